Context: an optimization exercise on an open-source flow, tuned for small area, a short achievable clock period and few clock cycles per item. The choices shown serve that exercise and are no tape-out recipe.
Where RTL was checked, it was by simulation tests only, not by an equivalence proof against the original.
Runs are listed by start time; runs that overlapped did not see each other's results, and the first one shown may already differ from the original design.
Not every run is shown, and edits may drop behaviour that the tests do not exercise.
Function not checked in runs 3 to 8, 10 to 14, 16, 17, 22 and 23: the RTL went through the layout flow alone.

==> design/flow/design.v <==
package tlbrr_pkg;
	localparam int ENTRIES    = 32;
	localparam int PAGE_BITS  = 11;
	localparam int FRAME_BITS = 10;
	localparam int SLOT_W     = $clog2(ENTRIES);
	localparam int LFSR_W     = 16;
	localparam int DEPTH      = 4;
	localparam int OUT_W      = 1 + FRAME_BITS + SLOT_W + 1;
	localparam logic [LFSR_W-1:0] LFSR_TAPS = 16'hB400;
	localparam logic [LFSR_W-1:0] LFSR_SEED = 16'hACE1;
	localparam logic [1:0] ACT_LOOKUP = 2'd0;
	localparam logic [1:0] ACT_FILL   = 2'd1;
	localparam logic [1:0] ACT_FLUSH  = 2'd2;
	typedef struct packed {
		logic [1:0]            action;
		logic [PAGE_BITS-1:0]  page_number;
		logic [FRAME_BITS-1:0] frame_number;
	} in_item_t;
	typedef struct packed {
		logic                  hit;
		logic [FRAME_BITS-1:0] found_frame;
		logic [SLOT_W-1:0]     slot;
		logic                  evicted;
	} out_item_t;
	function automatic logic [ENTRIES-1:0] first_oh(input logic [ENTRIES-1:0] vec);
		logic [ENTRIES-1:0] below;
		below[0] = 1'b0;
		for (int i = 1; i < ENTRIES; i++) begin
			below[i] = below[i-1] | vec[i-1];
		end
		first_oh = vec & ~below;
	endfunction
	function automatic logic [SLOT_W-1:0] enc(input logic [ENTRIES-1:0] oh);
		logic [SLOT_W-1:0] idx;
		idx = '0;
		for (int i = 0; i < ENTRIES; i++) begin
			if (oh[i]) begin
				idx = idx | SLOT_W'(i);
			end
		end
		enc = idx;
	endfunction
	function automatic logic [ENTRIES-1:0] dec(input logic [SLOT_W-1:0] idx);
		dec = '0;
		dec[idx] = 1'b1;
	endfunction
	function automatic logic [LFSR_W-1:0] lfsr_step(input logic [LFSR_W-1:0] cur);
		logic [LFSR_W-1:0] nxt;
		nxt = cur >> 1;
		if (cur[0]) begin
			nxt = nxt ^ LFSR_TAPS;
		end
		lfsr_step = nxt;
	endfunction
endpackage
module tlbrr_ctrl(
	input  logic                 clk,
	input  logic                 arst_n,
	input  logic                 in_valid,
	output logic                 in_stall,
	output logic                 acc,
	input  logic                 r_v,
	input  tlbrr_pkg::out_item_t r_data,
	output logic                 out_valid,
	input  logic                 out_stall,
	output tlbrr_pkg::out_item_t out_data
);
	localparam int D = tlbrr_pkg::DEPTH;
	logic [D:0]           cnt_q;
	logic                 stall_q;
	logic [D-1:0]         qv_q;
	logic [D-1:0][tlbrr_pkg::OUT_W-1:0] q_q;
	logic                 pop;
	logic [D-1:0]         push_pop, push_keep;
	assign acc       = in_valid & ~stall_q;
	assign in_stall  = stall_q;
	assign pop       = qv_q[0] & ~out_stall;
	assign out_valid = qv_q[0];
	assign out_data  = q_q[0];
	always_comb begin
		for (int k = 0; k < D; k++) begin
			push_keep[k] = r_v & ~qv_q[k] & ((k == 0) ? 1'b1 : qv_q[(k + D - 1) % D]);
			push_pop[k]  = r_v & ((k + 1 < D) ? ~qv_q[(k + 1) % D] : 1'b1) & qv_q[k];
		end
	end
	always_ff @(posedge clk or negedge arst_n) begin
		if (!arst_n) begin
			cnt_q   <= (D + 1)'(1);
			stall_q <= 1'b0;
			qv_q    <= '0;
		end else begin
			if (acc && !pop) begin
				cnt_q <= {cnt_q[D-1:0], 1'b0};
			end else if (pop && !acc) begin
				cnt_q <= {1'b0, cnt_q[D:1]};
			end
			stall_q <= !pop && (cnt_q[D] || (cnt_q[D-1] && acc));
			for (int k = 0; k < D; k++) begin
				if (pop) begin
					qv_q[k] <= ((k + 1 < D) ? qv_q[(k + 1) % D] : 1'b0) | push_pop[k];
				end else begin
					qv_q[k] <= qv_q[k] | push_keep[k];
				end
			end
		end
	end
	always_ff @(posedge clk) begin
		for (int k = 0; k < D; k++) begin
			if (pop) begin
				if (push_pop[k]) begin
					q_q[k] <= r_data;
				end else if (k + 1 < D) begin
					q_q[k] <= q_q[(k + 1) % D];
				end
			end else if (push_keep[k]) begin
				q_q[k] <= r_data;
			end
		end
	end
endmodule
module tlbrr_datapath(
	input  logic                 clk,
	input  logic                 arst_n,
	input  logic                 cfg_we,
	input  logic                 cfg_data,
	input  logic                 acc,
	input  tlbrr_pkg::in_item_t  in_data,
	output logic                 r_v,
	output tlbrr_pkg::out_item_t r_data
);
	localparam int N  = tlbrr_pkg::ENTRIES;
	localparam int SW = tlbrr_pkg::SLOT_W;
	logic [N-1:0]                          valid_q;
	logic [N-1:0][tlbrr_pkg::PAGE_BITS-1:0]  page_q;
	logic [N-1:0][tlbrr_pkg::FRAME_BITS-1:0] frame_q;
	logic [N-1:0][SW-1:0]                  lru_q;
	logic                                  used_q;
	logic                                  pu_v_q;
	logic [SW-1:0]                         pu_slot_q;
	logic                                  pu_front_q;
	logic [tlbrr_pkg::LFSR_W-1:0]          lfsr_q;
	logic                                  mode_q;
	logic                 a_v_q;
	tlbrr_pkg::in_item_t  a_q;
	logic                 b_v_q;
	tlbrr_pkg::in_item_t  b_q;
	logic [N-1:0]         b_match_q;
	logic [N-1:0] a_match;
	logic         a_peq;
	logic                 b_lookup, b_fill, b_flush;
	logic [N-1:0]         hit_oh, free_oh, fill_oh, vict_oh;
	logic                 hit_any, free_any;
	logic [SW-1:0]        hit_idx, free_idx, front, vict_idx, fill_idx;
	logic [tlbrr_pkg::LFSR_W-1:0] lfsr_next;
	logic [tlbrr_pkg::FRAME_BITS-1:0] hit_frame;
	logic                 use_rec;
	logic [SW-1:0]        use_slot;
	logic [N-1:0]         pu_at, pu_ge;
	assign a_peq = (b_q.page_number == a_q.page_number);
	always_comb begin
		for (int i = 0; i < N; i++) begin
			if (b_flush) begin
				a_match[i] = 1'b0;
			end else if (fill_oh[i]) begin
				a_match[i] = a_peq;
			end else begin
				a_match[i] = valid_q[i] && (page_q[i] == a_q.page_number);
			end
		end
	end
	assign b_lookup = b_v_q && (b_q.action == tlbrr_pkg::ACT_LOOKUP);
	assign b_fill   = b_v_q && (b_q.action == tlbrr_pkg::ACT_FILL);
	assign b_flush  = b_v_q && (b_q.action == tlbrr_pkg::ACT_FLUSH);
	assign hit_oh    = tlbrr_pkg::first_oh(b_match_q);
	assign hit_any   = |b_match_q;
	assign hit_idx   = tlbrr_pkg::enc(hit_oh);
	assign free_oh   = tlbrr_pkg::first_oh(~valid_q);
	assign free_any  = ~&valid_q;
	assign free_idx  = tlbrr_pkg::enc(free_oh);
	assign lfsr_next = tlbrr_pkg::lfsr_step(lfsr_q);
	assign front     = pu_front_q ? lru_q[1] : lru_q[0];
	assign vict_idx  = mode_q ? lfsr_next[SW-1:0] : front;
	assign vict_oh   = tlbrr_pkg::dec(vict_idx);
	assign fill_idx  = free_any ? free_idx : vict_idx;
	assign fill_oh   = !b_fill ? '0 : (free_any ? free_oh : vict_oh);
	always_comb begin
		hit_frame = '0;
		for (int i = 0; i < N; i++) begin
			if (hit_oh[i]) begin
				hit_frame = hit_frame | frame_q[i];
			end
		end
	end
	assign use_rec  = !mode_q && ((b_lookup && hit_any) || b_fill);
	assign use_slot = b_fill ? fill_idx : hit_idx;
	assign r_v = b_v_q;
	always_comb begin
		r_data = '0;
		if (b_lookup && hit_any) begin
			r_data.hit         = 1'b1;
			r_data.found_frame = hit_frame;
			r_data.slot        = hit_idx;
		end else if (b_fill) begin
			r_data.slot    = fill_idx;
			r_data.evicted = !free_any;
		end
	end
	always_comb begin
		for (int k = 0; k < N; k++) begin
			pu_at[k] = (lru_q[k] == pu_slot_q);
			pu_ge[k] = (k == 0) ? pu_at[k] : (pu_ge[(k + N - 1) % N] | pu_at[k]);
		end
	end
	always_ff @(posedge clk or negedge arst_n) begin
		if (!arst_n) begin
			a_v_q   <= 1'b0;
			b_v_q   <= 1'b0;
			valid_q <= '0;
			used_q  <= 1'b0;
			pu_v_q  <= 1'b0;
			pu_front_q <= 1'b0;
			lfsr_q  <= tlbrr_pkg::LFSR_SEED;
			mode_q  <= 1'b0;
			for (int k = 0; k < N; k++) begin
				lru_q[k] <= SW'(k);
			end
		end else begin
			a_v_q <= acc;
			b_v_q <= a_v_q;
			if (cfg_we) begin
				mode_q <= cfg_data;
			end
			if (b_flush) begin
				valid_q <= '0;
			end else begin
				valid_q <= valid_q | fill_oh;
			end
			if (b_fill && !free_any && mode_q) begin
				lfsr_q <= lfsr_next;
			end
			if (use_rec) begin
				used_q <= 1'b1;
			end
			pu_v_q <= use_rec && used_q;
			pu_front_q <= use_rec && used_q && (use_slot == front);
			if (pu_v_q) begin
				for (int k = 0; k < N - 1; k++) begin
					if (pu_ge[k]) begin
						lru_q[k] <= lru_q[k + 1];
					end
				end
				lru_q[N-1] <= pu_slot_q;
			end
		end
	end
	always_ff @(posedge clk) begin
		a_q       <= in_data;
		b_q       <= a_q;
		b_match_q <= a_match;
		pu_slot_q <= use_slot;
		for (int i = 0; i < N; i++) begin
			if (fill_oh[i]) begin
				page_q[i]  <= b_q.page_number;
				frame_q[i] <= b_q.frame_number;
			end
		end
	end
endmodule
module tlb_lru_random_replace_top(
	input  logic                 clk,
	input  logic                 arst_n,
	input  logic                 cfg_we,
	input  logic                 cfg_data,
	input  logic                 in_valid,
	output logic                 in_stall,
	input  tlbrr_pkg::in_item_t  in_data,
	output logic                 out_valid,
	input  logic                 out_stall,
	output tlbrr_pkg::out_item_t out_data
);
	logic                 acc;
	logic                 r_v;
	tlbrr_pkg::out_item_t r_data;
	tlbrr_ctrl u_ctrl (
		.clk       (clk),
		.arst_n    (arst_n),
		.in_valid  (in_valid),
		.in_stall  (in_stall),
		.acc       (acc),
		.r_v       (r_v),
		.r_data    (r_data),
		.out_valid (out_valid),
		.out_stall (out_stall),
		.out_data  (out_data)
	);
	tlbrr_datapath u_dp (
		.clk      (clk),
		.arst_n   (arst_n),
		.cfg_we   (cfg_we),
		.cfg_data (cfg_data),
		.acc      (acc),
		.in_data  (in_data),
		.r_v      (r_v),
		.r_data   (r_data)
	);
endmodule
==> design/flow/run.sh <==
#!/bin/bash
# synth_recipe.tcl (not shown) runs the flow's synth.tcl, then flattens the netlist and writes it again
# the make line also repeats each setting of config.mk as NAME=value (left out here)
make -C /OpenROAD-flow-scripts/flow DESIGN_CONFIG=/design/flow/config.mk WORK_HOME=/design/flow/orfs CLKGATE_MAP_FILE= SYNTH_SCRIPT=/design/flow/synth_recipe.tcl finish
==> design/flow/config.mk <==
export PLATFORM = sky130hd
export DESIGN_NAME = tlb_lru_random_replace_top
export DESIGN_NICKNAME = tlb_lru_random_replace_top
export VERILOG_FILES = /design/flow/design.v
export SDC_FILE = /design/flow/constraint.sdc
export NUM_CORES = 4
export LEC_CHECK = 0
export CAP_MARGIN = 20
export CORE_MARGIN = 2
export CORE_UTILIZATION = 40
export SLEW_MARGIN = 20
==> design/flow/constraint.sdc <==
create_clock -name core_clock -period 7.5 [get_ports {clk}]
set_input_delay 1.5000 -clock core_clock [delete_from_list [all_inputs] [get_ports {clk}]]
set_output_delay 1.5000 -clock core_clock [all_outputs]
set_load 0.01 [all_outputs]
==> summary.txt, run 1 <==
final WL 117,000 µm; synth warn 2; CP Class reg -> reg; num ports 48; clock skew after layout 59.2 ps; initial antenna violation count 1; R2R Path Start u_dp.pu_front_q; Seq cells post-synth 1,047; Critical path origin u_dp.pu_front_q; drt initial violations 2,690; wire per inst 23.8 µm; RSZ-0062 raised after global routing no; CTS Hold Bufs 0; Finished Cell Area 0.0508 mm²; GRT Util Overall 20.2%; Fin. Hold Viols 0; crit path cell chain mux2_2, mux2i_1, ha_1, nand4_1, a21oi_1, nand2_1, a2bb2oi_1, nor2_2, buf_4; root buf cell clkbuf_16; Die ar. 0.114 mm²; post-route antenna net violation count 0; CP max stage delay 750 ps; status timing/DRC/antenna clean; postcts setup bufs 0; Yosys top cell by area edfxtp_1; cells on worst reg2reg path 9; Post-DP HPWL 71,600 µm; Syn Inst Count 3,256; Initial Util 40.4%; largest net degree at the start of global routing 94; Die Y 338 µm; core area 0.111 mm²; H-Tree Depth 3; max-cap viol count 0; Final Cycle Share 59.0%; Remaining DRCs 0; port bufs 47; top post-synthesis cells by count edfxtp_1 (706), xor2_1 (266), xnor2_1 (263), mux2_2 (181), nand2_1 (178); Critical Path RT 7870 ps; total CTS buffers 108; ys flop type edfxtp_1; CP startpoint kind register; Area growth, synth to finish 13.8%; first-pass GRT wire length 176,000 µm; busiest grt layer met2; Post-CTS Resized 0; Cell Area, Placed 0.0471 mm²; syn_area_per_cell 13.7 µm²; synthesized cell area 0.0447 mm²; antenna fix cells 0; Clock Pin Slew Worst Setup and Hold Paths 60 ps; Tightest Pin Transition 1180 ps; met2 GRT Util 33.4%; CTS tree built; most frequent cell after synthesis edfxtp_1; Die Width 338 µm; routed vias 27,300; reg2reg end u_dp.frame_q[226]; proportion of layout cells with a drive suffix above 1 18.4%; Top Family by Delay on Critical Path simple AND/OR/NAND/NOR gates; post-synth top area share 47.4%; met3 Use GR 2.82%; post-route minimum period 4430 ps; Netlist cell types 90; top cells by area, synth edfxtp_1 (47%), dfrtp_1 (7.6%), dfxtp_1 (5.2%), dfstp_2 (5.2%), xor2_1 (5.2%); Worst path depth 9; Skew-Pair Late Insertion Delay 710 ps; reg-to-reg slack, setup 3070 ps; relative slew slack 20.8%; clk sinks 1,047; Post-synth EDFFs 706; Syn Nets 3,289; CP Capture Type register; Critical Path Sink u_dp.frame_q[226]; gp weighted congestion 0.960; final setup fails 0; gr ovfl total 0; TNS Setup 0 ps; fillcell total 9,878; Max Clk Rate 226 MHz; number of global-route vias before repair 27,200; Final Slew Violations 0; 1st-pass router iterations 5; CP max stage cell a21oi_1; Row Count 122; Final nets 3,373; Hold WC Path Type reg -> reg; number of buffers and inverters on the critical path 1; post-synthesis sequential area ratio 65.5%; asr flop ratio synth 21.4%; met1 usage 27.3%; crit path DAT 4800 ps; Via-to-Cell Ratio 5.55; Crit Path Max Fanout 14; clk buf depth 3
[metrics by stage]
step           instances  hold WS [ps]  worst slack, ps  util, %
3_5_place_dp        4718           312             3110     42.6
6_report            4920           326             3070     45.9
2_1_floorplan       3256           310             3270        -
3_3_place_gp        4718           311             3180     42.5
4_1_cts             4920           327             3090     45.9
5_1_grt             4920           334             2790     45.9
[layout make-up]
type,instances,area [µm²],share of cell area [%]
Tap cell,1488,1860,3.66
Sequential cell,1047,29300,57.6
Clock buffer,146,3090,6.08
Clock inverter,56,649,1.28
Inverter,36,135,0.266
Multi-Input combinational cell,2004,14600,28.8
Timing Repair Buffer,143,1200,2.35
[per-layer routing]
metal,wire length (µm),part of all wire (%)
met3,6790,5.8
met5,13,0.011
met2,55600,48
met1,50600,43
met4,4050,3.5
[worst reg2reg max path: stages, from the launching register on]
cell	delay, ps
dfrtp_1	440
mux2_2	390
mux2i_1	560
ha_1	390
nand4_1	150
a21oi_1	750
nand2_1	280
a2bb2oi_1	210
nor2_2	640
buf_4	340
[how the worst min path moves through the flow]
stage / from / endpoint / slack (ps) / cells after the start
6_report: u_dp.a_q[3] / u_dp.b_q[3] / 330 / 0
3_3_place_gp: u_dp.a_q[3] / u_dp.b_q[3] / 310 / 0
4_1_cts: u_dp.a_q[6] / u_dp.b_q[6] / 330 / 0
2_1_floorplan: u_dp.a_q[0] / u_dp.b_q[0] / 310 / 0
3_5_place_dp: u_dp.a_q[6] / u_dp.b_q[6] / 310 / 0
5_1_grt: u_dp.a_q[8] / u_dp.b_q[8] / 330 / 0
[layout by cell type, fill, tap and decap left out, types with 21 or more instances in the layout]
cell	count
nor2_1	130
nand2_1	176
dfxtp_1	98
clkinv_2	23
clkdlybuf4s50_1	46
xnor2_1	263
mux2_2	181
mux2i_1	43
xor2_1	266
inv_1	34
o22ai_1	22
nor4_1	84
dfrtp_1	135
clkbuf_16	113
dfstp_2	89
edfxtp_1	706
nor2_2	23
nand3_1	69
nand4_1	101
o21ai_0	71
a31oi_1	23
a22oi_1	32
buf_4	96
nor3_1	75
a21oi_1	68
a211oi_1	21
[cell families (layout without fill, tap and decap cells)]
| kind of cell | Yosys count | after routing | synth area share, % |
|---|---|---|---|
| flops | 1047 | 1047 | 65.5 |
| simple gates | 806 | 806 | 9.53 |
| xor+xnor | 529 | 529 | 10.4 |
| compound gates | 441 | 441 | 6.88 |
| mux | 224 | 224 | 5.53 |
| buf+inv | 205 | 381 | 2.10 |
| fa+ha+maj | 4 | 4 | 0.112 |
[sequential cells by signal, indices dropped and copies added, names as in the netlist]
| register | cells |
|---|---|
| u_dp.a_q | 23 |
| u_ctrl.cnt_q | 5 |
| u_dp.b_q | 23 |
| u_dp.pu_front_q | 1 |
| u_dp.lfsr_q | 16 |
| u_dp.lru_q | 160 |
| u_dp.used_q | 1 |
| u_dp.valid_q | 32 |
| u_dp.page_q | 352 |
| u_dp.b_v_q | 1 |
| u_dp.mode_q | 1 |
| u_ctrl.stall_q | 1 |
| u_dp.b_match_q | 32 |
| u_dp.frame_q | 320 |
| u_dp.a_v_q | 1 |
| u_ctrl.q_q | 68 |
| u_dp.pu_v_q | 1 |
| u_ctrl.qv_q | 4 |
| u_dp.pu_slot_q | 5 |
Testbench counts, summed over its fixed seeds: cycles 20,848, items 20,800.
Power of run 1 is not shown: the default activity estimate is doubtful for this run.
==> run 2, diff against run 1 <==
--- a/design/flow/design.v
+++ b/design/flow/design.v
@@ -68,17 +68,27 @@
 	localparam int D = tlbrr_pkg::DEPTH;
+	localparam int S = D - 1;
 	logic [D:0]           cnt_q;
 	logic                 stall_q;
-	logic [D-1:0]         qv_q;
-	logic [D-1:0][tlbrr_pkg::OUT_W-1:0] q_q;
-	logic                 pop;
-	logic [D-1:0]         push_pop, push_keep;
+	logic                 hv_q;
+	logic [tlbrr_pkg::OUT_W-1:0] h_q;
+	logic [S-1:0][tlbrr_pkg::OUT_W-1:0] s_q;
+	logic [S-1:0]         rd_q, wr_q;     
+	logic [S:0]           sn_q;           
+	logic                 pop, take, s_any, s_pop, s_push;
+	logic [tlbrr_pkg::OUT_W-1:0] s_rd;
 	assign acc       = in_valid & ~stall_q;
 	assign in_stall  = stall_q;
-	assign pop       = qv_q[0] & ~out_stall;
-	assign out_valid = qv_q[0];
-	assign out_data  = q_q[0];
+	assign pop       = hv_q & ~out_stall;
+	assign out_valid = hv_q;
+	assign out_data  = h_q;
+	assign s_any  = ~sn_q[0];
+	assign take   = ~hv_q | ~out_stall;
+	assign s_pop  = take & s_any;
+	assign s_push = r_v & (s_any | ~take);
 	always_comb begin
-		for (int k = 0; k < D; k++) begin
-			push_keep[k] = r_v & ~qv_q[k] & ((k == 0) ? 1'b1 : qv_q[(k + D - 1) % D]);
-			push_pop[k]  = r_v & ((k + 1 < D) ? ~qv_q[(k + 1) % D] : 1'b1) & qv_q[k];
+		s_rd = '0;
+		for (int k = 0; k < S; k++) begin
+			if (rd_q[k]) begin
+				s_rd = s_rd | s_q[k];
+			end
 		end
@@ -89,3 +99,6 @@
 			stall_q <= 1'b0;
-			qv_q    <= '0;
+			hv_q    <= 1'b0;
+			rd_q    <= S'(1);
+			wr_q    <= S'(1);
+			sn_q    <= (S + 1)'(1);
 		end else begin
@@ -97,8 +110,15 @@
 			stall_q <= !pop && (cnt_q[D] || (cnt_q[D-1] && acc));
-			for (int k = 0; k < D; k++) begin
-				if (pop) begin
-					qv_q[k] <= ((k + 1 < D) ? qv_q[(k + 1) % D] : 1'b0) | push_pop[k];
-				end else begin
-					qv_q[k] <= qv_q[k] | push_keep[k];
-				end
+			if (take) begin
+				hv_q <= s_any | r_v;
+			end
+			if (s_pop) begin
+				rd_q <= {rd_q[S-2:0], rd_q[S-1]};
+			end
+			if (s_push) begin
+				wr_q <= {wr_q[S-2:0], wr_q[S-1]};
+			end
+			if (s_push && !s_pop) begin
+				sn_q <= {sn_q[S-1:0], 1'b0};
+			end else if (s_pop && !s_push) begin
+				sn_q <= {1'b0, sn_q[S:1]};
 			end
@@ -107,11 +127,8 @@
 	always_ff @(posedge clk) begin
-		for (int k = 0; k < D; k++) begin
-			if (pop) begin
-				if (push_pop[k]) begin
-					q_q[k] <= r_data;
-				end else if (k + 1 < D) begin
-					q_q[k] <= q_q[(k + 1) % D];
-				end
-			end else if (push_keep[k]) begin
-				q_q[k] <= r_data;
+		if (take) begin
+			h_q <= s_any ? s_rd : r_data;
+		end
+		for (int k = 0; k < S; k++) begin
+			if (r_v && wr_q[k]) begin
+				s_q[k] <= r_data;
 			end
@@ -142,2 +159,6 @@
 	logic                                  mode_q;
+	logic [N-1:0]                          free_oh_q;
+	logic                                  free_any_q;
+	logic [N-1:0]                          free2_oh;
+	logic                                  free2_any;
 	logic                 a_v_q;
@@ -176,4 +197,6 @@
 	assign hit_idx   = tlbrr_pkg::enc(hit_oh);
-	assign free_oh   = tlbrr_pkg::first_oh(~valid_q);
-	assign free_any  = ~&valid_q;
+	assign free_oh   = free_oh_q;
+	assign free_any  = free_any_q;
+	assign free2_oh  = tlbrr_pkg::first_oh(~valid_q & ~free_oh_q);
+	assign free2_any = |(~valid_q & ~free_oh_q);
 	assign free_idx  = tlbrr_pkg::enc(free_oh);
@@ -182,3 +205,4 @@
 	assign vict_idx  = mode_q ? lfsr_next[SW-1:0] : front;
-	assign vict_oh   = tlbrr_pkg::dec(vict_idx);
+	assign vict_oh   = mode_q ? tlbrr_pkg::dec(lfsr_next[SW-1:0])
+	                 : (pu_front_q ? tlbrr_pkg::dec(lru_q[1]) : tlbrr_pkg::dec(lru_q[0]));
 	assign fill_idx  = free_any ? free_idx : vict_idx;
@@ -218,2 +242,4 @@
 			valid_q <= '0;
+			free_oh_q  <= N'(1);
+			free_any_q <= 1'b1;
 			used_q  <= 1'b0;
@@ -233,5 +259,11 @@
 			if (b_flush) begin
-				valid_q <= '0;
+				valid_q    <= '0;
+				free_oh_q  <= N'(1);
+				free_any_q <= 1'b1;
 			end else begin
 				valid_q <= valid_q | fill_oh;
+				if (b_fill && free_any_q) begin
+					free_oh_q  <= free2_oh;
+					free_any_q <= free2_any;
+				end
 			end
--- a/design/flow/config.mk
+++ b/design/flow/config.mk
@@ -10,2 +10,3 @@
 export CORE_UTILIZATION = 40
+export SETUP_SLACK_MARGIN = 5.0
 export SLEW_MARGIN = 20
==> summary.txt, run 2 <==
status timing/DRC/antenna clean; top post-synthesis cells by count edfxtp_1 (740), xor2_1 (273), xnor2_1 (259), nand2_1 (182), mux2_2 (180); 1st-pass router iterations 5; min-delay src u_dp.a_q[4]; Max Clk Rate 315 MHz; Biggest register u_dp.page_q; Crit Path Max Fanout 6; Syn Inst Count 3,163; gp weighted congestion 0.935; drt initial violations 3,061; cells on worst reg2reg path 12; Cell Area, Placed 0.0479 mm²; RSZ-0062 raised after global routing yes; routed vias 29,700; final setup fails 0; Die ar. 0.116 mm²; GRT Util Overall 22.8%; simple-gate portion of the synthesized area 7.99%; final hold slack 325 ps; clk sinks 1,087; syn_area_per_cell 14.4 µm²; H-Tree Depth 3; Remaining DRCs 0; number of buffers and inverters on the critical path 4; number of global-route vias before repair 29,200; Die Width 341 µm; root buf cell clkbuf_16; reg-to-reg slack, setup 4320 ps; Tightest Pin Transition 1270 ps; Netlist cell types 84; Row Count 123; core area 0.113 mm²; final std cells w/o fill 5,148; initial antenna violation count 4; asr flop ratio synth 24.3%; crit path DAT 3600 ps; relative slew slack 15.0%; max reg flops 352; multiplexer share of the synthesized area 5.43%; reg2reg end u_dp.frame_q[101]; Via-to-Cell Ratio 5.77; antenna fix cells 0; CP startpoint kind register; most frequent cells in the layout edfxtp_1 (740), xor2_1 (273), xnor2_1 (257), nand2_1 (159), dfrtp_1 (158); post-synth top area share 48.9%; ys flop type edfxtp_1; Yosys top cell by area edfxtp_1; most frequent cell after synthesis edfxtp_1; Inst Count DP 4,607; top cells by area, synth edfxtp_1 (49%), dfrtp_1 (9.4%), dfstp_2 (5.4%), xor2_1 (5.3%), xnor2_1 (5.0%); Finished Cell Area 0.0578 mm²; first-pass GRT wire length 197,000 µm; post-synthesis sequential area ratio 67.3%; proportion of layout cells with a drive suffix above 1 32.1%; fillcell total 9,395; Top Family by Delay on Critical Path simple AND/OR/NAND/NOR gates; adder-cell share of the synthesized area 0.138%; num ports 48; Final nets 3,584; synthesized cell area 0.0455 mm²; CP Class reg -> reg; hold depth 0; clock skew after layout 43.5 ps; final WL 137,000 µm; Final Cycle Share 42.3%; multi-input logic area 0.0170 mm²; wire per inst 26.5 µm; Seq cells post-synth 1,087; Die Y 341 µm; max-cap viol count 0; CP max stage delay 550 ps; post-route minimum period 3180 ps; Hold WC Path Type reg -> reg; TNS Setup 0 ps; register area 0.0307 mm²; Skew-Pair Late Insertion Delay 720 ps; CTS tree built; CP max stage cell dfstp_2; CP Capture Type register; Critical Path RT 7920 ps; top flop regs u_dp.page_q x352, u_dp.frame_q x320, u_dp.lru_q x160; Fin. Hold Viols 0; gr ovfl total 0; Area growth, synth to finish 27.1%; Initial Util 40.4%; R2R Path Start u_dp.lru_q[5]; Syn Nets 3,197; port bufs 47; hold path endpoint u_dp.b_q[4]; total CTS buffers 110; xor/xnor share of the synthesized area 10.2%; Clock Pin Slew Worst Setup and Hold Paths 60 ps; clk buf depth 3; post-route antenna net violation count 0; largest net degree at the start of global routing 154; Compound-Gate Fraction of Synth Area 7.23%; commonest non-fill, non-tap cell in the layout edfxtp_1; synth warn 2; Post-synth EDFFs 740; crit path cell chain inv_2, ha_4, nor3b_4, xor2_1, mux2i_1, o21ai_2, buf_4, nand2b_4, or4_4, buf_12, o21ai_4, clkbuf_16; Post-DP HPWL 70,400 µm; Final Slew Violations 0; largest family of logic cells by synthesized area XOR/XNOR gates
## run 2: changes by cell type after synthesis, sizes merged, moves of 16 or more
cell,previous run,this run
a211oi,21,5
a21oi,73,37
dfrtp,135,170
o41ai,0,17
buf,63,37
o21a,19,42
dfxtp,117,83
edfxtp,706,740
a22oi,32,57
nor2,154,104
nor3,80,59
## run 2: layer usage
metal	vias up	global-route usage (%)	wire, µm
met3	415	3.71	9230
met4	8	10.9	7410
met1	15200	29.4	54300
met5	-	0	42
li1	12800	-	-
met2	1329	37.4	65600
## run 2: worst max-delay path by stage
stage | from | to | slack (ps) | depth (start not counted)
floorplan | u_dp.lru_q[5] | u_dp.frame_q[100] | 4700 | 9
global placement | u_dp.b_match_q[0] | u_ctrl.h_q[1] | 3500 | 8
detailed placement | u_dp.b_match_q[0] | u_ctrl.h_q[1] | 3430 | 8
CTS | u_dp.lru_q[5] | u_dp.page_q[288] | 4460 | 12
global route | u_dp.lru_q[0] | u_dp.page_q[311] | 4270 | 12
finish | u_dp.lru_q[5] | u_dp.frame_q[101] | 4320 | 12
## run 2: stage by stage
stage / worst slack, ps / util (%)
after global placement: 3500 / 42.5
after detailed placement: 3430 / 42.5
after CTS: 4460 / 50.0
after floorplan: 4700 / -
after global routing: 4270 / 51.3
final: 4320 / 51.3
## run 2: cell families after synthesis
logic type / Yosys count
XOR/XNOR: 532
buffers and inverters: 179
adder cells (fa/ha/maj): 5
multiplexers: 224
flip-flops: 1087
AND/OR/NAND/NOR: 687
AO/OA/AOI/OAI: 449
## run 2: final cells by class
type	instances	share of cell area (%)
Sequential cell	1087	53.2
Multi-Input combinational cell	1939	29.4
Timing Repair Buffer	384	7.50
Clock buffer	166	5.71
Tap cell	1500	3.25
Clock inverter	44	0.779
Inverter	28	0.182
## run 2: repair_timing
action / 4_1_cts / 5_1_grt
setup buffers: 200 / 73
resized for setup: 600 / 142
hold buffers: 0 / 0
pin swaps: 135 / 84
cloned: 46 / 12
setup endpoints to repair: 1007 / 1028
Testbench counts for the RTL of run 2, summed over its fixed seeds: cycles 20,848, items 20,800.
Power of run 2 is not shown: the default activity estimate is doubtful for this run.
==> run 3, diff against run 2 <==
--- a/design/flow/design.v
+++ b/design/flow/design.v
@@ -6,3 +6,3 @@
 	localparam int LFSR_W     = 16;
-	localparam int DEPTH      = 4;
+	localparam int DEPTH      = 3;
 	localparam int OUT_W      = 1 + FRAME_BITS + SLOT_W + 1;
@@ -163,4 +163,2 @@
 	logic                                  free2_any;
-	logic                 a_v_q;
-	tlbrr_pkg::in_item_t  a_q;
 	logic                 b_v_q;
@@ -179,3 +177,3 @@
 	logic [N-1:0]         pu_at, pu_ge;
-	assign a_peq = (b_q.page_number == a_q.page_number);
+	assign a_peq = (b_q.page_number == in_data.page_number);
 	always_comb begin
@@ -187,3 +185,3 @@
 			end else begin
-				a_match[i] = valid_q[i] && (page_q[i] == a_q.page_number);
+				a_match[i] = valid_q[i] && (page_q[i] == in_data.page_number);
 			end
@@ -239,3 +237,2 @@
 		if (!arst_n) begin
-			a_v_q   <= 1'b0;
 			b_v_q   <= 1'b0;
@@ -253,4 +250,3 @@
 		end else begin
-			a_v_q <= acc;
-			b_v_q <= a_v_q;
+			b_v_q <= acc;
 			if (cfg_we) begin
@@ -288,4 +284,3 @@
 	always_ff @(posedge clk) begin
-		a_q       <= in_data;
-		b_q       <= a_q;
+		b_q       <= in_data;
 		b_match_q <= a_match;
--- a/design/flow/config.mk
+++ b/design/flow/config.mk
@@ -10,3 +10,3 @@
 export CORE_UTILIZATION = 40
-export SETUP_SLACK_MARGIN = 5.0
+export SETUP_SLACK_MARGIN = 4.5
 export SLEW_MARGIN = 20
==> summary.txt, run 3 <==
Syn Inst Count 3,125; DP Worst Slack 3190 ps; most frequent cells in the layout edfxtp_1 (723), xor2_1 (271), xnor2_1 (260), mux2_2 (180), dfrtp_1 (159); synthesized cell area 0.0446 mm²; status timing/DRC/antenna clean; port bufs 47; gp weighted congestion 0.919; Fin. Hold Viols 0; Initial Util 40.3%; Final nets 3,339; clk sinks 1,042; RSZ-0062 raised after global routing yes; CTS Hold Bufs 0; total CTS buffers 109; max-cap viol count 0; root buf cell clkbuf_16; CTS tree built; Tightest Pin Transition 924 ps; 1st-pass router iterations 6; routed vias 27,200; Skew-Pair Late Insertion Delay 730 ps; Seq cells post-synth 1,042; Crit Path Max Fanout 10; fillcell total 9,614; Syn Nets 3,159; Remaining DRCs 0; Yosys top cell by area edfxtp_1; Die Width 338 µm; CP startpoint kind register; largest net degree at the start of global routing 118; post-route antenna net violation count 0; clk buf depth 3; CP max stage delay 610 ps; Post-synth EDFFs 723; gr ovfl total 0; number of global-route vias before repair 26,700; CP Capture Type register; final setup fails 0; commonest non-fill, non-tap cell in the layout edfxtp_1; CP max stage cell or4_4; top cells by area, synth edfxtp_1 (49%), dfrtp_1 (9.3%), dfstp_2 (5.5%), xor2_1 (5.3%), xnor2_1 (5.1%); Hold WC Path Type reg -> reg; clock skew after layout 67.7 ps; Via-to-Cell Ratio 5.55; post-synth top area share 48.6%; most frequent cell after synthesis edfxtp_1; core area 0.111 mm²; num ports 48; Max Clk Rate 323 MHz; final WL 120,000 µm; crit path cell chain inv_2, ha_4, nor3b_4, xor2_1, mux2i_1, o21ai_2, or3_4, or4_4, buf_4, o21ai_4, buf_12; initial antenna violation count 3; CP Class reg -> reg; max reg flops 352; Die Y 338 µm; Netlist cell types 93; Critical Path RT 7940 ps; top flop regs u_dp.page_q x352, u_dp.frame_q x320, u_dp.lru_q x160; crit path DAT 3540 ps; proportion of layout cells with a drive suffix above 1 23.9%; Post-DP HPWL 73,700 µm; Area growth, synth to finish 17.8%; H-Tree Depth 3; GRT Util Overall 21.0%; Die ar. 0.114 mm²; ys flop type edfxtp_1; asr flop ratio synth 24.9%; Final Cycle Share 41.3%; Biggest register u_dp.page_q; top post-synthesis cells by count edfxtp_1 (723), xor2_1 (271), xnor2_1 (260), mux2_2 (180), dfrtp_1 (165); syn_area_per_cell 14.3 µm²; synth warn 2; drt initial violations 2,594; Row Count 122; first-pass GRT wire length 179,000 µm; Final Slew Violations 0; relative slew slack 37.8%; wire per inst 24.6 µm; post-synthesis sequential area ratio 66.1%; post-route minimum period 3090 ps; Final WS setup 4410 ps; TNS Setup 0 ps; Clock Pin Slew Worst Setup and Hold Paths 60 ps
==> run 3: cell types whose count changed after synthesis, moves of 12 or more <==
cell	previous run	this run
a221oi_1	12	33
a222oi_1	23	10
clkbuf_1	113	97
dfxtp_1	83	60
edfxtp_1	740	723
nand2_1	182	148
nor2_1	104	116
nor3_1	57	76
==> run 3: final cells by class <==
| cell class | instances | area [µm²] | area share [%] |
|---|---|---|---|
| Sequential cell | 1042 | 29600 | 56.2 |
| Multi-Input combinational cell | 1917 | 15300 | 29.2 |
| Clock buffer | 164 | 3070 | 5.83 |
| Timing Repair Buffer | 210 | 2160 | 4.10 |
| Tap cell | 1488 | 1860 | 3.54 |
| Clock inverter | 41 | 478 | 0.909 |
| Inverter | 25 | 101 | 0.193 |
| Antenna cell | 1 | 2.50 | 0.00476 |
==> run 3: routing by layer <==
| layer | wire, µm | vias up | global-route usage (%) |
|---|---|---|---|
| met3 | 7010 | 230 | 3.03 |
| met4 | 4010 | 0 | 7.56 |
| li1 | - | 12200 | - |
| met5 | 0 | - | 0 |
| met2 | 58500 | 932 | 34.9 |
| met1 | 51000 | 13800 | 27.9 |
==> run 3: per-stage QoR <==
step	utilization [%]	area (µm²)	std cells	hold slack [ps]
CTS	46.8	51800	4854	461
global placement	42.4	46900	4579	447
detailed placement	42.4	46900	4579	449
floorplan	-	44800	3125	430
finish	47.5	52600	4888	458
global route	47.5	52600	4887	475
==> run 3: worst paths after layout <==
path,cells past startpoint,end,slack (ps),startpoint
setup / recovery,11,u_dp.page_q[74],4410,u_dp.lru_q[5]
hold / removal,0,u_dp.page_q[18],460,u_dp.b_q[17]
setup reg to reg,11,u_dp.page_q[74],4410,u_dp.lru_q[5]
hold reg to reg,0,u_dp.page_q[18],460,u_dp.b_q[17]
max in group asynchronous,2,u_dp.free_oh_q[1],5200,arst_n
min in group asynchronous,1,u_dp.lru_q[54],910,arst_n
==> run 3: kinds of logic (layout without fill, tap and decap cells) <==
group / after synthesis / after routing / synth area share, %
other: 0 / 1 / 0
AO/OA/AOI/OAI: 443 / 452 / 7.32
buffers and inverters: 176 / 440 / 1.80
multiplexers: 223 / 223 / 5.51
adder cells (fa/ha/maj): 5 / 5 / 0.140
AND/OR/NAND/NOR: 705 / 706 / 8.69
XOR/XNOR: 531 / 531 / 10.4
flip-flops: 1042 / 1042 / 66.1
==> run 3: worst max-delay path, delay by kind of cell (launching register included) <==
family,cells,cell delay [ps]
and+or+nand+nor,3,1120
AOI/OAI and AO/OA,2,280
buffers and inverters,3,420
DFF,1,550
xor gates and xnor gates,1,150
muxes,1,170
adders and majority gates,1,150
==> run 3: repair_timing <==
item | 4_1_cts | 5_1_grt
endpoints found under the setup margin | 856 | 786
endpoints found under the hold margin | 0 | 0
setup buffers | 60 | 29
resized for setup | 177 | 92
pin swaps | 31 | 27
cloned | 10 | 4
Power of run 3 is not shown: the default activity estimate is doubtful for this run.
==> run 4, diff against run 3 <==
--- a/design/flow/design.v
+++ b/design/flow/design.v
@@ -156,3 +156,3 @@
 	logic [SW-1:0]                         pu_slot_q;
-	logic                                  pu_front_q;
+	logic [N-1:0]                          front_oh_q;
 	logic [tlbrr_pkg::LFSR_W-1:0]          lfsr_q;
@@ -170,2 +170,4 @@
 	logic [N-1:0]         hit_oh, free_oh, fill_oh, vict_oh;
+	logic                 use_front;
+	logic [SW-1:0]        second;
 	logic                 hit_any, free_any;
@@ -201,6 +203,5 @@
 	assign lfsr_next = tlbrr_pkg::lfsr_step(lfsr_q);
-	assign front     = pu_front_q ? lru_q[1] : lru_q[0];
+	assign front     = tlbrr_pkg::enc(front_oh_q);
 	assign vict_idx  = mode_q ? lfsr_next[SW-1:0] : front;
-	assign vict_oh   = mode_q ? tlbrr_pkg::dec(lfsr_next[SW-1:0])
-	                 : (pu_front_q ? tlbrr_pkg::dec(lru_q[1]) : tlbrr_pkg::dec(lru_q[0]));
+	assign vict_oh   = mode_q ? tlbrr_pkg::dec(lfsr_next[SW-1:0]) : front_oh_q;
 	assign fill_idx  = free_any ? free_idx : vict_idx;
@@ -217,2 +218,5 @@
 	assign use_slot = b_fill ? fill_idx : hit_idx;
+	assign use_front = use_rec && used_q &&
+	                   (b_fill ? (!free_any || |(free_oh & front_oh_q)) : |(hit_oh & front_oh_q));
+	assign second    = (pu_v_q && pu_ge[1]) ? lru_q[2] : lru_q[1];
 	assign r_v = b_v_q;
@@ -243,3 +247,3 @@
 			pu_v_q  <= 1'b0;
-			pu_front_q <= 1'b0;
+			front_oh_q <= N'(1);
 			lfsr_q  <= tlbrr_pkg::LFSR_SEED;
@@ -272,3 +276,5 @@
 			pu_v_q <= use_rec && used_q;
-			pu_front_q <= use_rec && used_q && (use_slot == front);
+			if (use_front) begin
+				front_oh_q <= tlbrr_pkg::dec(second);
+			end
 			if (pu_v_q) begin
==> summary.txt, run 4 <==
GRT Util Overall 22.6%; Seq cells post-synth 1,073; Hold WC Path Type reg -> reg; number of global-route vias before repair 29,000; drt initial violations 3,031; core area 0.115 mm²; Skew-Pair Late Insertion Delay 740 ps; Critical Path RT 8060 ps; Via-to-Cell Ratio 5.73; Final Slew Violations 0; clock skew after layout 70.2 ps; Area growth, synth to finish 18.6%; Biggest register u_dp.page_q; Remaining DRCs 0; Yosys top cell by area edfxtp_1; min-delay src u_ctrl.stall_q; synth warn 2; clk sinks 1,073; Final Cycle Share 41.9%; Die ar. 0.118 mm²; max reg flops 352; num ports 48; Final nets 3,559; crit path DAT 3700 ps; routed vias 29,400; synthesized cell area 0.0462 mm²; top cells by area, synth edfxtp_1 (47%), dfrtp_1 (11%), xnor2_1 (5.8%), dfstp_2 (5.4%), mux2_2 (4.3%); CTS Hold Bufs 0; Syn Nets 3,357; Clock Pin Slew Worst Setup and Hold Paths 60 ps; asr flop ratio synth 27.0%; Tightest Pin Transition 959 ps; antenna fix cells 0; CP Class reg -> reg; Row Count 124; clk buf depth 3; first-pass GRT wire length 198,000 µm; post-route minimum period 3140 ps; TNS Setup 0 ps; syn_area_per_cell 13.9 µm²; CTS tree built; Syn Inst Count 3,319; RSZ-0062 raised after global routing yes; 1st-pass router iterations 7; reg2reg end u_dp.front_oh_q[26]; total CTS buffers 111; Post-DP HPWL 82,500 µm; gr ovfl total 0; fillcell total 9,939; H-Tree Depth 3; port bufs 47; root buf cell clkbuf_16; multi-input logic area 0.0162 mm²; max-cap viol count 0; Fin. Hold Viols 0; post-synth top area share 47.0%; hold path endpoint u_dp.b_v_q; proportion of layout cells with a drive suffix above 1 25.4%; hold depth 1; relative slew slack 36.1%; status timing/DRC/antenna clean; post-route antenna net violation count 0; R2R Path Start u_dp.front_oh_q[6]; top post-synthesis cells by count edfxtp_1 (723), xnor2_1 (308), xor2_1 (221), dfrtp_1 (195), mux2_2 (176); wire per inst 26.2 µm; post-synthesis sequential area ratio 65.6%; initial antenna violation count 2; final WL 134,000 µm; most frequent cells in the layout edfxtp_1 (723), xnor2_1 (304), xor2_1 (218), dfrtp_1 (190); register area 0.0304 mm²; Initial Util 40.4%; gp weighted congestion 0.941; Netlist cell types 77; ys flop type edfxtp_1; most frequent cell after synthesis edfxtp_1; largest net degree at the start of global routing 127; Crit Path Max Fanout 8; final setup fails 0; Die Width 344 µm; Die Y 344 µm; commonest non-fill, non-tap cell in the layout edfxtp_1; CP Capture Type register; CP startpoint kind register; reg-to-reg slack, setup 4360 ps; Post-synth EDFFs 723; Max Clk Rate 318 MHz; cells on worst reg2reg path 9; top flop regs u_dp.page_q x352, u_dp.frame_q x320, u_dp.lru_q x160
[run 4: what timing repair did]
item | 4_1_cts | 5_1_grt
resized for setup | 210 | 96
hold endpoints to repair | 0 | 0
setup buffers | 77 | 35
gates cloned | 9 | 1
pin swaps | 38 | 39
setup endpoints to repair | 503 | 245
[run 4: area by class of cell]
type / instances / area share, %
Inverter: 58 / 0.427
Sequential cell: 1073 / 55.4
Tap cell: 1512 / 3.45
Clock buffer: 170 / 5.98
Clock inverter: 40 / 0.847
Multi-Input combinational cell: 2022 / 29.6
Timing Repair inverter: 1 / 0.0137
Timing Repair Buffer: 254 / 4.27
[run 4: how the worst max path moves through the flow]
stage                     slack [ps]  cells after the start                from                  end
after floorplan                 4280                     15       u_dp.lru_q[5]  u_dp.front_oh_q[12]
after global placement          2700                      9  u_dp.b_match_q[11]  u_dp.front_oh_q[31]
after detailed placement        2990                      7         in_data[12]    u_dp.b_match_q[1]
after CTS                       4420                     14       u_dp.lru_q[5]  u_dp.front_oh_q[16]
after global routing            4280                     14   u_dp.pu_slot_q[3]  u_dp.front_oh_q[16]
final                           4360                      9  u_dp.front_oh_q[6]  u_dp.front_oh_q[26]
[run 4: through the flow]
| step | worst slack [ps] | std cells | instance area [µm²] | util (%) | hold slack [ps] |
|---|---|---|---|---|---|
| after CTS | 4420 | 5094 | 54100 | 47.2 | 458 |
| after floorplan | 4280 | 3319 | 46500 | - | 425 |
| after global routing | 4280 | 5130 | 54800 | 47.8 | 472 |
| after detailed placement | 2990 | 4798 | 48700 | 42.6 | 453 |
| final | 4360 | 5130 | 54800 | 47.8 | 452 |
| after global placement | 2700 | 4798 | 48700 | 42.6 | 443 |
[run 4: routing by layer]
metal | part of all wire, % | global-route usage [%] | vias to the layer above
li1 | - | - | 12900
met3 | 7.1 | 3.98 | 317
met5 | 0.051 | 0 | -
met2 | 46 | 35.5 | 1171
met4 | 4.7 | 9.90 | 6
met1 | 42 | 30.8 | 15000
[run 4: cells by family (layout without fill, tap and decap cells)]
group	after synthesis	count (layout)	synth area share, %
AOI/OAI and AO/OA	499	499	7.90
xor gates and xnor gates	529	529	10.0
adders and majority gates	9	9	0.244
buffers and inverters	226	523	2.05
DFF	1073	1073	65.6
muxes	263	263	6.23
and+or+nand+nor	720	722	7.99
[run 4: worst max-delay path, stage by stage, from the launching register on]
cell and delay [ps]:
dfrtp_1 610, a221oi_1 360, a2111oi_0 130, a2111oi_2 520
nand4_1 230, a2111oi_2 390, a21oi_4 150, buf_6 150
buf_12 140, mux2_4 290
Power of run 4 is not shown: the default activity estimate is doubtful for this run.
==> run 5, diff against run 4 <==
--- a/design/flow/config.mk
+++ b/design/flow/config.mk
@@ -9,3 +9,3 @@
 export CORE_MARGIN = 2
-export CORE_UTILIZATION = 40
+export CORE_UTILIZATION = 60
 export SETUP_SLACK_MARGIN = 4.5
==> summary.txt, run 5 <==
status timing/DRC/antenna clean; 1st-pass router iterations 8; Biggest register u_dp.page_q; CP max stage cell dfxtp_4; Post-DP HPWL 84,400 µm; Syn Nets 3,357; Hold WC Path Type reg -> reg; root buf cell clkbuf_16; core area 0.0761 mm²; Inst Count DP 4,313; Row Count 101; Post-synth EDFFs 723; initial antenna violation count 3; clock skew after layout 23.6 ps; Skew-Pair Late Insertion Delay 690 ps; Tightest Pin Transition 1040 ps; Netlist cell types 77; hold depth 1; Final nets 3,573; most frequent cells in the layout edfxtp_1 (723), xnor2_1 (301), xor2_1 (217), dfrtp_1 (190); Yosys top cell by area edfxtp_1; Via-to-Cell Ratio 6.58; Crit Path Max Fanout 6; R2R Path Start u_dp.pu_slot_q[2]; Critical Path RT 8060 ps; CP Class reg -> reg; commonest non-fill, non-tap cell in the layout edfxtp_1; drt initial violations 4,305; top flop regs u_dp.page_q x352, u_dp.frame_q x320, u_dp.lru_q x160; CP dominant cell by count mux2_4; CP startpoint kind register; ys flop type edfxtp_1; crit path cell chain buf_12, xnor2_4, nand3_2, nor3_4, o21ai_4, mux2_4, inv_2, ha_4, nor3b_4, xor2_1, buf_4, nor2_2, mux2_4, and3_4, mux2_4; final setup fails 0; min-delay src u_ctrl.stall_q; Finished Cell Area 0.0546 mm²; wire per inst 30.1 µm; Max Clk Rate 319 MHz; synth warn 2; syn_area_per_cell 13.9 µm²; total CTS buffers 109; RSZ-0062 raised after global routing yes; Syn Inst Count 3,319; gp weighted congestion 0.959; largest net degree at the start of global routing 124; max reg flops 352; Initial Util 60.7%; asr flop ratio synth 27.0%; top cells by area, synth edfxtp_1 (47%), dfrtp_1 (11%), xnor2_1 (5.8%), dfstp_2 (5.4%), mux2_2 (4.3%); Die Width 281 µm; relative slew slack 30.7%; Seq cells post-synth 1,073; Die Y 281 µm; H-Tree Depth 3; most frequent cell after synthesis edfxtp_1; first-pass GRT wire length 203,000 µm; max-cap viol count 0; cells on worst reg2reg path 15; final std cells w/o fill 4,662; post-synthesis sequential area ratio 65.6%; num ports 48; final WL 140,000 µm; proportion of layout cells with a drive suffix above 1 26.0%; CTS tree built; crit path DAT 3690 ps; Die ar. 0.0792 mm²; multi-input logic area 0.0165 mm²; port bufs 47; register area 0.0304 mm²; CP Capture Type register; CP max stage delay 370 ps; Fin. Hold Viols 0; Area growth, synth to finish 18.2%; post-route antenna net violation count 0; post-route minimum period 3130 ps; Cell Area, Placed 0.0482 mm²; clk buf depth 3; Remaining DRCs 0; number of global-route vias before repair 30,100; clk sinks 1,073; synthesized cell area 0.0462 mm²; Final Cycle Share 41.7%; Critical path origin u_dp.pu_slot_q[2]; TNS Setup 0 ps; top post-synthesis cells by count edfxtp_1 (723), xnor2_1 (308), xor2_1 (221), dfrtp_1 (195), mux2_2 (176); routed vias 30,700; fillcell total 5,102; Clock Pin Slew Worst Setup and Hold Paths 60 ps; Final Slew Violations 0; post-synth top area share 47.0%; GRT Util Overall 35.4%; gr ovfl total 0
-- run 5: cell counts after synthesis --
Identical to the previous run, type by type.
-- run 5: area by class of cell --
| type | instances | area share [%] |
|---|---|---|
| multi-input cells | 2030 | 30.3 |
| repair buffers | 263 | 4.86 |
| clock buffers | 154 | 5.58 |
| well taps | 1030 | 2.36 |
| inverters | 58 | 0.412 |
| flip-flops and latches | 1073 | 55.6 |
| diodes | 1 | 0.00458 |
| clock inverters | 53 | 0.916 |
-- run 5: routing by layer --
metal | global-route usage (%) | vias up | share of wire [%]
li1 | - | 13000 | -
met1 | 49.3 | 15500 | 39
met2 | 54.9 | 1874 | 46
met3 | 7.07 | 368 | 10
met4 | 14.6 | 4 | 4.5
met5 | 0 | - | 0.020
-- run 5: cells by family (layout without fill, tap and decap cells) --
kind of cell               after synthesis  count (layout)  share of synthesized area [%]
AOI/OAI and AO/OA                      499             501                           7.90
xor gates and xnor gates               529             529                           10.0
adders and majority gates                9               9                          0.244
buffers and inverters                  226             528                           2.05
DFF                                   1073            1073                           65.6
muxes                                  263             263                           6.23
other                                    0               1                              0
and+or+nand+nor                        720             728                           7.99
-- run 5: worst paths after layout --
path	endpoint	slack, ps
worst max-delay path	u_dp.front_oh_q[12]	4370
worst min-delay path	u_dp.b_v_q	460
worst max register to register	u_dp.front_oh_q[12]	4370
worst min register to register	u_dp.b_v_q	460
max in group asynchronous	u_dp.valid_q[8]	5150
min in group asynchronous	u_dp.lru_q[106]	810
-- run 5: what timing repair did --
action,4_1_cts,5_1_grt
setup buffers,84,37
hold buffers,0,0
endpoints found under the setup margin,760,376
gates resized for setup,239,107
gates cloned,18,2
pin swaps,51,45
-- run 5: stage by stage --
| step | hold WS, ps | setup WS [ps] | utilization, % |
|---|---|---|---|
| after floorplan | 425 | 4280 | - |
| after global placement | 441 | 2830 | 63.3 |
| after detailed placement | 450 | 2990 | 63.3 |
| after CTS | 467 | 4370 | 70.7 |
| after global routing | 495 | 4280 | 71.8 |
| final | 463 | 4370 | 71.8 |
-- run 5: critical path, delay by kind of cell (launching register included) --
family	cells	cell delay, ps
xor+xnor	2	290
fa+ha+maj	1	140
buf+inv	3	370
simple gates	5	760
flops	1	370
mux	3	940
compound gates	1	120
Power of run 5 is not shown: the default activity estimate is doubtful for this run.
==> run 6, diff against run 5 <==
--- a/design/flow/design.v
+++ b/design/flow/design.v
@@ -156,3 +156,3 @@
 	logic [SW-1:0]                         pu_slot_q;
-	logic [N-1:0]                          front_oh_q;
+	logic                                  pu_front_q;
 	logic [tlbrr_pkg::LFSR_W-1:0]          lfsr_q;
@@ -170,4 +170,2 @@
 	logic [N-1:0]         hit_oh, free_oh, fill_oh, vict_oh;
-	logic                 use_front;
-	logic [SW-1:0]        second;
 	logic                 hit_any, free_any;
@@ -203,5 +201,6 @@
 	assign lfsr_next = tlbrr_pkg::lfsr_step(lfsr_q);
-	assign front     = tlbrr_pkg::enc(front_oh_q);
+	assign front     = pu_front_q ? lru_q[1] : lru_q[0];
 	assign vict_idx  = mode_q ? lfsr_next[SW-1:0] : front;
-	assign vict_oh   = mode_q ? tlbrr_pkg::dec(lfsr_next[SW-1:0]) : front_oh_q;
+	assign vict_oh   = mode_q ? tlbrr_pkg::dec(lfsr_next[SW-1:0])
+	                 : (pu_front_q ? tlbrr_pkg::dec(lru_q[1]) : tlbrr_pkg::dec(lru_q[0]));
 	assign fill_idx  = free_any ? free_idx : vict_idx;
@@ -218,5 +217,2 @@
 	assign use_slot = b_fill ? fill_idx : hit_idx;
-	assign use_front = use_rec && used_q &&
-	                   (b_fill ? (!free_any || |(free_oh & front_oh_q)) : |(hit_oh & front_oh_q));
-	assign second    = (pu_v_q && pu_ge[1]) ? lru_q[2] : lru_q[1];
 	assign r_v = b_v_q;
@@ -247,3 +243,3 @@
 			pu_v_q  <= 1'b0;
-			front_oh_q <= N'(1);
+			pu_front_q <= 1'b0;
 			lfsr_q  <= tlbrr_pkg::LFSR_SEED;
@@ -276,5 +272,3 @@
 			pu_v_q <= use_rec && used_q;
-			if (use_front) begin
-				front_oh_q <= tlbrr_pkg::dec(second);
-			end
+			pu_front_q <= use_rec && used_q && (use_slot == front);
 			if (pu_v_q) begin
--- a/design/flow/config.mk
+++ b/design/flow/config.mk
@@ -9,3 +9,5 @@
 export CORE_MARGIN = 2
-export CORE_UTILIZATION = 60
+export CORE_UTILIZATION = 40
+export CTS_BUF_LIST = sky130_fd_sc_hd__clkbuf_8
+export CTS_CLUSTER_SIZE = 20
 export SETUP_SLACK_MARGIN = 4.5
==> summary.txt, run 6 <==
CP max stage cell dfstp_2; CTS tree built; max reg flops 352; clk sinks 1,042; Critical Path RT 8060 ps; post-synth top area share 48.6%; Post-synth EDFFs 723; hold depth 0; Die Width 338 µm; Final WS setup 4350 ps; clock skew after layout 85.3 ps; Clock Pin Slew Worst Setup and Hold Paths 60 ps; CP startpoint kind register; Hold WC Path Type reg -> reg; total CTS buffers 173; Crit Path Max Fanout 12; Remaining DRCs 0; proportion of layout cells with a drive suffix above 1 25.6%; CP max stage delay 550 ps; final setup fails 0; num ports 48; Finished Cell Area 0.0525 mm²; drt initial violations 2,800; Seq cells post-synth 1,042; Area growth, synth to finish 17.7%; Die Y 338 µm; top cells by area, synth edfxtp_1 (49%), dfrtp_1 (9.3%), dfstp_2 (5.5%), xor2_1 (5.3%), xnor2_1 (5.1%); wire per inst 24.4 µm; post-route minimum period 3150 ps; H-Tree Depth 4; min-delay src u_dp.b_q[17]; gp weighted congestion 0.919; top flop regs u_dp.page_q x352, u_dp.frame_q x320, u_dp.lru_q x160; gr ovfl total 0; 1st-pass router iterations 8; CP dominant cell by count buf_12; clk buf depth 3; Final Slew Violations 0; core area 0.111 mm²; Syn Nets 3,159; Die ar. 0.114 mm²; DP Worst Slack 3190 ps; Post-DP HPWL 73,700 µm; GRT Util Overall 21.3%; routed vias 27,600; most frequent cell after synthesis edfxtp_1; synthesized cell area 0.0446 mm²; post-route antenna net violation count 0; number of global-route vias before repair 27,300; reg2reg end u_dp.frame_q[145]; top post-synthesis cells by count edfxtp_1 (723), xor2_1 (271), xnor2_1 (260), mux2_2 (180), dfrtp_1 (165); CP Capture Type register; root buf cell clkbuf_8; first-pass GRT wire length 181,000 µm; crit path cell chain inv_2, ha_4, nor3b_4, xor2_1, mux2i_1, o21ai_2, or3_4, or4_4, buf_12, buf_4, o21ai_4, buf_12; Final Cycle Share 42.0%; final WL 122,000 µm; Netlist cell types 93; R2R Path Start u_dp.lru_q[5]; Cell Area, Placed 0.0469 mm²; ys flop type edfxtp_1; max-cap viol count 0; CP Class reg -> reg; cells on worst reg2reg path 12; relative slew slack 35.3%; post-synthesis sequential area ratio 66.1%; asr flop ratio synth 24.9%; Initial Util 40.3%; TNS Setup 0 ps; Row Count 122; port bufs 47; largest net degree at the start of global routing 118; CTS Hold Bufs 0; syn_area_per_cell 14.3 µm²; Tightest Pin Transition 969 ps; Yosys top cell by area edfxtp_1; Via-to-Cell Ratio 5.51; Final nets 3,411; Syn Inst Count 3,125; status timing/DRC/antenna clean; initial antenna violation count 3; Max Clk Rate 318 MHz; hold path endpoint u_dp.page_q[18]; Fin. Hold Viols 0; final hold slack 458 ps; Biggest register u_dp.page_q; RSZ-0062 raised after global routing yes; synth warn 2; crit path DAT 3710 ps; Skew-Pair Late Insertion Delay 890 ps; reg-to-reg slack, setup 4350 ps; commonest non-fill, non-tap cell in the layout edfxtp_1; most frequent cells in the layout edfxtp_1 (723), xor2_1 (271), xnor2_1 (260), clkbuf_8 (190), mux2_2 (180)
==> run 6: final cells by class <==
cell class,instances,area [µm²]
fill,9683,58200
sequential,1042,29600
multi-input combinational,1916,15400
clock buffer,190,2620
timing repair buffer,219,2300
tap,1488,1860
clock inverter,124,711
inverter,25,101
antenna,1,2.50
==> run 6: worst max-delay path by stage <==
stage,startpoint,endpoint,slack (ps),cells past startpoint
after floorplan,u_dp.lru_q[7],u_dp.frame_q[120],4360,7
after global placement,in_data[11],u_dp.b_match_q[29],3050,7
after detailed placement,u_dp.b_match_q[1],u_ctrl.h_q[6],3190,8
after CTS,u_dp.lru_q[5],u_dp.frame_q[105],4340,12
after global routing,u_dp.lru_q[5],u_dp.page_q[154],4270,12
final,u_dp.lru_q[5],u_dp.frame_q[145],4350,12
==> run 6: cells by family after synthesis <==
logic type	share of synthesized area (%)
and+or+nand+nor	8.69
xor gates and xnor gates	10.4
buffers and inverters	1.80
DFF	66.1
muxes	5.51
AOI/OAI and AO/OA	7.32
adders and majority gates	0.140
==> run 6: what timing repair did <==
item                                    CTS  global route
setup buffers                            64            31
gates resized for setup                 228           129
pin swaps                                30            29
gates cloned                             10             5
endpoints found under the setup margin  858           724
==> run 6: worst max-delay path: cells and delay by family, from the launching register on <==
| family | cells | cell delay (ps) |
|---|---|---|
| XOR/XNOR | 1 | 150 |
| multiplexers | 1 | 180 |
| AND/OR/NAND/NOR | 3 | 1000 |
| buffers and inverters | 4 | 550 |
| AO/OA/AOI/OAI | 2 | 260 |
| adder cells (fa/ha/maj) | 1 | 150 |
| flip-flops | 1 | 550 |
==> run 6: layer usage <==
| metal | routed length (µm) | share of wire, % | global-route usage [%] | vias up |
|---|---|---|---|---|
| li1 | - | - | - | 12300 |
| met5 | 0 | 0 | 0 | - |
| met3 | 8100 | 6.6 | 3.95 | 237 |
| met2 | 59500 | 49 | 35.3 | 1074 |
| met4 | 4020 | 3.3 | 7.70 | 0 |
| met1 | 50600 | 41 | 28.0 | 13900 |
==> run 6: metrics by stage <==
step           util, %  cells
2_1_floorplan        -   3125
3_3_place_gp      42.4   4579
3_5_place_dp      42.4   4579
4_1_cts           46.6   4967
5_1_grt           47.5   5005
6_report          47.5   5005
Power of run 6 is not shown: the default activity estimate is doubtful for this run.
==> run 7, diff against run 6 <==
--- a/design/flow/design.v
+++ b/design/flow/design.v
@@ -6,3 +6,3 @@
 	localparam int LFSR_W     = 16;
-	localparam int DEPTH      = 3;
+	localparam int DEPTH      = 5;
 	localparam int OUT_W      = 1 + FRAME_BITS + SLOT_W + 1;
@@ -163,2 +163,7 @@
 	logic                                  free2_any;
+	logic [N-1:0]                          w_oh_q;
+	logic [tlbrr_pkg::PAGE_BITS-1:0]       w_page_q;
+	logic [tlbrr_pkg::FRAME_BITS-1:0]      w_frame_q;
+	logic                 a_v_q;
+	tlbrr_pkg::in_item_t  a_q;
 	logic                 b_v_q;
@@ -166,6 +171,12 @@
 	logic [N-1:0]         b_match_q;
+	logic                 b_peq_q;      
+	logic                 b_pflush_q;   
+	logic                 c_v_q;
+	logic                 c_hit_q;
+	logic [SW-1:0]        c_slot_q;
+	logic                 c_ev_q;
 	logic [N-1:0] a_match;
-	logic         a_peq;
+	logic         a_wpeq;
 	logic                 b_lookup, b_fill, b_flush;
-	logic [N-1:0]         hit_oh, free_oh, fill_oh, vict_oh;
+	logic [N-1:0]         match, hit_oh, free_oh, fill_oh, vict_oh;
 	logic                 hit_any, free_any;
@@ -173,15 +184,14 @@
 	logic [tlbrr_pkg::LFSR_W-1:0] lfsr_next;
-	logic [tlbrr_pkg::FRAME_BITS-1:0] hit_frame;
 	logic                 use_rec;
 	logic [SW-1:0]        use_slot;
+	logic [N-1:0]         c_oh;
+	logic [tlbrr_pkg::FRAME_BITS-1:0] c_frame;
 	logic [N-1:0]         pu_at, pu_ge;
-	assign a_peq = (b_q.page_number == in_data.page_number);
+	assign a_wpeq = (w_page_q == a_q.page_number);
 	always_comb begin
 		for (int i = 0; i < N; i++) begin
-			if (b_flush) begin
-				a_match[i] = 1'b0;
-			end else if (fill_oh[i]) begin
-				a_match[i] = a_peq;
+			if (w_oh_q[i]) begin
+				a_match[i] = a_wpeq;
 			end else begin
-				a_match[i] = valid_q[i] && (page_q[i] == in_data.page_number);
+				a_match[i] = valid_q[i] && (page_q[i] == a_q.page_number);
 			end
@@ -192,4 +202,15 @@
 	assign b_flush  = b_v_q && (b_q.action == tlbrr_pkg::ACT_FLUSH);
-	assign hit_oh    = tlbrr_pkg::first_oh(b_match_q);
-	assign hit_any   = |b_match_q;
+	always_comb begin
+		for (int i = 0; i < N; i++) begin
+			if (b_pflush_q) begin
+				match[i] = 1'b0;
+			end else if (w_oh_q[i]) begin
+				match[i] = b_peq_q;
+			end else begin
+				match[i] = b_match_q[i];
+			end
+		end
+	end
+	assign hit_oh    = tlbrr_pkg::first_oh(match);
+	assign hit_any   = |match;
 	assign hit_idx   = tlbrr_pkg::enc(hit_oh);
@@ -207,7 +228,10 @@
 	assign fill_oh   = !b_fill ? '0 : (free_any ? free_oh : vict_oh);
+	assign use_rec  = !mode_q && ((b_lookup && hit_any) || b_fill);
+	assign use_slot = b_fill ? fill_idx : hit_idx;
+	assign c_oh = tlbrr_pkg::dec(c_slot_q);
 	always_comb begin
-		hit_frame = '0;
+		c_frame = '0;
 		for (int i = 0; i < N; i++) begin
-			if (hit_oh[i]) begin
-				hit_frame = hit_frame | frame_q[i];
+			if (c_oh[i]) begin
+				c_frame = c_frame | frame_q[i];
 			end
@@ -215,15 +239,9 @@
 	end
-	assign use_rec  = !mode_q && ((b_lookup && hit_any) || b_fill);
-	assign use_slot = b_fill ? fill_idx : hit_idx;
-	assign r_v = b_v_q;
+	assign r_v = c_v_q;
 	always_comb begin
-		r_data = '0;
-		if (b_lookup && hit_any) begin
-			r_data.hit         = 1'b1;
-			r_data.found_frame = hit_frame;
-			r_data.slot        = hit_idx;
-		end else if (b_fill) begin
-			r_data.slot    = fill_idx;
-			r_data.evicted = !free_any;
-		end
+		r_data             = '0;
+		r_data.hit         = c_hit_q;
+		r_data.found_frame = c_hit_q ? c_frame : '0;
+		r_data.slot        = c_slot_q;
+		r_data.evicted     = c_ev_q;
 	end
@@ -237,4 +255,7 @@
 		if (!arst_n) begin
+			a_v_q   <= 1'b0;
 			b_v_q   <= 1'b0;
+			c_v_q   <= 1'b0;
 			valid_q <= '0;
+			w_oh_q  <= '0;
 			free_oh_q  <= N'(1);
@@ -250,3 +271,6 @@
 		end else begin
-			b_v_q <= acc;
+			a_v_q <= acc;
+			b_v_q <= a_v_q;
+			c_v_q <= b_v_q;
+			w_oh_q <= fill_oh;
 			if (cfg_we) begin
@@ -284,9 +308,17 @@
 	always_ff @(posedge clk) begin
-		b_q       <= in_data;
-		b_match_q <= a_match;
-		pu_slot_q <= use_slot;
+		a_q        <= in_data;
+		b_q        <= a_q;
+		b_match_q  <= a_match;
+		b_peq_q    <= (b_q.page_number == a_q.page_number);
+		b_pflush_q <= b_flush;
+		c_hit_q    <= b_lookup && hit_any;
+		c_slot_q   <= b_lookup ? hit_idx : (b_fill ? fill_idx : '0);
+		c_ev_q     <= b_fill && !free_any;
+		pu_slot_q  <= use_slot;
+		w_page_q   <= b_q.page_number;
+		w_frame_q  <= b_q.frame_number;
 		for (int i = 0; i < N; i++) begin
-			if (fill_oh[i]) begin
-				page_q[i]  <= b_q.page_number;
-				frame_q[i] <= b_q.frame_number;
+			if (w_oh_q[i]) begin
+				page_q[i]  <= w_page_q;
+				frame_q[i] <= w_frame_q;
 			end
--- a/design/flow/config.mk
+++ b/design/flow/config.mk
@@ -10,4 +10,2 @@
 export CORE_UTILIZATION = 40
-export CTS_BUF_LIST = sky130_fd_sc_hd__clkbuf_8
-export CTS_CLUSTER_SIZE = 20
 export SETUP_SLACK_MARGIN = 4.5
==> summary.txt, run 7 <==
xor/xnor share of the synthesized area 9.85%; post-synth top area share 46.8%; Fin. Hold Viols 0; total CTS buffers 130; Yosys top cell by area edfxtp_1; Final nets 3,648; max-cap viol count 0; core area 0.120 mm²; crit path cell chain inv_4, ha_4, buf_4, xnor2_4, buf_12, nor3_2, buf_6, a22oi_1, o211ai_1, a222oi_1, a21oi_2, mux2_4; Tightest Pin Transition 1050 ps; Remaining DRCs 0; Hold WC Path Type reg -> reg; multiplexer share of the synthesized area 4.92%; RSZ-0062 raised after global routing yes; 1st-pass router iterations 8; status timing/DRC/antenna clean; Post-DP HPWL 77,100 µm; post-route antenna net violation count 0; Syn Nets 3,411; Crit Path Max Fanout 15; post-synthesis sequential area ratio 67.2%; Max Clk Rate 322 MHz; root buf cell clkbuf_16; CTS Hold Bufs 0; Seq cells post-synth 1,171; H-Tree Depth 4; most frequent cell after synthesis edfxtp_1; Final Cycle Share 41.4%; clock skew after layout 25.6 ps; wire per inst 25.3 µm; Netlist cell types 101; drt initial violations 3,145; crit path DAT 3580 ps; Biggest register u_dp.page_q; final setup fails 0; Die Width 352 µm; CTS tree built; CP startpoint kind register; port bufs 47; commonest non-fill, non-tap cell in the layout edfxtp_1; Syn Inst Count 3,374; Row Count 127; adder-cell share of the synthesized area 0.206%; post-route minimum period 3100 ps; CP Capture Type register; Skew-Pair Late Insertion Delay 730 ps; top flop regs u_dp.page_q x352, u_dp.frame_q x320, u_dp.lru_q x160; first-pass GRT wire length 197,000 µm; TNS Setup 0 ps; Area growth, synth to finish 18.2%; final WL 135,000 µm; initial antenna violation count 1; asr flop ratio synth 25.7%; number of global-route vias before repair 29,100; Post-synth EDFFs 757; Initial Util 40.4%; max reg flops 352; largest family of logic cells by synthesized area XOR/XNOR gates; relative slew slack 30.1%; clk buf depth 3; Final Slew Violations 0; synth warn 2; top post-synthesis cells by count edfxtp_1 (757), xor2_1 (394), nand2_1 (214), dfrtp_1 (207), mux2_2 (186); Critical Path RT 7980 ps; gr ovfl total 0; Clock Pin Slew Worst Setup and Hold Paths 60 ps; GRT Util Overall 21.1%; most frequent cells in the layout edfxtp_1 (757), xor2_1 (393), nand2_1 (207), dfrtp_1 (204), mux2_2 (182); proportion of layout cells with a drive suffix above 1 23.6%; Compound-Gate Fraction of Synth Area 8.37%; top cells by area, synth edfxtp_1 (47%), dfrtp_1 (11%), xor2_1 (7.1%), dfstp_2 (5.1%), dfxtp_1 (4.7%); num ports 48; simple-gate portion of the synthesized area 7.75%; CP Class reg -> reg; gp weighted congestion 0.918; routed vias 29,700; CP max stage delay 610 ps; Die ar. 0.124 mm²; syn_area_per_cell 14.4 µm²; synthesized cell area 0.0485 mm²; largest net degree at the start of global routing 167; ys flop type edfxtp_1; Via-to-Cell Ratio 5.58; CP max stage cell a222oi_1; clk sinks 1,171; Die Y 352 µm
-- run 7: cell count changes after synthesis, sizes merged, moves of 30 or more --
cell,before,now
a32o,6,38
nand4,86,30
xnor2,260,150
dfrtp,165,207
nand2,149,215
dfxtp,60,113
nand3b,4,34
edfxtp,723,757
xor2,271,395
-- run 7: layer usage --
metal / part of all wire [%] / global-route usage, %
met5: 0 / 0
met4: 3.0 / 6.91
met3: 6.5 / 3.25
met2: 47 / 34.3
met1: 43 / 29.1
-- run 7: critical path: cells and delay by family, from the launching register on --
| kind | cells | cell delay (ps) |
|---|---|---|
| DFF | 1 | 370 |
| buffers and inverters | 4 | 550 |
| AOI/OAI and AO/OA | 4 | 1190 |
| and+or+nand+nor | 1 | 60 |
| adders and majority gates | 1 | 190 |
| muxes | 1 | 280 |
| xor gates and xnor gates | 1 | 190 |
-- run 7: metrics by stage --
| step | hold WS, ps | instances | area, µm² | util [%] | setup slack [ps] |
|---|---|---|---|---|---|
| CTS | 322 | 5246 | 56200 | 46.8 | 4430 |
| detailed placement | 312 | 4964 | 51000 | 42.5 | 2860 |
| finish | 321 | 5330 | 57400 | 47.8 | 4400 |
| global placement | 313 | 4964 | 51000 | 42.5 | 3000 |
| global route | 328 | 5329 | 57400 | 47.8 | 4350 |
| floorplan | 310 | 3374 | 48600 | - | 4480 |
-- run 7: worst paths after layout --
| path | cells after the start | startpoint | slack (ps) | end |
|---|---|---|---|---|
| max in group asynchronous | 3 | arst_n | 4960 | u_dp.w_oh_q[11] |
| min | 0 | u_dp.b_q[4] | 320 | u_dp.w_frame_q[4] |
| max reg2reg | 12 | u_dp.c_slot_q[0] | 4400 | u_ctrl.h_q[9] |
| max | 12 | u_dp.c_slot_q[0] | 4400 | u_ctrl.h_q[9] |
| min reg2reg | 0 | u_dp.b_q[4] | 320 | u_dp.w_frame_q[4] |
| min in group asynchronous | 1 | arst_n | 710 | u_ctrl.cnt_q[2] |
-- run 7: timing repair --
item | in CTS | in global routing
setup buffers | 38 | 75
pin swaps | 20 | 62
setup endpoints to repair | 171 | 121
resized for setup | 161 | 109
gates cloned | 6 | 7
-- run 7: kinds of logic after synthesis --
logic type      Yosys count
mux                     215
simple gates            730
flops                  1171
fa+ha+maj                 8
buf+inv                 172
xor+xnor                545
compound gates          533
-- run 7: layout make-up --
class,instances,area (µm²)
Fill cell,10500,62700
Inverter,20,85.1
Multi-Input combinational cell,2037,16100
Tap cell,1612,2020
Antenna cell,1,2.50
Clock buffer,190,3700
Timing Repair Buffer,251,2370
Clock inverter,48,460
Sequential cell,1171,32700
Power of run 7 is not shown: the default activity estimate is doubtful for this run.
==> run 8, diff against run 7 <==
==> design/flow/design.v: back to that of run 3 <==
--- a/design/flow/config.mk
+++ b/design/flow/config.mk
@@ -10,2 +10,4 @@
 export CORE_UTILIZATION = 40
+export CTS_CLUSTER_DIAMETER = 100
+export CTS_CLUSTER_SIZE = 24
 export SETUP_SLACK_MARGIN = 4.5
==> summary.txt, run 8 <==
proportion of layout cells with a drive suffix above 1 21.6%; Tightest Pin Transition 1070 ps; asr flop ratio synth 24.9%; total CTS buffers 50; Crit Path Max Fanout 6; clk sinks 1,042; Die ar. 0.114 mm²; Biggest register u_dp.page_q; wire per inst 25.0 µm; status timing/DRC/antenna clean; Initial Util 40.3%; Die Width 338 µm; most frequent cell after synthesis edfxtp_1; crit path DAT 3540 ps; Post-DP HPWL 73,700 µm; synthesized cell area 0.0446 mm²; core area 0.111 mm²; initial antenna violation count 3; largest net degree at the start of global routing 118; synth warn 2; Netlist cell types 93; num ports 48; CP Class reg -> reg; top post-synthesis cells by count edfxtp_1 (723), xor2_1 (271), xnor2_1 (260), mux2_2 (180), dfrtp_1 (165); CTS tree built; Via-to-Cell Ratio 5.59; number of global-route vias before repair 26,000; commonest non-fill, non-tap cell in the layout edfxtp_1; Max Clk Rate 319 MHz; Post-synth EDFFs 723; Skew-Pair Late Insertion Delay 700 ps; CP Capture Type register; RSZ-0062 raised after global routing yes; 1st-pass router iterations 6; top cells by area, synth edfxtp_1 (49%), dfrtp_1 (9.3%), dfstp_2 (5.5%), xor2_1 (5.3%), xnor2_1 (5.1%); clock skew after layout 64.3 ps; syn_area_per_cell 14.3 µm²; relative slew slack 28.3%; root buf cell clkbuf_16; clk buf depth 3; share of the core filled with cells 45.6%; post-route antenna net violation count 0; CP startpoint kind register; Critical Path RT 7910 ps; max-cap viol count 0; max reg flops 352; gp weighted congestion 0.919; Final Slew Violations 0; ys flop type edfxtp_1; Fin. Hold Viols 0; first-pass GRT wire length 177,000 µm; GRT Util Overall 20.7%; Hold WC Path Type reg -> reg; H-Tree Depth 2; Syn Inst Count 3,125; post-route minimum period 3130 ps; final setup fails 0; Seq cells post-synth 1,042; DP Worst Slack 3190 ps; Syn Nets 3,159; Remaining DRCs 0; CTS Hold Bufs 0; drt initial violations 2,929; Clock Pin Slew Worst Setup and Hold Paths 100 ps; routed vias 26,700; Area growth, synth to finish 13.0%; final WL 119,000 µm; Die Y 338 µm; gr ovfl total 0; post-synthesis sequential area ratio 66.1%; post-synth top area share 48.6%; Final Cycle Share 41.8%; Row Count 122; Final nets 3,275; TNS Setup 0 ps; Yosys top cell by area edfxtp_1; port bufs 47; top flop regs u_dp.page_q x352, u_dp.frame_q x320, u_dp.lru_q x160; Final WS setup 4370 ps; most frequent cells in the layout edfxtp_1 (723), xor2_1 (271), xnor2_1 (260), mux2_2 (180), dfrtp_1 (159)
run 8: cell count changes after synthesis, sizes merged, moves of 24 or more:
cell    delta
xor2     -124
xnor2    +110
nand2     -66
nand4     +56
dfxtp     -53
dfrtp     -42
edfxtp    -34
a32o      -32
nand3b    -30
a22oi     -27
nor2      +27
nand2b    -26
a22o      -24
nor3      -24
run 8: cell type report:
class,instances,area [µm²]
well taps,1488,1860
repair buffers,206,2140
fillers,9844,60200
inverters,25,101
diodes,1,2.50
clock buffers,88,1440
clock inverters,6,68.8
multi-input cells,1916,15300
flip-flops and latches,1042,29600
run 8: per-layer routing:
layer	global-route usage [%]	part of all wire, %
met4	6.69	3.4
met5	0	0
met1	28.1	42
met2	34.5	48
met3	2.74	5.8
run 8: kinds of logic after synthesis:
group	share of synthesized area, %
xor gates and xnor gates	10.4
AOI/OAI and AO/OA	7.32
adders and majority gates	0.140
DFF	66.1
buffers and inverters	1.80
muxes	5.51
and+or+nand+nor	8.69
run 8: worst paths after layout:
path / startpoint / end / slack [ps] / cells after the start
max in group asynchronous: arst_n / u_dp.free_oh_q[10] / 5180 / 2
min: u_dp.b_q[17] / u_dp.page_q[18] / 470 / 0
min in group asynchronous: arst_n / u_dp.lru_q[59] / 900 / 1
max reg2reg: u_dp.lru_q[5] / u_dp.frame_q[142] / 4370 / 11
min reg2reg: u_dp.b_q[17] / u_dp.page_q[18] / 470 / 0
max: u_dp.lru_q[5] / u_dp.frame_q[142] / 4370 / 11
run 8: worst max-delay path, stage by stage (launching register included):
cell and delay (ps):
dfstp_2 570, inv_2 50, ha_4 150, nor3b_4 140, xor2_1 150, mux2i_1 180, o21ai_2 100, or3_4 360
or4_4 500, buf_12 170, o21ai_4 260, clkbuf_16 240
run 8: repair_timing:
item / 4_1_cts / 5_1_grt
gates resized for setup: 178 / 86
setup buffers: 62 / 22
pin swaps: 29 / 17
gates cloned: 11 / 3
setup endpoints to repair: 863 / 660
run 8: per-stage QoR:
step / hold slack (ps) / cells / cell area, µm²
after detailed placement: 449 / 4579 / 46900
after global placement: 447 / 4579 / 46900
after global routing: 487 / 4771 / 50400
after floorplan: 430 / 3125 / 44800
after CTS: 472 / 4746 / 49800
final: 467 / 4772 / 50500
Power of run 8 is not shown: the default activity estimate is doubtful for this run.
==> run 9, diff against run 8 <==
--- a/design/flow/design.v
+++ b/design/flow/design.v
@@ -6,3 +6,3 @@
 	localparam int LFSR_W     = 16;
-	localparam int DEPTH      = 3;
+	localparam int DEPTH      = 4;
 	localparam int OUT_W      = 1 + FRAME_BITS + SLOT_W + 1;
@@ -163,2 +163,4 @@
 	logic                                  free2_any;
+	logic                 a_v_q;
+	tlbrr_pkg::in_item_t  a_q;
 	logic                 b_v_q;
@@ -177,3 +179,3 @@
 	logic [N-1:0]         pu_at, pu_ge;
-	assign a_peq = (b_q.page_number == in_data.page_number);
+	assign a_peq = (b_q.page_number == a_q.page_number);
 	always_comb begin
@@ -185,3 +187,3 @@
 			end else begin
-				a_match[i] = valid_q[i] && (page_q[i] == in_data.page_number);
+				a_match[i] = valid_q[i] && (page_q[i] == a_q.page_number);
 			end
@@ -237,2 +239,3 @@
 		if (!arst_n) begin
+			a_v_q   <= 1'b0;
 			b_v_q   <= 1'b0;
@@ -250,3 +253,4 @@
 		end else begin
-			b_v_q <= acc;
+			a_v_q <= acc;
+			b_v_q <= a_v_q;
 			if (cfg_we) begin
@@ -284,3 +288,4 @@
 	always_ff @(posedge clk) begin
-		b_q       <= in_data;
+		a_q       <= in_data;
+		b_q       <= a_q;
 		b_match_q <= a_match;
--- a/design/flow/config.mk
+++ b/design/flow/config.mk
@@ -10,4 +10,2 @@
 export CORE_UTILIZATION = 40
-export CTS_CLUSTER_DIAMETER = 100
-export CTS_CLUSTER_SIZE = 24
 export SETUP_SLACK_MARGIN = 4.5
==> summary.txt, run 9 <==
status timing/DRC/antenna clean; Row Count 123; Hold WC Path Type reg -> reg; Netlist cell types 84; CP max stage delay 590 ps; Final Cycle Share 40.1%; num ports 48; number of buffers and inverters on the critical path 1; Clock Pin Slew Worst Setup and Hold Paths 60 ps; wire per inst 25.0 µm; Area growth, synth to finish 17.3%; Crit Path Max Fanout 23; root buf cell clkbuf_16; CP max stage cell o21ai_1; max-cap viol count 0; Critical Path RT 7890 ps; min-delay src u_dp.a_q[3]; number of global-route vias before repair 27,600; relative slew slack 32.2%; drt initial violations 2,800; ys flop type edfxtp_1; first-pass GRT wire length 183,000 µm; gr ovfl total 0; synthesized cell area 0.0455 mm²; clock skew after layout 65.8 ps; max reg flops 352; post-route antenna net violation count 0; Seq cells post-synth 1,087; most frequent cell after synthesis edfxtp_1; synth warn 2; Final Slew Violations 0; crit path cell chain nor3_1, xor2_1, a21oi_1, o21ai_1, nand2_1, o21ai_2, buf_8; routed vias 27,400; hold depth 0; adder-cell share of the synthesized area 0.138%; CTS tree built; CP startpoint kind register; cells on worst reg2reg path 7; most frequent cells in the layout edfxtp_1 (740), xor2_1 (273), xnor2_1 (259), mux2_2 (180), nand2_1 (175); Syn Inst Count 3,163; final setup fails 0; Final nets 3,352; Die ar. 0.116 mm²; hold path endpoint u_dp.b_q[3]; largest net degree at the start of global routing 134; Syn Nets 3,197; Die Y 341 µm; syn_area_per_cell 14.4 µm²; port bufs 47; top cells by area, synth edfxtp_1 (49%), dfrtp_1 (9.4%), dfstp_2 (5.4%), xor2_1 (5.3%), xnor2_1 (5.0%); commonest non-fill, non-tap cell in the layout edfxtp_1; RSZ-0062 raised after global routing yes; GRT Util Overall 21.0%; final WL 123,000 µm; fillcell total 9,882; initial antenna violation count 3; Compound-Gate Fraction of Synth Area 7.23%; Die Width 341 µm; gp weighted congestion 0.934; TNS Setup 0 ps; clk sinks 1,087; Tightest Pin Transition 1010 ps; final hold slack 324 ps; Post-DP HPWL 72,100 µm; crit path DAT 3400 ps; Biggest register u_dp.page_q; top post-synthesis cells by count edfxtp_1 (740), xor2_1 (273), xnor2_1 (259), nand2_1 (182), mux2_2 (180); multiplexer share of the synthesized area 5.43%; Initial Util 40.4%; core area 0.113 mm²; simple-gate portion of the synthesized area 7.99%; Via-to-Cell Ratio 5.57; Skew-Pair Late Insertion Delay 730 ps; post-route minimum period 3010 ps; Max Clk Rate 332 MHz; R2R Path Start u_dp.lru_q[7]; asr flop ratio synth 24.3%; Fin. Hold Viols 0; Post-synth EDFFs 740; total CTS buffers 109; 1st-pass router iterations 6; Remaining DRCs 0; CP Class reg -> reg; Yosys top cell by area edfxtp_1; clk buf depth 3; xor/xnor share of the synthesized area 10.2%; CP Capture Type register; proportion of layout cells with a drive suffix above 1 22.9%; top flop regs u_dp.page_q x352, u_dp.frame_q x320, u_dp.lru_q x160; reg2reg end u_dp.frame_q[309]; post-synth top area share 48.9%; largest family of logic cells by synthesized area XOR/XNOR gates; Top Family by Delay on Critical Path compound AO/OA/AOI/OAI gates; H-Tree Depth 3; post-synthesis sequential area ratio 67.3%; reg-to-reg slack, setup 4490 ps
-- run 9: cell count changes after synthesis, sizes merged, moves of 11 or more --
cell	delta
dfxtp	+23
a222oi	+13
nand2	+33
buf	-17
edfxtp	+17
clkbuf	+17
and4	-11
a221oi	-21
nor3	-20
nor2	-13
-- run 9: routing by layer --
layer	vias to the layer above	routed length, µm	global-route usage, %
met4	0	3710	6.27
met3	206	7220	3.12
li1	12200	-	-
met2	940	60000	35.5
met5	-	0	0
met1	14000	51800	28.0
-- run 9: cells by family after synthesis --
group,count (synthesis)
AOI/OAI and AO/OA,449
buffers and inverters,179
and+or+nand+nor,687
muxes,224
xor gates and xnor gates,532
DFF,1087
adders and majority gates,5
-- run 9: timing repair --
| action | CTS | global route |
|---|---|---|
| resized for setup | 162 | 67 |
| setup endpoints to repair | 858 | 585 |
| hold buffers | 0 | 0 |
| pin swaps | 30 | 18 |
| setup buffers | 46 | 18 |
| cloned | 11 | 1 |
-- run 9: how the worst max path moves through the flow --
stage | slack (ps) | cells past startpoint | endpoint | from
floorplan | 4370 | 9 | u_dp.frame_q[180] | u_dp.lru_q[5]
global placement | 3640 | 8 | u_ctrl.h_q[12] | u_dp.b_match_q[0]
detailed placement | 3630 | 8 | u_ctrl.s_q[12] | u_dp.b_match_q[0]
CTS | 4440 | 12 | u_dp.page_q[69] | u_dp.lru_q[5]
global route | 4380 | 9 | u_dp.b_match_q[0] | u_dp.lru_q[2]
finish | 4490 | 7 | u_dp.frame_q[309] | u_dp.lru_q[7]
-- run 9: per-stage QoR --
stage | cell area (µm²) | std cells | setup WS (ps) | util [%]
2_1_floorplan | 45600 | 3163 | 4370 | -
3_3_place_gp | 47900 | 4630 | 3640 | 42.5
3_5_place_dp | 47900 | 4631 | 3630 | 42.5
4_1_cts | 52900 | 4896 | 4440 | 46.9
5_1_grt | 53300 | 4915 | 4380 | 47.3
6_report | 53300 | 4916 | 4490 | 47.3
-- run 9: final cells by class --
type / instances / area, µm² / share of cell area, %
Multi-Input combinational cell: 1905 / 15000 / 28.1
Sequential cell: 1087 / 30700 / 57.5
Inverter: 28 / 109 / 0.204
Antenna cell: 1 / 2.50 / 0.00469
Timing Repair Buffer: 187 / 1900 / 3.57
Clock inverter: 69 / 803 / 1.51
Clock buffer: 139 / 2990 / 5.61
Tap cell: 1500 / 1880 / 3.52
-- run 9: worst register-to-register path, cell delays in order (launching register included) --
cell and delay, ps:
dfrtp_1 470, nor3_1 300, xor2_1 170, a21oi_1 120, o21ai_1 590, nand2_1 510, o21ai_2 300, buf_8 250
Testbench counts for the RTL of run 9, summed over its fixed seeds: cycles 20,848, items 20,800.
Power of run 9 is not shown: the default activity estimate is doubtful for this run.
==> run 10, diff against run 9 <==
--- a/design/flow/design.v
+++ b/design/flow/design.v
@@ -6,3 +6,3 @@
 	localparam int LFSR_W     = 16;
-	localparam int DEPTH      = 4;
+	localparam int DEPTH      = 3;
 	localparam int OUT_W      = 1 + FRAME_BITS + SLOT_W + 1;
@@ -163,4 +163,2 @@
 	logic                                  free2_any;
-	logic                 a_v_q;
-	tlbrr_pkg::in_item_t  a_q;
 	logic                 b_v_q;
@@ -179,3 +177,3 @@
 	logic [N-1:0]         pu_at, pu_ge;
-	assign a_peq = (b_q.page_number == a_q.page_number);
+	assign a_peq = (b_q.page_number == in_data.page_number);
 	always_comb begin
@@ -187,3 +185,3 @@
 			end else begin
-				a_match[i] = valid_q[i] && (page_q[i] == a_q.page_number);
+				a_match[i] = valid_q[i] && (page_q[i] == in_data.page_number);
 			end
@@ -239,3 +237,2 @@
 		if (!arst_n) begin
-			a_v_q   <= 1'b0;
 			b_v_q   <= 1'b0;
@@ -253,4 +250,3 @@
 		end else begin
-			a_v_q <= acc;
-			b_v_q <= a_v_q;
+			b_v_q <= acc;
 			if (cfg_we) begin
@@ -288,4 +284,3 @@
 	always_ff @(posedge clk) begin
-		a_q       <= in_data;
-		b_q       <= a_q;
+		b_q       <= in_data;
 		b_match_q <= a_match;
--- a/design/flow/config.mk
+++ b/design/flow/config.mk
@@ -10,3 +10,5 @@
 export CORE_UTILIZATION = 40
-export SETUP_SLACK_MARGIN = 4.5
+export CTS_CLUSTER_DIAMETER = 100
+export CTS_CLUSTER_SIZE = 24
+export SETUP_SLACK_MARGIN = 4.3
 export SLEW_MARGIN = 20
==> summary.txt, run 10 <==
Syn Nets 3,159; Netlist cell types 93; Remaining DRCs 0; Biggest register u_dp.page_q; Seq cells post-synth 1,042; crit path DAT 3820 ps; Final Slew Violations 0; Post-DP HPWL 74,300 µm; post-route minimum period 3260 ps; Max Clk Rate 307 MHz; proportion of layout cells with a drive suffix above 1 18.0%; ys flop type edfxtp_1; root buf cell clkbuf_16; CP Class reg -> reg; top post-synthesis cells by count edfxtp_1 (723), xor2_1 (271), xnor2_1 (260), mux2_2 (180), dfrtp_1 (165); fillcell total 9,903; Die ar. 0.114 mm²; gr ovfl total 0; CP Capture Type register; Yosys top cell by area edfxtp_1; top flop regs u_dp.page_q x352, u_dp.frame_q x320, u_dp.lru_q x160; Die Y 338 µm; post-route antenna net violation count 0; post-synthesis sequential area ratio 66.1%; largest net degree at the start of global routing 163; Final nets 3,212; max-cap viol count 0; Skew-Pair Late Insertion Delay 680 ps; clk buf depth 3; Top Family by Delay on Critical Path simple AND/OR/NAND/NOR gates; final setup fails 0; TNS Setup 0 ps; relative slew slack 35.0%; Via-to-Cell Ratio 5.56; syn_area_per_cell 14.3 µm²; Critical Path RT 8050 ps; synthesized cell area 0.0446 mm²; final WL 116,000 µm; asr flop ratio synth 24.9%; initial antenna violation count 0; clk sinks 1,042; number of buffers and inverters on the critical path 1; Clock Pin Slew Worst Setup and Hold Paths 100 ps; core area 0.111 mm²; commonest non-fill, non-tap cell in the layout edfxtp_1; Syn Inst Count 3,125; clock skew after layout 44.3 ps; 1st-pass router iterations 6; Area growth, synth to finish 10.2%; CTS tree built; Fin. Hold Viols 0; wire per inst 24.7 µm; Die Width 338 µm; drt initial violations 2,419; gp weighted congestion 0.942; post-synth top area share 48.6%; Post-synth EDFFs 723; max reg flops 352; RSZ-0062 raised after global routing yes; Final Cycle Share 43.5%; antenna fix cells 0; status timing/DRC/antenna clean; routed vias 26,200; CP max stage delay 660 ps; Tightest Pin Transition 975 ps; H-Tree Depth 2; Row Count 122; Initial Util 40.3%; CP max stage cell or4_4; Crit Path Max Fanout 17; most frequent cell after synthesis edfxtp_1; port bufs 47; GRT Util Overall 20.2%; crit path cell chain or4_4, nor3_4, buf_4, nand2_1, nor4_1, or3_1, xnor2_1, a21oi_1, a2111oi_2; top cells by area, synth edfxtp_1 (49%), dfrtp_1 (9.3%), dfstp_2 (5.5%), xor2_1 (5.3%), xnor2_1 (5.1%); number of global-route vias before repair 25,700; most frequent cells in the layout edfxtp_1 (723), xor2_1 (271), xnor2_1 (260), mux2_2 (180), dfrtp_1 (164); CP startpoint kind register; CTS Hold Bufs 0; total CTS buffers 50; synth warn 2; num ports 48; first-pass GRT wire length 173,000 µm; Hold WC Path Type reg -> reg
## run 10: area by class of cell
| class | count | area [µm²] | share of cell area [%] |
|---|---|---|---|
| Sequential cell | 1042 | 29500 | 60.1 |
| Clock inverter | 5 | 62.6 | 0.127 |
| Inverter | 25 | 97.6 | 0.198 |
| Timing Repair Buffer | 151 | 1400 | 2.84 |
| Clock buffer | 88 | 1440 | 2.92 |
| Multi-Input combinational cell | 1908 | 14800 | 30.1 |
| Tap cell | 1488 | 1860 | 3.79 |
## run 10: worst paths after layout
kind / start / to / slack, ps / depth (start not counted)
min in group asynchronous: arst_n / u_dp.lru_q[59] / 840 / 1
setup reg to reg: u_dp.b_match_q[1] / u_dp.pu_front_q / 4240 / 9
setup / recovery: u_dp.b_match_q[1] / u_dp.pu_front_q / 4240 / 9
max in group asynchronous: arst_n / u_dp.valid_q[2] / 5300 / 2
hold reg to reg: u_ctrl.hv_q / u_ctrl.stall_q / 480 / 1
hold / removal: u_ctrl.hv_q / u_ctrl.stall_q / 480 / 1
## run 10: what timing repair did
item,CTS,global route
gates cloned,1,4
pin swaps,6,9
setup buffers,11,12
resized for setup,59,57
endpoints found under the setup margin,423,592
## run 10: logic make-up after synthesis
group	synth area share, %
AND/OR/NAND/NOR	8.69
flip-flops	66.1
XOR/XNOR	10.4
adder cells (fa/ha/maj)	0.140
multiplexers	5.51
AO/OA/AOI/OAI	7.32
buffers and inverters	1.80
## run 10: routing by layer
metal  track usage, %  vias up  wire [µm]
met2             34.2      836      56900
met4             5.13        2       2890
met1             27.4    13400      49400
li1                 -    11800          -
met3             2.84      159       6890
met5            0.468        -         72
## run 10: through the flow
stage                     std cells  instance area [µm²]  util (%)  hold slack, ps  setup WS [ps]
after global routing           4707                49200      44.4             489           4150
after detailed placement       4586                46900      42.4             455           3280
after global placement         4586                46900      42.4             446           3070
final                          4707                49200      44.4             477           4240
after CTS                      4691                48700      44.0             478           4290
after floorplan                3125                44700         -             430           3790
Power of run 10 is not shown: the default activity estimate is doubtful for this run.
==> run 11, diff against run 10 <==
--- a/design/flow/config.mk
+++ b/design/flow/config.mk
@@ -12,3 +12,3 @@
 export CTS_CLUSTER_SIZE = 24
-export SETUP_SLACK_MARGIN = 4.3
-export SLEW_MARGIN = 20
+export SETUP_SLACK_MARGIN = 4.5
+export SLEW_MARGIN = 60
==> summary.txt, run 11 <==
status timing/DRC/antenna clean; Area growth, synth to finish 14.8%; Syn Inst Count 3,125; Final Cycle Share 40.9%; post-route antenna net violation count 0; Biggest register u_dp.page_q; commonest non-fill, non-tap cell in the layout edfxtp_1; Die Width 338 µm; CP max stage delay 570 ps; max-cap viol count 0; Clock Pin Slew Worst Setup and Hold Paths 90 ps; final WL 118,000 µm; largest net degree at the start of global routing 65; port bufs 47; CTS tree built; crit path DAT 3500 ps; top post-synthesis cells by count edfxtp_1 (723), xor2_1 (271), xnor2_1 (260), mux2_2 (180), dfrtp_1 (165); most frequent cells in the layout edfxtp_1 (723), xor2_1 (271), xnor2_1 (260), mux2_2 (180), dfrtp_1 (158); Final Slew Violations 0; number of buffers and inverters on the critical path 4; Yosys top cell by area edfxtp_1; wire per inst 24.5 µm; Final nets 3,299; 1st-pass router iterations 7; Top Family by Delay on Critical Path simple AND/OR/NAND/NOR gates; RSZ-0062 raised after global routing yes; most frequent cell after synthesis edfxtp_1; H-Tree Depth 2; Die Y 338 µm; TNS Setup 0 ps; clock skew after layout 78.1 ps; synthesized cell area 0.0446 mm²; top flop regs u_dp.page_q x352, u_dp.frame_q x320, u_dp.lru_q x160; final setup fails 0; top cells by area, synth edfxtp_1 (49%), dfrtp_1 (9.3%), dfstp_2 (5.5%), xor2_1 (5.3%), xnor2_1 (5.1%); Syn Nets 3,159; drt initial violations 2,625; Final WS setup 4430 ps; relative slew slack 60.9%; Tightest Pin Transition 580 ps; Via-to-Cell Ratio 5.54; core area 0.111 mm²; GRT Util Overall 20.3%; Post-synth EDFFs 723; gp weighted congestion 0.919; post-route minimum period 3070 ps; routed vias 26,500; clk buf depth 3; post-synth top area share 48.6%; proportion of layout cells with a drive suffix above 1 23.2%; multi-input logic area 0.0153 mm²; antenna fix cells 0; number of global-route vias before repair 26,100; CP Capture Type register; Remaining DRCs 0; gr ovfl total 0; fillcell total 9,703; Critical Path RT 7930 ps; Row Count 122; asr flop ratio synth 24.9%; Max Clk Rate 326 MHz; Inst Count DP 4,606; CP max stage cell dfstp_2; Netlist cell types 93; Hold WC Path Type reg -> reg; syn_area_per_cell 14.3 µm²; initial antenna violation count 1; Skew-Pair Late Insertion Delay 710 ps; synth warn 2; CP dominant cell by count buf_12; DP Worst Slack 3520 ps; clk sinks 1,042; Crit Path Max Fanout 5; Initial Util 40.3%; Post-DP HPWL 75,000 µm; first-pass GRT wire length 174,000 µm; num ports 48; CP startpoint kind register; post-synthesis sequential area ratio 66.1%; final std cells w/o fill 4,795; root buf cell clkbuf_16; Die ar. 0.114 mm²; crit path cell chain inv_2, ha_4, nor3b_4, xor2_1, mux2i_1, o21ai_2, or3_4, or4_4, o21ai_4, buf_12, buf_12, buf_8; Seq cells post-synth 1,042; max reg flops 352; register area 0.0296 mm²; CP Class reg -> reg; Fin. Hold Viols 0; total CTS buffers 50; ys flop type edfxtp_1
==> run 11: cell counts after synthesis <==
No cell type changed its count.
==> run 11: per-layer routing <==
| layer | vias up | GRT usage [%] | wire [µm] |
|---|---|---|---|
| met5 | - | 0 | 0 |
| met4 | 0 | 5.18 | 2920 |
| met3 | 169 | 2.55 | 6610 |
| met2 | 791 | 34.4 | 58200 |
| met1 | 13600 | 27.7 | 50000 |
| li1 | 12000 | - | - |
==> run 11: area by class of cell <==
type,instances,share of cell area [%]
Timing Repair Buffer,239,5.51
Clock buffer,88,2.80
Tap cell,1488,3.63
Sequential cell,1042,57.7
Inverter,25,0.198
Clock inverter,6,0.213
Multi-Input combinational cell,1907,29.9
==> run 11: what timing repair did <==
action | in CTS | in global routing
hold buffers | 0 | 0
cloned | 6 | 11
endpoints found under the setup margin | 662 | 740
gates resized for setup | 158 | 90
setup buffers | 49 | 29
pin swaps | 22 | 20
==> run 11: cell families after synthesis <==
group,Yosys count,share of synthesized area (%)
buffers and inverters,176,1.80
AOI/OAI and AO/OA,443,7.32
DFF,1042,66.1
and+or+nand+nor,705,8.69
adders and majority gates,5,0.140
muxes,223,5.51
xor gates and xnor gates,531,10.4
==> run 11: through the flow <==
step	utilization, %	hold slack (ps)	instance area, µm²
6_report	46.3	472	51200
3_5_place_dp	43.0	445	47600
2_1_floorplan	-	430	44800
3_3_place_gp	42.4	447	46900
5_1_grt	46.3	494	51200
4_1_cts	45.4	475	50300
==> run 11: worst paths after layout <==
kind	start	to	slack [ps]	cells after the start
worst max-delay path	u_dp.lru_q[5]	u_dp.page_q[26]	4430	12
worst min-delay path	u_dp.b_q[17]	u_dp.page_q[18]	470	0
worst max register to register	u_dp.lru_q[5]	u_dp.page_q[26]	4430	12
worst min register to register	u_dp.b_q[17]	u_dp.page_q[18]	470	0
max in group asynchronous	arst_n	u_dp.lru_q[35]	5610	4
min in group asynchronous	arst_n	u_dp.lru_q[74]	690	1
Power of run 11 is not shown: the default activity estimate is doubtful for this run.
==> run 12, diff against run 11 <==
--- a/design/flow/config.mk
+++ b/design/flow/config.mk
@@ -12,3 +12,3 @@
 export CTS_CLUSTER_SIZE = 24
-export SETUP_SLACK_MARGIN = 4.5
+export SETUP_SLACK_MARGIN = 4.7
 export SLEW_MARGIN = 60
==> summary.txt, run 12 <==
status timing/DRC/antenna clean; Biggest register u_dp.page_q; Final Slew Violations 0; proportion of layout cells with a drive suffix above 1 28.7%; R2R Path Start u_dp.lru_q[5]; GRT Util Overall 21.0%; synthesized cell area 0.0446 mm²; Yosys top cell by area edfxtp_1; largest net degree at the start of global routing 73; H-Tree Depth 2; Final Cycle Share 42.2%; Crit Path Max Fanout 13; first-pass GRT wire length 179,000 µm; syn_area_per_cell 14.3 µm²; TNS Setup 0 ps; Skew-Pair Late Insertion Delay 700 ps; Post-synth EDFFs 723; final WL 130,000 µm; Tightest Pin Transition 737 ps; initial antenna violation count 1; Hold WC Path Type reg -> reg; Fin. Hold Viols 0; CTS tree built; 1st-pass router iterations 8; Via-to-Cell Ratio 5.70; CTS Hold Bufs 0; ys flop type edfxtp_1; drt initial violations 2,887; asr flop ratio synth 24.9%; Seq cells post-synth 1,042; Critical Path RT 7880 ps; most frequent cells in the layout edfxtp_1 (723), xor2_1 (271), xnor2_1 (260), mux2_2 (180), dfrtp_1 (154); routed vias 28,100; relative slew slack 50.8%; wire per inst 26.4 µm; synth warn 2; reg2reg end u_dp.frame_q[199]; final setup fails 0; Area growth, synth to finish 19.8%; Remaining DRCs 0; post-synth top area share 48.6%; max-cap viol count 0; Die Y 338 µm; number of global-route vias before repair 26,800; Die Width 338 µm; most frequent cell after synthesis edfxtp_1; antenna fix cells 0; Syn Inst Count 3,125; top flop regs u_dp.page_q x352, u_dp.frame_q x320, u_dp.lru_q x160; post-route antenna net violation count 0; Initial Util 40.3%; reg-to-reg slack, setup 4340 ps; post-synthesis sequential area ratio 66.1%; total CTS buffers 50; RSZ-0062 raised after global routing yes; CP startpoint kind register; Final nets 3,434; Netlist cell types 93; Syn Nets 3,159; gp weighted congestion 0.923; top cells by area, synth edfxtp_1 (49%), dfrtp_1 (9.3%), dfstp_2 (5.5%), xor2_1 (5.3%), xnor2_1 (5.1%); core area 0.111 mm²; cells on worst reg2reg path 9; clk buf depth 3; commonest non-fill, non-tap cell in the layout edfxtp_1; CP Class reg -> reg; port bufs 47; Clock Pin Slew Worst Setup and Hold Paths 100 ps; CP Capture Type register; hold depth 2; num ports 48; top post-synthesis cells by count edfxtp_1 (723), xor2_1 (271), xnor2_1 (260), mux2_2 (180), dfrtp_1 (165); min-delay src u_dp.lfsr_q[10]; root buf cell clkbuf_16; post-route minimum period 3160 ps; Max Clk Rate 316 MHz; crit path DAT 3540 ps; max reg flops 352; hold path endpoint u_dp.lfsr_q[10]; Post-DP HPWL 75,300 µm; clock skew after layout 57.6 ps; Row Count 122; Die ar. 0.114 mm²; gr ovfl total 0; clk sinks 1,042
-- run 12: cell counts after synthesis --
No cell type changed its count.
-- run 12: cells by family after synthesis --
kind of cell    Yosys count  share of synthesized area (%)
compound gates          443                           7.32
xor+xnor                531                           10.4
fa+ha+maj                 5                          0.140
buf+inv                 176                           1.80
flops                  1042                           66.1
mux                     223                           5.51
simple gates            705                           8.69
-- run 12: what timing repair did --
| item | 4_1_cts | 5_1_grt |
|---|---|---|
| cloned | 16 | 40 |
| endpoints found under the setup margin | 895 | 800 |
| pin swaps | 32 | 42 |
| gates resized for setup | 278 | 203 |
| setup buffers | 92 | 78 |
-- run 12: area by class of cell --
type / instances / area (µm²)
Sequential cell: 1042 / 29600
Tap cell: 1488 / 1860
Clock buffer: 85 / 1390
Fill cell: 9418 / 57200
Clock inverter: 9 / 128
Timing Repair Buffer: 356 / 4310
Inverter: 25 / 101
Multi-Input combinational cell: 1925 / 16100
-- run 12: worst max-delay path, cell delays in order, from the launching register on --
cell and delay, ps:
dfstp_2 560, inv_2 60, ha_4 160, buf_4 130
xor2_1 130, a21oi_1 280, o21ai_1 260, nor2_2 670
a22o_4 350, buf_4 270
-- run 12: per-layer routing --
layer	global-route usage [%]	wire length, µm	vias to the layer above	share of wire (%)
met5	0	0	-	0
met4	7.28	6060	0	4.7
met3	3.04	8090	267	6.2
met2	34.9	63000	1171	48
met1	28.1	52900	14300	41
li1	-	-	12300	-
-- run 12: worst max path at each step --
stage / from / to / slack [ps] / cells after the start
5_1_grt: u_dp.lru_q[5] / u_dp.frame_q[179] / 4310 / 9
3_3_place_gp: in_data[12] / u_dp.b_match_q[27] / 3080 / 7
3_5_place_dp: u_dp.b_match_q[0] / u_ctrl.h_q[2] / 3480 / 9
6_report: u_dp.lru_q[5] / u_dp.frame_q[199] / 4340 / 9
2_1_floorplan: u_dp.lru_q[7] / u_dp.frame_q[120] / 4360 / 7
4_1_cts: u_dp.lru_q[5] / u_dp.frame_q[67] / 4340 / 11
-- run 12: stage by stage --
step	std cells	setup slack, ps	hold slack, ps	util [%]	cell area, µm²
2_1_floorplan	3125	4360	430	-	44800
3_3_place_gp	4575	3080	463	42.4	46900
3_5_place_dp	4605	3480	469	43.0	47600
4_1_cts	4807	4340	485	46.1	51000
5_1_grt	4930	4310	512	48.3	53500
6_report	4930	4340	481	48.3	53500
Power of run 12 is not shown: the default activity estimate is doubtful for this run.
==> run 13, diff against run 12 <==
--- a/design/flow/config.mk
+++ b/design/flow/config.mk
@@ -7,2 +7,3 @@
 export LEC_CHECK = 0
+export ABC_AREA = 1
 export CAP_MARGIN = 20
@@ -12,3 +13,3 @@
 export CTS_CLUSTER_SIZE = 24
-export SETUP_SLACK_MARGIN = 4.7
+export SETUP_SLACK_MARGIN = 4.5
 export SLEW_MARGIN = 60
==> summary.txt, run 13 <==
status timing/DRC/antenna clean; commonest non-fill, non-tap cell in the layout nand2_1; total CTS buffers 50; 1st-pass router iterations 6; post-route antenna net violation count 0; Die Y 337 µm; final setup fails 0; Syn Nets 3,988; Critical Path RT 8080 ps; Netlist cell types 69; top cells by area, synth edfxtp_1 (49%), dfrtp_1 (9.3%), nand2_1 (6.7%), dfstp_2 (5.6%), o21ai_0 (3.1%); syn_area_per_cell 11.2 µm²; top post-synthesis cells by count nand2_1 (796), edfxtp_1 (723), inv_1 (348), o21ai_0 (278), nor2_1 (262); relative slew slack 55.5%; Biggest register u_dp.page_q; max reg flops 352; Skew-Pair Late Insertion Delay 700 ps; drt initial violations 3,347; Seq cells post-synth 1,042; core area 0.110 mm²; GRT Util Overall 22.3%; Row Count 122; RSZ-0062 raised after global routing yes; number of buffers and inverters on the critical path 4; wire per inst 23.1 µm; routed vias 32,000; Max Clk Rate 290 MHz; CP Class reg -> reg; crit path cell chain nor2_4, nand2_1, nor2_2, nand4_1, nor2_2, nand2_2, nor2_4, nand4_1, inv_2, nand2_4, nor3_4, nand3_4, inv_4, nand2_4, nor2_4, buf_12, inv_2, and3_4, nand4_1, nand2_1, nand2_2, xor2_1, nand2_1, nor2_1; post-synthesis sequential area ratio 66.6%; most frequent cell after synthesis nand2_1; Post-DP HPWL 77,100 µm; CTS Hold Bufs 0; Clock Pin Slew Worst Setup and Hold Paths 100 ps; Final Slew Violations 0; port bufs 47; num ports 48; Post-synth EDFFs 723; final WL 134,000 µm; Die Width 337 µm; ys flop type edfxtp_1; crit path DAT 4030 ps; min-delay src u_dp.lfsr_q[7]; CP Capture Type register; gr ovfl total 0; CP max stage cell dfxtp_4; Remaining DRCs 0; Area growth, synth to finish 21.3%; antenna fix cells 0; post-synth top area share 49.0%; CP max stage delay 380 ps; most frequent cells in the layout nand2_1 (732), edfxtp_1 (723), inv_1 (313), o21ai_0 (250), nor2_1 (218); gp weighted congestion 0.931; Tightest Pin Transition 664 ps; Crit Path Max Fanout 6; post-route minimum period 3450 ps; H-Tree Depth 2; Initial Util 40.2%; Via-to-Cell Ratio 5.53; Hold WC Path Type reg -> reg; synthesized cell area 0.0443 mm²; clk sinks 1,042; Final Cycle Share 46.0%; root buf cell clkbuf_16; Top Family by Delay on Critical Path simple AND/OR/NAND/NOR gates; proportion of layout cells with a drive suffix above 1 21.9%; CP startpoint kind register; clock skew after layout 58.4 ps; first-pass GRT wire length 192,000 µm; Syn Inst Count 3,954; number of global-route vias before repair 30,000; clk buf depth 3; max-cap viol count 0; Final nets 4,295; initial antenna violation count 3; synth warn 2; top flop regs u_dp.page_q x352, u_dp.frame_q x320, u_dp.lru_q x160; asr flop ratio synth 24.9%; Fin. Hold Viols 0; TNS Setup 0 ps; R2R Path Start u_dp.b_match_q[0]; Die ar. 0.114 mm²; largest net degree at the start of global routing 68; Critical path origin u_dp.b_match_q[0]; Yosys top cell by area edfxtp_1; CTS tree built
## run 13: cell types whose count changed after synthesis, sizes merged, moves of 144 or more
cell,before,now
inv,25,357
mux2,182,6
nand2,149,798
nor2,117,274
o21ai,100,294
xnor2,260,59
xor2,271,127
## run 13: cell type report
type / instances / area, µm²
Clock buffer: 88 / 1450
Clock inverter: 6 / 95.1
Fill cell: 9701 / 56600
Inverter: 365 / 1620
Multi-Input combinational cell: 2396 / 14800
Sequential cell: 1042 / 29600
Tap cell: 1488 / 1860
Timing Repair Buffer: 399 / 4360
Timing Repair inverter: 7 / 56.3
## run 13: timing repair
action / 4_1_cts / 5_1_grt
gates cloned: 12 / 18
gates resized for setup: 327 / 273
setup endpoints to repair: 803 / 763
setup buffers: 123 / 109
pin swaps: 79 / 135
## run 13: kinds of logic after synthesis
logic type,synth area share (%)
and+or+nand+nor,14.4
DFF,66.6
AOI/OAI and AO/OA,10.5
buffers and inverters,4.56
xor gates and xnor gates,3.67
muxes,0.152
adders and majority gates,0.141
## run 13: worst paths after layout
check / endpoint / slack, ps / cells past startpoint
max: u_dp.pu_front_q / 4050 / 24
max reg2reg: u_dp.pu_front_q / 4050 / 24
max in group asynchronous: u_dp.free_oh_q[0] / 5870 / 3
min: u_dp.lfsr_q[6] / 470 / 2
min in group asynchronous: u_dp.lru_q[74] / 650 / 1
min reg2reg: u_dp.lfsr_q[6] / 470 / 2
## run 13: through the flow
stage               worst slack, ps  utilization, %  area [µm²]  cells  hold WS [ps]
global route                   3840            48.7       53800   5791           496
global placement               2810            42.4       46800   5408           435
detailed placement             3110            42.9       47400   5435           446
floorplan                      3890               -       44600   3954           423
finish                         4050            48.7       53800   5791           469
CTS                            4190            46.5       51400   5664           471
## run 13: layer usage
layer | track usage, % | share of wire, % | up-vias
li1 | - | - | 14600
met1 | 30.5 | 41 | 16000
met2 | 37.4 | 48 | 1187
met3 | 2.63 | 6.5 | 276
met4 | 6.91 | 4.4 | 4
met5 | 0 | 0.020 | -
## run 13: worst register-to-register path, delay by kind of cell, from the launching register on
kind / cells / cell delay, ps
and+or+nand+nor: 19 / 2410
buffers and inverters: 4 / 420
DFF: 1 / 380
xor gates and xnor gates: 1 / 150
Power of run 13 is not shown: the default activity estimate is doubtful for this run.
==> run 14, diff against run 13 <==
--- a/design/flow/config.mk
+++ b/design/flow/config.mk
@@ -7,4 +7,3 @@
 export LEC_CHECK = 0
-export ABC_AREA = 1
-export CAP_MARGIN = 20
+export CAP_MARGIN = 40
 export CORE_MARGIN = 2
@@ -14,2 +13,2 @@
 export SETUP_SLACK_MARGIN = 4.5
-export SLEW_MARGIN = 60
+export SLEW_MARGIN = 80
==> summary.txt, run 14 <==
Via-to-Cell Ratio 5.51; cells on worst reg2reg path 10; Netlist cell types 93; Final Slew Violations 0; asr flop ratio synth 24.9%; fillcell total 9,080; gp weighted congestion 0.919; largest net degree at the start of global routing 34; wire per inst 23.6 µm; most frequent cell after synthesis edfxtp_1; CP Class reg -> reg; Crit Path Max Fanout 3; post-route antenna net violation count 0; ys flop type edfxtp_1; wire length on met2 60,400 µm; WL met1 51,400 µm; Critical Path RT 8070 ps; Max Clk Rate 308 MHz; clk buf depth 3; first-pass GRT wire length 183,000 µm; relative slew slack 76.9%; Area growth, synth to finish 27.2%; Syn Nets 3,159; Row Count 122; Final nets 3,703; post-route minimum period 3240 ps; Fin. Hold Viols 0; CTS tree built; final WL 123,000 µm; gr ovfl total 0; port bufs 47; total CTS buffers 50; Die Y 338 µm; number of buffers and inverters on the critical path 3; CP max stage cell dfstp_4; antenna fix cells 0; final setup fails 0; top flop regs u_dp.page_q x352, u_dp.frame_q x320, u_dp.lru_q x160; initial antenna violation count 0; drt initial violations 2,693; Post-synth EDFFs 723; syn_area_per_cell 14.3 µm²; post-synth top area share 48.6%; Syn Inst Count 3,125; Seq cells post-synth 1,042; status timing/DRC/antenna clean; Initial Util 40.3%; synthesized cell area 0.0446 mm²; WL met3 7070 µm; commonest non-fill, non-tap cell in the layout edfxtp_1; root buf cell clkbuf_16; CP max stage delay 650 ps; Worst path depth 10; synth warn 2; hold depth 1; share of the core filled with cells 51.3%; most frequent cells in the layout edfxtp_1 (723), xor2_1 (266), xnor2_1 (256), mux2_2 (176), buf_4 (173); H-Tree Depth 2; max reg flops 352; Die ar. 0.114 mm²; CP startpoint kind register; 1st-pass router iterations 6; Biggest register u_dp.page_q; top post-synthesis cells by count edfxtp_1 (723), xor2_1 (271), xnor2_1 (260), mux2_2 (180), dfrtp_1 (165); Hold WC Path Type reg -> reg; Skew-Pair Late Insertion Delay 710 ps; Top Family by Delay on Critical Path compound AO/OA/AOI/OAI gates; num ports 48; top cells by area, synth edfxtp_1 (49%), dfrtp_1 (9.3%), dfstp_2 (5.5%), xor2_1 (5.3%), xnor2_1 (5.1%); crit path cell chain or4b_4, nor4_4, clkbuf_2, clkdlybuf4s50_1, clkbuf_2, a311o_1, a31oi_1, a31oi_1, o2111ai_2, a2111oi_4; Remaining DRCs 0; Yosys top cell by area edfxtp_1; GRT Util Overall 21.2%; max-cap viol count 0; CTS Hold Bufs 0; clock skew after layout 65.3 ps; Clock Pin Slew Worst Setup and Hold Paths 100 ps; clk sinks 1,042; proportion of layout cells with a drive suffix above 1 35.4%; crit path DAT 3810 ps; TNS Setup 0 ps; final hold slack 482 ps; RSZ-0062 raised after global routing yes; core area 0.111 mm²; CP Capture Type register; Top Metal Used met4; Final Cycle Share 43.2%; Tightest Pin Transition 343 ps; routed vias 28,600; Die Width 338 µm; Post-DP HPWL 80,100 µm; number of global-route vias before repair 28,500; post-synthesis sequential area ratio 66.1%
run 14: cell types whose count changed after synthesis, moves of 144 or more:
cell     delta
o21ai_0   -196
xor2_1    +144
inv_1     -323
nor2_1    -146
nand2_1   -648
xnor2_1   +201
mux2_2    +175
run 14: worst paths after layout:
path / to / startpoint / slack (ps)
min reg2reg: u_dp.b_v_q / u_ctrl.stall_q / 480
max in group asynchronous: u_dp.lru_q[25] / arst_n / 5440
min: u_dp.b_v_q / u_ctrl.stall_q / 480
max reg2reg: u_dp.pu_front_q / u_dp.free_any_q / 4260
min in group asynchronous: u_dp.lru_q[74] / arst_n / 650
max: u_dp.pu_front_q / u_dp.free_any_q / 4260
run 14: metrics by stage:
stage / area (µm²) / cells / setup slack, ps
2_1_floorplan: 44800 / 3125 / 4360
3_3_place_gp: 46900 / 4579 / 3050
3_5_place_dp: 51300 / 4875 / 3120
4_1_cts: 54600 / 5081 / 4310
5_1_grt: 56800 / 5198 / 4200
6_report: 56800 / 5198 / 4260
run 14: area by class of cell:
cell class | count | area [µm²] | share of cell area [%]
Sequential cell | 1042 | 29700 | 52.2
Multi-Input combinational cell | 1907 | 17200 | 30.3
Timing Repair Buffer | 643 | 6420 | 11.3
Tap cell | 1488 | 1860 | 3.28
Clock buffer | 87 | 1430 | 2.52
Inverter | 25 | 100 | 0.176
Clock inverter | 6 | 90.1 | 0.159
run 14: cell families (layout without fill, tap and decap cells):
| family | count (synthesis) | count (layout) | share of synthesized area [%] |
|---|---|---|---|
| and+or+nand+nor | 705 | 705 | 8.69 |
| buffers and inverters | 176 | 761 | 1.80 |
| xor gates and xnor gates | 531 | 531 | 10.4 |
| muxes | 223 | 223 | 5.51 |
| DFF | 1042 | 1042 | 66.1 |
| adders and majority gates | 5 | 5 | 0.140 |
| AOI/OAI and AO/OA | 443 | 443 | 7.32 |
run 14: worst reg2reg max path: stages, from the launching register on:
cell and delay [ps]:
dfstp_4 650, or4b_4 500, nor4_4 250, clkbuf_2 180, clkdlybuf4s50_1 490, clkbuf_2 130, a311o_1 150, a31oi_1 100
a31oi_1 200, o2111ai_2 180, a2111oi_4 330
run 14: metal layers:
metal | vias up | GRT usage, %
met5 | - | 0
met4 | 0 | 6.38
met3 | 222 | 2.69
met2 | 991 | 35.9
met1 | 14600 | 28.4
li1 | 12800 | -
run 14: what timing repair did:
item	in CTS	in global routing
gates resized for setup	292	166
hold endpoints to repair	0	0
pin swaps	73	71
cloned	3	4
setup buffers	110	100
endpoints found under the setup margin	280	380
Power of run 14 is not shown: the default activity estimate is doubtful for this run.
==> run 15, diff against run 14 <==
--- a/design/flow/design.v
+++ b/design/flow/design.v
@@ -153,2 +153,3 @@
 	logic [N-1:0][SW-1:0]                  lru_q;
+	logic [N-1:0][SW-1:0]                  lru;
 	logic                                  used_q;
@@ -201,6 +202,11 @@
 	assign lfsr_next = tlbrr_pkg::lfsr_step(lfsr_q);
-	assign front     = pu_front_q ? lru_q[1] : lru_q[0];
+	always_comb begin
+		for (int k = 0; k < N; k++) begin
+			lru[k] = lru_q[k] ^ SW'(k);
+		end
+	end
+	assign front     = pu_front_q ? lru[1] : lru[0];
 	assign vict_idx  = mode_q ? lfsr_next[SW-1:0] : front;
 	assign vict_oh   = mode_q ? tlbrr_pkg::dec(lfsr_next[SW-1:0])
-	                 : (pu_front_q ? tlbrr_pkg::dec(lru_q[1]) : tlbrr_pkg::dec(lru_q[0]));
+	                 : (pu_front_q ? tlbrr_pkg::dec(lru[1]) : tlbrr_pkg::dec(lru[0]));
 	assign fill_idx  = free_any ? free_idx : vict_idx;
@@ -231,3 +237,3 @@
 		for (int k = 0; k < N; k++) begin
-			pu_at[k] = (lru_q[k] == pu_slot_q);
+			pu_at[k] = (lru[k] == pu_slot_q);
 			pu_ge[k] = (k == 0) ? pu_at[k] : (pu_ge[(k + N - 1) % N] | pu_at[k]);
@@ -247,3 +253,3 @@
 			for (int k = 0; k < N; k++) begin
-				lru_q[k] <= SW'(k);
+				lru_q[k] <= '0;
 			end
@@ -276,6 +282,6 @@
 					if (pu_ge[k]) begin
-						lru_q[k] <= lru_q[k + 1];
+						lru_q[k] <= lru[k + 1] ^ SW'(k);
 					end
 				end
-				lru_q[N-1] <= pu_slot_q;
+				lru_q[N-1] <= pu_slot_q ^ SW'(N - 1);
 			end
--- a/design/flow/config.mk
+++ b/design/flow/config.mk
@@ -7,3 +7,3 @@
 export LEC_CHECK = 0
-export CAP_MARGIN = 40
+export CAP_MARGIN = 20
 export CORE_MARGIN = 2
@@ -13,2 +13,2 @@
 export SETUP_SLACK_MARGIN = 4.5
-export SLEW_MARGIN = 80
+export SLEW_MARGIN = 60
==> summary.txt, run 15 <==
H-Tree Depth 2; antenna fix cells 0; gr ovfl total 0; number of global-route vias before repair 26,100; Final Slew Violations 0; num ports 48; relative slew slack 57.2%; Initial Util 40.3%; total CTS buffers 50; Die Width 338 µm; CP Class reg -> reg; synth warn 2; Max Clk Rate 343 MHz; Critical Path RT 8040 ps; min-delay src u_dp.lfsr_q[12]; Via-to-Cell Ratio 5.47; Post-synth EDFFs 723; Yosys top cell by area edfxtp_1; Hold WC Path Type reg -> reg; Final Cycle Share 38.9%; commonest non-fill, non-tap cell in the layout edfxtp_1; core area 0.111 mm²; drt initial violations 2,424; root buf cell clkbuf_16; final WL 114,000 µm; Biggest register u_dp.page_q; CP startpoint kind register; Post-DP HPWL 69,600 µm; Die ar. 0.114 mm²; GRT Util Overall 19.8%; top post-synthesis cells by count edfxtp_1 (723), xnor2_1 (266), xor2_1 (264), dfrtp_1 (245), nand2_1 (176); clk buf depth 3; Row Count 122; post-synth top area share 48.8%; clk sinks 1,042; synthesized cell area 0.0445 mm²; RSZ-0062 raised after global routing yes; post-route antenna net violation count 0; Critical path origin u_dp.b_match_q[18]; initial antenna violation count 0; Syn Inst Count 3,137; Remaining DRCs 0; fillcell total 9,996; R2R Path Start u_dp.b_match_q[18]; post-route minimum period 2920 ps; max-cap viol count 0; status timing/DRC/antenna clean; top cells by area, synth edfxtp_1 (49%), dfrtp_1 (14%), xnor2_1 (5.2%), xor2_1 (5.2%), mux2_2 (3.1%); ys flop type edfxtp_1; max reg flops 352; most frequent cell after synthesis edfxtp_1; port bufs 47; Area growth, synth to finish 12.1%; Fin. Hold Viols 0; CTS tree built; Crit Path Max Fanout 9; top flop regs u_dp.page_q x352, u_dp.frame_q x320, u_dp.lru_q x160; Syn Nets 3,171; syn_area_per_cell 14.2 µm²; gp weighted congestion 0.880; 1st-pass router iterations 6; Die Y 338 µm; first-pass GRT wire length 170,000 µm; Seq cells post-synth 1,042; Final nets 3,273; Skew-Pair Late Insertion Delay 700 ps; wire per inst 23.9 µm; largest net degree at the start of global routing 55; Clock Pin Slew Worst Setup and Hold Paths 100 ps; most frequent cells in the layout edfxtp_1 (723), xnor2_1 (266), xor2_1 (264), dfrtp_1 (240), nand2_1 (173); crit path DAT 3460 ps; CP Capture Type register; Tightest Pin Transition 636 ps; Netlist cell types 91; routed vias 26,100; final setup fails 0; TNS Setup 0 ps; asr flop ratio synth 24.9%; clock skew after layout 72.1 ps; post-synthesis sequential area ratio 66.1%; proportion of layout cells with a drive suffix above 1 16.8%
==> run 15: cell types whose count changed after synthesis, moves of 12 or more <==
cell and delta:
a21oi_1 -16, and4_1 -12, dfrtp_1 +80, dfstp_2 -80, inv_1 +40, mux2_2 -56
mux2i_1 +38, nand2_1 +28, nor2_1 -21, nor3_1 -21, o21ai_0 +12
==> run 15: final timing paths <==
path | to | slack [ps] | depth (start not counted)
worst max-delay path | u_ctrl.h_q[8] | 4580 | 8
worst min-delay path | u_dp.lfsr_q[12] | 490 | 2
worst max register to register | u_ctrl.h_q[8] | 4580 | 8
worst min register to register | u_dp.lfsr_q[12] | 490 | 2
max in group asynchronous | u_dp.free_any_q | 5870 | 3
min in group asynchronous | u_dp.lru_q[53] | 670 | 1
==> run 15: stage by stage <==
stage / area [µm²] / hold WS, ps / setup slack [ps] / util [%] / std cells
6_report: 49900 / 486 / 4580 / 45.1 / 4768
5_1_grt: 49900 / 499 / 4470 / 45.1 / 4768
4_1_cts: 49200 / 490 / 4510 / 44.5 / 4728
3_5_place_dp: 47400 / 465 / 3860 / 42.9 / 4619
3_3_place_gp: 46800 / 446 / 3130 / 42.4 / 4599
2_1_floorplan: 44600 / 430 / 4150 / - / 3137
==> run 15: worst max-delay path, cell delays in order (launching register included) <==
cell and delay [ps]:
dfxtp_1 420, nor4_2 580, nand2_1 300, or3_4 450, o22ai_1 260, a221o_1 300, a2111oi_4 70, a21oi_2 220
a21o_1 160
==> run 15: logic make-up (layout without fill, tap and decap cells) <==
kind of cell             count (synthesis)  count (layout)  share of synthesized area [%]
flip-flops                            1042            1042                           66.1
AND/OR/NAND/NOR                        676             678                           8.18
XOR/XNOR                               530             530                           10.4
AO/OA/AOI/OAI                          460             460                           8.03
buffers and inverters                  221             362                           2.24
multiplexers                           203             203                           4.91
adder cells (fa/ha/maj)                  5               5                          0.141
==> run 15: layer usage <==
metal  vias up  share of wire, %  track usage [%]
met2       688                49             33.5
met1     13400                43             26.4
met5         -                 0                0
met3       167               4.8             2.67
li1      11900                 -                -
met4         0               3.1             6.46
==> run 15: what timing repair did <==
item / 4_1_cts / 5_1_grt
gates resized for setup: 54 / 59
pin swaps: 12 / 14
hold buffers: 0 / 0
setup buffers: 15 / 31
cloned: 1 / 5
setup endpoints to repair: 420 / 480
==> run 15: cell type report <==
| type | count | area, µm² | share of cell area [%] |
|---|---|---|---|
| timing repair buffer | 204 | 1980 | 3.98 |
| sequential | 1042 | 29500 | 59.1 |
| inverter | 65 | 248 | 0.497 |
| clock buffer | 87 | 1390 | 2.79 |
| multi-input combinational | 1876 | 14800 | 29.7 |
| tap | 1488 | 1860 | 3.73 |
| clock inverter | 6 | 114 | 0.228 |
Testbench counts for the RTL of run 15, summed over its fixed seeds: cycles 20,832, items 20,800.
Power of run 15 is not shown: the default activity estimate is doubtful for this run.
==> run 16, diff against run 15 <==
--- a/design/flow/design.v
+++ b/design/flow/design.v
@@ -160,4 +160,4 @@
 	logic                                  mode_q;
-	logic [N-1:0]                          free_oh_q;
-	logic                                  free_any_q;
+	logic [N-1:0]                          free_ohx_q;
+	logic                                  full_q;
 	logic [N-1:0]                          free2_oh;
@@ -196,6 +196,6 @@
 	assign hit_idx   = tlbrr_pkg::enc(hit_oh);
-	assign free_oh   = free_oh_q;
-	assign free_any  = free_any_q;
-	assign free2_oh  = tlbrr_pkg::first_oh(~valid_q & ~free_oh_q);
-	assign free2_any = |(~valid_q & ~free_oh_q);
+	assign free_oh   = free_ohx_q ^ N'(1);
+	assign free_any  = !full_q;
+	assign free2_oh  = tlbrr_pkg::first_oh(~valid_q & ~free_oh);
+	assign free2_any = |(~valid_q & ~free_oh);
 	assign free_idx  = tlbrr_pkg::enc(free_oh);
@@ -245,4 +245,4 @@
 			valid_q <= '0;
-			free_oh_q  <= N'(1);
-			free_any_q <= 1'b1;
+			free_ohx_q <= '0;
+			full_q     <= 1'b0;
 			used_q  <= 1'b0;
@@ -262,9 +262,9 @@
 				valid_q    <= '0;
-				free_oh_q  <= N'(1);
-				free_any_q <= 1'b1;
+				free_ohx_q <= '0;
+				full_q     <= 1'b0;
 			end else begin
 				valid_q <= valid_q | fill_oh;
-				if (b_fill && free_any_q) begin
-					free_oh_q  <= free2_oh;
-					free_any_q <= free2_any;
+				if (b_fill && free_any) begin
+					free_ohx_q <= free2_oh ^ N'(1);
+					full_q     <= !free2_any;
 				end
@@ -278,3 +278,4 @@
 			pu_v_q <= use_rec && used_q;
-			pu_front_q <= use_rec && used_q && (use_slot == front);
+			pu_front_q <= use_rec && used_q &&
+			              (b_fill ? (!free_any || free_idx == front) : (hit_idx == front));
 			if (pu_v_q) begin
==> summary.txt, run 16 <==
wire length on met2 56,800 µm; GRT Util Overall 20.7%; post-synth top area share 49.2%; max-cap viol count 0; crit path DAT 3530 ps; cells on worst reg2reg path 10; core area 0.109 mm²; clk buf depth 3; Area growth, synth to finish 13.2%; largest net degree at the start of global routing 67; Initial Util 40.4%; Top Metal Used met4; top post-synthesis cells by count edfxtp_1 (723), xnor2_1 (452), dfrtp_1 (247), nand2_1 (172), mux2_2 (126); CP Capture Type register; Top Family by Delay on Critical Path simple AND/OR/NAND/NOR gates; Crit Path Max Fanout 24; Post-synth EDFFs 723; Final Cycle Share 39.3%; Hold WC Path Type reg -> reg; synthesized cell area 0.0441 mm²; min-delay src u_dp.lru_q[155]; final WL 118,000 µm; TNS Setup 0 ps; gp weighted congestion 0.930; final hold slack 450 ps; number of buffers and inverters on the critical path 3; routed vias 26,800; num ports 48; Row Count 121; max reg flops 352; first-pass GRT wire length 174,000 µm; Yosys top cell by area edfxtp_1; CP max stage cell or4_4; share of the core filled with cells 45.7%; Tightest Pin Transition 646 ps; ys flop type edfxtp_1; asr flop ratio synth 24.9%; RSZ-0062 raised after global routing yes; total CTS buffers 49; drt initial violations 3,165; reg-to-reg slack, setup 4550 ps; WL met3 7240 µm; CTS Hold Bufs 0; WL met1 50,500 µm; relative slew slack 56.7%; proportion of layout cells with a drive suffix above 1 17.5%; Die Y 336 µm; clock skew after layout 37.6 ps; wire per inst 24.8 µm; post-route antenna net violation count 0; Die Width 336 µm; gr ovfl total 0; R2R Path Start u_dp.lru_q[1]; clk sinks 1,042; Finished Cell Area 0.0499 mm²; 1st-pass router iterations 8; Biggest register u_dp.page_q; Final Slew Violations 0; Seq cells post-synth 1,042; CTS tree built; status timing/DRC/antenna clean; CP dominant cell by count buf_4; hold depth 1; Netlist cell types 84; Clock Pin Slew Worst Setup and Hold Paths 100 ps; commonest non-fill, non-tap cell in the layout edfxtp_1; Die ar. 0.113 mm²; post-synthesis sequential area ratio 66.7%; final setup fails 0; CP startpoint kind register; Cell Area, Placed 0.0469 mm²; post-route minimum period 2950 ps; crit path cell chain buf_4, nor4_2, a221oi_1, a21oi_2, nor4_1, buf_4, a22o_1, buf_8, or4_4, a21oi_1; Via-to-Cell Ratio 5.61; H-Tree Depth 2; Skew-Pair Late Insertion Delay 670 ps; initial antenna violation count 2; syn_area_per_cell 14.1 µm²; top cells by area, synth edfxtp_1 (49%), dfrtp_1 (14%), xnor2_1 (9.0%), mux2_2 (3.2%), dfxtp_1 (2.7%); Remaining DRCs 0; Fin. Hold Viols 0; most frequent cells in the layout edfxtp_1 (723), xnor2_1 (452), dfrtp_1 (236), nand2_1 (168), mux2_2 (126); synth warn 2; CP Class reg -> reg; Post-DP HPWL 69,200 µm; reg2reg end u_dp.b_match_q[6]; number of global-route vias before repair 26,100; Final nets 3,292; hold path endpoint u_dp.lru_q[150]; Max Clk Rate 339 MHz; most frequent cell after synthesis edfxtp_1; Critical Path RT 8080 ps; Syn Inst Count 3,126; root buf cell clkbuf_16; Syn Nets 3,160; CP max stage delay 570 ps; top flop regs u_dp.page_q x352, u_dp.frame_q x320, u_dp.lru_q x160; port bufs 47
[run 16: changes by cell type in the layout (fill, tap and decap cells not counted), moves of 22 or more]
cell / change
a21oi_1: +25
a22o_4: +22
buf_4: +25
mux2i_1: -25
nand4_1: +35
nor2_1: +22
nor4_1: -56
o21ai_2: -23
xnor2_1: +186
xor2_1: -179
[run 16: routing by layer]
layer | global-route usage (%) | vias to the layer above
met5 | 0 | -
met4 | 6.44 | 0
met3 | 2.64 | 189
met2 | 34.0 | 950
met1 | 28.6 | 13700
li1 | - | 11900
[run 16: per-stage QoR]
step	cells	setup slack, ps
after floorplan	3126	4510
after global placement	4593	3190
after detailed placement	4601	3680
after CTS	4723	4310
after global routing	4774	4450
final	4775	4550
[run 16: final cells by class]
type                            count  area [µm²]
Clock buffer                       88        1390
Multi-Input combinational cell   1885       14800
Fill cell                        9625       59200
Clock inverter                      3        32.5
Timing Repair Buffer              216        2110
Sequential cell                  1042       29500
Antenna cell                        1        2.50
Tap cell                         1476        1850
Inverter                           64         240
[run 16: logic make-up (layout without fill, tap and decap cells)]
kind of cell             count (synthesis)  in the layout  share of synthesized area [%]
adder cells (fa/ha/maj)                  5              5                          0.142
multiplexers                           185            185                           4.57
buffers and inverters                  207            371                           1.94
AND/OR/NAND/NOR                        713            713                           8.64
flip-flops                            1042           1042                           66.7
AO/OA/AOI/OAI                          437            445                           7.33
other                                    0              1                              0
XOR/XNOR                               537            537                           10.7
[run 16: what timing repair did]
| item | in CTS | in global routing |
|---|---|---|
| gates cloned | 8 | 0 |
| resized for setup | 115 | 94 |
| setup buffers | 23 | 49 |
| endpoints found under the setup margin | 675 | 506 |
| pin swaps | 11 | 21 |
[run 16: worst max-delay path by stage]
stage | startpoint | end | cells past startpoint
floorplan | in_data[20] | u_dp.b_match_q[24] | 6
global placement | u_dp.b_match_q[0] | u_ctrl.h_q[6] | 8
detailed placement | in_data[11] | u_dp.b_match_q[0] | 8
CTS | u_dp.b_match_q[7] | u_ctrl.h_q[11] | 11
global route | u_dp.lru_q[1] | u_dp.b_match_q[21] | 11
finish | u_dp.lru_q[1] | u_dp.b_match_q[6] | 10
Power of run 16 is not shown: the default activity estimate is doubtful for this run.
==> run 17, diff against run 16 <==
--- a/design/flow/config.mk
+++ b/design/flow/config.mk
@@ -12,2 +12,3 @@
 export CTS_CLUSTER_SIZE = 24
+export PLACE_DENSITY = 0.75
 export SETUP_SLACK_MARGIN = 4.5
==> summary.txt, run 17 <==
status timing/DRC/antenna clean; CTS Hold Bufs 0; Critical Path Sink u_dp.b_match_q[6]; number of global-route vias before repair 27,000; Final Slew Violations 0; Crit Path Max Fanout 24; CP Class reg -> reg; reg-to-reg slack, setup 4440 ps; Via-to-Cell Ratio 5.80; Syn Inst Count 3,126; adder-cell share of the synthesized area 0.142%; CP max stage cell or4_4; max reg flops 352; Netlist cell types 84; top cells by area, synth edfxtp_1 (49%), dfrtp_1 (14%), xnor2_1 (9.0%), mux2_2 (3.2%), dfxtp_1 (2.7%); Seq cells post-synth 1,042; CP max stage delay 630 ps; gp weighted congestion 0.962; 1st-pass router iterations 9; CP Capture Type register; Post-DP HPWL 69,900 µm; number of buffers and inverters on the critical path 2; root buf cell clkbuf_16; total CTS buffers 49; Final Cycle Share 40.8%; Max Clk Rate 327 MHz; post-route minimum period 3060 ps; Clock Pin Slew Worst Setup and Hold Paths 100 ps; most frequent cells in the layout edfxtp_1 (723), xnor2_1 (452), dfrtp_1 (237), nand2_1 (167), buf_4 (131); routed vias 27,900; crit path cell chain or2b_1, nor2_2, nand2_2, inv_1, and3_4, buf_4, a22o_4, or4_4, a21oi_1; crit path DAT 3640 ps; Area growth, synth to finish 14.3%; R2R Path Start u_dp.b_v_q; asr flop ratio synth 24.9%; core area 0.109 mm²; drt initial violations 3,820; Worst path depth 9; commonest non-fill, non-tap cell in the layout edfxtp_1; Row Count 121; gr ovfl total 0; port bufs 47; Die Width 336 µm; Post-synth EDFFs 723; xor/xnor share of the synthesized area 10.7%; Initial Util 40.4%; max-cap viol count 0; post-synthesis sequential area ratio 66.7%; Tightest Pin Transition 808 ps; relative slew slack 45.7%; Final nets 3,317; synth warn 2; share of the core filled with cells 46.2%; Syn Nets 3,160; largest family of logic cells by synthesized area XOR/XNOR gates; simple-gate portion of the synthesized area 8.64%; CP startpoint kind register; initial antenna violation count 1; CTS tree built; clock skew after layout 46.9 ps; Critical Path RT 8080 ps; final WL 118,000 µm; Remaining DRCs 0; num ports 48; final setup fails 0; syn_area_per_cell 14.1 µm²; Fin. Hold Viols 0; Die ar. 0.113 mm²; RSZ-0062 raised after global routing yes; antenna fix cells 0; wire per inst 24.6 µm; post-synth top area share 49.2%; TNS Setup 0 ps; DP Worst Slack 3540 ps; reg2reg end u_dp.b_match_q[6]; clk sinks 1,042; Yosys top cell by area edfxtp_1; GRT Util Overall 20.0%; largest net degree at the start of global routing 68; Final WS setup 4440 ps; multiplexer share of the synthesized area 4.57%; clk buf depth 3; Compound-Gate Fraction of Synth Area 7.33%; Top Family by Delay on Critical Path simple AND/OR/NAND/NOR gates; proportion of layout cells with a drive suffix above 1 18.9%; Die Y 336 µm; top flop regs u_dp.page_q x352, u_dp.frame_q x320, u_dp.lru_q x160; first-pass GRT wire length 171,000 µm; cells on worst reg2reg path 9; ys flop type edfxtp_1; Hold WC Path Type reg -> reg; H-Tree Depth 2; Biggest register u_dp.page_q; synthesized cell area 0.0441 mm²; most frequent cell after synthesis edfxtp_1; post-route antenna net violation count 0; Skew-Pair Late Insertion Delay 680 ps; Critical path origin u_dp.b_v_q; top post-synthesis cells by count edfxtp_1 (723), xnor2_1 (452), dfrtp_1 (247), nand2_1 (172), mux2_2 (126)
-- run 17: per-stage QoR --
stage	std cells	hold WS, ps	instance area [µm²]
6_report	4800	471	50400
5_1_grt	4800	498	50400
4_1_cts	4731	475	49300
3_5_place_dp	4592	447	46900
3_3_place_gp	4575	439	46300
2_1_floorplan	3126	424	44100
-- run 17: how the worst min path moves through the flow --
stage | from | to | slack [ps] | cells after the start
3_3_place_gp | u_dp.lru_q[155] | u_dp.lru_q[150] | 440 | 1
6_report | u_dp.lru_q[155] | u_dp.lru_q[150] | 470 | 1
2_1_floorplan | u_dp.lru_q[155] | u_dp.lru_q[150] | 420 | 1
4_1_cts | u_dp.lru_q[155] | u_dp.lru_q[150] | 470 | 1
5_1_grt | u_dp.used_q | u_dp.used_q | 500 | 1
3_5_place_dp | u_dp.lru_q[155] | u_dp.lru_q[150] | 450 | 1
-- run 17: per-layer routing --
layer / global-route usage (%) / vias to the layer above / share of wire (%)
met4: 8.64 / 0 / 5.3
li1: - / 12000 / -
met3: 4.69 / 379 / 11
met2: 31.7 / 1730 / 46
met5: 0 / - / 0
met1: 26.2 / 13800 / 38
-- run 17: kinds of logic (layout without fill, tap and decap cells) --
kind of cell	after synthesis	in the layout
xor gates and xnor gates	537	537
AOI/OAI and AO/OA	437	449
buffers and inverters	207	393
DFF	1042	1042
muxes	185	185
adders and majority gates	5	5
and+or+nand+nor	713	713
-- run 17: cell type report --
type	count	area, µm²
flip-flops and latches	1042	29500
fillers	9260	58700
well taps	1476	1850
clock buffers	86	1370
clock inverters	6	87.6
repair buffers	237	2280
multi-input cells	1889	15100
inverters	64	240
-- run 17: repair_timing --
action	in CTS	in global routing
setup buffers	39	59
pin swaps	23	35
setup endpoints to repair	787	343
gates resized for setup	160	94
gates cloned	8	7
Power of run 17 is not shown: the default activity estimate is doubtful for this run.
==> run 18, diff against run 17 <==
--- a/design/flow/design.v
+++ b/design/flow/design.v
@@ -160,4 +160,4 @@
 	logic                                  mode_q;
-	logic [N-1:0]                          free_ohx_q;
-	logic                                  full_q;
+	logic [N-1:0]                          free_oh_q;
+	logic                                  free_any_q;
 	logic [N-1:0]                          free2_oh;
@@ -196,6 +196,6 @@
 	assign hit_idx   = tlbrr_pkg::enc(hit_oh);
-	assign free_oh   = free_ohx_q ^ N'(1);
-	assign free_any  = !full_q;
-	assign free2_oh  = tlbrr_pkg::first_oh(~valid_q & ~free_oh);
-	assign free2_any = |(~valid_q & ~free_oh);
+	assign free_oh   = free_oh_q;
+	assign free_any  = free_any_q;
+	assign free2_oh  = tlbrr_pkg::first_oh(~valid_q & ~free_oh_q);
+	assign free2_any = |(~valid_q & ~free_oh_q);
 	assign free_idx  = tlbrr_pkg::enc(free_oh);
@@ -245,4 +245,4 @@
 			valid_q <= '0;
-			free_ohx_q <= '0;
-			full_q     <= 1'b0;
+			free_oh_q  <= N'(1);
+			free_any_q <= 1'b1;
 			used_q  <= 1'b0;
@@ -262,9 +262,9 @@
 				valid_q    <= '0;
-				free_ohx_q <= '0;
-				full_q     <= 1'b0;
+				free_oh_q  <= N'(1);
+				free_any_q <= 1'b1;
 			end else begin
 				valid_q <= valid_q | fill_oh;
-				if (b_fill && free_any) begin
-					free_ohx_q <= free2_oh ^ N'(1);
-					full_q     <= !free2_any;
+				if (b_fill && free_any_q) begin
+					free_oh_q  <= free2_oh;
+					free_any_q <= free2_any;
 				end
@@ -278,4 +278,3 @@
 			pu_v_q <= use_rec && used_q;
-			pu_front_q <= use_rec && used_q &&
-			              (b_fill ? (!free_any || free_idx == front) : (hit_idx == front));
+			pu_front_q <= use_rec && used_q && (use_slot == front);
 			if (pu_v_q) begin
--- a/design/flow/config.mk
+++ b/design/flow/config.mk
@@ -12,4 +12,3 @@
 export CTS_CLUSTER_SIZE = 24
-export PLACE_DENSITY = 0.75
-export SETUP_SLACK_MARGIN = 4.5
+export SETUP_SLACK_MARGIN = 4.4
 export SLEW_MARGIN = 60
==> summary.txt, run 18 <==
hold depth 1; post-route antenna net violation count 0; final setup fails 0; TNS Setup 0 ps; CP startpoint kind register; initial antenna violation count 0; crit path cell chain clkdlybuf4s50_1; total CTS buffers 50; Yosys top cell by area edfxtp_1; post-synthesis sequential area ratio 66.1%; synthesized cell area 0.0445 mm²; Via-to-Cell Ratio 5.49; Worst path depth 1; R2R Path Start u_dp.b_match_q[13]; top flop regs u_dp.page_q x352, u_dp.frame_q x320, u_dp.lru_q x160; number of buffers and inverters on the critical path 1; 1st-pass router iterations 8; Biggest register u_dp.page_q; Crit Path Max Fanout 1; clk buf depth 3; post-synth top area share 48.8%; WL met3 5280 µm; max-cap viol count 0; status timing/DRC/antenna clean; CP Class reg -> out; cells on worst reg2reg path 9; antenna fix cells 0; Top Family by Delay on Critical Path buffers and inverters; crit path DAT 1540 ps; Critical Path RT 6000 ps; Post-synth EDFFs 723; Top Metal Used met4; Area growth, synth to finish 11.5%; hold path endpoint u_dp.used_q; fillcell total 9,967; relative slew slack 55.1%; GRT Util Overall 19.7%; WL met1 49,000 µm; Final Slew Violations 0; H-Tree Depth 2; synth warn 2; first-pass GRT wire length 170,000 µm; Die Width 338 µm; asr flop ratio synth 24.9%; gp weighted congestion 0.869; most frequent cells in the layout edfxtp_1 (723), xnor2_1 (266), xor2_1 (264), dfrtp_1 (240), nand2_1 (171); number of global-route vias before repair 26,000; clk sinks 1,042; Syn Inst Count 3,137; routed vias 26,000; wire per inst 23.7 µm; max reg flops 352; CP max stage delay 530 ps; top post-synthesis cells by count edfxtp_1 (723), xnor2_1 (266), xor2_1 (264), dfrtp_1 (245), nand2_1 (176); top cells by area, synth edfxtp_1 (49%), dfrtp_1 (14%), xnor2_1 (5.2%), xor2_1 (5.2%), mux2_2 (3.1%); Netlist cell types 91; Final Cycle Share 40.5%; Hold WC Path Type reg -> reg; final WL 112,000 µm; CP max stage cell clkdlybuf4s50_1; RSZ-0062 raised after global routing yes; Initial Util 40.3%; reg-to-reg slack, setup 4460 ps; Syn Nets 3,171; Clock Pin Slew Worst Setup and Hold Paths 100 ps; num ports 48; Row Count 122; reg2reg end u_ctrl.h_q[7]; ys flop type edfxtp_1; root buf cell clkbuf_16; proportion of layout cells with a drive suffix above 1 16.5%; commonest non-fill, non-tap cell in the layout edfxtp_1; Skew-Pair Late Insertion Delay 670 ps; most frequent cell after synthesis edfxtp_1; CTS tree built; port bufs 47; post-route minimum period 3040 ps; Seq cells post-synth 1,042; Fin. Hold Viols 0; Max Clk Rate 329 MHz; largest net degree at the start of global routing 63; Final nets 3,253; syn_area_per_cell 14.2 µm²; wire length on met2 55,500 µm; Remaining DRCs 0; CTS Hold Bufs 0; Die Y 338 µm; Die ar. 0.114 mm²; drt initial violations 2,612; core area 0.111 mm²; min-delay src u_dp.used_q; CP Capture Type primary output; gr ovfl total 0; clock skew after layout 31.0 ps; Post-DP HPWL 71,700 µm; Tightest Pin Transition 668 ps
==> run 18: final cells by class <==
class | count | area [µm²] | share of cell area (%)
clock inverter | 4 | 67.6 | 0.136
inverter | 65 | 244 | 0.492
clock buffer | 87 | 1390 | 2.80
timing repair buffer | 185 | 1640 | 3.30
sequential | 1042 | 29500 | 59.4
tap | 1488 | 1860 | 3.75
multi-input combinational | 1875 | 15000 | 30.1
==> run 18: worst max path at each step <==
| stage | from | end | slack (ps) |
|---|---|---|---|
| 2_1_floorplan | u_dp.pu_front_q | u_dp.frame_q[270] | 3840 |
| 3_5_place_dp | in_data[18] | u_dp.b_match_q[23] | 3650 |
| 5_1_grt | u_dp.b_match_q[13] | u_ctrl.h_q[3] | 4330 |
| 4_1_cts | u_dp.pu_slot_q[1] | u_dp.lru_q[128] | 4400 |
| 3_3_place_gp | in_data[12] | u_dp.b_match_q[30] | 2980 |
| 6_report | u_ctrl.h_q[16] | out_data[16] | 4460 |
==> run 18: what timing repair did <==
item                                    4_1_cts  5_1_grt
gates cloned                                  1        0
pin swaps                                    19        5
setup buffers                                23       13
resized for setup                            46       36
endpoints found under the setup margin      543      585
==> run 18: worst reg2reg max path, cell delays in order, from the launching register on <==
cell      delay (ps)
dfxtp_1          420
nor2_1           550
nand4_4          330
buf_12           250
nor4_4           350
clkbuf_4         270
a222oi_1         120
and3_1           240
a41oi_2          250
a21o_1           150
==> run 18: cell families (layout without fill, tap and decap cells) <==
family	Yosys count	after routing	share of synthesized area, %
compound gates	460	460	8.03
mux	203	203	4.91
fa+ha+maj	5	5	0.141
xor+xnor	530	530	10.4
buf+inv	221	341	2.24
simple gates	676	677	8.18
flops	1042	1042	66.1
==> run 18: per-stage QoR <==
step	hold WS [ps]	cells	cell area [µm²]	utilization (%)	setup slack, ps
2_1_floorplan	430	3137	44600	-	3840
3_5_place_dp	454	4616	47500	43.0	3650
3_3_place_gp	445	4601	46800	42.4	2980
6_report	476	4746	49600	44.9	4460
4_1_cts	480	4731	49300	44.6	4400
5_1_grt	502	4746	49600	44.9	4330
==> run 18: routing by layer <==
metal  GRT usage (%)  vias up
li1                -    11800
met1            27.0    13400
met2            33.7      681
met3            2.12      132
met4            4.54        0
met5               0        -
Testbench counts for the RTL of run 18, summed over its fixed seeds: cycles 20,832, items 20,800.
Power of run 18 is not shown: the default activity estimate is doubtful for this run.
==> run 19, diff against run 18 <==
--- a/design/flow/config.mk
+++ b/design/flow/config.mk
@@ -12,3 +12,3 @@
 export CTS_CLUSTER_SIZE = 24
-export SETUP_SLACK_MARGIN = 4.4
+export SETUP_SLACK_MARGIN = 4.8
 export SLEW_MARGIN = 60
==> summary.txt, run 19 <==
antenna fix cells 0; post-route minimum period 2840 ps; post-synth top area share 48.8%; Yosys top cell by area edfxtp_1; synth warn 2; Biggest register u_dp.page_q; CP Class reg -> reg; crit path DAT 3230 ps; Final nets 3,479; Critical path origin u_dp.lru_q[0]; Die Y 338 µm; Netlist cell types 91; DP Worst Slack 3920 ps; clock skew after layout 41.4 ps; ys flop type edfxtp_1; clk buf depth 3; GRT Util Overall 20.6%; Final Cycle Share 37.9%; Initial Util 40.3%; largest net degree at the start of global routing 63; Crit Path Max Fanout 5; routed vias 27,700; most frequent cells in the layout edfxtp_1 (723), xnor2_1 (263), xor2_1 (260), dfrtp_1 (235), buf_4 (174); asr flop ratio synth 24.9%; Max Clk Rate 351 MHz; Hold WC Path Type reg -> reg; Via-to-Cell Ratio 5.58; Tightest Pin Transition 679 ps; clk sinks 1,042; Remaining DRCs 0; core area 0.111 mm²; Post-DP HPWL 69,600 µm; Row Count 122; fillcell total 9,522; post-synthesis sequential area ratio 66.1%; Critical Path RT 7890 ps; number of global-route vias before repair 26,800; CP max stage delay 490 ps; gr ovfl total 0; H-Tree Depth 2; Skew-Pair Late Insertion Delay 700 ps; top post-synthesis cells by count edfxtp_1 (723), xnor2_1 (266), xor2_1 (264), dfrtp_1 (245), nand2_1 (176); Seq cells post-synth 1,042; total CTS buffers 50; CP startpoint kind register; CP Capture Type register; top flop regs u_dp.page_q x352, u_dp.frame_q x320, u_dp.lru_q x160; gp weighted congestion 0.866; Syn Inst Count 3,137; Syn Nets 3,171; most frequent cell after synthesis edfxtp_1; initial antenna violation count 0; max-cap viol count 0; status timing/DRC/antenna clean; max reg flops 352; first-pass GRT wire length 175,000 µm; Die Width 338 µm; CP max stage cell or4_4; port bufs 47; commonest non-fill, non-tap cell in the layout edfxtp_1; CTS Hold Bufs 0; root buf cell clkbuf_16; crit path cell chain inv_2, ha_4, nor3b_4, xor2_1, mux2i_1, o21ai_2, nand2b_4, or4_4, buf_6, o21ai_4, buf_12, buf_8; Clock Pin Slew Worst Setup and Hold Paths 100 ps; relative slew slack 54.2%; R2R Path Start u_dp.lru_q[0]; min-delay src u_dp.lfsr_q[10]; num ports 48; CTS tree built; synthesized cell area 0.0445 mm²; drt initial violations 2,898; final setup fails 0; proportion of layout cells with a drive suffix above 1 24.8%; syn_area_per_cell 14.2 µm²; RSZ-0062 raised after global routing yes; wire per inst 25.1 µm; post-route antenna net violation count 0; Die ar. 0.114 mm²; top cells by area, synth edfxtp_1 (49%), dfrtp_1 (14%), xnor2_1 (5.2%), xor2_1 (5.2%), mux2_2 (3.1%); Final Slew Violations 0; 1st-pass router iterations 8; TNS Setup 0 ps; Final WS setup 4660 ps; Top Family by Delay on Critical Path simple AND/OR/NAND/NOR gates; number of buffers and inverters on the critical path 4; Area growth, synth to finish 21.0%; Post-synth EDFFs 723; final WL 125,000 µm; Fin. Hold Viols 0
## run 19: changes by cell type in the layout (fill, tap and decap cells not counted), sizes merged
cell and change:
nand2 +1, clkdlybuf4s18 -1, clkinv -1, a41o +2, dlymetal6s2s -3, buf +209, dlygate4sd2 -14, clkbuf +30
clkdlybuf4s50 -2, clkinvlp +2, bufbuf +6
## run 19: worst register-to-register path: stages (launching register included)
cell and delay, ps:
dfrtp_1 410, inv_2 70, ha_4 160, nor3b_4 140
xor2_1 160, mux2i_1 180, o21ai_2 140, nand2b_4 190
or4_4 490, buf_6 150, o21ai_4 150, buf_12 150
buf_8 130
## run 19: cells by family after synthesis
group	share of synthesized area [%]
compound gates	8.03
xor+xnor	10.4
fa+ha+maj	0.141
buf+inv	2.24
flops	66.1
mux	4.91
simple gates	8.18
## run 19: path summary, 6_finish.rpt
path | slack (ps) | to | cells after the start
worst max-delay path | 4660 | u_dp.frame_q[165] | 12
worst min-delay path | 480 | u_dp.lfsr_q[10] | 2
worst max register to register | 4660 | u_dp.frame_q[165] | 12
worst min register to register | 480 | u_dp.lfsr_q[10] | 2
max in group asynchronous | 5860 | u_dp.free_oh_q[23] | 4
min in group asynchronous | 600 | u_dp.lru_q[51] | 1
## run 19: layout make-up
class                           instances  area [µm²]  share of cell area [%]
Clock buffer                           89        1430                    2.65
Tap cell                             1488        1860                    3.46
Sequential cell                      1042       29500                    54.8
Timing Repair Buffer                  408        5030                    9.33
Multi-Input combinational cell       1878       15700                    29.1
Clock inverter                          5         101                   0.188
Inverter                               65         251                   0.467
## run 19: what timing repair did
item                       CTS  global route
gates resized for setup    263           254
pin swaps                   42            78
cloned                      13            37
setup endpoints to repair  920           828
setup buffers               93           105
## run 19: per-layer routing
layer | global-route usage [%] | vias to the layer above | routed length, µm
li1 | - | 12300 | -
met1 | 27.3 | 14200 | 51800
met2 | 34.0 | 964 | 60600
met3 | 3.23 | 209 | 7310
met4 | 7.71 | 0 | 5070
met5 | 0 | - | 0
## run 19: stage by stage
step / std cells / utilization (%) / hold WS, ps / instance area [µm²]
floorplan: 3137 / - / 430 / 44700
global placement: 4599 / 42.4 / 445 / 46900
detailed placement: 4630 / 43.0 / 444 / 47500
CTS: 4830 / 46.0 / 481 / 50800
global route: 4975 / 48.7 / 511 / 53900
finish: 4975 / 48.7 / 480 / 53900
Power of run 19 is not shown: the default activity estimate is doubtful for this run.
==> run 20, diff against run 19 <==
--- a/design/flow/config.mk
+++ b/design/flow/config.mk
@@ -12,3 +12,3 @@
 export CTS_CLUSTER_SIZE = 24
-export SETUP_SLACK_MARGIN = 4.8
+export SETUP_SLACK_MARGIN = 4.7
 export SLEW_MARGIN = 60
==> summary.txt, run 20 <==
GRT Util Overall 20.1%; syn_area_per_cell 14.2 µm²; register area 0.0295 mm²; gp weighted congestion 0.884; Remaining DRCs 0; CTS tree built; num ports 48; R2R Path Start u_dp.b_match_q[5]; clk sinks 1,042; clock skew after layout 79.8 ps; Final Cycle Share 37.6%; Seq cells post-synth 1,042; Hold WC Path Type reg -> reg; Fin. Hold Viols 0; core area 0.111 mm²; routed vias 26,900; Tightest Pin Transition 607 ps; post-synthesis sequential area ratio 66.1%; TNS Setup 0 ps; Final Slew Violations 0; top flop regs u_dp.page_q x352, u_dp.frame_q x320, u_dp.lru_q x160; asr flop ratio synth 24.9%; port bufs 47; CP Capture Type primary output; Via-to-Cell Ratio 5.50; Final nets 3,389; initial antenna violation count 1; Initial Util 40.3%; relative slew slack 59.2%; wire per inst 24.3 µm; total CTS buffers 50; proportion of layout cells with a drive suffix above 1 22.0%; ys flop type edfxtp_1; Syn Nets 3,171; 1st-pass router iterations 6; most frequent cell after synthesis edfxtp_1; status timing/DRC/antenna clean; most frequent cells in the layout edfxtp_1 (723), xnor2_1 (266), xor2_1 (261), dfrtp_1 (238), buf_4 (186); Crit Path Max Fanout 1; final WL 119,000 µm; max-cap viol count 0; Die Y 338 µm; CP Class reg -> out; Die Width 338 µm; Skew-Pair Late Insertion Delay 710 ps; Top Family by Delay on Critical Path flip-flops; CP max stage delay 480 ps; CP startpoint kind register; crit path cell chain buf_6; Syn Inst Count 3,137; Yosys top cell by area edfxtp_1; synthesized cell area 0.0445 mm²; Area growth, synth to finish 16.1%; top cells by area, synth edfxtp_1 (49%), dfrtp_1 (14%), xnor2_1 (5.2%), xor2_1 (5.2%), mux2_2 (3.1%); Netlist cell types 91; Max Clk Rate 354 MHz; Die ar. 0.114 mm²; fillcell total 9,741; Post-synth EDFFs 723; post-synth top area share 48.8%; number of buffers and inverters on the critical path 1; Post-DP HPWL 71,900 µm; min-delay src u_dp.used_q; drt initial violations 2,820; CP max stage cell edfxtp_1; RSZ-0062 raised after global routing yes; Critical Path RT 6000 ps; crit path DAT 1320 ps; Clock Pin Slew Worst Setup and Hold Paths 90 ps; number of global-route vias before repair 26,400; Critical path origin u_ctrl.h_q[1]; Row Count 122; post-route antenna net violation count 0; max reg flops 352; commonest non-fill, non-tap cell in the layout edfxtp_1; gr ovfl total 0; clk buf depth 3; largest net degree at the start of global routing 53; first-pass GRT wire length 173,000 µm; root buf cell clkbuf_16; H-Tree Depth 2; final setup fails 0; synth warn 2; CTS Hold Bufs 0; top post-synthesis cells by count edfxtp_1 (723), xnor2_1 (266), xor2_1 (264), dfrtp_1 (245), nand2_1 (176); multi-input logic area 0.0154 mm²; post-route minimum period 2820 ps; Biggest register u_dp.page_q
[run 20: final timing paths]
kind / cells after the start / slack [ps] / end
max: 1 / 4680 / out_data[1]
min: 1 / 470 / u_dp.used_q
max reg2reg: 11 / 4710 / u_ctrl.h_q[7]
min reg2reg: 1 / 470 / u_dp.used_q
max in group asynchronous: 4 / 5570 / u_dp.free_oh_q[0]
min in group asynchronous: 1 / 670 / u_dp.lru_q[59]
[run 20: layer usage]
metal	part of all wire (%)	wire length, µm	GRT usage (%)
met5	0	0	0
met4	2.7	3230	5.52
met3	5.3	6240	2.38
met2	49	57800	33.6
met1	43	51600	27.6
[run 20: layout make-up]
cell class                 instances  area share [%]
antenna                            1         0.00484
clock buffer                      87            2.75
clock inverter                     7           0.203
inverter                          65           0.479
multi-input combinational       1878            29.7
sequential                      1042            57.1
tap                             1488            3.60
timing repair buffer             318            6.13
[run 20: timing repair]
| action | in CTS | in global routing |
|---|---|---|
| cloned | 4 | 15 |
| pin swaps | 37 | 42 |
| gates resized for setup | 210 | 112 |
| setup endpoints to repair | 835 | 755 |
| setup buffers | 57 | 84 |
[run 20: stage by stage]
stage / cells / util [%] / hold slack, ps / cell area [µm²] / setup slack [ps]
final: 4886 / 46.8 / 468 / 51700 / 4680
after global routing: 4885 / 46.8 / 500 / 51700 / 4630
after CTS: 4785 / 45.4 / 471 / 50100 / 4630
after detailed placement: 4630 / 43.1 / 446 / 47600 / 3650
after global placement: 4594 / 42.4 / 446 / 46800 / 3030
after floorplan: 3137 / - / 430 / 44700 / 4310
[run 20: logic make-up after synthesis]
kind of cell	count (synthesis)	synth area share, %
adder cells (fa/ha/maj)	5	0.141
AO/OA/AOI/OAI	460	8.03
buffers and inverters	221	2.24
AND/OR/NAND/NOR	676	8.18
flip-flops	1042	66.1
multiplexers	203	4.91
XOR/XNOR	530	10.4
Power of run 20 is not shown: the default activity estimate is doubtful for this run.
==> run 21, diff against run 20 <==
--- a/design/flow/config.mk
+++ b/design/flow/config.mk
@@ -12,3 +12,3 @@
 export CTS_CLUSTER_SIZE = 24
-export SETUP_SLACK_MARGIN = 4.7
+export SETUP_SLACK_MARGIN = 4.6
 export SLEW_MARGIN = 60
==> summary.txt, run 21 <==
final setup fails 0; proportion of layout cells with a drive suffix above 1 18.7%; Initial Util 40.3%; total CTS buffers 50; cells on worst reg2reg path 9; Syn Nets 3,171; RSZ-0062 raised after global routing yes; Via-to-Cell Ratio 5.53; TNS Setup 0 ps; gp weighted congestion 0.890; top post-synthesis cells by count edfxtp_1 (723), xnor2_1 (266), xor2_1 (264), dfrtp_1 (245), nand2_1 (176); Tightest Pin Transition 625 ps; root buf cell clkbuf_16; relative slew slack 58.0%; Hold WC Path Type reg -> reg; asr flop ratio synth 24.9%; Area growth, synth to finish 13.3%; crit path DAT 3460 ps; CP Capture Type register; max reg flops 352; clock skew after layout 70.0 ps; Yosys top cell by area edfxtp_1; CP Class in -> reg; port bufs 47; post-route minimum period 2880 ps; Critical Path RT 8080 ps; syn_area_per_cell 14.2 µm²; post-synth top area share 48.8%; ys flop type edfxtp_1; commonest non-fill, non-tap cell in the layout edfxtp_1; post-synthesis sequential area ratio 66.1%; top flop regs u_dp.page_q x352, u_dp.frame_q x320, u_dp.lru_q x160; GRT Util Overall 19.7%; clk sinks 1,042; H-Tree Depth 2; post-route antenna net violation count 0; Die ar. 0.114 mm²; CTS Hold Bufs 0; reg2reg end u_ctrl.h_q[9]; first-pass GRT wire length 170,000 µm; Fin. Hold Viols 0; top cells by area, synth edfxtp_1 (49%), dfrtp_1 (14%), xnor2_1 (5.2%), xor2_1 (5.2%), mux2_2 (3.1%); Final nets 3,296; largest net degree at the start of global routing 66; Clock Pin Slew Worst Setup and Hold Paths 100 ps; final WL 114,000 µm; Post-synth EDFFs 723; core area 0.111 mm²; synth warn 2; synthesized cell area 0.0445 mm²; most frequent cell after synthesis edfxtp_1; initial antenna violation count 0; gr ovfl total 0; routed vias 26,500; max-cap viol count 0; Critical path origin in_data[16]; Max Clk Rate 347 MHz; Crit Path Max Fanout 23; CTS tree built; CP startpoint kind input pin; clk buf depth 3; drt initial violations 2,467; Remaining DRCs 0; Row Count 122; most frequent cells in the layout edfxtp_1 (723), xnor2_1 (266), xor2_1 (264), dfrtp_1 (239), nand2_1 (171); wire per inst 23.8 µm; Biggest register u_dp.page_q; Die Y 338 µm; num ports 48; Final Cycle Share 38.4%; Netlist cell types 91; R2R Path Start u_dp.b_match_q[2]; Final Slew Violations 0; Die Width 338 µm; status timing/DRC/antenna clean; Syn Inst Count 3,137; Post-DP HPWL 70,600 µm; 1st-pass router iterations 7; Seq cells post-synth 1,042; number of global-route vias before repair 26,100; Critical Path Sink u_dp.b_match_q[27]; Skew-Pair Late Insertion Delay 710 ps; reg-to-reg slack, setup 4630 ps
run 21: cell count changes in the layout (fill, tap and decap cells not counted), sizes merged, moves of 2 or more:
| cell | delta |
|---|---|
| clkdlybuf4s15 | +8 |
| buf | -92 |
| dlygate4sd2 | +4 |
| inv | -2 |
| clkinv | +2 |
| clkbuf | -12 |
run 21: cell type report:
type	instances	area [µm²]
clock inverters	7	150
flip-flops and latches	1042	29500
diodes	1	2.50
repair buffers	226	2110
inverters	65	244
fillers	9863	60100
clock buffers	87	1390
well taps	1488	1860
multi-input cells	1877	15200
run 21: cells by family after synthesis:
group / synth area share, %
mux: 4.91
simple gates: 8.18
fa+ha+maj: 0.141
xor+xnor: 10.4
compound gates: 8.03
flops: 66.1
buf+inv: 2.24
run 21: through the flow:
step / std cells / util (%) / setup WS [ps] / hold WS, ps / cell area (µm²)
6_report: 4793 / 45.6 / 4620 / 471 / 50400
5_1_grt: 4792 / 45.6 / 4580 / 481 / 50400
4_1_cts: 4767 / 45.1 / 4590 / 471 / 49800
3_5_place_dp: 4619 / 43.1 / 3610 / 456 / 47600
3_3_place_gp: 4600 / 42.4 / 3190 / 445 / 46800
2_1_floorplan: 3137 / - / 4250 / 430 / 44600
run 21: worst max-delay path, stage by stage:
cell	delay (ps)
buf_2	370
buf_6	380
xnor2_1	160
nand4_1	120
nor4_2	480
nand4_1	250
mux2i_1	170
run 21: per-layer routing:
layer / up-vias / track usage, % / part of all wire (%)
li1: 12000 / - / -
met1: 13600 / 26.3 / 43
met2: 737 / 33.1 / 49
met3: 173 / 2.86 / 5.3
met4: 0 / 6.66 / 3.3
met5: - / 0 / 0
run 21: worst min-delay path by stage:
stage / start / to / cells after the start
6_report: u_ctrl.stall_q / u_dp.b_v_q / 1
5_1_grt: u_dp.used_q / u_dp.used_q / 1
4_1_cts: u_dp.lru_q[140] / u_dp.lru_q[135] / 1
3_5_place_dp: u_dp.used_q / u_dp.used_q / 1
3_3_place_gp: u_dp.used_q / u_dp.used_q / 1
2_1_floorplan: u_dp.used_q / u_dp.used_q / 1
run 21: repair_timing:
| item | 4_1_cts | 5_1_grt |
|---|---|---|
| setup endpoints to repair | 738 | 537 |
| gates resized for setup | 116 | 67 |
| setup buffers | 51 | 19 |
| pin swaps | 35 | 24 |
| gates cloned | 3 | 3 |
Power of run 21 is not shown: the default activity estimate is doubtful for this run.
==> run 22, diff against run 21 <==
--- a/design/flow/design.v
+++ b/design/flow/design.v
@@ -160,4 +160,4 @@
 	logic                                  mode_q;
-	logic [N-1:0]                          free_oh_q;
-	logic                                  free_any_q;
+	logic [N-1:0]                          free_ohx_q;
+	logic                                  full_q;
 	logic [N-1:0]                          free2_oh;
@@ -196,6 +196,6 @@
 	assign hit_idx   = tlbrr_pkg::enc(hit_oh);
-	assign free_oh   = free_oh_q;
-	assign free_any  = free_any_q;
-	assign free2_oh  = tlbrr_pkg::first_oh(~valid_q & ~free_oh_q);
-	assign free2_any = |(~valid_q & ~free_oh_q);
+	assign free_oh   = free_ohx_q ^ N'(1);
+	assign free_any  = !full_q;
+	assign free2_oh  = tlbrr_pkg::first_oh(~valid_q & ~free_oh);
+	assign free2_any = |(~valid_q & ~free_oh);
 	assign free_idx  = tlbrr_pkg::enc(free_oh);
@@ -245,4 +245,4 @@
 			valid_q <= '0;
-			free_oh_q  <= N'(1);
-			free_any_q <= 1'b1;
+			free_ohx_q <= '0;
+			full_q     <= 1'b0;
 			used_q  <= 1'b0;
@@ -262,9 +262,9 @@
 				valid_q    <= '0;
-				free_oh_q  <= N'(1);
-				free_any_q <= 1'b1;
+				free_ohx_q <= '0;
+				full_q     <= 1'b0;
 			end else begin
 				valid_q <= valid_q | fill_oh;
-				if (b_fill && free_any_q) begin
-					free_oh_q  <= free2_oh;
-					free_any_q <= free2_any;
+				if (b_fill && free_any) begin
+					free_ohx_q <= free2_oh ^ N'(1);
+					full_q     <= !free2_any;
 				end
@@ -278,3 +278,4 @@
 			pu_v_q <= use_rec && used_q;
-			pu_front_q <= use_rec && used_q && (use_slot == front);
+			pu_front_q <= use_rec && used_q &&
+			              (b_fill ? (!free_any || free_idx == front) : (hit_idx == front));
 			if (pu_v_q) begin
==> summary.txt, run 22 <==
Crit Path Max Fanout 32; max-cap viol count 0; syn_area_per_cell 14.1 µm²; routed vias 27,700; GRT Util Overall 22.3%; Top Family by Delay on Critical Path buffers and inverters; fillcell total 9,545; number of global-route vias before repair 26,600; commonest non-fill, non-tap cell in the layout edfxtp_1; CTS tree built; TNS Setup 0 ps; top cells by area, synth edfxtp_1 (49%), dfrtp_1 (14%), xnor2_1 (9.0%), mux2_2 (3.2%), dfxtp_1 (2.7%); asr flop ratio synth 24.9%; max reg flops 352; ys flop type edfxtp_1; Hold WC Path Type reg -> reg; core area 0.109 mm²; crit path DAT 3490 ps; reg2reg end u_dp.b_match_q[0]; Syn Inst Count 3,126; CP startpoint kind input pin; CP dominant cell by count buf_6; Biggest register u_dp.page_q; CTS Hold Bufs 0; wire per inst 26.5 µm; number of buffers and inverters on the critical path 3; Seq cells post-synth 1,042; post-synthesis sequential area ratio 66.7%; Post-synth EDFFs 723; min-delay src u_dp.lru_q[155]; top post-synthesis cells by count edfxtp_1 (723), xnor2_1 (452), dfrtp_1 (247), nand2_1 (172), mux2_2 (126); reg-to-reg slack, setup 4590 ps; Final Cycle Share 38.7%; Yosys top cell by area edfxtp_1; Initial Util 40.4%; Final Slew Violations 0; Max Clk Rate 344 MHz; synth warn 2; num ports 48; Post-DP HPWL 75,600 µm; Tightest Pin Transition 664 ps; Critical Path RT 8090 ps; Netlist cell types 84; most frequent cells in the layout edfxtp_1 (723), xnor2_1 (451), dfrtp_1 (239), buf_4 (209), nand2_1 (167); CP max stage cell buf_6; proportion of layout cells with a drive suffix above 1 22.9%; Die Width 336 µm; Die Y 336 µm; gp weighted congestion 0.905; H-Tree Depth 2; post-route minimum period 2910 ps; relative slew slack 55.4%; CP Capture Type register; synthesized cell area 0.0441 mm²; Row Count 121; Area growth, synth to finish 17.7%; hold depth 1; hold path endpoint u_dp.lru_q[150]; post-synth top area share 49.2%; clk buf depth 3; root buf cell clkbuf_16; status timing/DRC/antenna clean; Final nets 3,422; antenna fix cells 0; Remaining DRCs 0; Via-to-Cell Ratio 5.65; first-pass GRT wire length 185,000 µm; 1st-pass router iterations 9; Die ar. 0.113 mm²; clock skew after layout 67.3 ps; RSZ-0062 raised after global routing yes; gr ovfl total 0; CP max stage delay 370 ps; largest net degree at the start of global routing 71; R2R Path Start u_dp.lru_q[5]; Syn Nets 3,160; post-route antenna net violation count 0; initial antenna violation count 1; crit path cell chain buf_4, buf_6, xnor2_1, nand3_1, nor3_2, buf_6, nand2_1, a21oi_4; total CTS buffers 50; Clock Pin Slew Worst Setup and Hold Paths 100 ps; Skew-Pair Late Insertion Delay 700 ps; most frequent cell after synthesis edfxtp_1; port bufs 47; clk sinks 1,042; top flop regs u_dp.page_q x352, u_dp.frame_q x320, u_dp.lru_q x160; final setup fails 0; drt initial violations 2,977; cells on worst reg2reg path 10; final WL 130,000 µm; CP Class in -> reg; Fin. Hold Viols 0
run 22: cell count changes in the layout (fill, tap and decap cells not counted), sizes merged, moves of 27 or more:
cell / change
o21ai: -37
nor2: +27
xor2: -179
xnor2: +186
buf: +103
a21oi: +32
nor4: -67
nand4: +33
a22o: +36
run 22: timing repair:
action                                  CTS  global route
resized for setup                       264           127
gates cloned                             16             9
pin swaps                                40            52
endpoints found under the setup margin  901           364
setup buffers                            51           132
run 22: worst max-delay path by stage:
stage	startpoint	to	slack, ps	depth (start not counted)
after floorplan	in_data[13]	u_dp.b_match_q[17]	4590	7
after global placement	u_dp.b_match_q[0]	u_ctrl.h_q[5]	3270	9
after detailed placement	in_data[12]	u_dp.b_match_q[4]	3350	8
after CTS	u_dp.b_v_q	u_dp.b_match_q[5]	4450	9
after global routing	u_dp.lru_q[5]	u_dp.b_match_q[0]	4490	10
final	in_data[12]	u_dp.b_match_q[25]	4590	8
run 22: kinds of logic (layout without fill, tap and decap cells):
family | count (synthesis) | count (layout) | share of synthesized area, %
buffers and inverters | 207 | 500 | 1.94
DFF | 1042 | 1042 | 66.7
xor gates and xnor gates | 537 | 537 | 10.7
adders and majority gates | 5 | 5 | 0.142
and+or+nand+nor | 713 | 713 | 8.64
AOI/OAI and AO/OA | 437 | 444 | 7.33
muxes | 185 | 185 | 4.57
run 22: routing by layer:
layer | vias to the layer above | track usage, % | routed length (µm)
li1 | 12200 | - | -
met1 | 14100 | 30.7 | 54800
met2 | 1124 | 35.7 | 60100
met3 | 263 | 3.06 | 8790
met4 | 0 | 9.46 | 5980
met5 | - | 0 | 0
run 22: area by class of cell:
| type | instances | area [µm²] | area share, % |
|---|---|---|---|
| Sequential cell | 1042 | 29500 | 56.9 |
| Multi-Input combinational cell | 1884 | 15200 | 29.3 |
| Timing Repair Buffer | 346 | 3570 | 6.88 |
| Tap cell | 1476 | 1850 | 3.56 |
| Clock buffer | 85 | 1380 | 2.66 |
| Inverter | 64 | 244 | 0.470 |
| Clock inverter | 5 | 115 | 0.222 |
run 22: worst register-to-register path: cells and delay by family (launching register included):
family | cells | cell delay [ps]
and+or+nand+nor | 2 | 850
buffers and inverters | 4 | 640
DFF | 1 | 450
AOI/OAI and AO/OA | 4 | 920
run 22: metrics by stage:
step / utilization, % / cells / cell area, µm² / worst slack [ps] / hold slack (ps)
after floorplan: - / 3126 / 44200 / 4590 / 424
after global placement: 42.5 / 4585 / 46400 / 3270 / 434
after detailed placement: 42.9 / 4599 / 46900 / 3350 / 440
after CTS: 45.8 / 4756 / 50000 / 4450 / 448
after global routing: 47.5 / 4902 / 51900 / 4490 / 466
final: 47.5 / 4902 / 51900 / 4590 / 443
Power of run 22 is not shown: the default activity estimate is doubtful for this run.
==> run 23, diff against run 22 <==
--- a/design/flow/design.v
+++ b/design/flow/design.v
@@ -160,4 +160,4 @@
 	logic                                  mode_q;
-	logic [N-1:0]                          free_ohx_q;
-	logic                                  full_q;
+	logic [N-1:0]                          free_oh_q;
+	logic                                  free_any_q;
 	logic [N-1:0]                          free2_oh;
@@ -167,2 +167,3 @@
 	logic [N-1:0]         b_match_q;
+	logic [N/2-1:0]       pair_any, pair_first;
 	logic [N-1:0] a_match;
@@ -193,9 +194,20 @@
 	assign b_flush  = b_v_q && (b_q.action == tlbrr_pkg::ACT_FLUSH);
-	assign hit_oh    = tlbrr_pkg::first_oh(b_match_q);
+	always_comb begin
+		for (int j = 0; j < N / 2; j++) begin
+			pair_any[j] = b_match_q[2*j] | b_match_q[2*j+1];
+		end
+		pair_first = '0;
+		for (int j = 0; j < N / 2; j++) begin
+			pair_first[j] = pair_any[j] && !(|(pair_any & ((N/2)'(1) << j) - (N/2)'(1)));
+		end
+		for (int i = 0; i < N; i++) begin
+			hit_oh[i] = b_match_q[i] && pair_first[i / 2];
+		end
+	end
 	assign hit_any   = |b_match_q;
 	assign hit_idx   = tlbrr_pkg::enc(hit_oh);
-	assign free_oh   = free_ohx_q ^ N'(1);
-	assign free_any  = !full_q;
-	assign free2_oh  = tlbrr_pkg::first_oh(~valid_q & ~free_oh);
-	assign free2_any = |(~valid_q & ~free_oh);
+	assign free_oh   = free_oh_q;
+	assign free_any  = free_any_q;
+	assign free2_oh  = tlbrr_pkg::first_oh(~valid_q & ~free_oh_q);
+	assign free2_any = |(~valid_q & ~free_oh_q);
 	assign free_idx  = tlbrr_pkg::enc(free_oh);
@@ -245,4 +257,4 @@
 			valid_q <= '0;
-			free_ohx_q <= '0;
-			full_q     <= 1'b0;
+			free_oh_q  <= N'(1);
+			free_any_q <= 1'b1;
 			used_q  <= 1'b0;
@@ -262,9 +274,9 @@
 				valid_q    <= '0;
-				free_ohx_q <= '0;
-				full_q     <= 1'b0;
+				free_oh_q  <= N'(1);
+				free_any_q <= 1'b1;
 			end else begin
 				valid_q <= valid_q | fill_oh;
-				if (b_fill && free_any) begin
-					free_ohx_q <= free2_oh ^ N'(1);
-					full_q     <= !free2_any;
+				if (b_fill && free_any_q) begin
+					free_oh_q  <= free2_oh;
+					free_any_q <= free2_any;
 				end
@@ -278,4 +290,3 @@
 			pu_v_q <= use_rec && used_q;
-			pu_front_q <= use_rec && used_q &&
-			              (b_fill ? (!free_any || free_idx == front) : (hit_idx == front));
+			pu_front_q <= use_rec && used_q && (use_slot == front);
 			if (pu_v_q) begin
@@ -292,3 +303,6 @@
 		b_q       <= in_data;
-		b_match_q <= a_match;
+		for (int j = 0; j < N / 2; j++) begin
+			b_match_q[2*j]   <= a_match[2*j];
+			b_match_q[2*j+1] <= a_match[2*j+1] && !a_match[2*j];
+		end
 		pu_slot_q <= use_slot;
==> summary.txt, run 23 <==
status timing/DRC/antenna clean; top cells by area, synth edfxtp_1 (50%), dfrtp_1 (14%), xor2_1 (5.4%), xnor2_1 (5.3%), mux2_2 (3.1%); H-Tree Depth 2; Hold WC Path Type reg -> reg; Final Slew Violations 0; relative slew slack 58.3%; Post-synth EDFFs 723; clk sinks 1,042; largest net degree at the start of global routing 65; initial antenna violation count 0; Clock Pin Slew Worst Setup and Hold Paths 100 ps; gp weighted congestion 0.909; R2R Path Start u_dp.pu_slot_q[4]; Syn Nets 3,105; clk buf depth 3; total CTS buffers 51; Final Cycle Share 43.6%; proportion of layout cells with a drive suffix above 1 20.8%; Die Width 334 µm; first-pass GRT wire length 168,000 µm; CTS Hold Bufs 0; Seq cells post-synth 1,042; commonest non-fill, non-tap cell in the layout edfxtp_1; Remaining DRCs 0; final std cells w/o fill 4,684; Die Y 334 µm; most frequent cell after synthesis edfxtp_1; Fin. Hold Viols 0; post-route antenna net violation count 0; reg2reg end u_dp.lru_q[144]; cells on worst reg2reg path 11; Inst Count DP 4,473; hold path endpoint u_dp.b_v_q; top post-synthesis cells by count edfxtp_1 (723), xor2_1 (269), xnor2_1 (261), dfrtp_1 (245), nand2_1 (178); post-route minimum period 3270 ps; root buf cell clkbuf_16; CP max stage cell or4_4; Syn Inst Count 3,071; gr ovfl total 0; clock skew after layout 73.5 ps; synth warn 2; number of buffers and inverters on the critical path 2; drt initial violations 2,561; CTS tree built; Critical Path RT 8070 ps; asr flop ratio synth 24.9%; CP Capture Type register; Row Count 120; final setup fails 0; port bufs 47; TNS Setup 0 ps; Crit Path Max Fanout 6; Initial Util 40.5%; wire per inst 24.3 µm; Via-to-Cell Ratio 5.53; 1st-pass router iterations 6; Yosys top cell by area edfxtp_1; fillcell total 9,324; CP Class reg -> reg; hold depth 1; max-cap viol count 0; Tightest Pin Transition 619 ps; syn_area_per_cell 14.1 µm²; reg-to-reg slack, setup 4230 ps; GRT Util Overall 19.9%; max reg flops 352; core area 0.107 mm²; ys flop type edfxtp_1; Netlist cell types 71; Final nets 3,272; min-delay src u_ctrl.stall_q; most frequent cells in the layout edfxtp_1 (723), xor2_1 (268), xnor2_1 (256), dfrtp_1 (235), nand2_1 (168); num ports 48; top flop regs u_dp.page_q x352, u_dp.frame_q x320, u_dp.lru_q x160; Area growth, synth to finish 16.2%; number of global-route vias before repair 25,400; routed vias 25,900; Top Family by Delay on Critical Path simple AND/OR/NAND/NOR gates; Die ar. 0.111 mm²; Post-DP HPWL 70,100 µm; crit path cell chain buf_12, buf_4, xnor2_1, nand3_1, nor3_2, a31o_2, a31o_2, or4_4, or4_4, o21ai_4, mux2_4; post-synthesis sequential area ratio 67.7%; Biggest register u_dp.page_q; share of the core filled with cells 47.0%; Cell Area, Placed 0.0463 mm²; Skew-Pair Late Insertion Delay 700 ps; Finished Cell Area 0.0504 mm²; crit path DAT 3840 ps; Max Clk Rate 306 MHz; RSZ-0062 raised after global routing yes; antenna fix cells 0; post-synth top area share 50.0%; final WL 114,000 µm; CP max stage delay 580 ps; CP startpoint kind register; synthesized cell area 0.0434 mm²
-- run 23: cell types whose count changed in the layout (fill, tap and decap cells not counted), moves of 31 or more --
cell and change:
inv_1 -31, xor2_1 +183, nand4_1 -48, o21ai_0 +50
buf_4 -91, nor2_1 +31, nor4_1 +39, xnor2_1 -195
-- run 23: cell families (layout without fill, tap and decap cells) --
| group | count (synthesis) | count (layout) | share of synthesized area, % |
|---|---|---|---|
| DFF | 1042 | 1042 | 67.7 |
| and+or+nand+nor | 674 | 675 | 7.65 |
| xor gates and xnor gates | 530 | 530 | 10.7 |
| AOI/OAI and AO/OA | 477 | 478 | 7.74 |
| buffers and inverters | 177 | 385 | 1.79 |
| muxes | 166 | 166 | 4.27 |
| adders and majority gates | 5 | 5 | 0.144 |
-- run 23: how the worst max path moves through the flow --
stage,startpoint,end,slack [ps],cells after the start
2_1_floorplan,u_dp.lru_q[6],u_dp.b_match_q[17],4330,11
3_3_place_gp,in_data[20],u_dp.b_match_q[13],3150,8
3_5_place_dp,in_data[12],u_dp.b_match_q[7],3200,8
4_1_cts,u_dp.pu_slot_q[2],u_dp.lru_q[154],4190,10
5_1_grt,u_dp.pu_slot_q[2],u_dp.lru_q[143],4120,9
6_report,u_dp.pu_slot_q[4],u_dp.lru_q[144],4230,11
-- run 23: final cells by class --
class / count / area, µm² / share of cell area, %
clock inverters: 7 / 116 / 0.231
flip-flops and latches: 1042 / 29500 / 58.5
inverters: 30 / 113 / 0.223
multi-input cells: 1854 / 14600 / 28.9
well taps: 1403 / 1760 / 3.48
repair buffers: 259 / 2920 / 5.78
clock buffers: 89 / 1440 / 2.85
-- run 23: what timing repair did --
| action | 4_1_cts | 5_1_grt |
|---|---|---|
| setup buffers | 49 | 51 |
| gates cloned | 6 | 7 |
| resized for setup | 185 | 172 |
| endpoints found under the hold margin | 0 | 0 |
| endpoints found under the setup margin | 834 | 522 |
| pin swaps | 31 | 58 |
-- run 23: stage by stage --
stage	worst slack (ps)	hold slack [ps]
after global placement	3150	430
after floorplan	4330	424
after detailed placement	3200	449
final	4230	463
after global routing	4120	485
after CTS	4190	465
-- run 23: layer usage --
metal  vias to the layer above  wire [µm]  track usage (%)
met1                     13200      49800             27.5
met4                         0       3690             6.24
met5                         -          0                0
met3                       165       5220             2.12
met2                       709      55100             33.1
li1                      11800          -                -
Power of run 23 is not shown: the default activity estimate is doubtful for this run.

separate check: timing with driven ports:
In the flow no input, the clock included, has a driving cell. The finished layouts below were timed again as built, in two steps.
Step 1 assumes that a clkbuf_16 drives the clock port and a buf_2 every other input.
Step 2 also shifts input and output timing later by t, the mid clock arrival at the registers, as if the neighbouring blocks saw the same clock.
a / b / c = ideal ports / drivers / drivers and shift; a / b = the first two.
run	t, ns	setup WS [ns]	worst register clock-pin slew, ns	cell pins on the clock port's net
run 1	0.751	3.072 / 3.072 / 3.072	0.08 / 0.08	1
run 2	0.766	4.324 / 4.324 / 4.324	0.07 / 0.07	1
run 3	0.774	4.406 / 4.406 / 3.763	0.06 / 0.06	1
run 4	0.769	4.360 / 4.360 / 3.825	0.07 / 0.07	1
run 5	0.744	4.370 / 4.370 / 3.839	0.07 / 0.07	1
run 6	0.919	4.351 / 4.351 / 3.665	0.07 / 0.07	1
run 7	0.798	4.398 / 4.398 / 4.072	0.06 / 0.06	1
run 8	0.732	4.367 / 4.367 / 3.896	0.11 / 0.11	1
run 9	0.772	4.490 / 4.473 / 4.095	0.07 / 0.07	1
run 10	0.730	4.237 / 4.237 / 3.721	0.11 / 0.11	1
run 11	0.740	4.431 / 4.431 / 3.884	0.10 / 0.10	1
run 12	0.742	4.338 / 4.338 / 3.937	0.11 / 0.11	1
run 13	0.730	4.052 / 4.052 / 3.814	0.11 / 0.11	1
run 14	0.746	4.257 / 4.257 / 3.918	0.11 / 0.11	1
run 15	0.734	4.581 / 4.515 / 3.933	0.11 / 0.11	1
run 16	0.718	4.554 / 4.529 / 3.939	0.10 / 0.10	1
run 17	0.724	4.442 / 4.442 / 3.922	0.10 / 0.10	1
run 18	0.721	4.463 / 4.397 / 3.846	0.10 / 0.10	1
run 19	0.750	4.655 / 4.637 / 4.186	0.11 / 0.11	1
run 20	0.739	4.677 / 4.605 / 4.023	0.11 / 0.11	1
run 21	0.744	4.619 / 4.588 / 3.926	0.10 / 0.10	1
run 22	0.742	4.595 / 4.571 / 3.904	0.10 / 0.10	1
run 23	0.732	4.233 / 4.233 / 3.988	0.10 / 0.10	1
After both steps every run listed still meets setup and hold. For run 21, which loses most, drivers alone change the setup slack by -0.031 ns; drivers and shift together by -0.693 ns.
